Context: an optimization exercise on an open-source flow, tuned for small area and a short achievable clock period. The choices shown serve that exercise and are no tape-out recipe. The RTL was checked by simulation tests, not by an equivalence proof against the original design. Order is by start time. A run may have started before the one above it ended, and the first run may already hold edits. The series may have gaps, and a smaller design here may also do less where the tests do not look. Power and IR drop assume default switching activity. The clock port is modelled as an ideal driver; clocking choices that lean on that would not hold on a real chip.

[flow/constraint.sdc]
create_clock -name core_clock -period 5.0 [get_ports {clk}]
set_input_delay 1.0000 -clock core_clock [delete_from_list [all_inputs] [get_ports {clk}]]
set_output_delay 1.0000 -clock core_clock [all_outputs]
set_load 0.01 [all_outputs]
[flow/run.sh]
#!/bin/bash
# synth_recipe.tcl (not shown) runs the flow's synth.tcl, then flattens the netlist and writes it again
# the make line also repeats each setting of config.mk as NAME=value (left out here)
make -C /OpenROAD-flow-scripts/flow DESIGN_CONFIG=/design/flow/config.mk WORK_HOME=/design/flow/orfs CLKGATE_MAP_FILE= SYNTH_SCRIPT=/design/flow/synth_recipe.tcl finish
[flow/design.v]
module mem_responder #(
  parameter int DEPTH   = 64,
  parameter int LATENCY = 2
) (
  input  logic        clk,
  input  logic        reset,
  input  logic        req_valid,
  output logic        req_ready,
  input  logic        req_we,
  input  logic [31:0] req_addr,
  input  logic [31:0] req_wdata,
  output logic        resp_valid,
  input  logic        resp_ready,
  output logic [31:0] resp_rdata,
  output logic        resp_err
);
  localparam int AW = $clog2(DEPTH);
  localparam int CW = (LATENCY > 2) ? $clog2(LATENCY) : 1;
  localparam logic [CW-1:0] CNT_LOAD = (LATENCY > 1) ? CW'(LATENCY - 2) : '0;
  localparam logic [32:0] LIMIT = 33'(4 * DEPTH);
  typedef enum logic [1:0] {IDLE, WAIT, RESP} state_t;
  state_t        state, state_nx;
  logic [CW-1:0] cnt, cnt_nx;
  logic          we_q;
  logic [31:0]   addr_q, wdata_q;
  logic [31:0]   mem [DEPTH];
  logic          accept, commit;
  logic          op_we, op_err;
  logic [31:0]   op_addr, op_wdata;
  logic [AW-1:0] op_idx;
  assign req_ready  = (state == IDLE) && reset;
  assign resp_valid = (state == RESP);
  assign accept     = req_valid && req_ready;
  assign op_we    = (state == IDLE) ? req_we    : we_q;
  assign op_addr  = (state == IDLE) ? req_addr  : addr_q;
  assign op_wdata = (state == IDLE) ? req_wdata : wdata_q;
  assign op_err   = (op_addr[1:0] != 2'b00) || ({1'b0, op_addr} >= LIMIT);
  assign op_idx   = op_addr[AW+1:2];
  always_comb begin
    state_nx = state;
    cnt_nx   = cnt;
    commit   = 1'b0;
    case (state)
      IDLE: begin
        if (accept) begin
          if (LATENCY == 1) begin
            state_nx = RESP;
            commit   = 1'b1;
          end else begin
            state_nx = WAIT;
            cnt_nx   = CNT_LOAD;
          end
        end
      end
      WAIT: begin
        if (cnt == '0) begin
          state_nx = RESP;
          commit   = 1'b1;
        end else begin
          cnt_nx = cnt - 1'b1;
        end
      end
      RESP: begin
        if (resp_ready) state_nx = IDLE;
      end
      default: state_nx = IDLE;
    endcase
  end
  always_ff @(posedge clk or negedge reset) begin
    if (!reset) begin
      state      <= IDLE;
      cnt        <= '0;
      we_q       <= 1'b0;
      addr_q     <= '0;
      wdata_q    <= '0;
      resp_rdata <= '0;
      resp_err   <= 1'b0;
    end else begin
      state <= state_nx;
      cnt   <= cnt_nx;
      if (accept) begin
        we_q    <= req_we;
        addr_q  <= req_addr;
        wdata_q <= req_wdata;
      end
      if (commit) begin
        resp_err   <= op_err;
        resp_rdata <= (op_err || op_we) ? 32'h0 : mem[op_idx];
      end
    end
  end
  always_ff @(posedge clk) begin
    if (commit && op_we && !op_err) mem[op_idx] <= op_wdata;
  end
endmodule
[flow/config.mk]
export PLATFORM = sky130hd
export DESIGN_NAME = mem_responder
export DESIGN_NICKNAME = mem_responder
export VERILOG_FILES = /design/flow/design.v
export SDC_FILE = /design/flow/constraint.sdc
export NUM_CORES = 4
export LEC_CHECK = 0
export CAP_MARGIN = 20
export CORE_MARGIN = 2
export CORE_UTILIZATION = 40
export SLEW_MARGIN = 20
==> run summary, run 1 <==
* Relative slew slack at 22.87%
* Worst-path fanout max at 18
* Num rows at 165
* Cts-stage hold buffer count at 1
* TritonCTS clock tree: done
* Vias per inst at 6.511
* Met1 Wirelength at 110100 um
* Crit-path cells: or2_2 > o21ai_0 > nand2_2 > buf_4 > nor2_4 > buf_4
* Asr flop ratio synth at 4.655%
* CORE AREA at 0.2015 mm2
* Syn nets at 5208
* RSZ-0062 raised after global routing: no
* Proportion of layout cells with a drive suffix above 1 at 15.23%
* Final min period at 4195 ps
* WL final at 308100 um
* Tcrit/Tclk final at 83.91%
* Comb power frac at 16.3%
* FF+latch count, synth at 2148
* Sequential share of power at 48.1%
* Final worst slack at 804.7 ps
* DP Worst Slack at 374.8 ps
* Remaining antenna violation count at 0
* Worst-Margin Slew at 1148 ps
* I/O Buffers at 103
* Top cell type's share of synthesized area at 76.07%
* Internal at 31.17 mW
* Final HPWL from detailed placement at 175100 um
* Routability cong. at 0.9053
* Worst Path Arrival at 4650 ps
* Sequential share of the synthesized area at 79.17%
* Total Neg Setup Slack at 0 ps
* Largest net degree at the start of global routing at 70
* Avg Inst Size Synth at 15.73 um2
* Post-CTS setup buffer count at 0
* Total grt overflow at 0
* Clock Latency Late Sink at 890 ps
* Max-cap violation count at 0
* Top sig layer: met5
* Die span in x at 453.6 um
* Max Clock Freq at 238.4 MHz
* Ports at 104
* WP data required at 5450 ps
* Yosys warning total at 1
* Routed wl met2 at 138200 um
* Area growth syn-to-layout at 17.50%
* Worst-path clk slew at 60 ps
* H-tree Lvls at 4
* Worst Path Class, Setup: flop to flop
* Final nets at 5535
* Sw power at 12.36 mW
* Startpoint types: flop
* Clk pwr share at 35.6%
* Final Skew at 85.98 ps
* Initial Utilization at 40.12%
* Post-synthesis cell area at 0.08085 mm2
* Top cells by area, synth: edfxtp_1, nand2_1, o22ai_1, dfrtp_1, a21oi_1
* Area of all placed cells without fillers at 0.09500 mm2
* Number of synthesized flops with an enable pin at 2048
* Die height at 453.6 um
* Die ar. at 0.2057 mm2
* Worst path max stage delay at 880 ps
* Leading area contributor after synthesis: edfxtp_1
* First-pass GRT wire length at 418200 um
* CTS buffer count at 215
* CTS max path bufs at 3
* Type of the tightest min-delay check: flop to flop
* Fin. max-slew vios at 0
* Setup violators final at 0
* Vias in the first global route at 50630
* Max VDD drop at 393.5 uV
* DRT Pass-1 Iters at 7
* Sw Share at 28.39%
* Hold depth at 1
* Root Buffer: clkbuf_16
* Slowest CP cell: o21ai_0
* Met3 wire len at 39540 um
* TritonCTS Sinks at 2148
* Cell family with the largest share of critical-path delay: simple AND/OR/NAND/NOR gates
* Unique cell type count in the Yosys netlist at 80
* DP Area at 0.08821 mm2
* Hold Vio Cnt, Final at 0
* WL per Instance at 36.96 um
* Crit path top cell by count: buf_4
* Leak at 30.84 nW
* # resized after CTS at 0
* Buf/Inv on CP at 2
* Critical Path Sink Type: flop
* FILL cells at 17170
* Run status: no timing/DRC/antenna violations
* Synth Flop Type: edfxtp_1
* Vias at 54290
* Initial antenna violation count at 11
* Pwr Density at 458.2 mW/mm2
* GRT Total Usage at 29.43%
* R2R cell count at 6
* DR DRC count at 0
* Flop2flop setup slack at 800 ps
* Iter 0 DRT Violations at 10050
* CP Depth at 6
* Mapped Cells at 5139
-- per-stage QoR --
stage | util [%] | hold WS, ps | power [mW] | instances
2_1_floorplan | - | 480.6 | 24.73 | 5139
3_3_place_gp | 43.74 | 490.0 | 28.02 | 7917
3_5_place_dp | 43.78 | 495.3 | 28.14 | 7920
4_1_cts | 47.11 | 509.3 | 43.32 | 8326
5_1_grt | 47.13 | 521.9 | 44.40 | 8328
6_report | 47.15 | 505.3 | 43.53 | 8338
-- power groups by stage --
| stage | combinational [mW] | clock [mW] | sequential (mW) |
|---|---|---|---|
| floorplan | 3.44 | 0 | 21.3 |
| global placement | 6.72 | 0 | 21.3 |
| detailed placement | 6.83 | 0 | 21.3 |
| CTS | 6.84 | 15.5 | 20.9 |
| global route | 7.22 | 16.2 | 20.9 |
| finish | 7.09 | 15.5 | 20.9 |
-- final timing paths --
path,from,end
hold / removal,addr_q[19],addr_q[19]
min in group asynchronous,reset,addr_q[27]
max in group asynchronous,reset,resp_rdata[2]
setup reg to reg,state[1],mem[58][21]
hold reg to reg,addr_q[19],addr_q[19]
setup / recovery,state[1],mem[58][21]
-- cell usage in the layout (no fill, tap or decap), types with 43 or more instances in the layout --
| cell | n |
|---|---|
| clkinv_1 | 46 |
| mux2i_1 | 43 |
| clkbuf_16 | 216 |
| nand3_1 | 72 |
| buf_4 | 232 |
| dfrtp_1 | 100 |
| a21oi_1 | 304 |
| o21ai_0 | 49 |
| nand2_1 | 759 |
| nor3_1 | 52 |
| a31oi_1 | 118 |
| nor2_1 | 92 |
| a32oi_1 | 60 |
| buf_12 | 98 |
| o22ai_1 | 468 |
| clkdlybuf4s50_1 | 102 |
| nor2_4 | 68 |
| mux2_2 | 95 |
| edfxtp_1 | 2048 |
| clkbuf_1 | 75 |
-- sequential cells by signal, indices dropped and copies added (netlist names) --
signal and cells:
mem 2048, addr_q 32, resp_rdata 32, wdata_q 32, state 2, resp_err 1
we_q 1
-- area by class of cell --
| class | count | area (um2) | area share, % |
|---|---|---|---|
| inverters | 10 | 37.54 | 0.03951 |
| repair buffers | 436 | 4788 | 5.041 |
| clock inverters | 101 | 840.8 | 0.8851 |
| flip-flops and latches | 2148 | 64000 | 67.37 |
| diodes | 12 | 30.03 | 0.03161 |
| well taps | 2672 | 3343 | 3.519 |
| clock buffers | 304 | 5866 | 6.175 |
| multi-input cells | 2655 | 16090 | 16.94 |
-- logic make-up (layout without fill, tap and decap cells) --
kind of cell,count (synthesis),count (layout),synth area share (%)
compound gates,1298,1298,10.65
buf+inv,336,851,1.958
flops,2148,2148,79.17
mux,141,141,1.897
other cells,0,12,0
simple gates,1216,1216,6.330
-- metal layers --
metal  vias up  global-route usage, %
met5         -                      0
met4        10                  16.91
met3       959                  7.216
met2      4583                  44.47
met1     27680                  38.83
li1      21060                      -
-- Yosys cell counts, types with 14 or more instances --
master / n
a211oi_1: 16
a21oi_1: 304
a22oi_1: 14
a31oi_1: 118
a32o_1: 36
a32oi_1: 60
and3_1: 35
buf_1: 38
buf_2: 173
buf_4: 22
clkbuf_1: 90
dfrtp_1: 100
edfxtp_1: 2048
mux2_2: 95
mux2i_1: 45
nand2_1: 798
nand3_1: 73
nor2_1: 161
nor3_1: 52
nor4_1: 27
o2111ai_1: 17
o21ai_0: 49
o221ai_1: 39
o22a_1: 20
o22ai_1: 469
o31ai_1: 42
o41ai_1: 18
==> run 2: changes to the inputs <==
==> flow/design.v (replaced) <==
module mem_responder #(
  parameter int DEPTH   = 64,
  parameter int LATENCY = 2
) (
  input  logic        clk,
  input  logic        reset,
  input  logic        req_valid,
  output logic        req_ready,
  input  logic        req_we,
  input  logic [31:0] req_addr,
  input  logic [31:0] req_wdata,
  output logic        resp_valid,
  input  logic        resp_ready,
  output logic [31:0] resp_rdata,
  output logic        resp_err
);
  localparam int AW = $clog2(DEPTH);
  logic          idle_q, wait_q, resp_q;
  logic          we_q, err_q;
  logic [AW-1:0] idx_q;
  logic [31:0]   wdata_q;
  logic [31:0]   rdata_q;
  logic [31:0]   mem [DEPTH];
  logic          err_in;
  logic [DEPTH-1:0] sel;
  logic [31:0]   rd;
  assign req_ready  = idle_q & reset;
  assign resp_valid = resp_q;
  assign resp_rdata = rdata_q;
  assign resp_err   = err_q;
  assign err_in = (req_addr[1:0] != 2'b00) || (req_addr[31:AW+2] != '0);
  always_ff @(posedge clk or negedge reset) begin
    if (!reset) begin
      idle_q <= 1'b1;
      wait_q <= 1'b0;
      resp_q <= 1'b0;
    end else begin
      idle_q <= idle_q ? !req_valid : (resp_q & resp_ready);
      wait_q <= idle_q & req_valid;
      resp_q <= wait_q | (resp_q & !resp_ready);
    end
  end
  always_ff @(posedge clk) begin
    if (idle_q) begin
      we_q    <= req_we;
      err_q   <= err_in;
      idx_q   <= req_addr[AW+1:2];
      wdata_q <= req_wdata;
    end
  end
  always_comb begin
    for (int i = 0; i < DEPTH; i++) sel[i] = (idx_q == AW'(i));
  end
  always_comb begin
    rd = '0;
    for (int i = 0; i < DEPTH; i++) rd = rd | (mem[i] & {32{sel[i]}});
  end
  always_ff @(posedge clk) begin
    if (wait_q) rdata_q <= (we_q | err_q) ? 32'h0 : rd;
  end
  always_ff @(posedge clk) begin
    for (int i = 0; i < DEPTH; i++)
      if (wait_q & we_q & !err_q & sel[i]) mem[i] <= wdata_q;
  end
endmodule
==> run 2 against run 1 <==
  * Core utilization up 0.12 points
  * Cell count down 15%
  * Cell area down 5.2%
  * Critical path depth up 1
  * Register-to-register slack worse by 290 ps
  * Critical endpoint is now rdata_q[0]
  * Global-route usage up 0.68 points
  * Die area down 4.8%
  * Highest routed layer unchanged
  * Non-clock buffer count down 97
  * Flip-flop and latch count down 25
==> run summary, run 2 <==
* Die ar. at 0.1958 mm2
* Relative slew slack at 14.77%
* H-tree Lvls at 4
* Synth Flop Type: edfxtp_1
* Total Neg Setup Slack at 0 ps
* Proportion of layout cells with a drive suffix above 1 at 15.99%
* Post-synthesis cell area at 0.07692 mm2
* Fin. max-slew vios at 0
* Critical Path Sink Type: flop
* DRT Pass-1 Iters at 8
* Die height at 442.5 um
* Mapped Cells at 4126
* Worst-path fanout max at 21
* Top cells by area, synth: edfxtp_1, a22oi_1, nand4_1, mux2_2, and3_1
* Cts-stage hold buffer count at 0
* Worst-Margin Slew at 1278 ps
* WL final at 301900 um
* Largest net degree at the start of global routing at 65
* Unique cell type count in the Yosys netlist at 51
* Remaining antenna violation count at 0
* Slowest CP cell: a2111oi_0
* Num rows at 160
* Syn nets at 4195
* Ports at 104
* CORE AREA at 0.1906 mm2
* Largest regs: mem: 2048 flops, rdata_q: 32 flops, wdata_q: 32 flops
* Yosys warning total at 2
* Initial Utilization at 40.36%
* Final worst slack at 519.3 ps
* TritonCTS clock tree: done
* Asr flop ratio synth at 0.1413%
* Hold Vio Cnt, Final at 0
* GRT Total Usage at 30.11%
* Vias in the first global route at 44030
* Type of the tightest min-delay check: input port to asynchronous set/reset pin
* Max reg flops at 2048
* Post-CTS setup buffer count at 0
* Avg Inst Size Synth at 18.64 um2
* Total grt overflow at 0
* RSZ-0062 raised after global routing: no
* Most frequent cells after synthesis: edfxtp_1, a22oi_1, nand2_1
* Buf/Inv on CP at 1
* DP Worst Slack at 831.7 ps
* Vias at 47960
* Most flop-heavy register: mem
* Worst path max stage delay at 1010 ps
* # resized after CTS at 0
* Max Clock Freq at 223.2 MHz
* Iter 0 DRT Violations at 9816
* Number of synthesized flops with an enable pin at 2120
* Most common cell after layout, fill and taps aside: edfxtp_1
* Run status: no timing/DRC/antenna violations
* CTS max path bufs at 3
* Root Buffer: clkbuf_16
* Initial antenna violation count at 12
* Routability cong. at 0.9315
* Sequential share of the synthesized area at 82.86%
* Clock Latency Late Sink at 890 ps
* Setup violators final at 0
* FF+latch count, synth at 2123
* Final nets at 4480
* Leading area contributor after synthesis: edfxtp_1
* Tcrit/Tclk final at 89.61%
* CTS buffer count at 203
* Die span in x at 442.5 um
* Max-cap violation count at 0
* Cell family with the largest share of critical-path delay: simple AND/OR/NAND/NOR gates
* Worst-path clk slew at 60 ps
* First-pass GRT wire length at 397300 um
* Cell with the most instances after synthesis: edfxtp_1
* Area growth syn-to-layout at 17.12%
* WP data required at 5590 ps
* Startpoint types: flop
* Top cell type's share of synthesized area at 82.76%
* Final min period at 4481 ps
* I/O Buffers at 103
* Final HPWL from detailed placement at 174100 um
* TritonCTS Sinks at 2123
* DR DRC count at 0
* Crit-path cells: nand2b_2 > nor2_4 > buf_4 > a2111oi_0 > nand3_1 > nor4_1 > a31oi_1
* Worst Path Class, Setup: flop to flop
* Vias per inst at 6.746
* Most frequent cells in the layout: edfxtp_1, a22oi_1, clkbuf_16
* Worst Path Arrival at 5070 ps
* WL per Instance at 42.47 um
* Final Skew at 53.50 ps
## run 2: cell types whose count changed after synthesis, moves of 62 or more
cell,before,now
nand2_1,798,136
dfrtp_1,100,2
buf_2,173,99
a21oi_1,304,3
nor2_1,161,99
nand4_1,6,127
a22oi_1,14,886
o22ai_1,469,0
edfxtp_1,2048,2120
a31oi_1,118,30
## run 2: cell type report
class | count | area, um2
fillers | 15780 | 100500
well taps | 2511 | 3142
multi-input cells | 1743 | 12690
repair buffers | 339 | 3638
inverters | 1 | 3.754
clock inverters | 132 | 1508
flip-flops and latches | 2123 | 63740
clock buffers | 247 | 5330
diodes | 13 | 32.53
## run 2: cells by family (layout without fill, tap and decap cells)
group / count (synthesis) / in the layout / share of synthesized area [%]
buffers and inverters: 260 / 719 / 1.581
flip-flops: 2123 / 2123 / 82.86
AND/OR/NAND/NOR: 687 / 687 / 4.844
multiplexers: 53 / 53 / 0.7710
other: 0 / 13 / 0
AO/OA/AOI/OAI: 1003 / 1003 / 9.945
## run 2: metrics by stage
step	cell area, um2	cells	hold slack [ps]	util, %
finish	90090	7109	345.4	47.27
global route	90060	7097	349.4	47.26
CTS	90020	7094	303.5	47.23
detailed placement	83180	6715	493.3	43.65
global placement	83070	6711	498.0	43.59
floorplan	76920	4126	532.1	-
## run 2: worst paths after layout
check,startpoint,endpoint,slack [ps],cells after the start
max in group asynchronous,reset,idle_q,4420,1
min in group core_clock,resp_q,resp_q,510,1
max reg2reg,idx_q[5],rdata_q[0],520,7
max,idx_q[5],rdata_q[0],520,7
min reg2reg,resp_q,resp_q,510,1
min,reset,resp_q,350,1
## run 2: layer usage
layer | part of all wire (%) | track usage (%)
met1 | 35 | 39.31
met5 | 0.054 | 0.3663
met4 | 7.3 | 18.05
met3 | 15 | 9.515
met2 | 43 | 44.04
Power of run 2 is not shown: the default activity estimate is doubtful for this run.
==> run 3: changes to the inputs <==
==> flow/design.v (replaced) <==
module mem_responder #(
  parameter int DEPTH   = 64,
  parameter int LATENCY = 2
) (
  input  logic        clk,
  input  logic        reset,
  input  logic        req_valid,
  output logic        req_ready,
  input  logic        req_we,
  input  logic [31:0] req_addr,
  input  logic [31:0] req_wdata,
  output logic        resp_valid,
  input  logic        resp_ready,
  output logic [31:0] resp_rdata,
  output logic        resp_err
);
  localparam int AW = $clog2(DEPTH);
  localparam int NS = DEPTH / 3;         
  localparam int NR = DEPTH - 3 * NS;    
  logic          busy_q, resp_q;
  logic          we_q, err_q;
  logic [AW-1:0] idx_q;
  logic [31:0]   data_q;
  logic [31:0]   mem [DEPTH];
  logic          idle, wait_s, rd_ok, err_in;
  logic [DEPTH-1:0] sel;
  logic [31:0]   rd;
  assign idle       = !busy_q;
  assign wait_s     = busy_q & !resp_q;
  assign req_ready  = !busy_q & reset;
  assign resp_valid = resp_q;
  assign resp_rdata = data_q;
  assign resp_err   = err_q;
  assign err_in = (req_addr[1:0] != 2'b00) || (req_addr[31:AW+2] != '0);
  assign rd_ok  = !we_q & !err_q;
  always_ff @(posedge clk or negedge reset) begin
    if (!reset) begin
      busy_q <= 1'b0;
      resp_q <= 1'b0;
    end else begin
      busy_q <= busy_q ? !(resp_q & resp_ready) : req_valid;
      resp_q <= busy_q & !(resp_q & resp_ready);
    end
  end
  always_ff @(posedge clk) begin
    if (idle) begin
      we_q  <= req_we;
      err_q <= err_in;
      idx_q <= req_addr[AW+1:2];
    end
  end
  always_comb begin
    for (int i = 0; i < DEPTH; i++) sel[i] = (idx_q == AW'(i));
  end
  for (genvar b = 0; b < 32; b++) begin : g_bit
    logic [DEPTH-1:0] col;
    logic [NS-1:0]    y;
    logic             rest;
    for (genvar i = 0; i < DEPTH; i++) begin : g_col
      assign col[i] = mem[i][b];
    end
    for (genvar k = 0; k < NS; k++) begin : g_s
      mem_responder_aoi3 u_aoi (.d(col[3*k+:3]), .s(sel[3*k+:3]), .y(y[k]));
    end
    always_comb begin
      rest = 1'b0;
      for (int i = 3 * NS; i < DEPTH; i++) rest = rest | (col[i] & sel[i]);
    end
    assign rd[b] = !(&y) | rest;
  end
  always_ff @(posedge clk) begin
    if (idle)        data_q <= req_wdata;
    else if (wait_s) data_q <= rd_ok ? rd : 32'h0;
  end
  always_ff @(posedge clk) begin
    for (int i = 0; i < DEPTH; i++)
      if (wait_s & we_q & !err_q & sel[i]) mem[i] <= data_q;
  end
endmodule
module mem_responder_aoi3 (
  input  logic [2:0] d,
  input  logic [2:0] s,
  output logic       y
);
  assign y = !((d[0] & s[0]) | (d[1] & s[1]) | (d[2] & s[2]));
endmodule
--- a/flow/config.mk
+++ b/flow/config.mk
@@ -7,5 +7,8 @@
 export LEC_CHECK = 0
 export CAP_MARGIN = 20
 export CORE_MARGIN = 2
-export CORE_UTILIZATION = 40
+export CORE_UTILIZATION = 60
+export PLACE_DENSITY = 0.7
+export SETUP_SLACK_MARGIN = 2.5
 export SLEW_MARGIN = 20
+export SYNTH_HIERARCHICAL = 1
==> run 3 against run 2 <==
  * Now fails the layout checks on slew limit
  * Die area decreased by 37%
  * Clock skew shrank 20 ps
  * Routed wire length fell by 17%
  * Cell area is 0.99% lower
  * Register-to-register slack worse by 180 ps
  * Count of clock-buffer cells in the layout down 17
  * Non-clock buffer count grew 299
  * Critical path depth grew 2
  * Cell count fell by 16%
  * Critical path type unchanged
==> run summary, run 3 <==
* Run status: failed layout checks
* Mapped Cells at 3351
* I/O Buffers at 103
* Die span in x at 351.9 um
* Initial Utilization at 60.52%
* Yosys warning total at 8
* Sw power at 12.96 mW
* Total grt overflow at 0
* DRT Pass-1 Iters at 14
* Num rows at 127
* WL per Instance at 42.36 um
* Die height at 351.9 um
* Number of synthesized flops with an enable pin at 2088
* Internal at 31.38 mW
* Final nets at 4236
* Critical Path Sink Type: flop
* Leading area contributor after synthesis: edfxtp_1
* Max reg flops at 2048
* Synth Flop Type: edfxtp_1
* Worst path max stage delay at 1200 ps
* Iter 0 DRT Violations at 12660
* Clk pwr share at 32.3%
* Area occupied by registers at 0.06275 mm2
* Avg Inst Size Synth at 21.67 um2
* Worst Path Class, Setup: flop to flop
* Startpoint types: flop
* Hold Vio Cnt, Final at 0
* Final Non-Filler Cells at 5944
* Clock Latency Late Sink at 840 ps
* FF+latch count, synth at 2090
* CORE AREA at 0.1200 mm2
* Max Clock Freq at 214.8 MHz
* Max VDD drop at 613.4 uV
* Max-cap violation count at 0
* Final min period at 4656 ps
* Unique cell type count in the Yosys netlist at 29
* Top cell type's share of synthesized area at 86.36%
* Routability cong. at 0.8970
* Sequential share of power at 48.6%
* Final HPWL from detailed placement at 130300 um
* SO Faults: slew limit
* Final Skew at 33.24 ps
* Asr flop ratio synth at 0.09569%
* Most frequent cells in the layout: edfxtp_1, a222oi_1, buf_4
* Vias per inst at 7.762
* Area growth syn-to-layout at 22.86%
* Cell with the most instances after synthesis: edfxtp_1
* Sw Share at 29.23%
* Buf/Inv on CP at 2
* H-tree Lvls at 4
* Most flop-heavy register: mem
* Vias at 46140
* Slowest CP cell: a222oi_1
* Most frequent cells after synthesis: edfxtp_1, a222oi_1, nand4_1
* Die ar. at 0.1238 mm2
* Largest regs: mem: 2048 flops, data_q: 32 flops, idx_q: 6 flops
* Crit-path cells: nor2b_4 > nand3_4 > buf_8 > nor2_4 > buf_12 > a222oi_1 > nand4_1 > nor4_4 > a31oi_1
* Fin. max-slew vios at 1
* TritonCTS clock tree: done
* Leak at 28.84 nW
* RSZ-0062 raised after global routing: yes
* Pwr Density at 497.0 mW/mm2
* Comb power frac at 19.2%
* Syn nets at 3420
* WL final at 251800 um
* Proportion of layout cells with a drive suffix above 1 at 24.82%
* Worst-path clk slew at 60 ps
* Largest net degree at the start of global routing at 65
* Worst Path Arrival at 5180 ps
* Relative slew slack at -5.966%
* Ports at 104
* CTS max path bufs at 3
* Setup violators final at 0
* Placed Cells at 5248
* Root Buffer: clkbuf_16
* Hold WS at 90.23 ps
* CTS buffer count at 194
* FILL cells at 6318
* Remaining antenna violation count at 0
* First-pass GRT wire length at 328200 um
* Type of the tightest min-delay check: input port to asynchronous set/reset pin
* Cell family with the largest share of critical-path delay: simple AND/OR/NAND/NOR gates
* Worst-path fanout max at 8
* GRT Total Usage at 38.77%
* Initial antenna violation count at 24
* Tcrit/Tclk final at 93.13%
* Worst-Margin Slew at 1589 ps
* Vias in the first global route at 42870
* DR DRC count at 0
* Multi-input gate area at 0.01135 mm2
* Top cells by area, synth: edfxtp_1, a222oi_1, nand4_1, nor2_1, nor4_1
* Post-synthesis cell area at 0.07261 mm2
* Sequential share of the synthesized area at 86.43%
* TritonCTS Sinks at 2090
* WP data required at 5520 ps
* Most common cell after layout, fill and taps aside: edfxtp_1
-- run 3: cell families (layout without fill, tap and decap cells) --
kind of cell,count (synthesis),count (layout),synth area share (%)
and+or+nand+nor,524,536,3.776
buffers and inverters,31,995,0.2412
other,0,5,0
DFF,2090,2090,86.43
AOI/OAI and AO/OA,706,706,9.557
-- run 3: area by class of cell --
| class | instances | area share (%) |
|---|---|---|
| diodes | 5 | 0.01403 |
| clock buffers | 230 | 5.689 |
| inverters | 1 | 0.004208 |
| well taps | 1612 | 2.261 |
| repair buffers | 638 | 7.879 |
| flip-flops and latches | 2090 | 70.35 |
| multi-input cells | 1242 | 12.73 |
| clock inverters | 126 | 1.076 |
-- run 3: what timing repair did --
action | 4_1_cts | 5_1_grt
cloned | 22 | 4
hold buffers | 0 | 0
gates resized for setup | 387 | 126
setup endpoints to repair | 2083 | 1391
setup buffers | 178 | 128
pin swaps | 162 | 142
-- run 3: Yosys stat by module, one instance, submodules excluded --
module | cells inside | area, um2
mem_responder | 2679 | 65880
mem_responder_aoi3 | 1 | 10.01
-- run 3: metrics by stage --
stage | area [um2] | power [mW] | util (%) | TNS [ps] | setup WS [ps]
after floorplan | 72630 | 24.19 | - | 0 | 2042
after global placement | 77470 | 27.71 | 64.58 | -1410 | -643.5
after detailed placement | 78300 | 28.07 | 65.27 | 0 | 450.1
after CTS | 87560 | 43.03 | 72.99 | 0 | 1707
after global routing | 89190 | 44.84 | 74.34 | 0 | 645.3
final | 89200 | 44.34 | 74.35 | 0 | 343.5
-- run 3: path summary, 6_finish.rpt --
path / cells after the start / slack [ps] / endpoint / startpoint
worst max-delay path: 9 / 340 / data_q[18] / idx_q[0]
worst min-delay path: 1 / 90 / resp_q / reset
worst max register to register: 9 / 340 / data_q[18] / idx_q[0]
worst min register to register: 1 / 590 / mem[53][18] / data_q[18]
max in group asynchronous: 1 / 4760 / busy_q / reset
min in group core_clock: 1 / 590 / mem[53][18] / data_q[18]
-- run 3: metal layers --
layer | global-route usage (%) | wire, um
met2 | 57.49 | 110700
met1 | 49.62 | 75890
met5 | 0 | 242
met3 | 13.74 | 45120
met4 | 23.50 | 19890
-- run 3: power by group through the flow --
stage	Clock (mW)	Combinational, mW	Sequential [mW]
floorplan	0	1.27	22.9
global placement	0	5.66	22.0
detailed placement	0	6.00	22.1
CTS	14.1	7.39	21.5
global route	14.9	8.38	21.5
finish	14.3	8.49	21.5
==> run 4: changes to the inputs <==
==> flow/design.v (replaced) <==
module mem_responder #(
  parameter int DEPTH   = 64,
  parameter int LATENCY = 2
) (
  input  logic        clk,
  input  logic        reset,
  input  logic        req_valid,
  output logic        req_ready,
  input  logic        req_we,
  input  logic [31:0] req_addr,
  input  logic [31:0] req_wdata,
  output logic        resp_valid,
  input  logic        resp_ready,
  output logic [31:0] resp_rdata,
  output logic        resp_err
);
  localparam int AW = $clog2(DEPTH);
  logic          busy_q, wait_q, resp_q, wr_q;
  logic          we_q, err_q;
  logic [DEPTH-1:0] sel_q;
  logic [31:0]   data_q;
  logic [31:0]   mem [DEPTH];
  logic          idle, err_in;
  logic [DEPTH-1:0] sel_in, sel;
  logic [31:0]   rd;
  assign idle       = !busy_q;
  assign req_ready  = !busy_q & reset;
  assign resp_valid = resp_q;
  assign resp_rdata = data_q;
  assign resp_err   = err_q;
  assign err_in = (req_addr[1:0] != 2'b00) || (req_addr[31:AW+2] != '0);
  always_comb begin
    for (int i = 0; i < DEPTH; i++) sel_in[i] = (req_addr[AW+1:2] == AW'(i));
  end
  always_ff @(posedge clk or negedge reset) begin
    if (!reset) begin
      busy_q <= 1'b0;
      wait_q <= 1'b0;
      resp_q <= 1'b0;
      wr_q   <= 1'b0;
    end else begin
      busy_q <= busy_q ? !(resp_q & resp_ready) : req_valid;
      wait_q <= !busy_q & req_valid;
      resp_q <= wait_q | (resp_q & !resp_ready);
      wr_q   <= !busy_q & req_valid & req_we & !err_in;
    end
  end
  always_ff @(posedge clk) begin
    if (idle) begin
      we_q  <= req_we;
      err_q <= err_in;
      sel_q <= sel_in;
    end
  end
  assign sel = sel_q;
  for (genvar b = 0; b < 32; b++) begin : g_bit
    logic [DEPTH-1:0] col;
    logic [7:0]       p;
    logic [3:0]       q;
    for (genvar i = 0; i < DEPTH; i++) begin : g_col
      assign col[i] = mem[i][b];
    end
    for (genvar k = 0; k < 8; k++) begin : g_g
      mem_responder_or8 u_grp (.d(col[8*k+:8]), .s(sel[8*k+:8]), .y(p[k]));
    end
    for (genvar k = 0; k < 4; k++) begin : g_n
      mem_responder_nor2 u_nor (.a(p[2*k+:2]), .y(q[k]));
    end
    mem_responder_nand4 u_out (.a(q), .y(rd[b]));
  end
  always_ff @(posedge clk) begin
    if (idle)        data_q <= req_wdata;
    else if (wait_q) data_q <= (we_q | err_q) ? 32'h0 : rd;
  end
  always_ff @(posedge clk) begin
    for (int i = 0; i < DEPTH; i++)
      if (wr_q & sel[i]) mem[i] <= data_q;
  end
endmodule
module mem_responder_or8 (
  input  logic [7:0] d,
  input  logic [7:0] s,
  output logic       y
);
  assign y = |(d & s);
endmodule
module mem_responder_nand4 (
  input  logic [3:0] a,
  output logic       y
);
  assign y = !(&a);
endmodule
module mem_responder_nor2 (
  input  logic [1:0] a,
  output logic       y
);
  assign y = !(|a);
endmodule
==> flow/flow/run.sh (new file) <==
#!/bin/bash
# The standard layout (standard.sh, unchanged synthesis and steps) with two
# resizer settings changed: the port buffers are plain buf_2 cells instead of
# the delay cells buffer_ports picks by default, and gate sizing may change a
# cell's footprint (MATCH_CELL_FOOTPRINT=0). make's output goes to
# flow_make.log; each ORFS step keeps its own log under orfs/logs.
set -euo pipefail
export BUFFER_PORTS_ARGS="-buffer_cell sky130_fd_sc_hd__buf_2"
if ! bash standard.sh MATCH_CELL_FOOTPRINT=0 finish > flow_make.log 2>&1; then
  tail -50 flow_make.log
  exit 1
fi
tail -20 flow_make.log
==> flow/standard.sh (new file) <==
#!/bin/bash
# synth_recipe.tcl (not shown) runs the flow's synth.tcl, then flattens the netlist and writes it again
# the make line also repeats each setting of config.mk as NAME=value (left out here)
make -C /OpenROAD-flow-scripts/flow DESIGN_CONFIG=/design/flow/config.mk WORK_HOME=/design/flow/orfs CLKGATE_MAP_FILE= SYNTH_SCRIPT=/design/flow/synth_recipe.tcl "${@:-finish}"
--- a/flow/config.mk
+++ b/flow/config.mk
@@ -8,7 +8,9 @@
 export CAP_MARGIN = 20
 export CORE_MARGIN = 2
 export CORE_UTILIZATION = 60
+export CTS_CLUSTER_DIAMETER = 80
+export CTS_CLUSTER_SIZE = 24
 export PLACE_DENSITY = 0.7
-export SETUP_SLACK_MARGIN = 2.5
+export SETUP_SLACK_MARGIN = 2.6
 export SLEW_MARGIN = 20
 export SYNTH_HIERARCHICAL = 1
removed: flow/run.sh
==> run 4 against run 3 <==
  * The run now finishes clean
  * Die area grew 4.3%
  * Worst hold slack lost 61 ps
  * Cell count grew 0.87%
  * Critical path type is now flop to output pin
  * Total power shrank 27%
  * Fmax grew 84%
==> run summary, run 4 <==
* Ports at 104
* Mapped Cells at 3817
* Xor and xnor area share after synthesis at 0%
* Relative slew slack at 33.17%
* Largest regs: mem: 2048 flops, sel_q: 64 flops, data_q: 32 flops
* Vias in the first global route at 39820
* RSZ-0062 raised after global routing: yes
* Startpoint types: flop
* Unique cell type count in the Yosys netlist at 23
* Final worst slack at 2468 ps
* Final Non-Filler Cells at 5996
* Buf/Inv on CP at 1
* Max VDD drop at 253.6 uV
* Worst-path clk slew at 100 ps
* FF+latch count, synth at 2150
* Slowest CP cell: edfxtp_1
* Max-cap violation count at 0
* Run status: no timing/DRC/antenna violations
* Post-synthesis cell area at 0.07578 mm2
* Routability cong. at 0.8922
* Die ar. at 0.1292 mm2
* Iter 0 DRT Violations at 7129
* Num rows at 130
* First-pass GRT wire length at 305400 um
* Leak at 26.42 nW
* TritonCTS clock tree: done
* Placed Cells at 5671
* Most flop-heavy register: mem
* DP Area at 0.07927 mm2
* TritonCTS Sinks at 2150
* WL per Instance at 36.79 um
* Most common cell after layout, fill and taps aside: edfxtp_1
* Total power at 32.57 mW
* Die height at 359.4 um
* Largest family of logic cells by synthesized area: compound AO/OA/AOI/OAI gates
* Crit-path cells: buf_2
* Vias at 43010
* Final nets at 4386
* Total Neg Setup Slack at 0 ps
* Multiplexer area fraction after synthesis at 0%
* Largest net degree at the start of global routing at 78
* Compound-cell area share of the yosys netlist at 10.53%
* CORE AREA at 0.1254 mm2
* Type of the tightest min-delay check: input port to asynchronous set/reset pin
* Initial antenna violation count at 20
* Syn nets at 3886
* Root Buffer: clkbuf_16
* I/O Buffers at 103
* Final Skew at 44.98 ps
* Fin. max-slew vios at 0
* Pwr Density at 385.0 mW/mm2
* Setup violators final at 0
* Synth Flop Type: edfxtp_1
* Most frequent cells after synthesis: edfxtp_1, a22oi_1, nand4_1
* Cell family with the largest share of critical-path delay: flip-flops
* Tcrit/Tclk final at 50.65%
* Number of synthesized flops with an enable pin at 2146
* H-tree Lvls at 3
* Worst-path fanout max at 2
* Area of all placed cells without fillers at 0.08459 mm2
* Most frequent cells in the layout: edfxtp_1, a22oi_1, nand4_1
* Top cell type's share of synthesized area at 85.04%
* Sequential share of the synthesized area at 85.17%
* CTS max path bufs at 3
* Adder-Cell Fraction of Synth Area at 0%
* Worst path max stage delay at 570 ps
* Max Clock Freq at 394.9 MHz
* Clock Latency Late Sink at 740 ps
* Hold Vio Cnt, Final at 0
* Initial Utilization at 60.43%
* Post-synthesis simple-gate area fraction at 4.169%
* DP Worst Slack at 1888 ps
* FILL cells at 7934
* Critical Path Sink Type: output pin
* Remaining antenna violation count at 0
* Final HPWL from detailed placement at 121100 um
* Worst-Margin Slew at 1003 ps
* WL final at 220600 um
* CTS buffer count at 100
* WP data required at 4000 ps
* Avg Inst Size Synth at 19.85 um2
* DR DRC count at 0
* Total grt overflow at 0
* Worst Path Arrival at 1530 ps
* GRT Total Usage at 33.89%
* Asr flop ratio synth at 0.1860%
* Die span in x at 359.4 um
* Hold WS at 29.47 ps
* Area growth syn-to-layout at 11.63%
* Max reg flops at 2048
* Worst Path Class, Setup: flop to output pin
* Leading area contributor after synthesis: edfxtp_1
* Cell with the most instances after synthesis: edfxtp_1
* Final min period at 2532 ps
* Final Util at 67.45%
* Yosys warning total at 8
* Top cells by area, synth: edfxtp_1, a22oi_1, nand4_1, nor2_1, and2_1
* Vias per inst at 7.172
* DRT Pass-1 Iters at 8
* Proportion of layout cells with a drive suffix above 1 at 15.14%
==> run 4: changes by cell type in the layout (fill, tap and decap cells not counted), sizes merged, moves of 58 or more <==
| cell | before | now |
|---|---|---|
| a222oi | 672 | 0 |
| clkdlybuf4s50 | 67 | 0 |
| buf | 558 | 400 |
| and2 | 0 | 64 |
| a22oi | 0 | 1024 |
| clkbuf | 233 | 132 |
| clkinv | 94 | 3 |
| edfxtp | 2088 | 2146 |
| nand4 | 162 | 290 |
==> run 4: power breakdown <==
| part | total (mW) | internal, mW | switching, mW |
|---|---|---|---|
| registers | 20.5 | 20.4 | 0.113 |
| clock network | 8.96 | 3.72 | 5.23 |
| logic | 3.14 | 0.849 | 2.29 |
==> run 4: kinds of logic (layout without fill, tap and decap cells) <==
group           count (synthesis)  after routing
compound gates               1058           1058
flops                        2150           2150
simple gates                  587            587
buf+inv                        22            538
other cells                     0             13
==> run 4: timing repair <==
action	4_1_cts	5_1_grt
setup endpoints to repair	1356	90
pin swaps	4	9
cloned	23	0
hold buffers	0	0
hold endpoints to repair	0	0
gates resized for setup	178	35
setup buffers	140	31
==> run 4: modules after synthesis, one instance, submodules excluded <==
module / copies in the design / cell area [um2] / flops+latches
mem_responder_or8: 256 / 36.28 / 0
mem_responder: 1 / 65810 / 2150
mem_responder_nand4: 32 / 6.256 / 0
mem_responder_nor2: 128 / 3.754 / 0
==> run 4: path summary, 6_finish.rpt <==
path                            start  depth (start not counted)             to  slack [ps]
min                             reset                          1         busy_q          30
max in group asynchronous       reset                          1           wr_q        4860
min in group core_clock    resp_ready                          2         busy_q         470
max reg2reg                 sel_q[17]                          6     data_q[19]        2560
min reg2reg                    wait_q                          1         resp_q         470
max                         data_q[1]                          1  resp_rdata[1]        2470
==> run 4: layer usage <==
| layer | part of all wire [%] | global-route usage (%) |
|---|---|---|
| met2 | 45 | 49.88 |
| met5 | 0.15 | 0 |
| met1 | 35 | 46.04 |
| met3 | 15 | 11.52 |
| met4 | 5.6 | 16.08 |
==> run 4: final cells by class <==
| class | instances | area [um2] | area share, % |
|---|---|---|---|
| Antenna cell | 13 | 32.53 | 0.03846 |
| Clock buffer | 114 | 2619 | 3.096 |
| Clock inverter | 4 | 50.05 | 0.05917 |
| Inverter | 2 | 8.758 | 0.01035 |
| Multi-Input combinational cell | 1645 | 11510 | 13.61 |
| Sequential cell | 2150 | 64550 | 76.31 |
| Tap cell | 1650 | 2064 | 2.441 |
| Timing Repair Buffer | 418 | 3755 | 4.439 |
==> run 5: changes to the inputs <==
--- a/flow/config.mk
+++ b/flow/config.mk
@@ -7,10 +7,10 @@
 export LEC_CHECK = 0
 export CAP_MARGIN = 20
 export CORE_MARGIN = 2
-export CORE_UTILIZATION = 60
+export CORE_UTILIZATION = 70
 export CTS_CLUSTER_DIAMETER = 80
 export CTS_CLUSTER_SIZE = 24
-export PLACE_DENSITY = 0.7
+export PLACE_DENSITY = 0.8
 export SETUP_SLACK_MARGIN = 2.6
 export SLEW_MARGIN = 20
 export SYNTH_HIERARCHICAL = 1
==> run 5 against run 4 <==
  * Sequential power hardly changed
  * Synthesized cell count stayed put
  * Critical path depth is 1 higher
==> run summary, run 5 <==
* FILL cells at 5192
* Largest net degree at the start of global routing at 65
* RSZ-0062 raised after global routing: yes
* Routability cong. at 0.9470
* Setup violators final at 0
* Ports at 104
* Vias in the first global route at 41700
* Comb power frac at 9.7%
* WP data required at 4000 ps
* WL final at 223400 um
* Unique cell type count in the Yosys netlist at 23
* Vias per inst at 7.778
* Relative slew slack at 33.05%
* CORE AREA at 0.1072 mm2
* Sw power at 7.662 mW
* Root Buffer: clkbuf_16
* H-tree Lvls at 3
* I/O Buffers at 103
* Startpoint types: flop
* Num rows at 120
* Total Neg Setup Slack at 0 ps
* Max-cap violation count at 0
* Iter 0 DRT Violations at 8469
* Die span in x at 333.0 um
* Die ar. at 0.1109 mm2
* Total grt overflow at 0
* Syn nets at 3886
* Multi-input gate area at 0.01148 mm2
* Clk pwr share at 27.5%
* Worst Path Arrival at 1650 ps
* Area occupied by registers at 0.06455 mm2
* Placed Cells at 5455
* Initial antenna violation count at 31
* DR DRC count at 0
* GRT Total Usage at 39.83%
* Synth Flop Type: edfxtp_1
* Asr flop ratio synth at 0.1860%
* Critical Path Source: data_q[3]
* Critical Path Sink Type: output pin
* Largest regs: mem: 2048 flops, sel_q: 64 flops, data_q: 32 flops
* Yosys warning total at 8
* Most flop-heavy register: mem
* CTS max path bufs at 3
* Clock Latency Late Sink at 740 ps
* Sequential share of power at 62.9%
* Area growth syn-to-layout at 11.37%
* Cts-stage hold buffer count at 0
* Tcrit/Tclk final at 53.00%
* Leading area contributor after synthesis: edfxtp_1
* Die height at 333.0 um
* TritonCTS Sinks at 2150
* Pwr Density at 386.1 mW/mm2
* Final nets at 4401
* Worst-Margin Slew at 1004 ps
* Internal at 24.92 mW
* Remaining antenna violation count at 0
* Proportion of layout cells with a drive suffix above 1 at 14.62%
* Mapped Cells at 3817
* TritonCTS clock tree: done
* Most common cell after layout, fill and taps aside: edfxtp_1
* Cell with the most instances after synthesis: edfxtp_1
* FF+latch count, synth at 2150
* CTS buffer count at 100
* First-pass GRT wire length at 306600 um
* Number of synthesized flops with an enable pin at 2146
* Avg Inst Size Synth at 19.85 um2
* Vias at 44900
* Post-synthesis cell area at 0.07578 mm2
* Final Skew at 48.70 ps
* Worst Path Class, Setup: flop to output pin
* Most frequent cells in the layout: edfxtp_1, a22oi_1, nand4_1
* Max reg flops at 2048
* Sw Share at 23.52%
* Worst-path fanout max at 2
* WL per Instance at 38.69 um
* Fin. max-slew vios at 0
* Worst-path clk slew at 100 ps
* Max Clock Freq at 377.3 MHz
* Final min period at 2650 ps
* Leak at 26.50 nW
* Top cell type's share of synthesized area at 85.04%
* Final HPWL from detailed placement at 123900 um
* RR Startpoint: sel_q[38]
* Max VDD drop at 271.9 uV
* Run status: no timing/DRC/antenna violations
* Final Non-Filler Cells at 5773
* Top cells by area, synth: edfxtp_1, a22oi_1, nand4_1, nor2_1, and2_1
* Initial Utilization at 70.69%
* Most frequent cells after synthesis: edfxtp_1, a22oi_1, nand4_1
* Hold Vio Cnt, Final at 0
* Type of the tightest min-delay check: input port to asynchronous set/reset pin
* Sequential share of the synthesized area at 85.17%
* DRT Pass-1 Iters at 9
-- run 5: cell types whose count changed in the layout (fill, tap and decap cells not counted), moves of 2 or more --
cell / previous run / this run
and2_1: 0 / 27
and2_2: 31 / 5
buf_4: 244 / 262
buf_6: 55 / 45
clkbuf_1: 11 / 21
nor2_2: 39 / 30
nor2_1: 140 / 148
buf_12: 24 / 28
a22oi_1: 1021 / 1018
a22oi_2: 3 / 6
clkinv_2: 2 / 0
-- run 5: worst paths after layout --
kind | to | slack, ps | cells after the start
hold reg to reg | resp_q | 480 | 1
setup reg to reg | data_q[15] | 2430 | 6
hold / removal | wr_q | 40 | 1
min in group core_clock | busy_q | 480 | 2
max in group asynchronous | busy_q | 4820 | 1
setup / recovery | resp_rdata[3] | 2350 | 2
-- run 5: layer usage --
| layer | vias to the layer above | routed length, um | track usage [%] |
|---|---|---|---|
| li1 | 17440 | - | - |
| met1 | 22260 | 68500 | 51.75 |
| met2 | 4338 | 98370 | 58.43 |
| met3 | 830 | 39220 | 15.59 |
| met4 | 34 | 16910 | 22.35 |
| met5 | - | 359 | 0 |
-- run 5: per-module statistics from Yosys, one instance, submodules excluded --
module / flip-flops and latches / times used / cells inside
mem_responder: 2150 / 1 / 2377
mem_responder_nor2: 0 / 128 / 1
mem_responder_nand4: 0 / 32 / 1
mem_responder_or8: 0 / 256 / 5
-- run 5: stage by stage --
| stage | utilization, % | hold slack (ps) | setup slack (ps) | power [mW] | cell area (um2) |
|---|---|---|---|---|---|
| after global placement | 73.83 | 426.2 | 2098 | 23.19 | 79150 |
| final | 78.72 | 40.49 | 2350 | 32.58 | 84390 |
| after global routing | 78.69 | 48.86 | 2389 | 33.03 | 84360 |
| after floorplan | - | 419.3 | 2803 | 21.96 | 75780 |
| after detailed placement | 73.83 | 452.4 | 2039 | 23.27 | 79150 |
| after CTS | 78.07 | 39.26 | 2396 | 32.13 | 83690 |
-- run 5: cell families after synthesis --
family                 Yosys count  share of synthesized area [%]
DFF                           2150                          85.17
AOI/OAI and AO/OA             1058                          10.53
and+or+nand+nor                587                          4.169
buffers and inverters           22                         0.1255
-- run 5: power groups by stage --
stage,Combinational (mW),Sequential [mW],Clock [mW]
6_report,3.15,20.5,8.96
4_1_cts,2.83,20.5,8.80
3_5_place_dp,2.26,21.0,0
5_1_grt,3.16,20.5,9.40
2_1_floorplan,0.506,21.5,0
3_3_place_gp,2.19,21.0,0
-- run 5: layout make-up --
cell class                      count  share of cell area [%]
Sequential cell                  2150                   76.49
Multi-Input combinational cell   1645                   13.60
Timing Repair Buffer              433                   4.602
Clock buffer                      123                   3.118
Tap cell                         1403                   2.080
Clock inverter                      3                 0.06227
Antenna cell                       14                 0.04151
Inverter                            2                 0.01186
-- run 5: critical path: stages (launching register included) --
cell	delay, ps
edfxtp_1	560
buf_12	230
buf_6	120
-- run 5: timing repair --
action,CTS,global route
setup buffers,105,54
setup endpoints to repair,1354,137
pin swaps,1,11
cloned,18,0
gates resized for setup,165,49
hold endpoints to repair,0,0
==> run 6: changes to the inputs <==
--- a/flow/design.v
+++ b/flow/design.v
@@ -18,16 +18,18 @@
   logic          busy_q, wait_q, resp_q, wr_q;
   logic          we_q, err_q;
   logic [DEPTH-1:0] sel_q;
-  logic [31:0]   data_q;
+  logic [31:0]   wdata_q, rdata_q;
   logic [31:0]   mem [DEPTH];
   logic          idle, err_in;
   logic [DEPTH-1:0] sel_in, sel;
   logic [31:0]   rd;
+  logic          no_rd;
   assign idle       = !busy_q;
   assign req_ready  = !busy_q & reset;
   assign resp_valid = resp_q;
-  assign resp_rdata = data_q;
+  assign resp_rdata = rdata_q;
   assign resp_err   = err_q;
+  assign no_rd  = we_q | err_q;   
   assign err_in = (req_addr[1:0] != 2'b00) || (req_addr[31:AW+2] != '0);
   always_comb begin
     for (int i = 0; i < DEPTH; i++) sel_in[i] = (req_addr[AW+1:2] == AW'(i));
@@ -66,15 +68,15 @@
     for (genvar k = 0; k < 4; k++) begin : g_n
       mem_responder_nor2 u_nor (.a(p[2*k+:2]), .y(q[k]));
     end
-    mem_responder_nand4 u_out (.a(q), .y(rd[b]));
+    mem_responder_aoi41 u_out (.a(q), .b(no_rd), .y(rd[b]));
   end
   always_ff @(posedge clk) begin
-    if (idle)        data_q <= req_wdata;
-    else if (wait_q) data_q <= (we_q | err_q) ? 32'h0 : rd;
+    if (idle)   wdata_q <= req_wdata;
+    if (wait_q) rdata_q <= rd;
   end
   always_ff @(posedge clk) begin
     for (int i = 0; i < DEPTH; i++)
-      if (wr_q & sel[i]) mem[i] <= data_q;
+      if (wr_q & sel[i]) mem[i] <= wdata_q;
   end
 endmodule
 module mem_responder_or8 (
@@ -84,11 +86,12 @@
 );
   assign y = |(d & s);
 endmodule
-module mem_responder_nand4 (
+module mem_responder_aoi41 (
   input  logic [3:0] a,
+  input  logic       b,
   output logic       y
 );
-  assign y = !(&a);
+  assign y = !((&a) | b);
 endmodule
 module mem_responder_nor2 (
   input  logic [1:0] a,
==> run 6 against run 5 <==
  * Still clean on timing, DRC and antenna
  * Synthesized cell count decreased by 0.18%
  * Die area increased by 1.2%
  * First-iteration DRC count decreased by 3.8%
  * Cell count decreased by 2.4%
  * Worst hold slack improved by 12 ps
  * Non-clock buffer count decreased by 132
  * Cell area decreased by 0.96%
  * Largest power group unchanged
  * Highest routed layer unchanged
==> run summary, run 6 <==
* Critical Path Sink Type: output pin
* Cell with the most instances after synthesis: edfxtp_1
* Cts-stage hold buffer count at 0
* Die ar. at 0.1123 mm2
* Largest regs: mem: 2048 flops, sel_q: 64 flops
* Post-synthesis cell area at 0.07673 mm2
* Worst-Margin Slew at 1190 ps
* Syn nets at 3879
* R2R cell count at 5
* Most flop-heavy register: mem
* Slowest CP cell: edfxtp_1
* DR DRC count at 0
* Leak at 25.81 nW
* CP Depth at 1
* Worst Path Class, Setup: flop to output pin
* H-tree Lvls at 3
* Ports at 104
* Clock Latency Late Sink at 730 ps
* CTS buffer count at 101
* Asr flop ratio synth at 0.1833%
* Root Buffer: clkbuf_16
* Setup violators final at 0
* Top cells by area, synth: edfxtp_1, a22oi_1, nand4_1, nor2_1, a41oi_2
* Final HPWL from detailed placement at 121700 um
* Most common cell after layout, fill and taps aside: edfxtp_1
* Final worst slack at 2372 ps
* Max-cap violation count at 0
* TritonCTS Sinks at 2182
* Sequential share of the synthesized area at 85.37%
* CTS max path bufs at 3
* Leading area contributor after synthesis: edfxtp_1
* Worst Path Arrival at 1630 ps
* GRT Total Usage at 36.70%
* DP Worst Slack at 2044 ps
* Relative slew slack at 20.66%
* CORE AREA at 0.1089 mm2
* RSZ-0062 raised after global routing: yes
* Top cell type's share of synthesized area at 85.24%
* Placed Cells at 5461
* DP Area at 0.08021 mm2
* Worst-path fanout max at 1
* Pwr Density at 376.8 mW/mm2
* Flop2flop setup slack at 2550 ps
* Total Neg Setup Slack at 0 ps
* Vias per inst at 7.602
* Max VDD drop at 378.8 uV
* FF+latch count, synth at 2182
* Worst R2R End: rdata_q[5]
* Area growth syn-to-layout at 8.926%
* Fin. max-slew vios at 0
* Total grt overflow at 0
* Tcrit/Tclk final at 52.55%
* Total power at 31.49 mW
* Startpoint types: flop
* WL per Instance at 36.57 um
* Worst-path clk slew at 90 ps
* Cell family with the largest share of critical-path delay: flip-flops
* Synth Flop Type: edfxtp_1
* RR Startpoint: sel_q[26]
* WL final at 206100 um
* Buf/Inv on CP at 1
* Max reg flops at 2048
* Vias at 42840
* First-pass GRT wire length at 288000 um
* WP data required at 4000 ps
* Final min period at 2628 ps
* TritonCTS clock tree: done
* Vias in the first global route at 39650
* Mapped Cells at 3810
* Final Non-Filler Cells at 5635
* Area of all placed cells without fillers at 0.08358 mm2
* Final nets at 4269
* Max Clock Freq at 380.6 MHz
* Worst path max stage delay at 710 ps
* Initial Utilization at 70.49%
* Routability cong. at 0.9658
* Iter 0 DRT Violations at 8144
* Type of the tightest min-delay check: input port to asynchronous set/reset pin
* Number of synthesized flops with an enable pin at 2178
* DRT Pass-1 Iters at 6
* Die height at 335.1 um
* Remaining antenna violation count at 0
* Unique cell type count in the Yosys netlist at 20
* Die span in x at 335.1 um
* Avg Inst Size Synth at 20.14 um2
* Crit-path cells: buf_6
* Yosys warning total at 8
* Most frequent cells in the layout: edfxtp_1, a22oi_1, nand4_1
* Largest net degree at the start of global routing at 67
* Initial antenna violation count at 20
* Proportion of layout cells with a drive suffix above 1 at 12.03%
* Final Skew at 36.71 ps
* Hold Vio Cnt, Final at 0
* I/O Buffers at 103
* Most frequent cells after synthesis: edfxtp_1, a22oi_1, nand4_1
* Run status: no timing/DRC/antenna violations
* Num rows at 121
==> run 6: cell count changes in the layout (fill, tap and decap cells not counted), sizes merged, moves of 2 or more <==
cell	previous run	this run
a22o	32	0
buf	413	298
edfxtp	2146	2178
nand4	290	258
diode	14	6
a41oi	0	32
clkbuf	143	117
clkinvlp	0	2
==> run 6: report_power, final <==
group | leakage, nW | switching, mW | internal (mW) | total, mW
clock | 1.30 | 5.16 | 3.72 | 8.88
sequential | 19.7 | 0.165 | 20.4 | 20.5
combinational | 4.86 | 1.57 | 0.487 | 2.06
total | 25.8 | 6.90 | 24.6 | 31.5
==> run 6: layout make-up <==
| class | count | area, um2 |
|---|---|---|
| Fill cell | 5531 | 25280 |
| Clock inverter | 4 | 41.29 |
| Clock buffer | 114 | 2619 |
| Sequential cell | 2182 | 65510 |
| Antenna cell | 6 | 15.01 |
| Tap cell | 1414 | 1769 |
| Inverter | 2 | 11.26 |
| Multi-Input combinational cell | 1612 | 11310 |
| Timing Repair Buffer | 301 | 2302 |
==> run 6: worst max-delay path by stage <==
| stage | end | slack, ps | from |
|---|---|---|---|
| floorplan | err_q | 2740 | busy_q |
| global placement | err_q | 2090 | req_addr[8] |
| detailed placement | err_q | 2040 | req_addr[8] |
| CTS | resp_rdata[31] | 2400 | rdata_q[31] |
| global route | resp_rdata[13] | 2360 | rdata_q[13] |
| finish | resp_rdata[31] | 2370 | rdata_q[31] |
==> run 6: stage by stage <==
| stage | utilization, % | hold WS [ps] |
|---|---|---|
| 2_1_floorplan | - | 513.1 |
| 5_1_grt | 76.77 | 40.90 |
| 6_report | 76.78 | 52.43 |
| 3_5_place_dp | 73.69 | 470.5 |
| 3_3_place_gp | 73.54 | 458.6 |
| 4_1_cts | 76.55 | 59.34 |
==> run 6: Yosys stat by module (local to each module, per instance) <==
| module | cell area (um2) | flops+latches | times used |
|---|---|---|---|
| mem_responder | 66440 | 2182 | 1 |
| mem_responder_nor2 | 3.754 | 0 | 128 |
| mem_responder_or8 | 36.28 | 0 | 256 |
| mem_responder_aoi41 | 16.27 | 0 | 32 |
==> run 6: metal layers <==
layer,global-route usage [%],share of wire (%)
met1,53.77,34
met4,12.37,4.2
met3,10.99,17
met5,0,0.047
met2,54.10,45
==> run 6: repair_timing <==
action | CTS | global route
setup buffers | 32 | 17
endpoints found under the setup margin | 1153 | 453
resized for setup | 40 | 26
==> run 6: logic make-up (layout without fill, tap and decap cells) <==
| kind of cell | Yosys count | after routing | synth area share, % |
|---|---|---|---|
| simple gates | 554 | 554 | 3.835 |
| flops | 2182 | 2182 | 85.37 |
| other cells | 0 | 6 | 0 |
| compound gates | 1058 | 1058 | 10.72 |
| buf+inv | 16 | 421 | 0.07991 |
==> run 7: changes to the inputs <==
--- a/flow/config.mk
+++ b/flow/config.mk
@@ -7,10 +7,10 @@
 export LEC_CHECK = 0
 export CAP_MARGIN = 20
 export CORE_MARGIN = 2
-export CORE_UTILIZATION = 70
+export CORE_UTILIZATION = 60
 export CTS_CLUSTER_DIAMETER = 80
 export CTS_CLUSTER_SIZE = 24
-export PLACE_DENSITY = 0.8
+export PLACE_DENSITY = 0.7
 export SETUP_SLACK_MARGIN = 2.6
 export SLEW_MARGIN = 20
 export SYNTH_HIERARCHICAL = 1
==> run 7 against run 6 <==
  * Clock skew rose by 2.5 ps
  * Fmax is 0.85% lower
  * Critical path depth unchanged
  * Still clean
  * Highest routed layer unchanged
  * Sequential share of layout area down 0.49 points
  * Register-to-register slack got worse by 110 ps
  * Die area grew 16%
  * Worst setup slack lost 23 ps
  * Largest cell class unchanged
  * Total power is 1.1% higher
  * Cell area increased by 0.63%
  * Cell count grew 4.7%
==> run summary, run 7 <==
* Run status: no timing/DRC/antenna violations
* Die height at 361.6 um
* Worst-path fanout max at 1
* TritonCTS clock tree: done
* RR Startpoint: sel_q[16]
* Clock Latency Late Sink at 750 ps
* Startpoint types: flop
* Number of synthesized flops with an enable pin at 2178
* Comb power frac at 6.5%
* CTS max path bufs at 3
* Root Buffer: clkbuf_16
* Total power at 31.85 mW
* Multi-input gate area at 0.01146 mm2
* Syn nets at 3879
* Num rows at 131
* Final nets at 4271
* Unique cell type count in the Yosys netlist at 20
* RSZ-0062 raised after global routing: yes
* Worst Path Class, Setup: flop to output pin
* Worst-path clk slew at 100 ps
* Setup violators final at 0
* Vias in the first global route at 38650
* CTS buffer count at 102
* Top cells by area, synth: edfxtp_1, a22oi_1, nand4_1, nor2_1, a41oi_2
* Max VDD drop at 337.5 uV
* Sw power at 7.079 mW
* Worst R2R End: rdata_q[2]
* Die ar. at 0.1308 mm2
* Most common cell after layout, fill and taps aside: edfxtp_1
* FILL cells at 8265
* Crit-path cells: buf_2
* Vias at 41770
* Top cell type's share of synthesized area at 85.24%
* Worst-Margin Slew at 1230 ps
* Tcrit/Tclk final at 53.01%
* Buf/Inv on CP at 1
* H-tree Lvls at 3
* Initial Utilization at 60.33%
* Max Clock Freq at 377.3 MHz
* Final Skew at 39.20 ps
* Flop2flop setup slack at 2440 ps
* Total grt overflow at 0
* Hold Vio Cnt, Final at 0
* Avg Inst Size Synth at 20.14 um2
* Routability cong. at 0.9273
* FF+latch count, synth at 2182
* Max reg flops at 2048
* Yosys warning total at 8
* DR DRC count at 0
* Final min period at 2650 ps
* Leading area contributor after synthesis: edfxtp_1
* Area growth syn-to-layout at 9.608%
* WL final at 207100 um
* Initial antenna violation count at 17
* Most frequent cells after synthesis: edfxtp_1, a22oi_1, nand4_1
* Final Non-Filler Cells at 5901
* Proportion of layout cells with a drive suffix above 1 at 13.18%
* Clk pwr share at 29.0%
* Synth Flop Type: edfxtp_1
* R2R cell count at 5
* DP Area at 0.08023 mm2
* TritonCTS Sinks at 2182
* Post-synthesis cell area at 0.07673 mm2
* Area of all placed cells without fillers at 0.08410 mm2
* Sequential share of the synthesized area at 85.37%
* Cts-stage hold buffer count at 0
* Internal at 24.77 mW
* Worst Path Arrival at 1650 ps
* Type of the tightest min-delay check: input port to asynchronous set/reset pin
* Mapped Cells at 3810
* Max-cap violation count at 0
* GRT Total Usage at 31.48%
* CORE AREA at 0.1272 mm2
* Most flop-heavy register: mem
* Placed Cells at 5677
* Critical Path Sink Type: output pin
* Area occupied by registers at 0.06551 mm2
* Sw Share at 22.23%
* CP Depth at 1
* DRT Pass-1 Iters at 6
* Ports at 104
* Asr flop ratio synth at 0.1833%
* WL per Instance at 35.10 um
* Cell with the most instances after synthesis: edfxtp_1
* Relative slew slack at 18.01%
* Remaining antenna violation count at 0
* Die span in x at 361.6 um
* CP Capture Point: resp_rdata[2]
* Slowest CP cell: edfxtp_1
* Worst path max stage delay at 680 ps
* I/O Buffers at 103
* Cell family with the largest share of critical-path delay: flip-flops
* Most frequent cells in the layout: edfxtp_1, a22oi_1, nand4_1
* Vias per inst at 7.079
* Iter 0 DRT Violations at 7093
* Largest regs: mem: 2048 flops, sel_q: 64 flops
* WP data required at 4000 ps
* Total Neg Setup Slack at 0 ps
* Critical Path Source: rdata_q[2]
* Sequential share of power at 64.5%
* Final HPWL from detailed placement at 117600 um
* Leak at 25.87 nW
* First-pass GRT wire length at 289300 um
* Pwr Density at 378.7 mW/mm2
* Largest net degree at the start of global routing at 65
* Fin. max-slew vios at 0
## run 7: cell counts after synthesis
Identical to the previous run, type by type.
## run 7: area by class of cell
| type | count | area share (%) |
|---|---|---|
| multi-input cells | 1612 | 13.63 |
| clock buffers | 127 | 3.260 |
| well taps | 1662 | 2.473 |
| diodes | 5 | 0.01488 |
| repair buffers | 301 | 2.602 |
| inverters | 2 | 0.01339 |
| clock inverters | 9 | 0.1041 |
| flip-flops and latches | 2182 | 77.89 |
| repair inverters | 1 | 0.008926 |
## run 7: worst min path at each step
stage                     startpoint     end  cells past startpoint
after floorplan               resp_q  busy_q                      1
after global placement        resp_q  busy_q                      1
after detailed placement      resp_q  busy_q                      1
after CTS                      reset  resp_q                      1
after global routing           reset  resp_q                      1
final                          reset  resp_q                      1
## run 7: per-stage QoR
step / hold slack, ps / util (%) / worst slack, ps
after floorplan: 513.1 / - / 2735
after global placement: 463.1 / 63.05 / 1692
after detailed placement: 492.3 / 63.08 / 2074
after CTS: 28.71 / 65.81 / 2346
after global routing: 18.64 / 66.11 / 2319
final: 35.94 / 66.12 / 2350
## run 7: modules after synthesis, one instance, submodules excluded
module | flip-flops and latches | cells inside | copies in the design | cell area, um2
mem_responder | 2182 | 2370 | 1 | 66440
mem_responder_or8 | 0 | 5 | 256 | 36.28
mem_responder_aoi41 | 0 | 1 | 32 | 16.27
mem_responder_nor2 | 0 | 1 | 128 | 3.754
## run 7: logic make-up (layout without fill, tap and decap cells)
group | after synthesis | count (layout) | share of synthesized area (%)
flip-flops | 2182 | 2182 | 85.37
buffers and inverters | 16 | 440 | 0.07991
other | 0 | 5 | 0
AND/OR/NAND/NOR | 554 | 554 | 3.835
AO/OA/AOI/OAI | 1058 | 1058 | 10.72
## run 7: power groups by stage
| stage | logic (mW) | registers, mW | clock network (mW) |
|---|---|---|---|
| 2_1_floorplan | 0.471 | 21.3 | 0 |
| 4_1_cts | 1.94 | 20.6 | 9.26 |
| 5_1_grt | 2.15 | 20.6 | 9.87 |
| 3_3_place_gp | 1.73 | 21.1 | 0 |
| 3_5_place_dp | 1.78 | 21.1 | 0 |
| 6_report | 2.06 | 20.6 | 9.23 |
## run 7: per-layer routing
metal | GRT usage [%] | wire, um | up-vias
li1 | - | - | 17180
met1 | 46.25 | 77170 | 21350
met2 | 47.36 | 94750 | 2951
met3 | 8.258 | 28950 | 282
met4 | 9.060 | 6171 | 8
met5 | 0 | 50 | -
## run 7: what timing repair did
action	CTS	global route
pin swaps	0	0
cloned	1	0
setup endpoints to repair	1146	116
setup buffers	42	40
gates resized for setup	98	20
==> run 8: changes to the inputs <==
--- a/flow/design.v
+++ b/flow/design.v
@@ -48,11 +48,12 @@
     end
   end
   always_ff @(posedge clk) begin
-    if (idle) begin
-      we_q  <= req_we;
-      err_q <= err_in;
-      sel_q <= sel_in;
-    end
+    if (idle) err_q <= err_in;
+  end
+  always_ff @(posedge clk) begin
+    we_q    <= req_we;
+    sel_q   <= sel_in;
+    wdata_q <= req_wdata;
   end
   assign sel = sel_q;
   for (genvar b = 0; b < 32; b++) begin : g_bit
@@ -71,7 +72,6 @@
     mem_responder_aoi41 u_out (.a(q), .b(no_rd), .y(rd[b]));
   end
   always_ff @(posedge clk) begin
-    if (idle)   wdata_q <= req_wdata;
     if (wait_q) rdata_q <= rd;
   end
   always_ff @(posedge clk) begin
==> run 8 against run 7 <==
  * Worst setup slack worse by 28 ps
  * Fmax down 1.0%
  * Critical path type unchanged
  * Largest power group unchanged
  * Register-to-register slack better by 120 ps
  * Sequential power down 2%
  * Synthesized area down 1.3%
  * Synthesized cell count unchanged
  * Clock power up 2.4%
  * First-iteration DRC count down 1.3%
==> run summary, run 8 <==
* Type of the tightest min-delay check: input port to asynchronous set/reset pin
* Initial antenna violation count at 8
* Crit-path cells: buf_2
* GRT Total Usage at 30.62%
* Die ar. at 0.1291 mm2
* Number of synthesized flops with an enable pin at 2081
* Relative slew slack at 31.62%
* Most common cell after layout, fill and taps aside: edfxtp_1
* Vias per inst at 6.989
* Post-synthesis cell area at 0.07576 mm2
* Unique cell type count in the Yosys netlist at 21
* FF+latch count, synth at 2182
* Iter 0 DRT Violations at 7004
* Sequential share of the synthesized area at 85.18%
* Leading area contributor after synthesis: edfxtp_1
* Worst-Margin Slew at 1026 ps
* Die height at 359.3 um
* Total Neg Setup Slack at 0 ps
* Clock Latency Late Sink at 760 ps
* Tcrit/Tclk final at 53.56%
* Critical Path Sink Type: output pin
* WL final at 198300 um
* Worst-path fanout max at 1
* RR Startpoint: sel_q[20]
* Proportion of layout cells with a drive suffix above 1 at 11.89%
* Num rows at 130
* Remaining antenna violation count at 0
* Final min period at 2678 ps
* Vias in the first global route at 38170
* Worst path max stage delay at 690 ps
* Largest net degree at the start of global routing at 65
* Largest regs: mem: 2048 flops, sel_q: 64 flops
* Die span in x at 359.3 um
* Startpoint types: flop
* Synth Flop Type: edfxtp_1
* Root Buffer: clkbuf_16
* DRT Pass-1 Iters at 5
* WL per Instance at 33.95 um
* Hold WS at 42.04 ps
* TritonCTS Sinks at 2182
* Buf/Inv on CP at 1
* Vias at 40830
* Cell family with the largest share of critical-path delay: flip-flops
* DP Worst Slack at 2186 ps
* Most frequent cells after synthesis: edfxtp_1, a22oi_1, nand4_1
* Hold Vio Cnt, Final at 0
* Worst Path Class, Setup: flop to output pin
* Total grt overflow at 0
* Most frequent cells in the layout: edfxtp_1, a22oi_1, nand4_1
* Avg Inst Size Synth at 19.88 um2
* Syn nets at 3879
* Flop2flop setup slack at 2560 ps
* Worst Path Arrival at 1680 ps
* Initial Utilization at 60.41%
* RSZ-0062 raised after global routing: yes
* Routability cong. at 0.8471
* Final worst slack at 2322 ps
* Yosys warning total at 8
* Leak at 24.57 nW
* Final Skew at 27.68 ps
* TritonCTS clock tree: done
* Pwr Density at 368.3 mW/mm2
* Max Clock Freq at 373.4 MHz
* CTS max path bufs at 3
* First-pass GRT wire length at 281800 um
* Asr flop ratio synth at 0.1833%
* Run status: no timing/DRC/antenna violations
* CTS buffer count at 102
* Max VDD drop at 434.9 uV
* Area growth syn-to-layout at 8.843%
* Final nets at 4170
* Cts-stage hold buffer count at 0
* I/O Buffers at 103
* Slowest CP cell: edfxtp_1
* Cell with the most instances after synthesis: edfxtp_1
* Mapped Cells at 3810
* WP data required at 4000 ps
* H-tree Lvls at 3
* Worst-path clk slew at 90 ps
* Fin. max-slew vios at 0
* Placed Cells at 5644
* FILL cells at 8132
* Top cells by area, synth: edfxtp_1, a22oi_1, dfxtp_1, nand4_1, nor2_1
* Critical Path Source: rdata_q[7]
* Ports at 104
* Final HPWL from detailed placement at 116300 um
* DR DRC count at 0
* Top cell type's share of synthesized area at 82.49%
* Final Non-Filler Cells at 5842
* Max-cap violation count at 0
* CORE AREA at 0.1254 mm2
* Most flop-heavy register: mem
* Max reg flops at 2048
* Setup violators final at 0
* Final Util at 65.75%
run 8: changes by cell type in the layout (fill, tap and decap cells not counted), moves of 25 or more:
cell	previous run	this run
edfxtp_1	2178	2081
buf_4	180	95
dfxtp_1	0	60
clkbuf_1	20	78
and2_2	26	59
dfxtp_2	0	32
and2_4	29	4
run 8: through the flow:
stage | instance area [um2] | power, mW
after detailed placement | 79150 | 21.29
after global routing | 82440 | 31.07
final | 82460 | 30.37
after CTS | 82360 | 30.38
after global placement | 79120 | 21.27
after floorplan | 75760 | 20.75
run 8: cell type report:
class / instances / area (um2) / area share [%]
Clock buffer: 185 / 2959 / 3.589
Antenna cell: 5 / 12.51 / 0.01517
Timing Repair Buffer: 201 / 1334 / 1.618
Clock inverter: 5 / 47.55 / 0.05766
Tap cell: 1650 / 2064 / 2.504
Inverter: 2 / 7.507 / 0.009104
Sequential cell: 2182 / 64600 / 78.34
Multi-Input combinational cell: 1612 / 11440 / 13.87
run 8: power by group:
part           switching [mW]  internal [mW]
logic                   0.659          0.144
clock network            5.40           4.05
registers               0.114           20.0
run 8: cell families after synthesis:
logic type	Yosys count	synth area share [%]
buf+inv	16	0.08093
simple gates	554	3.885
flops	2182	85.18
compound gates	1058	10.85
run 8: final timing paths:
check	to	cells after the start
setup / recovery	resp_rdata[7]	1
hold / removal	wait_q	1
setup reg to reg	rdata_q[26]	5
hold reg to reg	busy_q	1
max in group asynchronous	wait_q	1
min in group core_clock	wdata_q[25]	1
run 8: Yosys stat by module (local to each module, per instance):
| module | cell area, um2 | cells inside | times used |
|---|---|---|---|
| mem_responder_or8 | 36.28 | 5 | 256 |
| mem_responder | 65470 | 2370 | 1 |
| mem_responder_aoi41 | 16.27 | 1 | 32 |
| mem_responder_nor2 | 3.754 | 1 | 128 |
run 8: what timing repair did:
action                     CTS  global route
gates resized for setup     60            25
setup endpoints to repair  153           638
pin swaps                    0             1
setup buffers                2             1
run 8: metal layers:
| metal | vias up | track usage (%) | routed length, um |
|---|---|---|---|
| li1 | 16930 | - | - |
| met4 | 4 | 7.694 | 5564 |
| met2 | 2537 | 44.74 | 88870 |
| met1 | 21100 | 46.65 | 77710 |
| met3 | 260 | 7.984 | 26140 |
| met5 | - | 0 | 25 |
==> run 9: changes to the inputs <==
==> flow/flow/run.sh (replaced) <==
#!/bin/bash
# The standard layout (standard.sh, unchanged synthesis and steps) with a
# few resizer/placement settings changed:
#  - the port buffers are plain buf_2 cells instead of the delay cells that
#    buffer_ports picks by default;
#  - gate sizing may change a cell's footprint (MATCH_CELL_FOOTPRINT=0);
#  - after the placement-stage repair_design, each output port's buffer is
#    moved next to the cell driving it (flow/outbuf.tcl), so the buffer drives
#    the long wire to the pin; detailed placement then legalizes it.
# make's output goes to flow_make.log; each ORFS step keeps its own log under
# orfs/logs.
set -euo pipefail
here=$(pwd)
export BUFFER_PORTS_ARGS="-buffer_cell sky130_fd_sc_hd__buf_2"
export POST_RESIZE_TCL="$here/flow/outbuf.tcl"
if ! bash standard.sh MATCH_CELL_FOOTPRINT=0 finish > flow_make.log 2>&1; then
  tail -50 flow_make.log
  exit 1
fi
tail -20 flow_make.log
==> flow/flow/outbuf.tcl (new file) <==
# Move each output port's buffer next to the cell that drives it, so the
# buffer (which timing repair can upsize) drives the long wire to the pin
# instead of the weak driving cell. Detailed placement legalizes afterwards.
set block [ord::get_db_block]
set moved 0
foreach bterm [$block getBTerms] {
  if {[$bterm getIoType] != "OUTPUT"} { continue }
  set net [$bterm getNet]
  if {$net == "NULL"} { continue }
  foreach iterm [$net getITerms] {
    if {![$iterm isOutputSignal]} { continue }
    set buf [$iterm getInst]
    foreach it2 [$buf getITerms] {
      if {![$it2 isInputSignal]} { continue }
      set n2 [$it2 getNet]
      if {$n2 == "NULL"} { continue }
      foreach it3 [$n2 getITerms] {
        if {![$it3 isOutputSignal]} { continue }
        set loc [[$it3 getInst] getLocation]
        $buf setLocation [lindex $loc 0] [lindex $loc 1]
        incr moved
      }
    }
  }
}
puts "outbuf: moved $moved output buffers next to their drivers"
==> run 9 against run 8 <==
  * Still clean
  * Die area stayed put
  * Flip-flop and latch count stayed put
  * Critical path depth is 3 higher
  * Cell count hardly changed
  * Global-route usage is 0.066 points higher
  * Sequential share of layout area hardly changed
  * Worst setup slack better by 190 ps
  * Routed wire length is 0.53% higher
  * Synthesized area stayed put
  * Count of clock-buffer cells in the layout is 2 lower
  * Combinational power is 2% higher
  * Worst hold slack worse by 2.1 ps
  * Largest cell class unchanged
==> run summary, run 9 <==
* Setup violators final at 0
* Vias per inst at 6.987
* Proportion of layout cells with a drive suffix above 1 at 11.84%
* Top cell type's share of synthesized area at 82.49%
* Pwr Density at 369.9 mW/mm2
* Die ar. at 0.1291 mm2
* Most common cell after layout, fill and taps aside: edfxtp_1
* Final worst slack at 2508 ps
* Routing usage on met2 at 45.35%
* Multi-input gate area at 0.01141 mm2
* Tcrit/Tclk final at 49.85%
* Die span in x at 359.3 um
* Worst Path Class, Setup: flop to flop
* Worst-Margin Slew at 1020 ps
* Remaining antenna violation count at 0
* First-pass GRT wire length at 282700 um
* Worst-path fanout max at 21
* Synth Flop Type: edfxtp_1
* DP Worst Slack at 2190 ps
* Area growth syn-to-layout at 8.819%
* GR Util met1 at 47.13%
* FILL cells at 8186
* Number of synthesized flops with an enable pin at 2081
* TritonCTS Sinks at 2182
* Num rows at 130
* Avg Inst Size Synth at 19.88 um2
* RSZ-0062 raised after global routing: yes
* Largest regs: mem: 2048 flops, sel_q: 64 flops
* Critical Path Sink Type: flop
* TritonCTS clock tree: done
* Final nets at 4169
* CTS buffer count at 102
* Largest net degree at the start of global routing at 65
* Vias in the first global route at 38010
* Max-cap violation count at 0
* RR Startpoint: sel_q[22]
* Area occupied by registers at 0.06460 mm2
* Run status: no timing/DRC/antenna violations
* H-tree Lvls at 3
* Routability cong. at 0.8471
* Relative slew slack at 32.03%
* Vias at 40830
* Final Skew at 42.05 ps
* Final Util at 65.74%
* WP data required at 5440 ps
* Ports at 104
* Hold WS at 39.95 ps
* Most Used Layer, Global Route: met1
* Most frequent cells after synthesis: edfxtp_1, a22oi_1, nand4_1
* Clock Latency Late Sink at 760 ps
* Post-synthesis cell area at 0.07576 mm2
* Fin. max-slew vios at 0
* Die height at 359.3 um
* Mapped Cells at 3810
* WL per Instance at 34.11 um
* Final HPWL from detailed placement at 116700 um
* Max reg flops at 2048
* Initial Utilization at 60.41%
* Type of the tightest min-delay check: input port to asynchronous set/reset pin
* Cell with the most instances after synthesis: edfxtp_1
* DR DRC count at 0
* Leak at 24.56 nW
* Top cells by area, synth: edfxtp_1, a22oi_1, dfxtp_1, nand4_1, nor2_1
* DRT Pass-1 Iters at 5
* WL final at 199400 um
* Worst R2R End: rdata_q[24]
* Total grt overflow at 0
* Sequential share of the synthesized area at 85.18%
* GRT Total Usage at 30.69%
* Final min period at 2492 ps
* Iter 0 DRT Violations at 6867
* Leading area contributor after synthesis: edfxtp_1
* Met3 GRT Util at 7.029%
* Flop2flop setup slack at 2510 ps
* R2R cell count at 4
* Yosys warning total at 8
* Max Clock Freq at 401.2 MHz
* Total Neg Setup Slack at 0 ps
* Worst Path Arrival at 2930 ps
* Most flop-heavy register: mem
* Worst-path clk slew at 100 ps
* FF+latch count, synth at 2182
* Unique cell type count in the Yosys netlist at 21
* Hold Vio Cnt, Final at 0
* CORE AREA at 0.1254 mm2
* Asr flop ratio synth at 0.1833%
* CTS max path bufs at 3
* Startpoint types: flop
* Initial antenna violation count at 6
* Max VDD drop at 345.7 uV
* I/O Buffers at 103
* Most frequent cells in the layout: edfxtp_1, a22oi_1, nand4_1
* Syn nets at 3879
* Total power at 30.49 mW
* Root Buffer: clkbuf_16
run 9: changes by cell type in the layout (fill, tap and decap cells not counted), sizes merged:
cell / change
inv: +3
clkinvlp: +1
buf: -3
bufinv: +2
clkinv: -1
run 9: repair_timing:
action,CTS,global route
endpoints found under the setup margin,170,983
hold buffers,0,0
gates resized for setup,43,30
setup buffers,1,1
pin swaps,0,1
run 9: area by class of cell:
class / instances / share of cell area, %
flip-flops and latches: 2182 / 78.36
multi-input cells: 1612 / 13.84
clock buffers: 183 / 3.555
well taps: 1650 / 2.504
repair buffers: 200 / 1.551
clock inverters: 10 / 0.1745
diodes: 5 / 0.01518
inverters: 2 / 0.009106
run 9: per-module statistics from Yosys (local to each module, per instance):
module | cells inside | flops+latches | area [um2]
mem_responder | 2370 | 2182 | 65470
mem_responder_aoi41 | 1 | 0 | 16.27
mem_responder_or8 | 5 | 0 | 36.28
mem_responder_nor2 | 1 | 0 | 3.754
run 9: worst max-delay path by stage:
stage | start | to | slack, ps | cells after the start
3_5_place_dp | sel_q[40] | rdata_q[20] | 2190 | 5
2_1_floorplan | reset | req_ready | 2800 | 1
5_1_grt | busy_q | req_ready | 2530 | 2
4_1_cts | busy_q | req_ready | 2590 | 2
3_3_place_gp | sel_q[43] | rdata_q[20] | 2080 | 5
6_report | sel_q[22] | rdata_q[24] | 2510 | 4
run 9: power breakdown:
part | internal, mW | switching (mW)
clock network | 4.13 | 5.44
registers | 20.0 | 0.0978
logic | 0.139 | 0.679
run 9: worst max-delay path, cell delays in order (launching register included):
cell and delay (ps):
dfxtp_1 640, a22oi_1 280, nand4_1 260, nor2_1 740
a41oi_2 250
run 9: layer usage:
metal	wire length (um)	share of wire, %	vias up
li1	-	-	16940
met4	5239	2.6	2
met2	90210	45	2581
met5	13	0.0065	-
met3	25880	13	237
met1	78020	39	21080
run 9: through the flow:
step                      cells  area (um2)
after floorplan            3810       75760
after global placement     5643       79120
after detailed placement   5644       79150
after CTS                  5838       82340
after global routing       5839       82430
final                      5844       82440
run 9: logic make-up after synthesis:
kind of cell / synth area share, %
and+or+nand+nor: 3.885
buffers and inverters: 0.08093
DFF: 85.18
AOI/OAI and AO/OA: 10.85
==> run 10: changes to the inputs <==
--- a/flow/config.mk
+++ b/flow/config.mk
@@ -8,8 +8,9 @@
 export CAP_MARGIN = 20
 export CORE_MARGIN = 2
 export CORE_UTILIZATION = 60
-export CTS_CLUSTER_DIAMETER = 80
-export CTS_CLUSTER_SIZE = 24
+export CTS_BUF_LIST = sky130_fd_sc_hd__clkbuf_8
+export CTS_CLUSTER_DIAMETER = 60
+export CTS_CLUSTER_SIZE = 16
 export PLACE_DENSITY = 0.7
 export SETUP_SLACK_MARGIN = 2.6
 export SLEW_MARGIN = 20
==> run 10 against run 9 <==
  * Largest cell class unchanged
  * Critical path type is now flop to output pin
  * Still clean
  * Synthesized area stayed put
  * Flip-flop and latch count stayed put
  * Worst hold slack better by 140 ps
  * Clock skew is 4.2 ps lower
  * Combinational power is 2% higher
  * Global-route usage is 0.24 points higher
  * First-iteration DRC count is 4.3% lower
  * Sequential power hardly changed
  * Worst setup slack worse by 53 ps
  * Routed wire length is 0.20% higher
  * Register-to-register slack hardly changed
==> run summary, run 10 <==
* Iter 0 DRT Violations at 6574
* Ports at 104
* Die span in x at 359.3 um
* Largest family of logic cells by synthesized area: compound AO/OA/AOI/OAI gates
* Die ar. at 0.1291 mm2
* Sw power at 6.235 mW
* Placed Cells at 5644
* Worst hold start: req_wdata[13]
* CORE AREA at 0.1254 mm2
* Max-cap violation count at 0
* Number of synthesized flops with an enable pin at 2081
* Max Clock Freq at 392.8 MHz
* DRT Pass-1 Iters at 6
* Xor and xnor area share after synthesis at 0%
* Initial antenna violation count at 10
* Worst-Margin Slew at 1010 ps
* Die height at 359.3 um
* TritonCTS Sinks at 2182
* Final Util at 65.65%
* Buf/Inv on CP at 1
* Worst R2R End: rdata_q[23]
* Max VDD drop at 298.8 uV
* Vias per inst at 6.921
* Worst-path clk slew at 100 ps
* Vias at 40930
* Post-synthesis cell area at 0.07576 mm2
* Type of the tightest min-delay check: input port to flop
* Fin. max-slew vios at 0
* Worst-path fanout max at 2
* Sequential share of power at 68.0%
* GRT Total Usage at 30.93%
* Startpoint types: flop
* Worst Path Class, Setup: flop to output pin
* Top cells by area, synth: edfxtp_1, a22oi_1, dfxtp_1, nand4_1, nor2_1
* Synth Flop Type: edfxtp_1
* Run status: no timing/DRC/antenna violations
* Sw Share at 21.08%
* Largest net degree at the start of global routing at 65
* Leak at 24.83 nW
* Sequential share of the synthesized area at 85.18%
* Final Non-Filler Cells at 5914
* Area growth syn-to-layout at 8.677%
* DR DRC count at 0
* Routability cong. at 0.8471
* Num rows at 130
* Hold endpoint: wdata_q[13]
* WL per Instance at 33.78 um
* Adder-Cell Fraction of Synth Area at 0%
* Post-synthesis simple-gate area fraction at 3.885%
* RSZ-0062 raised after global routing: yes
* Clk pwr share at 29.2%
* First-pass GRT wire length at 283800 um
* Comb power frac at 2.8%
* I/O Buffers at 103
* Relative slew slack at 32.65%
* Compound-cell area share of the yosys netlist at 10.85%
* Unique cell type count in the Yosys netlist at 21
* Cell with the most instances after synthesis: edfxtp_1
* Hold Vio Cnt, Final at 0
* Total grt overflow at 0
* Hold depth at 1
* Slowest CP cell: dfrtp_1
* Most frequent cells after synthesis: edfxtp_1, a22oi_1, nand4_1
* Pwr Density at 359.3 mW/mm2
* Max reg flops at 2048
* TritonCTS clock tree: done
* FILL cells at 8196
* Syn nets at 3879
* Asr flop ratio synth at 0.1833%
* Final min period at 2546 ps
* Mapped Cells at 3810
* Avg Inst Size Synth at 19.88 um2
* Clock Latency Late Sink at 920 ps
* Most flop-heavy register: mem
* Final Skew at 37.87 ps
* H-tree Lvls at 4
* Crit-path cells: nor2b_1 > buf_2
* Tcrit/Tclk final at 50.92%
* Internal at 23.34 mW
* Yosys warning total at 8
* Multiplexer area fraction after synthesis at 0%
* Most frequent cells in the layout: edfxtp_1, a22oi_1, nand4_1
* Leading area contributor after synthesis: edfxtp_1
* Remaining antenna violation count at 0
* Worst path max stage delay at 390 ps
* FF+latch count, synth at 2182
* Initial Utilization at 60.41%
* Vias in the first global route at 38410
* WP data required at 4000 ps
* Top cell type's share of synthesized area at 82.49%
* Worst Path Arrival at 1550 ps
* Hold WS at 181.8 ps
* R2R cell count at 5
* Final nets at 4227
* Largest regs: mem: 2048 flops, sel_q: 64 flops
* Root Buffer: clkbuf_8
* Total Neg Setup Slack at 0 ps
* Critical Path Sink Type: output pin
* WL final at 199800 um
* Most common cell after layout, fill and taps aside: edfxtp_1
* Flop2flop setup slack at 2510 ps
* Cell family with the largest share of critical-path delay: flip-flops
* Setup violators final at 0
* CTS max path bufs at 3
* Final HPWL from detailed placement at 116700 um
* RR Startpoint: sel_q[11]
* CTS buffer count at 157
* Proportion of layout cells with a drive suffix above 1 at 13.27%
## run 10: cell types whose count changed in the layout (fill, tap and decap cells not counted), sizes merged
cell         delta
clkinv          +3
diode           +2
dlygate4sd3     +1
clkbuf         -19
buf             +4
clkinvlp        +8
inv            +71
## run 10: area by class of cell
class / count / area (um2) / share of cell area (%)
well taps: 1650 / 2064 / 2.508
repair buffers: 203 / 1451 / 1.763
clock inverters: 92 / 447.9 / 0.5441
inverters: 2 / 7.507 / 0.009118
clock buffers: 166 / 2285 / 2.775
flip-flops and latches: 2182 / 64600 / 78.46
multi-input cells: 1612 / 11460 / 13.92
diodes: 7 / 17.52 / 0.02128
## run 10: layer usage
metal  up-vias  wire length, um  part of all wire, %  global-route usage (%)
met5         -               24                0.012                       0
met2      2559            89780                   45                   45.06
met1     21070            78010                   39                   47.01
met4         4             5239                  2.6                   8.091
li1      17040                -                    -                       -
met3       263            26710                   13                   8.202
## run 10: worst max-delay path by stage
stage	from	to	slack (ps)	cells past startpoint
after global routing	busy_q	req_ready	2330	2
after CTS	busy_q	req_ready	2380	2
after global placement	sel_q[43]	rdata_q[20]	2080	5
final	busy_q	req_ready	2450	2
after detailed placement	sel_q[40]	rdata_q[20]	2190	5
after floorplan	reset	req_ready	2800	1
## run 10: logic make-up after synthesis
kind of cell	after synthesis
compound gates	1058
simple gates	554
buf+inv	16
flops	2182
## run 10: power groups by stage
stage	Clock [mW]	Combinational [mW]	Sequential (mW)
6_report	8.64	0.835	20.1
3_5_place_dp	0	0.778	20.5
4_1_cts	8.72	0.804	20.1
5_1_grt	9.35	0.858	20.1
3_3_place_gp	0	0.744	20.5
2_1_floorplan	0	0.152	20.6
## run 10: worst register-to-register path, stage by stage, from the launching register on
cell,delay [ps]
dfxtp_1,510
buf_4,330
a22oi_1,210
nand4_1,190
nor2_1,740
a41oi_2,220
## run 10: modules after synthesis (local to each module, per instance)
module               cells  cell area (um2)  flip-flops and latches  copies in the design
mem_responder         2370            65470                    2182                     1
mem_responder_nor2       1            3.754                       0                   128
mem_responder_or8        5            36.28                       0                   256
mem_responder_aoi41      1            16.27                       0                    32
## run 10: stage by stage
| step | setup WS, ps | cell area [um2] | power [mW] |
|---|---|---|---|
| after floorplan | 2803 | 75760 | 20.75 |
| after global placement | 2078 | 79120 | 21.27 |
| after detailed placement | 2190 | 79150 | 21.29 |
| after CTS | 2379 | 82210 | 29.62 |
| after global routing | 2333 | 82320 | 30.32 |
| final | 2454 | 82330 | 29.58 |
## run 10: what timing repair did
| action | CTS | global route |
|---|---|---|
| hold buffers | 1 | 0 |
| pin swaps | 0 | 1 |
| hold endpoints to repair | 4 | 0 |
| setup buffers | 3 | 1 |
| gates resized for setup | 119 | 40 |
| endpoints found under the setup margin | 197 | 908 |
==> run 11: changes to the inputs <==
--- a/flow/config.mk
+++ b/flow/config.mk
@@ -8,10 +8,9 @@
 export CAP_MARGIN = 20
 export CORE_MARGIN = 2
 export CORE_UTILIZATION = 60
-export CTS_BUF_LIST = sky130_fd_sc_hd__clkbuf_8
-export CTS_CLUSTER_DIAMETER = 60
-export CTS_CLUSTER_SIZE = 16
+export CTS_CLUSTER_DIAMETER = 80
+export CTS_CLUSTER_SIZE = 24
 export PLACE_DENSITY = 0.7
-export SETUP_SLACK_MARGIN = 2.6
+export SETUP_SLACK_MARGIN = 2.75
 export SLEW_MARGIN = 20
 export SYNTH_HIERARCHICAL = 1
==> run 11 against run 10 <==
  * Clock power rose by 11%
  * Cell area rose by 0.58%
  * Combinational power rose by 1%
  * Worst hold slack got worse by 140 ps
  * Register-to-register slack improved by 170 ps
  * Via count fell by 0.52%
  * Global-route usage fell by 0.22 points
  * Sequential power barely moved
  * Still clean on timing, DRC and antenna
  * Critical endpoint unchanged
  * Flip-flop and latch count did not move
  * Critical path depth rose by 1
  * Clock skew rose by 2.9 ps
  * Critical path type is now input port to output pin
  * Highest routed layer unchanged
  * Worst setup slack improved by 160 ps
==> run summary, run 11 <==
* Mapped Cells at 3810
* FF+latch count, synth at 2182
* Cts-stage hold buffer count at 0
* Most frequent cells in the layout: edfxtp_1, a22oi_1, nand4_1
* Final Skew at 40.81 ps
* Run status: no timing/DRC/antenna violations
* DR DRC count at 0
* Asr flop ratio synth at 0.1833%
* FILL cells at 8129
* Unique cell type count in the Yosys netlist at 21
* Met1 Wirelength at 76910 um
* Worst-path fanout max at 5
* Worst-path clk slew at 90 ps
* Area growth syn-to-layout at 9.303%
* Top cell type's share of synthesized area at 82.49%
* Yosys warning total at 8
* Type of the tightest min-delay check: input port to asynchronous set/reset pin
* Remaining antenna violation count at 0
* Max-cap violation count at 0
* Met3 wire len at 26660 um
* CTS max path bufs at 3
* Final Non-Filler Cells at 5844
* Tcrit/Tclk final at 47.79%
* Area of all placed cells without fillers at 0.08281 mm2
* Number of synthesized flops with an enable pin at 2081
* Die span in x at 359.3 um
* Placed Cells at 5644
* Top sig layer: met5
* CTS buffer count at 102
* Clock Latency Late Sink at 760 ps
* Initial antenna violation count at 7
* Worst-Margin Slew at 1018 ps
* Max reg flops at 2048
* Top cells by area, synth: edfxtp_1, a22oi_1, dfxtp_1, nand4_1, nor2_1
* Startpoint types: input port
* Leading area contributor after synthesis: edfxtp_1
* Max Clock Freq at 418.5 MHz
* Sequential share of the synthesized area at 85.18%
* Hold Vio Cnt, Final at 0
* DP Area at 0.07915 mm2
* Max VDD drop at 339.2 uV
* H-tree Lvls at 3
* Relative slew slack at 32.10%
* RSZ-0062 raised after global routing: yes
* WP data required at 4000 ps
* Avg Inst Size Synth at 19.88 um2
* Die height at 359.3 um
* Iter 0 DRT Violations at 6718
* Routed wl met2 at 90060 um
* Largest regs: mem: 2048 flops, sel_q: 64 flops
* Total Neg Setup Slack at 0 ps
* Post-synthesis cell area at 0.07576 mm2
* Area occupied by registers at 0.06461 mm2
* First-pass GRT wire length at 283000 um
* Setup violators final at 0
* Cell with the most instances after synthesis: edfxtp_1
* DRT Pass-1 Iters at 6
* Crit-path cells: buf_4 > nor2b_1 > buf_2
* Proportion of layout cells with a drive suffix above 1 at 12.46%
* Worst path max stage delay at 130 ps
* Final min period at 2390 ps
* Root Buffer: clkbuf_16
* Worst Path Class, Setup: input port to output pin
* Most flop-heavy register: mem
* Syn nets at 3879
* Worst Path Arrival at 1390 ps
* TritonCTS Sinks at 2182
* Critical Path Sink Type: output pin
* Total power at 30.51 mW
* Ports at 104
* Die ar. at 0.1291 mm2
* DP Worst Slack at 2190 ps
* Pwr Density at 368.5 mW/mm2
* Slowest CP cell: buf_4
* Vias at 40710
* CORE AREA at 0.1254 mm2
* Total grt overflow at 0
* Final worst slack at 2610 ps
* Synth Flop Type: edfxtp_1
* Most frequent cells after synthesis: edfxtp_1, a22oi_1, nand4_1
* Most common cell after layout, fill and taps aside: edfxtp_1
* Vias in the first global route at 38090
* Initial Utilization at 60.41%
* WL final at 199300 um
* WL per Instance at 34.10 um
* Final nets at 4171
* Final HPWL from detailed placement at 116700 um
* Num rows at 130
* Multi-input gate area at 0.01160 mm2
* TritonCTS clock tree: done
* Fin. max-slew vios at 0
* GRT Total Usage at 30.71%
* Leak at 24.70 nW
* I/O Buffers at 103
* Largest net degree at the start of global routing at 65
* Vias per inst at 6.967
* Routability cong. at 0.8471
[run 11: cell counts after synthesis]
Identical to the previous run, type by type.
[run 11: logic make-up after synthesis]
family,count (synthesis),share of synthesized area [%]
flip-flops,2182,85.18
AO/OA/AOI/OAI,1058,10.85
AND/OR/NAND/NOR,554,3.885
buffers and inverters,16,0.08093
[run 11: modules after synthesis (local to each module, per instance)]
module	copies in the design	cell area (um2)
mem_responder	1	65470
mem_responder_aoi41	32	16.27
mem_responder_or8	256	36.28
mem_responder_nor2	128	3.754
[run 11: worst max-delay path: cells and delay by family]
kind,cells,cell delay [ps]
buffers and inverters,2,260
and+or+nand+nor,1,130
[run 11: worst paths after layout]
kind,from,endpoint,slack (ps),cells past startpoint
min,reset,busy_q,40,1
max in group asynchronous,reset,wait_q,4840,1
max reg2reg,sel_q[40],rdata_q[29],2680,5
min in group core_clock,req_wdata[0],wdata_q[0],350,1
min reg2reg,busy_q,wait_q,580,2
max,reset,req_ready,2610,3
[run 11: per-layer routing]
| metal | vias to the layer above | track usage [%] |
|---|---|---|
| met3 | 260 | 7.810 |
| met2 | 2541 | 45.30 |
| met4 | 10 | 7.711 |
| li1 | 16940 | - |
| met5 | - | 0 |
| met1 | 20960 | 46.53 |
[run 11: cell type report]
cell class,count,share of cell area [%]
Clock inverter,10,0.1738
Tap cell,1650,2.493
Multi-Input combinational cell,1612,14.01
Clock buffer,183,3.539
Antenna cell,3,0.009066
Inverter,2,0.009066
Sequential cell,2182,78.02
Timing Repair Buffer,202,1.744
[run 11: repair_timing]
action / in CTS / in global routing
setup buffers: 3 / 1
pin swaps: 3 / 10
endpoints found under the setup margin: 1433 / 433
gates resized for setup: 154 / 55
gates cloned: 0 / 0
[run 11: power by group]
| group | total (mW) | internal [mW] | switching, mW |
|---|---|---|---|
| combinational | 0.846 | 0.159 | 0.687 |
| sequential | 20.1 | 20.0 | 0.0996 |
| clock | 9.56 | 4.13 | 5.43 |
| total | 30.5 | 24.3 | 6.22 |
[run 11: through the flow]
step	util [%]	hold WS [ps]
3_5_place_dp	63.11	486.2
6_report	66.03	43.52
5_1_grt	66.02	8.474
4_1_cts	65.89	3.596
2_1_floorplan	-	481.5
3_3_place_gp	63.09	477.4
==> run 12: changes to the inputs <==
--- a/flow/design.v
+++ b/flow/design.v
@@ -23,13 +23,13 @@
   logic          idle, err_in;
   logic [DEPTH-1:0] sel_in, sel;
   logic [31:0]   rd;
-  logic          no_rd;
+  logic          rd_ok;
   assign idle       = !busy_q;
   assign req_ready  = !busy_q & reset;
   assign resp_valid = resp_q;
   assign resp_rdata = rdata_q;
   assign resp_err   = err_q;
-  assign no_rd  = we_q | err_q;   
+  assign rd_ok  = !(we_q | err_q);   
   assign err_in = (req_addr[1:0] != 2'b00) || (req_addr[31:AW+2] != '0);
   always_comb begin
     for (int i = 0; i < DEPTH; i++) sel_in[i] = (req_addr[AW+1:2] == AW'(i));
@@ -67,9 +67,9 @@
       mem_responder_or8 u_grp (.d(col[8*k+:8]), .s(sel[8*k+:8]), .y(p[k]));
     end
     for (genvar k = 0; k < 4; k++) begin : g_n
-      mem_responder_nor2 u_nor (.a(p[2*k+:2]), .y(q[k]));
+      mem_responder_or2 u_or (.a(p[2*k+:2]), .y(q[k]));
     end
-    mem_responder_aoi41 u_out (.a(q), .b(no_rd), .y(rd[b]));
+    mem_responder_oa41 u_out (.a(q), .b(rd_ok), .y(rd[b]));
   end
   always_ff @(posedge clk) begin
     if (wait_q) rdata_q <= rd;
@@ -86,16 +86,16 @@
 );
   assign y = |(d & s);
 endmodule
-module mem_responder_aoi41 (
+module mem_responder_oa41 (
   input  logic [3:0] a,
   input  logic       b,
   output logic       y
 );
-  assign y = !((&a) | b);
+  assign y = (|a) & b;
 endmodule
-module mem_responder_nor2 (
+module mem_responder_or2 (
   input  logic [1:0] a,
   output logic       y
 );
-  assign y = !(|a);
+  assign y = |a;
 endmodule
--- a/flow/config.mk
+++ b/flow/config.mk
@@ -11,6 +11,6 @@
 export CTS_CLUSTER_DIAMETER = 80
 export CTS_CLUSTER_SIZE = 24
 export PLACE_DENSITY = 0.7
-export SETUP_SLACK_MARGIN = 2.75
+export SETUP_SLACK_MARGIN = 2.6
 export SLEW_MARGIN = 20
 export SYNTH_HIERARCHICAL = 1
==> run 12 against run 11 <==
  * Still clean on timing, DRC and antenna
  * Combinational power shrank 2%
  * Fmax is essentially flat
  * Count of clock-buffer cells in the layout is the same
  * Core utilization shrank 0.25 points
  * Synthesized area grew 0.21%
  * Worst hold slack gained 4.4 ps
  * Critical path type unchanged
  * Highest routed layer unchanged
==> run summary, run 12 <==
* FILL cells at 8329
* Internal at 24.40 mW
* Max VDD drop at 369.6 uV
* Remaining antenna violation count at 0
* Type of the tightest min-delay check: input port to asynchronous set/reset pin
* Sw power at 6.226 mW
* Final worst slack at 2611 ps
* Total Neg Setup Slack at 0 ps
* Placed Cells at 5649
* Max reg flops at 2048
* TritonCTS clock tree: done
* GRT Total Usage at 30.63%
* Mapped Cells at 3810
* Worst Path Arrival at 1390 ps
* Total power at 30.62 mW
* Max Clock Freq at 418.5 MHz
* DR DRC count at 0
* DRT Pass-1 Iters at 6
* Sw Share at 20.33%
* WP data required at 4000 ps
* Vias at 40970
* CTS max path bufs at 3
* Largest regs: mem: 2048 flops, sel_q: 64 flops
* Vias per inst at 7.003
* Final HPWL from detailed placement at 114400 um
* Setup violators final at 0
* Unique cell type count in the Yosys netlist at 22
* Fin. max-slew vios at 0
* Num rows at 130
* Final min period at 2389 ps
* Hold Vio Cnt, Final at 0
* Final Non-Filler Cells at 5850
* Met3 GRT Util at 5.580%
* Routability cong. at 0.8904
* Vias in the first global route at 38180
* WL final at 200300 um
* Relative slew slack at 21.40%
* Leak at 25.09 nW
* Most flop-heavy register: mem
* Final Skew at 32.60 ps
* Die span in x at 359.7 um
* Iter 0 DRT Violations at 6674
* H-tree Lvls at 3
* Initial antenna violation count at 13
* Hold WS at 47.96 ps
* Cell with the most instances after synthesis: edfxtp_1
* Initial Utilization at 60.46%
* Routing usage on met2 at 47.05%
* Number of synthesized flops with an enable pin at 2081
* Critical Path Sink Type: output pin
* CORE AREA at 0.1256 mm2
* I/O Buffers at 103
* Largest net degree at the start of global routing at 65
* Run status: no timing/DRC/antenna violations
* Comb power frac at 2.7%
* Most Used Layer, Global Route: met2
* Worst Path Class, Setup: input port to output pin
* First-pass GRT wire length at 282000 um
* Worst-path fanout max at 5
* Avg Inst Size Synth at 19.93 um2
* Area growth syn-to-layout at 8.803%
* Post-synthesis cell area at 0.07592 mm2
* Top cell type's share of synthesized area at 82.32%
* Most frequent cells after synthesis: edfxtp_1, a22oi_1, nand4_1
* Sequential share of the synthesized area at 85.01%
* CTS buffer count at 103
* Most frequent cells in the layout: edfxtp_1, a22oi_1, nand4_1
* Ports at 104
* DP Worst Slack at 2318 ps
* Asr flop ratio synth at 0.1833%
* Yosys warning total at 8
* RSZ-0062 raised after global routing: yes
* Syn nets at 3879
* Area of all placed cells without fillers at 0.08260 mm2
* Pwr Density at 370.8 mW/mm2
* Proportion of layout cells with a drive suffix above 1 at 10.56%
* Max-cap violation count at 0
* Die ar. at 0.1294 mm2
* GR Util met1 at 44.93%
* Final Util at 65.78%
* Die height at 359.7 um
* Worst-Margin Slew at 1179 ps
* DP Area at 0.07933 mm2
* Most common cell after layout, fill and taps aside: edfxtp_1
* FF+latch count, synth at 2182
* Sequential share of power at 65.5%
* Tcrit/Tclk final at 47.78%
* Startpoint types: input port
* Synth Flop Type: edfxtp_1
* Root Buffer: clkbuf_16
* Worst-path clk slew at 90 ps
* Final nets at 4175
* Top cells by area, synth: edfxtp_1, a22oi_1, dfxtp_1, nand4_1, or2_1
* Total grt overflow at 0
* Leading area contributor after synthesis: edfxtp_1
* WL per Instance at 34.24 um
* Clock Latency Late Sink at 740 ps
* TritonCTS Sinks at 2182
* Clk pwr share at 31.8%
[run 12: path summary, 6_finish.rpt]
path	from	endpoint	slack [ps]	depth (start not counted)
max	reset	req_ready	2610	3
min	reset	wait_q	50	1
max reg2reg	sel_q[59]	rdata_q[6]	2610	5
min reg2reg	resp_q	busy_q	510	1
max in group asynchronous	reset	wr_q	4840	1
min in group core_clock	req_wdata[8]	wdata_q[8]	360	1
[run 12: power by group through the flow]
| stage | logic (mW) | clock network (mW) | registers (mW) |
|---|---|---|---|
| after floorplan | 0.150 | 0 | 20.6 |
| after global placement | 0.766 | 0 | 20.5 |
| after detailed placement | 0.808 | 0 | 20.5 |
| after CTS | 0.813 | 9.77 | 20.1 |
| after global routing | 0.849 | 10.4 | 20.1 |
| final | 0.831 | 9.73 | 20.1 |
[run 12: Yosys stat by module (local to each module, per instance)]
module              cell area [um2]  copies in the design  flops+latches  cells
mem_responder_or2             6.256                   128              0      1
mem_responder_or8             36.28                   256              0      5
mem_responder_oa41            11.26                    32              0      1
mem_responder                 65470                     1           2182   2370
[run 12: what timing repair did]
| action | CTS | global route |
|---|---|---|
| setup buffers | 2 | 0 |
| cloned | 0 | 0 |
| pin swaps | 0 | 0 |
| resized for setup | 10 | 45 |
| endpoints found under the setup margin | 1034 | 1124 |
| hold buffers | 0 | 0 |
[run 12: cell type report]
class / instances / area [um2] / share of cell area, %
Sequential cell: 2182 / 64600 / 78.21
Multi-Input combinational cell: 1612 / 11460 / 13.88
Clock buffer: 183 / 3003 / 3.636
Tap cell: 1650 / 2064 / 2.499
Timing Repair Buffer: 205 / 1291 / 1.563
Clock inverter: 12 / 162.7 / 0.1969
Antenna cell: 4 / 10.01 / 0.01212
Inverter: 2 / 7.507 / 0.009089
[run 12: layer usage]
metal / share of wire (%) / routed length (um)
met3: 11 / 22530
met1: 39 / 77440
met5: 0.016 / 32
met2: 46 / 92860
met4: 3.7 / 7433
[run 12: kinds of logic after synthesis]
| logic type | synth area share (%) |
|---|---|
| buf+inv | 0.08076 |
| compound gates | 10.62 |
| flops | 85.01 |
| simple gates | 4.295 |
[run 12: worst max-delay path, cell delays in order]
cell     delay, ps
buf_4          130
nor2b_1        120
buf_2          130
==> run 13: changes to the inputs <==
--- a/flow/config.mk
+++ b/flow/config.mk
@@ -11,6 +11,6 @@
 export CTS_CLUSTER_DIAMETER = 80
 export CTS_CLUSTER_SIZE = 24
 export PLACE_DENSITY = 0.7
-export SETUP_SLACK_MARGIN = 2.6
+export SETUP_SLACK_MARGIN = 2.75
 export SLEW_MARGIN = 20
 export SYNTH_HIERARCHICAL = 1
==> run 13 against run 12 <==
  * Clock skew rose by 1.4 ps
  * Highest routed layer unchanged
  * Core utilization up 0.29 points
  * Critical path type is now flop to output pin
  * Still clean
  * Sequential share of layout area fell by 0.32 points
==> run summary, run 13 <==
* Worst Path Class, Setup: flop to output pin
* GRT Total Usage at 30.73%
* CTS buffer count at 103
* Final Non-Filler Cells at 5856
* DP Worst Slack at 2318 ps
* Max Clock Freq at 422.5 MHz
* Avg Inst Size Synth at 19.93 um2
* Routability cong. at 0.8904
* Worst Path Arrival at 1370 ps
* Ports at 104
* I/O Buffers at 103
* Top cells by area, synth: edfxtp_1, a22oi_1, dfxtp_1, nand4_1, or2_1
* Critical Path Sink Type: output pin
* Placed Cells at 5649
* R2R cell count at 5
* Remaining antenna violation count at 0
* Pwr Density at 369.5 mW/mm2
* Sequential share of the synthesized area at 85.01%
* TritonCTS clock tree: done
* Final nets at 4180
* Largest net degree at the start of global routing at 65
* Yosys warning total at 8
* First-pass GRT wire length at 282900 um
* Iter 0 DRT Violations at 6645
* Tcrit/Tclk final at 47.33%
* Vias at 41130
* Fin. max-slew vios at 0
* WP data required at 4000 ps
* Final Skew at 33.96 ps
* Largest regs: mem: 2048 flops, sel_q: 64 flops
* Most flop-heavy register: mem
* Die span in x at 359.7 um
* DR DRC count at 0
* Unique cell type count in the Yosys netlist at 22
* Most frequent cells in the layout: edfxtp_1, a22oi_1, nand4_1
* RSZ-0062 raised after global routing: yes
* Setup violators final at 0
* Synth Flop Type: edfxtp_1
* Most frequent cells after synthesis: edfxtp_1, a22oi_1, nand4_1
* Num rows at 130
* Max-cap violation count at 0
* DRT Pass-1 Iters at 6
* Vias per inst at 7.024
* Area growth syn-to-layout at 9.279%
* Total grt overflow at 0
* Relative slew slack at 21.03%
* Leading area contributor after synthesis: edfxtp_1
* Worst-path fanout max at 2
* Total power at 30.65 mW
* Die ar. at 0.1294 mm2
* CTS max path bufs at 3
* Cts-stage hold buffer count at 0
* Run status: no timing/DRC/antenna violations
* CP Capture Point: req_ready
* Critical Path Source: busy_q
* Proportion of layout cells with a drive suffix above 1 at 11.74%
* H-tree Lvls at 3
* Final HPWL from detailed placement at 114400 um
* Startpoint types: flop
* Initial antenna violation count at 15
* Die height at 359.7 um
* Total Neg Setup Slack at 0 ps
* Leak at 25.18 nW
* Vias in the first global route at 38430
* Worst-path clk slew at 90 ps
* TritonCTS Sinks at 2182
* Final min period at 2367 ps
* WL final at 200600 um
* Worst-Margin Slew at 1185 ps
* Most common cell after layout, fill and taps aside: edfxtp_1
* Final Util at 66.07%
* WL per Instance at 34.26 um
* Max reg flops at 2048
* Root Buffer: clkbuf_16
* Flop2flop setup slack at 2730 ps
* Asr flop ratio synth at 0.1833%
* Type of the tightest min-delay check: input port to asynchronous set/reset pin
* Initial Utilization at 60.46%
* Syn nets at 3879
* Worst R2R End: rdata_q[5]
* FF+latch count, synth at 2182
* Hold Vio Cnt, Final at 0
* Clock Latency Late Sink at 740 ps
* Mapped Cells at 3810
* Final worst slack at 2633 ps
* Max VDD drop at 370.7 uV
* CORE AREA at 0.1256 mm2
* Top cell type's share of synthesized area at 82.32%
* Number of synthesized flops with an enable pin at 2081
* RR Startpoint: sel_q[15]
* Cell with the most instances after synthesis: edfxtp_1
* Post-synthesis cell area at 0.07592 mm2
==> run 13: cell counts after synthesis <==
Identical to the previous run, type by type.
==> run 13: modules after synthesis, one instance, submodules excluded <==
module | copies in the design | flops+latches
mem_responder_or2 | 128 | 0
mem_responder | 1 | 2182
mem_responder_oa41 | 32 | 0
mem_responder_or8 | 256 | 0
==> run 13: power by group <==
| part | switching [mW] | internal, mW | total (mW) |
|---|---|---|---|
| Clock | 5.48 | 4.24 | 9.72 |
| Sequential | 0.0595 | 20.0 | 20.1 |
| Combinational | 0.683 | 0.180 | 0.863 |
==> run 13: logic make-up (layout without fill, tap and decap cells) <==
logic type      count (synthesis)  in the layout  synth area share, %
flops                        2182           2182                85.01
compound gates               1058           1058                10.62
simple gates                  554            557                4.295
buf+inv                        16            404              0.08076
other cells                     0              5                    0
==> run 13: worst min path at each step <==
stage	startpoint	end	slack, ps	depth (start not counted)
detailed placement	resp_q	busy_q	500	1
CTS	reset	wr_q	7	1
global placement	resp_q	busy_q	460	1
finish	reset	wait_q	30	1
global route	reset	busy_q	20	1
floorplan	busy_q	wait_q	480	1
==> run 13: area by class of cell <==
cell class                 count  area [um2]
clock buffer                 183        3003
timing repair buffer         207        1503
antenna                        5       12.51
sequential                  2182       64620
multi-input combinational   1615       11590
inverter                       2       7.507
clock inverter                12       162.7
tap                         1650        2064
fill                        8273       42610
==> run 13: worst max-delay path, stage by stage (launching register included) <==
cell and delay, ps:
dfrtp_1 400, nor2b_1 110, buf_2 140
==> run 13: stage by stage <==
step / area, um2 / hold slack (ps)
detailed placement: 79330 / 499.1
global route: 82950 / 21.24
global placement: 79330 / 461.5
floorplan: 75920 / 481.5
finish: 82960 / 29.51
CTS: 82850 / 6.934
==> run 13: repair_timing <==
action / in CTS / in global routing
gates cloned: 3 / 0
resized for setup: 158 / 30
endpoints found under the setup margin: 1332 / 91
pin swaps: 7 / 9
setup buffers: 3 / 1
==> run 13: metal layers <==
layer  share of wire, %  vias to the layer above  track usage, %  wire length, um
met1                 38                    21190           44.57            76820
li1                   -                    16950               -                -
met2                 46                     2616           47.05            92320
met5              0.044                        -               0               88
met3                 12                      359           6.266            23220
met4                4.1                       14           11.13             8168
==> run 14: changes to the inputs <==
--- a/flow/config.mk
+++ b/flow/config.mk
@@ -8,8 +8,9 @@
 export CAP_MARGIN = 20
 export CORE_MARGIN = 2
 export CORE_UTILIZATION = 60
-export CTS_CLUSTER_DIAMETER = 80
-export CTS_CLUSTER_SIZE = 24
+export CTS_BUF_LIST = sky130_fd_sc_hd__clkbuf_8
+export CTS_CLUSTER_DIAMETER = 60
+export CTS_CLUSTER_SIZE = 16
 export PLACE_DENSITY = 0.7
 export SETUP_SLACK_MARGIN = 2.75
 export SLEW_MARGIN = 20
==> run 14 against run 13 <==
  * Sequential share of layout area rose by 0.24 points
  * Synthesized area did not move
  * First-iteration DRC count fell by 8.2%
  * Die area did not move
  * Routed wire length rose by 0.17%
  * Core utilization fell by 0.20 points
  * Critical endpoint unchanged
  * Largest cell class unchanged
  * Total power fell by 2.9%
  * Critical path type unchanged
  * Combinational power barely moved
==> run summary, run 14 <==
* Final worst slack at 2454 ps
* DP Area at 0.07933 mm2
* Max VDD drop at 302.7 uV
* Number of synthesized flops with an enable pin at 2081
* Routability cong. at 0.8904
* Setup violators final at 0
* First-pass GRT wire length at 284300 um
* Leak at 25.48 nW
* Area growth syn-to-layout at 8.948%
* Initial Utilization at 60.46%
* Final Skew at 34.09 ps
* TritonCTS Sinks at 2182
* Largest net degree at the start of global routing at 65
* WP data required at 4000 ps
* FF+latch count, synth at 2182
* H-tree Lvls at 4
* Type of the tightest min-delay check: input port to flop
* Total Neg Setup Slack at 0 ps
* WL final at 201000 um
* Remaining antenna violation count at 0
* Max-cap violation count at 0
* Post-synthesis cell area at 0.07592 mm2
* Final nets at 4239
* Worst-path fanout max at 2
* WL per Instance at 33.80 um
* Hold Vio Cnt, Final at 0
* Iter 0 DRT Violations at 6097
* Worst hold start: req_wdata[27]
* Initial antenna violation count at 17
* DR DRC count at 0
* Root Buffer: clkbuf_8
* Top cell type's share of synthesized area at 82.32%
* CORE AREA at 0.1256 mm2
* RSZ-0062 raised after global routing: yes
* Area of all placed cells without fillers at 0.08271 mm2
* DP Worst Slack at 2318 ps
* Vias in the first global route at 38780
* Tcrit/Tclk final at 50.92%
* Worst-path clk slew at 100 ps
* Total grt overflow at 0
* Final min period at 2546 ps
* Run status: no timing/DRC/antenna violations
* Unique cell type count in the Yosys netlist at 22
* GRT Total Usage at 30.99%
* Total power at 29.76 mW
* TritonCTS clock tree: done
* Vias at 41100
* Top cells by area, synth: edfxtp_1, a22oi_1, dfxtp_1, nand4_1, or2_1
* Ports at 104
* Yosys warning total at 8
* Final Non-Filler Cells at 5946
* Clock Latency Late Sink at 930 ps
* Die ar. at 0.1294 mm2
* Placed Cells at 5649
* Leading area contributor after synthesis: edfxtp_1
* Most frequent cells in the layout: edfxtp_1, a22oi_1, nand4_1
* Worst R2R End: rdata_q[28]
* Proportion of layout cells with a drive suffix above 1 at 13.13%
* Max Clock Freq at 392.8 MHz
* Pwr Density at 359.8 mW/mm2
* Hold depth at 1
* Die span in x at 359.7 um
* RR Startpoint: sel_q[11]
* Syn nets at 3879
* Cell with the most instances after synthesis: edfxtp_1
* CTS max path bufs at 3
* Hold endpoint: wdata_q[27]
* Worst-Margin Slew at 1013 ps
* Fin. max-slew vios at 0
* Relative slew slack at 32.49%
* Most flop-heavy register: mem
* Avg Inst Size Synth at 19.93 um2
* Critical Path Sink Type: output pin
* Final HPWL from detailed placement at 114400 um
* Num rows at 130
* Die height at 359.7 um
* Sequential share of the synthesized area at 85.01%
* DRT Pass-1 Iters at 6
* Max reg flops at 2048
* Worst Path Arrival at 1550 ps
* Mapped Cells at 3810
* Asr flop ratio synth at 0.1833%
* Synth Flop Type: edfxtp_1
* Vias per inst at 6.912
* R2R cell count at 5
* Most common cell after layout, fill and taps aside: edfxtp_1
* Worst Path Class, Setup: flop to output pin
* Final Util at 65.87%
* Most frequent cells after synthesis: edfxtp_1, a22oi_1, nand4_1
* Largest regs: mem: 2048 flops, sel_q: 64 flops
* Hold WS at 171.3 ps
* Startpoint types: flop
* Flop2flop setup slack at 2700 ps
* CTS buffer count at 160
* I/O Buffers at 103
[run 14: timing repair]
| action | in CTS | in global routing |
|---|---|---|
| setup endpoints to repair | 1312 | 58 |
| pin swaps | 5 | 14 |
| gates cloned | 4 | 0 |
| gates resized for setup | 152 | 33 |
| setup buffers | 3 | 0 |
| hold buffers | 1 | 0 |
| endpoints found under the hold margin | 4 | 0 |
[run 14: how the worst max path moves through the flow]
| stage | startpoint | endpoint | slack (ps) | cells after the start |
|---|---|---|---|---|
| 4_1_cts | busy_q | req_ready | 2390 | 2 |
| 5_1_grt | busy_q | req_ready | 2360 | 2 |
| 6_report | busy_q | req_ready | 2450 | 2 |
| 3_3_place_gp | wr_q | mem[51][0] | 2400 | 2 |
| 3_5_place_dp | wr_q | mem[20][23] | 2320 | 2 |
| 2_1_floorplan | reset | req_ready | 2800 | 1 |
[run 14: routing by layer]
| metal | vias up | part of all wire [%] | global-route usage [%] |
|---|---|---|---|
| met5 | - | 0.047 | 0 |
| met2 | 2566 | 47 | 47.92 |
| li1 | 17080 | - | - |
| met1 | 21060 | 38 | 44.14 |
| met4 | 16 | 3.6 | 10.50 |
| met3 | 373 | 12 | 7.244 |
[run 14: per-module statistics from Yosys (local to each module, per instance)]
module | area (um2) | flops+latches
mem_responder_or2 | 6.256 | 0
mem_responder_or8 | 36.28 | 0
mem_responder | 65470 | 2182
mem_responder_oa41 | 11.26 | 0
[run 14: logic make-up after synthesis]
family	Yosys count	share of synthesized area [%]
buffers and inverters	16	0.08076
and+or+nand+nor	554	4.295
DFF	2182	85.01
AOI/OAI and AO/OA	1058	10.62
[run 14: final cells by class]
cell class / instances / area (um2)
clock inverter: 110 / 523.0
fill: 8307 / 42860
antenna: 7 / 17.52
timing repair buffer: 208 / 1508
inverter: 2 / 7.507
sequential: 2182 / 64620
multi-input combinational: 1616 / 11620
clock buffer: 171 / 2354
tap: 1650 / 2064
[run 14: where the power goes]
| group | switching (mW) | internal, mW | total (mW) |
|---|---|---|---|
| registers | 0.0598 | 20.0 | 20.1 |
| logic | 0.681 | 0.181 | 0.862 |
| clock network | 5.57 | 3.26 | 8.83 |
[run 14: critical path: stages (launching register included)]
cell and delay (ps):
dfrtp_1 400, nor2b_1 100, buf_2 140
==> run 15: changes to the inputs <==
==> flow/flow/run.sh (replaced) <==
#!/bin/bash
# The standard layout (standard.sh, unchanged synthesis and steps) with a
# few resizer/placement settings changed:
#  - the port buffers are plain buf_2 cells instead of the delay cells that
#    buffer_ports picks by default;
#  - gate sizing may change a cell's footprint (MATCH_CELL_FOOTPRINT=0);
#  - after the placement-stage repair_design, flow/place_hook.tcl moves each
#    output port's buffer next to the cell driving it, and puts the flip-flop
#    reset pins behind their own buffer; detailed placement then legalizes.
# make's output goes to flow_make.log; each ORFS step keeps its own log under
# orfs/logs.
set -euo pipefail
here=$(pwd)
export BUFFER_PORTS_ARGS="-buffer_cell sky130_fd_sc_hd__buf_2"
export POST_RESIZE_TCL="$here/flow/place_hook.tcl"
if ! bash standard.sh MATCH_CELL_FOOTPRINT=0 finish > flow_make.log 2>&1; then
  tail -50 flow_make.log
  exit 1
fi
tail -20 flow_make.log
==> flow/flow/place_hook.tcl (new file) <==
# Placement-stage hook (runs after repair_design in 3_4 resize, before
# detailed placement legalizes):
#  1. Move each output port's buffer next to the cell that drives it, so the
#     buffer (which timing repair can upsize) drives the long wire to the pin
#     instead of the weak driving cell.
#  2. Give the flip-flops' asynchronous reset pins their own buffer behind the
#     reset port's input buffer, so that input buffer drives only the
#     combinational load (req_ready's gate).
set block [ord::get_db_block]
set moved 0
foreach bterm [$block getBTerms] {
  if {[$bterm getIoType] != "OUTPUT"} { continue }
  set net [$bterm getNet]
  if {$net == "NULL"} { continue }
  foreach iterm [$net getITerms] {
    if {![$iterm isOutputSignal]} { continue }
    set buf [$iterm getInst]
    foreach it2 [$buf getITerms] {
      if {![$it2 isInputSignal]} { continue }
      set n2 [$it2 getNet]
      if {$n2 == "NULL"} { continue }
      foreach it3 [$n2 getITerms] {
        if {![$it3 isOutputSignal]} { continue }
        set loc [[$it3 getInst] getLocation]
        $buf setLocation [lindex $loc 0] [lindex $loc 1]
        incr moved
      }
    }
  }
}
puts "hook: moved $moved output buffers next to their drivers"

set rterm [$block findBTerm reset]
if {$rterm != "NULL"} {
  set rnet [$rterm getNet]
  foreach iterm [$rnet getITerms] {
    set inbuf [$iterm getInst]
    foreach it2 [$inbuf getITerms] {
      if {![$it2 isOutputSignal]} { continue }
      set onet [$it2 getNet]
      set loads {}
      foreach it3 [$onet getITerms] {
        set mt [[$it3 getMTerm] getName]
        if {$mt == "RESET_B" || $mt == "SET_B"} {
          lappend loads "[[$it3 getInst] getName]/$mt"
        }
      }
      if {[llength $loads] > 0} {
        set loc [$inbuf getLocation]
        insert_buffer -buffer_cell sky130_fd_sc_hd__buf_2 -net [$onet getName] \
          -load_pins $loads -location [list [expr {[lindex $loc 0] / 1000.0}] [expr {[lindex $loc 1] / 1000.0}]] \
          -buffer_name reset_ff_buf
        puts "hook: reset flip-flop pins behind their own buffer: $loads"
      }
    }
  }
}
--- a/flow/config.mk
+++ b/flow/config.mk
@@ -8,9 +8,8 @@
 export CAP_MARGIN = 20
 export CORE_MARGIN = 2
 export CORE_UTILIZATION = 60
-export CTS_BUF_LIST = sky130_fd_sc_hd__clkbuf_8
-export CTS_CLUSTER_DIAMETER = 60
-export CTS_CLUSTER_SIZE = 16
+export CTS_CLUSTER_DIAMETER = 80
+export CTS_CLUSTER_SIZE = 24
 export PLACE_DENSITY = 0.7
 export SETUP_SLACK_MARGIN = 2.75
 export SLEW_MARGIN = 20
removed: flow/flow/outbuf.tcl
==> run 15 against run 14 <==
  * Routed wire length shrank 0.45%
  * Via count shrank 0.74%
  * Register-to-register slack gained 30 ps
  * Core utilization grew 0.18 points
  * Non-clock buffer count grew 1
  * Largest power group unchanged
  * Flip-flop and latch count is the same
  * Still clean on timing, DRC and antenna
==> run summary, run 15 <==
* Run status: no timing/DRC/antenna violations
* Startpoint types: flop
* DRT Pass-1 Iters at 6
* Root Buffer: clkbuf_16
* Total grt overflow at 0
* Worst path max stage delay at 390 ps
* Most common cell after layout, fill and taps aside: edfxtp_1
* Most frequent cells in the layout: edfxtp_1, a22oi_1, nand4_1
* Hold WS at 147.6 ps
* WL final at 200100 um
* Largest net degree at the start of global routing at 65
* Unique cell type count in the Yosys netlist at 22
* Final Util at 66.05%
* Largest regs: mem: 2048 flops, sel_q: 64 flops
* Worst Path Arrival at 1360 ps
* Cts-stage hold buffer count at 0
* Slowest CP cell: dfrtp_1
* Top cells by area, synth: edfxtp_1, a22oi_1, dfxtp_1, nand4_1, or2_1
* WL per Instance at 34.15 um
* Final Skew at 25.74 ps
* Die span in x at 359.7 um
* TritonCTS clock tree: done
* Vias per inst at 6.963
* Clock Latency Late Sink at 730 ps
* Vias in the first global route at 38340
* Worst Path Class, Setup: flop to output pin
* Max reg flops at 2048
* FILL cells at 8308
* Iter 0 DRT Violations at 6900
* Most frequent cells after synthesis: edfxtp_1, a22oi_1, nand4_1
* Final worst slack at 2637 ps
* Max-cap violation count at 0
* R2R cell count at 5
* Proportion of layout cells with a drive suffix above 1 at 11.74%
* GRT Total Usage at 30.82%
* Worst-path clk slew at 90 ps
* H-tree Lvls at 3
* Die ar. at 0.1294 mm2
* Pwr Density at 367.9 mW/mm2
* Die height at 359.7 um
* Cell family with the largest share of critical-path delay: flip-flops
* Final HPWL from detailed placement at 114400 um
* Synth Flop Type: edfxtp_1
* Worst-Margin Slew at 1034 ps
* Top cell type's share of synthesized area at 82.32%
* CTS max path bufs at 3
* Hold Vio Cnt, Final at 0
* Final nets at 4183
* DP Worst Slack at 2336 ps
* Initial Utilization at 60.46%
* Post-synthesis cell area at 0.07592 mm2
* FF+latch count, synth at 2182
* Max Clock Freq at 423.1 MHz
* Sequential share of the synthesized area at 85.01%
* Most flop-heavy register: mem
* Relative slew slack at 31.05%
* Mapped Cells at 3810
* Ports at 104
* Remaining antenna violation count at 0
* Fin. max-slew vios at 0
* Area growth syn-to-layout at 9.248%
* Type of the tightest min-delay check: input port to asynchronous set/reset pin
* Yosys warning total at 8
* Vias at 40790
* Syn nets at 3879
* Asr flop ratio synth at 0.1833%
* Number of synthesized flops with an enable pin at 2081
* Initial antenna violation count at 20
* I/O Buffers at 103
* Tcrit/Tclk final at 47.27%
* Num rows at 130
* Crit-path cells: nor2b_1 > buf_2
* Cell with the most instances after synthesis: edfxtp_1
* Setup violators final at 0
* Leading area contributor after synthesis: edfxtp_1
* First-pass GRT wire length at 283800 um
* CP Depth at 2
* TritonCTS Sinks at 2182
* CORE AREA at 0.1256 mm2
* Leak at 25.16 nW
* Total Neg Setup Slack at 0 ps
* Buf/Inv on CP at 1
* WP data required at 4000 ps
* Max VDD drop at 269.9 uV
* CTS buffer count at 103
* Worst-path fanout max at 2
* DR DRC count at 0
* Routability cong. at 0.8904
* Final min period at 2363 ps
* RSZ-0062 raised after global routing: yes
* Avg Inst Size Synth at 19.93 um2
* Critical Path Sink Type: output pin
run 15: repair_timing:
action                                 in CTS  in global routing
pin swaps                                   4                 10
gates resized for setup                   158                 27
gates cloned                                4                  0
endpoints found under the hold margin       0                  0
setup endpoints to repair                1526                 55
setup buffers                               3                  1
run 15: routing by layer:
layer	GRT usage [%]	vias to the layer above	share of wire, %
li1	-	16960	-
met1	45.03	20890	38
met2	47.20	2599	46
met3	6.082	330	12
met4	10.69	10	3.7
met5	0	-	0.031
run 15: cells by family after synthesis:
| logic type | count (synthesis) | share of synthesized area, % |
|---|---|---|
| AOI/OAI and AO/OA | 1058 | 10.62 |
| buffers and inverters | 16 | 0.08076 |
| DFF | 2182 | 85.01 |
| and+or+nand+nor | 554 | 4.295 |
run 15: worst paths after layout:
kind,start,end,slack (ps)
worst max-delay path,busy_q,req_ready,2640
worst min-delay path,reset,wr_q,150
worst max register to register,sel_q[21],rdata_q[12],2730
worst min register to register,busy_q,wait_q,580
max in group asynchronous,reset,wait_q,4710
min in group core_clock,req_wdata[21],wdata_q[21],360
run 15: worst reg2reg max path, cell delays in order, from the launching register on:
cell     delay (ps)
dfxtp_1         310
buf_4           250
a22oi_1         290
nand4_1         320
or2_4           410
o41a_1          450
run 15: metrics by stage:
step	instance area [um2]	instances	power, mW
after floorplan	75920	3810	20.75
after global placement	79330	5649	21.27
after detailed placement	79330	5650	21.29
after CTS	82790	5848	30.56
after global routing	82910	5850	31.23
final	82940	5859	30.51
run 15: modules after synthesis, one instance, submodules excluded:
module / cells inside / times used / area [um2] / flip-flops and latches
mem_responder: 2370 / 1 / 65470 / 2182
mem_responder_or8: 5 / 256 / 36.28 / 0
mem_responder_or2: 1 / 128 / 6.256 / 0
mem_responder_oa41: 1 / 32 / 11.26 / 0
run 15: cell type report:
cell class                      count  area [um2]  area share [%]
Tap cell                         1650        2064           2.489
Clock inverter                      9       127.6          0.1539
Timing Repair Buffer              209        1529           1.844
Antenna cell                        9       22.52         0.02716
Inverter                            2       7.507        0.009052
Sequential cell                  2182       64620           77.91
Multi-Input combinational cell   1616       11600           13.99
Clock buffer                      182        2967           3.577
run 15: power breakdown:
part / total [mW] / switching [mW] / leakage (nW) / internal, mW
clock: 9.59 / 5.41 / 1.47 / 4.18
sequential: 20.1 / 0.0597 / 19.6 / 20.0
combinational: 0.860 / 0.680 / 4.13 / 0.180
total: 30.5 / 6.15 / 25.2 / 24.4
==> run 16: changes to the inputs <==
==> flow/flow/run.sh (replaced) <==
#!/bin/bash
# The standard layout (standard.sh, unchanged synthesis and steps) with a
# few resizer/placement/CTS settings changed:
#  - the port buffers are plain buf_2 cells instead of the delay cells that
#    buffer_ports picks by default;
#  - gate sizing may change a cell's footprint (MATCH_CELL_FOOTPRINT=0);
#  - after the placement-stage repair_design, flow/place_hook.tcl moves each
#    output port's buffer next to the cell driving it, and puts the flip-flop
#    reset pins behind their own buffer; detailed placement then legalizes;
#  - clock tree synthesis (24-sink clusters, as config.mk says) adds no dummy
#    load cells (-dont_use_dummy_load).
# make's output goes to flow_make.log; each ORFS step keeps its own log under
# orfs/logs.
set -euo pipefail
here=$(pwd)
export BUFFER_PORTS_ARGS="-buffer_cell sky130_fd_sc_hd__buf_2"
export POST_RESIZE_TCL="$here/flow/place_hook.tcl"
export CTS_ARGS="-sink_clustering_enable -repair_clock_nets -sink_clustering_size 24 -sink_clustering_max_diameter 80 -dont_use_dummy_load"
if ! bash standard.sh MATCH_CELL_FOOTPRINT=0 finish > flow_make.log 2>&1; then
  tail -50 flow_make.log
  exit 1
fi
tail -20 flow_make.log
==> run 16 against run 15 <==
  * Cell area fell by 0.62%
  * Largest power group unchanged
  * Clock skew is 28 ps higher
  * Fmax rose by 0.38%
  * Non-clock buffer count unchanged
==> run summary, run 16 <==
* First-pass GRT wire length at 283200 um
* Num rows at 130
* Hold Vio Cnt, Final at 0
* I/O Buffers at 103
* DRT Pass-1 Iters at 6
* WP data required at 4000 ps
* Worst-path clk slew at 90 ps
* Die height at 359.7 um
* Most Used Layer, Global Route: met2
* Max Clock Freq at 424.7 MHz
* Syn nets at 3879
* Critical Path Sink Type: output pin
* Largest net degree at the start of global routing at 65
* Largest regs: mem: 2048 flops, sel_q: 64 flops
* Setup violators final at 0
* WL per Instance at 34.69 um
* Asr flop ratio synth at 0.1833%
* GR Util met1 at 44.65%
* Flop2flop setup slack at 2730 ps
* Final nets at 4183
* Hold WS at 156.2 ps
* Cell with the most instances after synthesis: edfxtp_1
* Synth Flop Type: edfxtp_1
* Final HPWL from detailed placement at 114400 um
* Max VDD drop at 268.2 uV
* Remaining antenna violation count at 0
* Total grt overflow at 0
* Worst Path Arrival at 1350 ps
* Critical Path Source: busy_q
* Vias in the first global route at 38390
* Top cell type's share of synthesized area at 82.32%
* Final Skew at 53.35 ps
* Startpoint types: flop
* Number of synthesized flops with an enable pin at 2081
* Routability cong. at 0.8904
* Most flop-heavy register: mem
* RR Startpoint: sel_q[14]
* Max reg flops at 2048
* WL final at 200000 um
* Post-synthesis cell area at 0.07592 mm2
* Routing usage on met2 at 46.93%
* Most frequent cells in the layout: edfxtp_1, a22oi_1, nand4_1
* Final min period at 2354 ps
* R2R cell count at 5
* GRT Total Usage at 30.75%
* Area growth syn-to-layout at 8.565%
* Iter 0 DRT Violations at 6503
* Vias per inst at 7.066
* Area of all placed cells without fillers at 0.08242 mm2
* Sequential share of the synthesized area at 85.01%
* Most frequent cells after synthesis: edfxtp_1, a22oi_1, nand4_1
* TritonCTS clock tree: done
* Leading area contributor after synthesis: edfxtp_1
* Leak at 24.96 nW
* Initial Utilization at 60.46%
* Relative slew slack at 30.84%
* Type of the tightest min-delay check: input port to asynchronous set/reset pin
* Initial antenna violation count at 18
* Met3 GRT Util at 6.141%
* CTS max path bufs at 3
* Most common cell after layout, fill and taps aside: edfxtp_1
* Clock Latency Late Sink at 730 ps
* Worst R2R End: rdata_q[11]
* Die ar. at 0.1294 mm2
* DR DRC count at 0
* CTS buffer count at 103
* Max-cap violation count at 0
* CORE AREA at 0.1256 mm2
* Fin. max-slew vios at 0
* DP Area at 0.07933 mm2
* RSZ-0062 raised after global routing: yes
* H-tree Lvls at 3
* Proportion of layout cells with a drive suffix above 1 at 11.65%
* Worst Path Class, Setup: flop to output pin
* Mapped Cells at 3810
* Tcrit/Tclk final at 47.09%
* Ports at 104
* Pwr Density at 361.4 mW/mm2
* Yosys warning total at 8
* Die span in x at 359.7 um
* Worst-path fanout max at 2
* Vias at 40730
* Root Buffer: clkbuf_16
* Run status: no timing/DRC/antenna violations
* Total Neg Setup Slack at 0 ps
* TritonCTS Sinks at 2182
* FF+latch count, synth at 2182
* Avg Inst Size Synth at 19.93 um2
* Unique cell type count in the Yosys netlist at 22
* Top cells by area, synth: edfxtp_1, a22oi_1, dfxtp_1, nand4_1, or2_1
* Worst-Margin Slew at 1037 ps
-- run 16: cell counts after synthesis --
Identical to the previous run, type by type.
-- run 16: routing by layer --
metal  wire length (um)  vias up
met5                 93        -
met4               8564       16
met3              23550      364
met2              92070     2627
met1              75700    20850
li1                   -    16880
-- run 16: critical path, cell delays in order, from the launching register on --
cell and delay [ps]:
dfrtp_1 390, nor2b_1 110, buf_2 140
-- run 16: logic make-up after synthesis --
| family | synth area share, % |
|---|---|
| AO/OA/AOI/OAI | 10.62 |
| flip-flops | 85.01 |
| buffers and inverters | 0.08076 |
| AND/OR/NAND/NOR | 4.295 |
-- run 16: Yosys stat by module, one instance, submodules excluded --
module              cells inside  copies in the design  cell area, um2
mem_responder_or2              1                   128           6.256
mem_responder_or8              5                   256           36.28
mem_responder_oa41             1                    32           11.26
mem_responder               2370                     1           65470
-- run 16: through the flow --
step                      total power, mW  std cells  util (%)  setup slack (ps)
after floorplan                     20.75       3810         -              2803
after global placement              21.27       5649     63.17              2398
after detailed placement            21.29       5650     63.18              2336
after CTS                           29.81       5760     65.51              2605
after global routing                30.46       5762     65.63              2585
final                               29.79       5765     65.63              2646
-- run 16: how the worst max path moves through the flow --
| stage | slack, ps | cells after the start | to |
|---|---|---|---|
| 2_1_floorplan | 2800 | 1 | req_ready |
| 3_3_place_gp | 2400 | 2 | mem[51][0] |
| 3_5_place_dp | 2340 | 2 | mem[16][27] |
| 4_1_cts | 2600 | 2 | req_ready |
| 5_1_grt | 2590 | 2 | req_ready |
| 6_report | 2650 | 2 | req_ready |
-- run 16: cell type report --
type | count | area, um2
antenna | 3 | 7.507
clock buffer | 103 | 2577
fill | 8351 | 43150
inverter | 2 | 7.507
multi-input combinational | 1616 | 11610
sequential | 2182 | 64620
tap | 1650 | 2064
timing repair buffer | 209 | 1533
-- run 16: what timing repair did --
action | 4_1_cts | 5_1_grt
hold buffers | 0 | 0
cloned | 4 | 0
endpoints found under the hold margin | 0 | 0
resized for setup | 156 | 34
setup buffers | 3 | 1
pin swaps | 5 | 12
endpoints found under the setup margin | 1709 | 91
-- run 16: report_power, final --
group | switching [mW] | leakage [nW] | internal [mW] | total (mW)
logic | 0.680 | 4.13 | 0.180 | 0.860
registers | 0.0592 | 19.6 | 20.0 | 20.1
clock network | 5.19 | 1.27 | 3.67 | 8.87
total | 5.93 | 25.0 | 23.9 | 29.8
==> run 17: changes to the inputs <==
--- a/flow/config.mk
+++ b/flow/config.mk
@@ -7,10 +7,10 @@
 export LEC_CHECK = 0
 export CAP_MARGIN = 20
 export CORE_MARGIN = 2
-export CORE_UTILIZATION = 60
+export CORE_UTILIZATION = 65
 export CTS_CLUSTER_DIAMETER = 80
 export CTS_CLUSTER_SIZE = 24
-export PLACE_DENSITY = 0.7
+export PLACE_DENSITY = 0.75
 export SETUP_SLACK_MARGIN = 2.75
 export SLEW_MARGIN = 20
 export SYNTH_HIERARCHICAL = 1
==> run 17 against run 16 <==
  * Combinational power is 0.8% higher
  * Sequential share of layout area grew 0.26 points
  * Critical path depth down 1
  * Worst hold slack lost 11 ps
  * Sequential power hardly changed
  * Largest power group unchanged
  * Worst setup slack worse by 120 ps
  * Highest routed layer unchanged
  * Fmax decreased by 4.8%
  * Via count about the same
  * First-iteration DRC count down 3.1%
  * Total power down 0.44%
  * Synthesized area unchanged
  * Clock skew rose by 5.8 ps
==> run summary, run 17 <==
* Routability cong. at 0.8748
* Worst Path Class, Setup: flop to flop
* Cell with the most instances after synthesis: edfxtp_1
* Yosys warning total at 8
* Hold Vio Cnt, Final at 0
* Relative slew slack at 29.07%
* Die span in x at 345.8 um
* Vias at 40770
* Max VDD drop at 327.6 uV
* TritonCTS clock tree: done
* Vias in the first global route at 38110
* Pwr Density at 361.0 mW/mm2
* Ports at 104
* CORE AREA at 0.1160 mm2
* RR Startpoint: wr_q
* WP data required at 5310 ps
* Flop2flop setup slack at 2530 ps
* Final Util at 70.79%
* Syn nets at 3879
* Proportion of layout cells with a drive suffix above 1 at 11.20%
* TritonCTS Sinks at 2182
* Tcrit/Tclk final at 49.48%
* I/O Buffers at 103
* Synth Flop Type: edfxtp_1
* Die ar. at 0.1195 mm2
* Placed Cells at 5523
* Area growth syn-to-layout at 8.208%
* Most frequent cells in the layout: edfxtp_1, a22oi_1, nand4_1
* Num rows at 125
* Worst-Margin Slew at 1064 ps
* Worst R2R End: mem[2][0]
* Final worst slack at 2526 ps
* Iter 0 DRT Violations at 6300
* Setup violators final at 0
* Leak at 24.91 nW
* GRT Total Usage at 32.79%
* Top cell type's share of synthesized area at 82.32%
* R2R cell count at 1
* Total grt overflow at 0
* Vias per inst at 7.231
* Final min period at 2474 ps
* DR DRC count at 0
* FF+latch count, synth at 2182
* Final Non-Filler Cells at 5638
* Buf/Inv on CP at 0
* Unique cell type count in the Yosys netlist at 22
* DRT Pass-1 Iters at 6
* Remaining antenna violation count at 0
* Largest regs: mem: 2048 flops, sel_q: 64 flops
* Final HPWL from detailed placement at 111400 um
* Worst path max stage delay at 960 ps
* Asr flop ratio synth at 0.1833%
* Die height at 345.8 um
* CTS max path bufs at 3
* Cell family with the largest share of critical-path delay: simple AND/OR/NAND/NOR gates
* First-pass GRT wire length at 278300 um
* Root Buffer: clkbuf_16
* Total Neg Setup Slack at 0 ps
* WL final at 196500 um
* Type of the tightest min-delay check: input port to asynchronous set/reset pin
* Sequential share of the synthesized area at 85.01%
* DP Worst Slack at 2447 ps
* Leading area contributor after synthesis: edfxtp_1
* Post-synthesis cell area at 0.07592 mm2
* Number of synthesized flops with an enable pin at 2081
* Mapped Cells at 3810
* Critical Path Sink Type: flop
* Crit-path cells: and2_2
* Worst-path fanout max at 64
* Worst Path Arrival at 2790 ps
* Initial Utilization at 65.42%
* Initial antenna violation count at 17
* Clock Latency Late Sink at 740 ps
* Fin. max-slew vios at 0
* WL per Instance at 34.85 um
* Most frequent cells after synthesis: edfxtp_1, a22oi_1, nand4_1
* Worst-path clk slew at 90 ps
* Top cells by area, synth: edfxtp_1, a22oi_1, dfxtp_1, nand4_1, or2_1
* Avg Inst Size Synth at 19.93 um2
* Max Clock Freq at 404.2 MHz
* Most common cell after layout, fill and taps aside: edfxtp_1
* Most flop-heavy register: mem
* Max-cap violation count at 0
* Max reg flops at 2048
* Largest net degree at the start of global routing at 65
* Run status: no timing/DRC/antenna violations
* CTS buffer count at 101
* RSZ-0062 raised after global routing: yes
* Startpoint types: flop
* FILL cells at 6896
* Final Skew at 59.11 ps
* Slowest CP cell: and2_2
* Final nets at 4178
* H-tree Lvls at 3
==> run 17: per-stage QoR <==
| stage | hold slack [ps] | power [mW] | instance area (um2) |
|---|---|---|---|
| global placement | 465.2 | 21.25 | 79140 |
| finish | 145.6 | 29.66 | 82150 |
| CTS | 116.4 | 29.64 | 82000 |
| global route | 140.3 | 30.30 | 82130 |
| detailed placement | 475.7 | 21.27 | 79190 |
| floorplan | 481.5 | 20.75 | 75920 |
==> run 17: layout make-up <==
class / instances / area, um2 / area share, %
diodes: 7 / 17.52 / 0.02132
clock buffers: 101 / 2527 / 3.077
inverters: 2 / 7.507 / 0.009139
multi-input cells: 1612 / 11510 / 14.01
flip-flops and latches: 2182 / 64610 / 78.66
well taps: 1524 / 1907 / 2.321
repair buffers: 210 / 1567 / 1.907
==> run 17: logic make-up after synthesis <==
| kind of cell | count (synthesis) | share of synthesized area, % |
|---|---|---|
| AND/OR/NAND/NOR | 554 | 4.295 |
| AO/OA/AOI/OAI | 1058 | 10.62 |
| flip-flops | 2182 | 85.01 |
| buffers and inverters | 16 | 0.08076 |
==> run 17: Yosys stat by module (local to each module, per instance) <==
module,cells,times used,flip-flops and latches
mem_responder,2370,1,2182
mem_responder_or8,5,256,0
mem_responder_oa41,1,32,0
mem_responder_or2,1,128,0
==> run 17: report_power, final <==
group	switching, mW	total, mW	internal [mW]
clock	5.14	8.75	3.60
sequential	0.0448	20.0	20.0
combinational	0.687	0.867	0.180
==> run 17: layer usage <==
metal | vias up | GRT usage (%) | share of wire (%)
met5 | - | 0 | 0.028
met4 | 10 | 13.47 | 4.7
met3 | 384 | 7.971 | 14
met2 | 2825 | 49.23 | 46
met1 | 20680 | 47.10 | 36
li1 | 16870 | - | -
==> run 17: worst max-delay path by stage <==
stage	from	endpoint	slack [ps]	cells past startpoint
after floorplan	reset	req_ready	2800	1
after global placement	wr_q	mem[13][31]	2300	1
after detailed placement	sel_q[11]	rdata_q[23]	2450	5
after CTS	wr_q	mem[56][24]	2570	1
after global routing	wr_q	mem[52][18]	2500	1
final	wr_q	mem[2][0]	2530	1
==> run 17: what timing repair did <==
item	4_1_cts	5_1_grt
pin swaps	3	12
hold buffers	0	0
setup buffers	3	4
resized for setup	123	34
endpoints found under the setup margin	2083	2017
==> run 18: changes to the inputs <==
--- a/flow/config.mk
+++ b/flow/config.mk
@@ -7,10 +7,10 @@
 export LEC_CHECK = 0
 export CAP_MARGIN = 20
 export CORE_MARGIN = 2
-export CORE_UTILIZATION = 65
+export CORE_UTILIZATION = 60
 export CTS_CLUSTER_DIAMETER = 80
 export CTS_CLUSTER_SIZE = 24
-export PLACE_DENSITY = 0.75
-export SETUP_SLACK_MARGIN = 2.75
+export PLACE_DENSITY = 0.7
+export SETUP_SLACK_MARGIN = 2.85
 export SLEW_MARGIN = 20
 export SYNTH_HIERARCHICAL = 1
==> run 18 against run 17 <==
  * Worst setup slack better by 130 ps
  * Synthesized cell count unchanged
  * Register-to-register slack improved by 290 ps
  * Die area grew 8.2%
  * Count of clock-buffer cells in the layout up 2
  * Cell count rose by 2.3%
  * Highest routed layer unchanged
  * Critical path depth up 1
  * Routed wire length down 0.76%
  * Flip-flop and latch count stayed put
  * Critical path type is now flop to output pin
  * Core utilization fell by 5.0 points
  * Global-route usage shrank 3.1 points
==> run summary, run 18 <==
* Sequential share of the synthesized area at 85.01%
* CTS max path bufs at 3
* Most flop-heavy register: mem
* Clk pwr share at 29.8%
* Type of the tightest min-delay check: input port to asynchronous set/reset pin
* Num rows at 130
* Leading area contributor after synthesis: edfxtp_1
* Number of synthesized flops with an enable pin at 2081
* Internal at 23.86 mW
* Hold Vio Cnt, Final at 0
* Initial Utilization at 60.46%
* FF+latch count, synth at 2182
* TritonCTS clock tree: done
* Max VDD drop at 331.3 uV
* Largest regs: mem: 2048 flops, sel_q: 64 flops
* Final Util at 65.79%
* GRT Total Usage at 29.73%
* Startpoint types: flop
* Adder-Cell Fraction of Synth Area at 0%
* Cell with the most instances after synthesis: edfxtp_1
* Worst-path clk slew at 90 ps
* Max-cap violation count at 0
* Pwr Density at 360.2 mW/mm2
* Sw power at 5.892 mW
* Mapped Cells at 3810
* Cts-stage hold buffer count at 0
* Relative slew slack at 32.76%
* Final HPWL from detailed placement at 107300 um
* Syn nets at 3879
* Most common cell after layout, fill and taps aside: edfxtp_1
* Worst-Margin Slew at 1009 ps
* Vias per inst at 6.965
* Die ar. at 0.1294 mm2
* Setup violators final at 0
* Root Buffer: clkbuf_16
* Max reg flops at 2048
* Compound-cell area share of the yosys netlist at 10.62%
* Clock Latency Late Sink at 740 ps
* Final nets at 4184
* WL per Instance at 33.81 um
* I/O Buffers at 103
* Area growth syn-to-layout at 8.821%
* Die height at 359.7 um
* RSZ-0062 raised after global routing: yes
* Critical Path Sink Type: output pin
* Flop2flop setup slack at 2820 ps
* Top cell type's share of synthesized area at 82.32%
* R2R cell count at 5
* Iter 0 DRT Violations at 5601
* Worst Path Arrival at 1340 ps
* Initial antenna violation count at 11
* Final min period at 2344 ps
* Die span in x at 359.7 um
* Proportion of layout cells with a drive suffix above 1 at 12.21%
* Worst Path Class, Setup: flop to output pin
* Run status: no timing/DRC/antenna violations
* Routability cong. at 0.8478
* Sw Share at 19.80%
* FILL cells at 8141
* Post-synthesis cell area at 0.07592 mm2
* DRT Pass-1 Iters at 6
* Largest net degree at the start of global routing at 65
* Worst-path fanout max at 2
* Total power at 29.75 mW
* Sequential share of power at 67.3%
* TritonCTS Sinks at 2182
* Ports at 104
* WL final at 195000 um
* Unique cell type count in the Yosys netlist at 22
* Final Skew at 69.38 ps
* Asr flop ratio synth at 0.1833%
* Xor and xnor area share after synthesis at 0%
* Vias in the first global route at 37460
* Max Clock Freq at 426.6 MHz
* CTS buffer count at 103
* Top cells by area, synth: edfxtp_1, a22oi_1, dfxtp_1, nand4_1, or2_1
* Final Non-Filler Cells at 5767
* H-tree Lvls at 3
* Fin. max-slew vios at 0
* DR DRC count at 0
* Placed Cells at 5649
* Tcrit/Tclk final at 46.88%
* Area occupied by registers at 0.06462 mm2
* Most frequent cells in the layout: edfxtp_1, a22oi_1, nand4_1
* WP data required at 4000 ps
* Total Neg Setup Slack at 0 ps
* Post-synthesis simple-gate area fraction at 4.295%
* Vias at 40170
* Avg Inst Size Synth at 19.93 um2
* Remaining antenna violation count at 0
* Multiplexer area fraction after synthesis at 0%
* Most frequent cells after synthesis: edfxtp_1, a22oi_1, nand4_1
* Largest family of logic cells by synthesized area: compound AO/OA/AOI/OAI gates
* Leak at 25.00 nW
* Total grt overflow at 0
* First-pass GRT wire length at 274700 um
* Comb power frac at 2.9%
* CORE AREA at 0.1256 mm2
* Yosys warning total at 8
* Synth Flop Type: edfxtp_1
* Multi-input gate area at 0.01168 mm2
[run 18: timing repair]
item | 4_1_cts | 5_1_grt
gates resized for setup | 161 | 74
pin swaps | 9 | 21
setup buffers | 4 | 7
endpoints found under the setup margin | 2104 | 1585
endpoints found under the hold margin | 0 | 0
[run 18: cells by family after synthesis]
family,count (synthesis)
flops,2182
buf+inv,16
simple gates,554
compound gates,1058
[run 18: worst paths after layout]
kind	startpoint	end
worst max-delay path	busy_q	req_ready
worst min-delay path	reset	wr_q
worst max register to register	sel_q[11]	rdata_q[27]
worst min register to register	resp_q	busy_q
max in group asynchronous	reset	wait_q
min in group core_clock	req_wdata[4]	wdata_q[4]
[run 18: final cells by class]
cell class	instances	share of cell area (%)
multi-input cells	1612	14.14
inverters	2	0.009087
clock buffers	103	3.120
repair buffers	214	1.992
flip-flops and latches	2182	78.23
well taps	1650	2.499
diodes	4	0.01212
[run 18: routing by layer]
layer | wire, um | track usage (%) | vias to the layer above | share of wire, %
met1 | 75770 | 43.10 | 20790 | 39
met4 | 6159 | 8.445 | 12 | 3.2
li1 | - | - | 16890 | -
met5 | 86 | 0 | - | 0.044
met3 | 20120 | 5.536 | 292 | 10
met2 | 92830 | 46.99 | 2182 | 48
[run 18: Yosys stat by module (local to each module, per instance)]
module	cells inside	cell area, um2	flip-flops and latches	copies in the design
mem_responder	2370	65470	2182	1
mem_responder_or2	1	6.256	0	128
mem_responder_oa41	1	11.26	0	32
mem_responder_or8	5	36.28	0	256
[run 18: critical path, cell delays in order (launching register included)]
cell,delay (ps)
dfrtp_2,440
nor2b_4,110
buf_6,100
[run 18: power by group through the flow]
stage          Combinational, mW  Sequential (mW)  Clock (mW)
2_1_floorplan              0.150             20.6           0
3_3_place_gp               0.764             20.5           0
3_5_place_dp               0.799             20.5           0
4_1_cts                    0.835             20.0        8.90
5_1_grt                    0.885             20.0        9.46
6_report                   0.857             20.0        8.86
[run 18: per-stage QoR]
step | hold WS, ps | instance area (um2) | setup WS [ps]
detailed placement | 485.4 | 79340 | 2418
floorplan | 513.1 | 75920 | 2868
finish | 182.6 | 82610 | 2656
CTS | 149.3 | 82350 | 2618
global placement | 481.1 | 79310 | 2366
global route | 164.0 | 82600 | 2613
==> run 19: changes to the inputs <==
--- a/flow/flow/run.sh
+++ b/flow/flow/run.sh
@@ -1,7 +1,7 @@
 #!/bin/bash
 # The standard layout (standard.sh, unchanged synthesis and steps) with a
 # few resizer/placement/CTS settings changed:
-#  - the port buffers are plain buf_2 cells instead of the delay cells that
+#  - the port buffers are plain buf_1 cells instead of the delay cells that
 #    buffer_ports picks by default;
 #  - gate sizing may change a cell's footprint (MATCH_CELL_FOOTPRINT=0);
 #  - after the placement-stage repair_design, flow/place_hook.tcl moves each
@@ -13,7 +13,7 @@
 # orfs/logs.
 set -euo pipefail
 here=$(pwd)
-export BUFFER_PORTS_ARGS="-buffer_cell sky130_fd_sc_hd__buf_2"
+export BUFFER_PORTS_ARGS="-buffer_cell sky130_fd_sc_hd__buf_1"
 export POST_RESIZE_TCL="$here/flow/place_hook.tcl"
 export CTS_ARGS="-sink_clustering_enable -repair_clock_nets -sink_clustering_size 24 -sink_clustering_max_diameter 80 -dont_use_dummy_load"
 if ! bash standard.sh MATCH_CELL_FOOTPRINT=0 finish > flow_make.log 2>&1; then
==> run 19 against run 18 <==
  * Routed wire length is 3.0% higher
  * Synthesized cell count is the same
  * Fmax decreased by 2.3%
  * Worst hold slack got worse by 15 ps
  * Critical endpoint unchanged
  * Largest power group unchanged
  * Highest routed layer unchanged
==> run summary, run 19 <==
* Run status: no timing/DRC/antenna violations
* Sequential share of the synthesized area at 85.01%
* Total power at 29.84 mW
* Most frequent cells after synthesis: edfxtp_1, a22oi_1, nand4_1
* Final worst slack at 2601 ps
* Most common cell after layout, fill and taps aside: edfxtp_1
* Final nets at 4218
* DR DRC count at 0
* Worst-Margin Slew at 1025 ps
* Crit-path cells: nor2b_4 > buf_6
* Area growth syn-to-layout at 9.182%
* Type of the tightest min-delay check: input port to asynchronous set/reset pin
* Adder-Cell Fraction of Synth Area at 0%
* Comb power frac at 3.0%
* WL per Instance at 34.63 um
* Max-cap violation count at 0
* Sw power at 5.913 mW
* Sequential share of power at 67.2%
* CTS max path bufs at 3
* Unique cell type count in the Yosys netlist at 22
* Max reg flops at 2048
* Top cells by area, synth: edfxtp_1, a22oi_1, dfxtp_1, nand4_1, or2_1
* DP Area at 0.07924 mm2
* Critical Path Sink Type: output pin
* Area of all placed cells without fillers at 0.08289 mm2
* Most flop-heavy register: mem
* Most frequent cells in the layout: edfxtp_1, a22oi_1, nand4_1
* Initial Utilization at 60.46%
* Internal at 23.93 mW
* Total Neg Setup Slack at 0 ps
* Ports at 104
* Vias per inst at 6.966
* Leading area contributor after synthesis: edfxtp_1
* Clk pwr share at 29.9%
* TritonCTS Sinks at 2182
* Die height at 359.7 um
* Proportion of layout cells with a drive suffix above 1 at 11.26%
* Iter 0 DRT Violations at 6273
* Pwr Density at 360.0 mW/mm2
* CTS buffer count at 105
* Sw Share at 19.81%
* Vias at 40410
* Root Buffer: clkbuf_16
* Tcrit/Tclk final at 47.98%
* Leak at 24.98 nW
* Worst Path Class, Setup: flop to output pin
* GRT Total Usage at 30.73%
* Clock Latency Late Sink at 740 ps
* Vias in the first global route at 37620
* Final HPWL from detailed placement at 110100 um
* Avg Inst Size Synth at 19.93 um2
* Compound-cell area share of the yosys netlist at 10.62%
* Num rows at 130
* Setup violators final at 0
* First-pass GRT wire length at 281000 um
* Die ar. at 0.1294 mm2
* Worst path max stage delay at 440 ps
* Syn nets at 3879
* Slowest CP cell: dfrtp_2
* Max Clock Freq at 416.9 MHz
* Largest family of logic cells by synthesized area: compound AO/OA/AOI/OAI gates
* TritonCTS clock tree: done
* RSZ-0062 raised after global routing: yes
* Final min period at 2399 ps
* Hold Vio Cnt, Final at 0
* Largest regs: mem: 2048 flops, sel_q: 64 flops
* Mapped Cells at 3810
* Final Skew at 81.46 ps
* Fin. max-slew vios at 0
* Die span in x at 359.7 um
* Max VDD drop at 320.0 uV
* Total grt overflow at 0
* WP data required at 4000 ps
* Worst Path Arrival at 1400 ps
* I/O Buffers at 103
* Post-synthesis cell area at 0.07592 mm2
* Largest net degree at the start of global routing at 72
* Relative slew slack at 31.67%
* Synth Flop Type: edfxtp_1
* CORE AREA at 0.1256 mm2
* DP Worst Slack at 2357 ps
* DRT Pass-1 Iters at 7
* Asr flop ratio synth at 0.1833%
* WL final at 200900 um
* H-tree Lvls at 3
* Remaining antenna violation count at 0
* Cts-stage hold buffer count at 0
* Final Util at 66.01%
* Startpoint types: flop
* Worst-path clk slew at 90 ps
* Number of synthesized flops with an enable pin at 2081
* FF+latch count, synth at 2182
* Post-synthesis simple-gate area fraction at 4.295%
* Xor and xnor area share after synthesis at 0%
* Yosys warning total at 8
* Top cell type's share of synthesized area at 82.32%
* Cell with the most instances after synthesis: edfxtp_1
* Initial antenna violation count at 20
* Worst-path fanout max at 2
* Multiplexer area fraction after synthesis at 0%
* Routability cong. at 0.8690
-- run 19: changes by cell type in the layout (fill, tap and decap cells not counted), sizes merged --
cell | before | now
and2 | 64 | 100
buf | 214 | 206
clkbuf | 103 | 109
-- run 19: repair_timing --
action,4_1_cts,5_1_grt
gates resized for setup,275,71
gates cloned,35,1
hold endpoints to repair,0,0
setup endpoints to repair,1993,374
pin swaps,45,26
setup buffers,3,4
-- run 19: area by class of cell --
class / instances / area [um2]
Sequential cell: 2182 / 64610
Fill cell: 8126 / 42680
Multi-Input combinational cell: 1648 / 12000
Clock buffer: 105 / 2628
Tap cell: 1650 / 2064
Timing Repair Buffer: 210 / 1564
Antenna cell: 4 / 10.01
Inverter: 2 / 7.507
-- run 19: kinds of logic after synthesis --
logic type      after synthesis
buf+inv                      16
simple gates                554
flops                      2182
compound gates             1058
-- run 19: through the flow --
| step | hold slack [ps] | std cells |
|---|---|---|
| after floorplan | 513.1 | 3810 |
| after global placement | 483.9 | 5646 |
| after detailed placement | 490.9 | 5649 |
| after CTS | 138.2 | 5792 |
| after global routing | 170.6 | 5797 |
| final | 167.6 | 5801 |
-- run 19: path summary, 6_finish.rpt --
kind	start	depth (start not counted)	to	slack, ps
min	reset	2	wait_q	170
min reg2reg	busy_q	2	wait_q	630
max reg2reg	sel_q[21]	5	rdata_q[1]	2830
max	busy_q	2	req_ready	2600
max in group asynchronous	reset	2	wr_q	4690
min in group core_clock	req_wdata[27]	1	wdata_q[27]	370
-- run 19: power groups by stage --
stage	registers, mW	logic, mW	clock network (mW)
floorplan	20.6	0.150	0
global placement	20.5	0.771	0
detailed placement	20.5	0.810	0
CTS	20.0	0.853	8.97
global route	20.0	0.910	9.58
finish	20.0	0.881	8.92
-- run 19: critical path, delay by kind of cell, from the launching register on --
family / cells / cell delay [ps]
flops: 1 / 440
simple gates: 1 / 120
buf+inv: 1 / 100
-- run 19: metal layers --
| layer | vias up | share of wire (%) | track usage [%] |
|---|---|---|---|
| li1 | 16980 | - | - |
| met1 | 20490 | 37 | 43.59 |
| met2 | 2576 | 46 | 47.00 |
| met3 | 345 | 13 | 7.502 |
| met4 | 24 | 4.1 | 11.36 |
| met5 | - | 0.081 | 0 |
-- run 19: modules after synthesis (local to each module, per instance) --
module	cells inside	cell area, um2
mem_responder	2370	65470
mem_responder_or8	5	36.28
mem_responder_oa41	1	11.26
mem_responder_or2	1	6.256
==> run 20: changes to the inputs <==
==> flow/flow/run.sh (replaced) <==
#!/bin/bash
# The standard layout (standard.sh, unchanged synthesis and steps) with a
# few resizer/placement/CTS settings changed:
#  - the port buffers are plain buf_2 cells instead of the delay cells that
#    buffer_ports picks by default;
#  - gate sizing may change a cell's footprint (MATCH_CELL_FOOTPRINT=0);
#  - after the placement-stage repair_design, flow/place_hook.tcl moves each
#    output port's buffer next to the cell driving it, and puts the flip-flop
#    reset pins behind their own buffer; detailed placement then legalizes;
#  - clock tree synthesis (26-sink clusters, as config.mk says) adds no dummy
#    load cells (-dont_use_dummy_load).
# make's output goes to flow_make.log; each ORFS step keeps its own log under
# orfs/logs.
set -euo pipefail
here=$(pwd)
export BUFFER_PORTS_ARGS="-buffer_cell sky130_fd_sc_hd__buf_2"
export POST_RESIZE_TCL="$here/flow/place_hook.tcl"
export CTS_ARGS="-sink_clustering_enable -repair_clock_nets -sink_clustering_size 26 -sink_clustering_max_diameter 80 -dont_use_dummy_load"
if ! bash standard.sh MATCH_CELL_FOOTPRINT=0 finish > flow_make.log 2>&1; then
  tail -50 flow_make.log
  exit 1
fi
tail -20 flow_make.log
--- a/flow/config.mk
+++ b/flow/config.mk
@@ -9,7 +9,7 @@
 export CORE_MARGIN = 2
 export CORE_UTILIZATION = 60
 export CTS_CLUSTER_DIAMETER = 80
-export CTS_CLUSTER_SIZE = 24
+export CTS_CLUSTER_SIZE = 26
 export PLACE_DENSITY = 0.7
 export SETUP_SLACK_MARGIN = 2.85
 export SLEW_MARGIN = 20
==> run 20 against run 19 <==
  * Via count fell by 0.87%
  * Synthesized cell count did not move
  * Cell count fell by 0.67%
  * Largest power group unchanged
  * Critical endpoint unchanged
  * Die area did not move
  * Clock skew fell by 16 ps
  * Fmax rose by 3.0%
==> run summary, run 20 <==
* CORE AREA at 0.1256 mm2
* Fin. max-slew vios at 0
* Die span in x at 359.7 um
* RR Startpoint: wr_q
* Worst-Margin Slew at 904.4 ps
* RSZ-0062 raised after global routing: yes
* Type of the tightest min-delay check: input port to asynchronous set/reset pin
* Unique cell type count in the Yosys netlist at 22
* Leak at 24.92 nW
* DP Worst Slack at 2418 ps
* Syn nets at 3879
* Cts-stage hold buffer count at 0
* Top cell type's share of synthesized area at 82.32%
* Cell with the most instances after synthesis: edfxtp_1
* Max VDD drop at 323.8 uV
* Initial Utilization at 60.46%
* Total grt overflow at 0
* Hold WS at 199.3 ps
* Initial antenna violation count at 10
* FF+latch count, synth at 2182
* CTS max path bufs at 3
* Final worst slack at 2671 ps
* Die ar. at 0.1294 mm2
* Vias in the first global route at 37310
* GRT Total Usage at 29.75%
* WL per Instance at 33.67 um
* WL final at 194000 um
* TritonCTS Sinks at 2182
* Die height at 359.7 um
* Avg Inst Size Synth at 19.93 um2
* Vias at 40060
* Top cells by area, synth: edfxtp_1, a22oi_1, dfxtp_1, nand4_1, or2_1
* First-pass GRT wire length at 274800 um
* Largest net degree at the start of global routing at 65
* Sw power at 5.810 mW
* Final Util at 65.71%
* WP data required at 4000 ps
* Tcrit/Tclk final at 46.57%
* Comb power frac at 2.9%
* Proportion of layout cells with a drive suffix above 1 at 12.16%
* Vias per inst at 6.952
* Critical Path Source: busy_q
* Max reg flops at 2048
* Synth Flop Type: edfxtp_1
* Clk pwr share at 29.0%
* Routability cong. at 0.8478
* Internal at 23.63 mW
* CTS buffer count at 96
* Remaining antenna violation count at 0
* Area growth syn-to-layout at 8.686%
* DRT Pass-1 Iters at 6
* Setup violators final at 0
* Post-synthesis cell area at 0.07592 mm2
* H-tree Lvls at 3
* Startpoint types: flop
* Critical Path Sink Type: output pin
* Total Neg Setup Slack at 0 ps
* Most common cell after layout, fill and taps aside: edfxtp_1
* TritonCTS clock tree: done
* Sw Share at 19.73%
* Most frequent cells in the layout: edfxtp_1, a22oi_1, nand4_1
* Worst Path Arrival at 1330 ps
* DR DRC count at 0
* Yosys warning total at 8
* Most frequent cells after synthesis: edfxtp_1, a22oi_1, nand4_1
* Relative slew slack at 39.71%
* Most flop-heavy register: mem
* Root Buffer: clkbuf_16
* Final nets at 4176
* Clock Latency Late Sink at 730 ps
* Worst-path clk slew at 100 ps
* Run status: no timing/DRC/antenna violations
* Iter 0 DRT Violations at 5768
* Number of synthesized flops with an enable pin at 2081
* Max-cap violation count at 0
* Final HPWL from detailed placement at 107300 um
* Largest regs: mem: 2048 flops, sel_q: 64 flops
* Hold Vio Cnt, Final at 0
* Max Clock Freq at 429.4 MHz
* Final Skew at 65.53 ps
* Sequential share of power at 68.1%
* Worst Path Class, Setup: flop to output pin
* Leading area contributor after synthesis: edfxtp_1
* Num rows at 130
* Mapped Cells at 3810
* Ports at 104
* I/O Buffers at 103
* Pwr Density at 356.8 mW/mm2
* Asr flop ratio synth at 0.1833%
* Worst-path fanout max at 2
* Sequential share of the synthesized area at 85.01%
* Final min period at 2329 ps
-- run 20: cell count changes in the layout (fill, tap and decap cells not counted), moves of 7 or more --
cell	delta
buf_2	+78
and2_4	-17
and2_2	-19
a22oi_2	+7
clkbuf_16	-9
buf_1	-68
a22oi_1	-7
-- run 20: modules after synthesis, one instance, submodules excluded --
module	cell area, um2	copies in the design	cells
mem_responder_or8	36.28	256	5
mem_responder_or2	6.256	128	1
mem_responder_oa41	11.26	32	1
mem_responder	65470	1	2370
-- run 20: cell families (layout without fill, tap and decap cells) --
family | count (synthesis) | count (layout) | share of synthesized area [%]
buffers and inverters | 16 | 311 | 0.08076
other | 0 | 7 | 0
AO/OA/AOI/OAI | 1058 | 1058 | 10.62
flip-flops | 2182 | 2182 | 85.01
AND/OR/NAND/NOR | 554 | 554 | 4.295
-- run 20: worst max-delay path: stages, from the launching register on --
cell	delay, ps
dfrtp_2	440
nor2b_4	110
buf_6	100
-- run 20: layout make-up --
class | instances | area [um2]
Antenna cell | 7 | 17.52
Clock buffer | 96 | 2402
Fill cell | 8172 | 43060
Inverter | 2 | 7.507
Multi-Input combinational cell | 1612 | 11730
Sequential cell | 2182 | 64620
Tap cell | 1650 | 2064
Timing Repair Buffer | 213 | 1662
-- run 20: timing repair --
item,in CTS,in global routing
gates resized for setup,179,87
endpoints found under the setup margin,2104,769
setup buffers,6,4
pin swaps,14,22
-- run 20: final timing paths --
path / cells after the start / end / slack [ps]
worst min-delay path: 2 / wr_q / 200
worst max register to register: 2 / mem[49][20] / 2840
max in group asynchronous: 2 / wait_q / 4670
worst max-delay path: 2 / req_ready / 2670
worst min register to register: 2 / busy_q / 570
min in group core_clock: 1 / wdata_q[4] / 360
-- run 20: layer usage --
metal / GRT usage (%) / vias to the layer above / part of all wire [%] / wire length, um
met2: 46.85 / 2207 / 48 / 92570
met3: 5.054 / 284 / 10 / 19940
li1: - / 16880 / - / -
met4: 8.535 / 10 / 3.0 / 5802
met1: 43.63 / 20680 / 39 / 75640
met5: 0 / - / 0.035 / 67
-- run 20: metrics by stage --
| step | instances | power (mW) | cell area, um2 |
|---|---|---|---|
| final | 5762 | 29.44 | 82510 |
| after global routing | 5756 | 30.09 | 82490 |
| after CTS | 5751 | 29.47 | 82210 |
| after detailed placement | 5649 | 21.25 | 79340 |
| after global placement | 5647 | 21.23 | 79310 |
| after floorplan | 3810 | 20.75 | 75920 |
-- run 20: power groups by stage --
stage / sequential, mW / combinational [mW] / clock [mW]
after global routing: 20.0 / 0.884 / 9.16
after detailed placement: 20.5 / 0.799 / 0
final: 20.0 / 0.854 / 8.55
after floorplan: 20.6 / 0.150 / 0
after CTS: 20.0 / 0.833 / 8.60
after global placement: 20.5 / 0.764 / 0
==> run 21: changes to the inputs <==
--- a/flow/flow/run.sh
+++ b/flow/flow/run.sh
@@ -7,7 +7,7 @@
 #  - after the placement-stage repair_design, flow/place_hook.tcl moves each
 #    output port's buffer next to the cell driving it, and puts the flip-flop
 #    reset pins behind their own buffer; detailed placement then legalizes;
-#  - clock tree synthesis (26-sink clusters, as config.mk says) adds no dummy
+#  - clock tree synthesis (30-sink clusters, as config.mk says) adds no dummy
 #    load cells (-dont_use_dummy_load).
 # make's output goes to flow_make.log; each ORFS step keeps its own log under
 # orfs/logs.
@@ -15,7 +15,7 @@
 here=$(pwd)
 export BUFFER_PORTS_ARGS="-buffer_cell sky130_fd_sc_hd__buf_2"
 export POST_RESIZE_TCL="$here/flow/place_hook.tcl"
-export CTS_ARGS="-sink_clustering_enable -repair_clock_nets -sink_clustering_size 26 -sink_clustering_max_diameter 80 -dont_use_dummy_load"
+export CTS_ARGS="-sink_clustering_enable -repair_clock_nets -sink_clustering_size 30 -sink_clustering_max_diameter 80 -dont_use_dummy_load"
 if ! bash standard.sh MATCH_CELL_FOOTPRINT=0 finish > flow_make.log 2>&1; then
   tail -50 flow_make.log
   exit 1
--- a/flow/config.mk
+++ b/flow/config.mk
@@ -9,7 +9,7 @@
 export CORE_MARGIN = 2
 export CORE_UTILIZATION = 60
 export CTS_CLUSTER_DIAMETER = 80
-export CTS_CLUSTER_SIZE = 26
+export CTS_CLUSTER_SIZE = 30
 export PLACE_DENSITY = 0.7
 export SETUP_SLACK_MARGIN = 2.85
 export SLEW_MARGIN = 20
==> run 21 against run 20 <==
  * Critical path type unchanged
  * Fmax hardly changed
  * Count of clock-buffer cells in the layout is 9 lower
  * Largest cell class unchanged
  * Clock skew is 8.7 ps higher
  * Flip-flop and latch count stayed put
  * Non-clock buffer count is 3 higher
  * First-iteration DRC count is 2.1% lower
  * Die area stayed put
  * Critical endpoint unchanged
  * Clock power is 4.1% lower
==> run summary, run 21 <==
* Cts-stage hold buffer count at 0
* Worst path max stage delay at 440 ps
* Num rows at 130
* DP Worst Slack at 2418 ps
* Yosys warning total at 8
* TritonCTS clock tree: done
* CORE AREA at 0.1256 mm2
* Startpoint types: flop
* Vias in the first global route at 37140
* Avg Inst Size Synth at 19.93 um2
* CTS max path bufs at 3
* Root Buffer: clkbuf_16
* Fin. max-slew vios at 0
* Top cell type's share of synthesized area at 82.32%
* Crit-path cells: nor2b_4 > buf_6
* TritonCTS Sinks at 2182
* Syn nets at 3879
* Leading area contributor after synthesis: edfxtp_1
* Final HPWL from detailed placement at 107300 um
* Final Util at 65.55%
* RSZ-0062 raised after global routing: yes
* Slowest CP cell: dfrtp_2
* RR Startpoint: sel_q[1]
* Max reg flops at 2048
* Final Skew at 74.25 ps
* Largest net degree at the start of global routing at 65
* Tcrit/Tclk final at 46.58%
* Vias at 40240
* Cell with the most instances after synthesis: edfxtp_1
* Most frequent cells after synthesis: edfxtp_1, a22oi_1, nand4_1
* Clock Latency Late Sink at 740 ps
* Placed Cells at 5649
* Post-synthesis cell area at 0.07592 mm2
* DR DRC count at 0
* Initial Utilization at 60.46%
* WL final at 195500 um
* Worst Path Arrival at 1330 ps
* WP data required at 4000 ps
* Synth Flop Type: edfxtp_1
* Top cells by area, synth: edfxtp_1, a22oi_1, dfxtp_1, nand4_1, or2_1
* Proportion of layout cells with a drive suffix above 1 at 12.05%
* R2R cell count at 5
* Critical Path Sink Type: output pin
* Pwr Density at 353.4 mW/mm2
* Type of the tightest min-delay check: input port to asynchronous set/reset pin
* Number of synthesized flops with an enable pin at 2081
* Die height at 359.7 um
* First-pass GRT wire length at 274000 um
* Remaining antenna violation count at 0
* Final Non-Filler Cells at 5755
* Worst Path Class, Setup: flop to output pin
* Vias per inst at 6.991
* Mapped Cells at 3810
* Critical Path Source: busy_q
* Most common cell after layout, fill and taps aside: edfxtp_1
* Iter 0 DRT Violations at 5645
* Final nets at 4171
* Relative slew slack at 38.44%
* I/O Buffers at 103
* Worst-Margin Slew at 923.4 ps
* Largest regs: mem: 2048 flops, sel_q: 64 flops
* Asr flop ratio synth at 0.1833%
* Worst-path fanout max at 2
* DRT Pass-1 Iters at 6
* Final worst slack at 2671 ps
* Area growth syn-to-layout at 8.429%
* Total grt overflow at 0
* Initial antenna violation count at 9
* Sequential share of the synthesized area at 85.01%
* Hold Vio Cnt, Final at 0
* Ports at 104
* WL per Instance at 33.97 um
* Max Clock Freq at 429.4 MHz
* FILL cells at 8173
* H-tree Lvls at 3
* Run status: no timing/DRC/antenna violations
* Worst-path clk slew at 100 ps
* Routability cong. at 0.8478
* Setup violators final at 0
* GRT Total Usage at 29.68%
* Max VDD drop at 304.8 uV
* CTS buffer count at 87
* Max-cap violation count at 0
* Unique cell type count in the Yosys netlist at 22
* Final min period at 2329 ps
* FF+latch count, synth at 2182
* Total Neg Setup Slack at 0 ps
* Leak at 24.83 nW
* Most flop-heavy register: mem
* Die span in x at 359.7 um
* Die ar. at 0.1294 mm2
* Most frequent cells in the layout: edfxtp_1, a22oi_1, nand4_1
## run 21: area by class of cell
cell class                      count  area (um2)  share of cell area [%]
Timing Repair Buffer              216        1692                   2.055
Antenna cell                        5       12.51                 0.01520
Inverter                            2       7.507                0.009120
Multi-Input combinational cell   1613       11730                   14.25
Clock buffer                       87        2177                   2.645
Tap cell                         1650        2064                   2.508
Sequential cell                  2182       64630                   78.52
## run 21: per-module statistics from Yosys (local to each module, per instance)
| module | cells inside | area [um2] |
|---|---|---|
| mem_responder_or2 | 1 | 6.256 |
| mem_responder_or8 | 5 | 36.28 |
| mem_responder_oa41 | 1 | 11.26 |
| mem_responder | 2370 | 65470 |
## run 21: per-stage QoR
step | hold slack [ps] | power, mW | area [um2]
2_1_floorplan | 513.1 | 20.75 | 75920
3_3_place_gp | 481.1 | 21.23 | 79310
3_5_place_dp | 485.4 | 21.25 | 79340
4_1_cts | 164.8 | 29.10 | 81980
5_1_grt | 178.5 | 29.69 | 82300
6_report | 200.6 | 29.09 | 82310
## run 21: worst max-delay path, delay by kind of cell, from the launching register on
family                 cells  cell delay [ps]
DFF                        1              440
and+or+nand+nor            1              110
buffers and inverters      1              100
## run 21: cells by family after synthesis
| group | count (synthesis) | share of synthesized area [%] |
|---|---|---|
| buffers and inverters | 16 | 0.08076 |
| AOI/OAI and AO/OA | 1058 | 10.62 |
| DFF | 2182 | 85.01 |
| and+or+nand+nor | 554 | 4.295 |
## run 21: what timing repair did
item / CTS / global route
gates resized for setup: 180 / 87
gates cloned: 0 / 1
pin swaps: 13 / 19
endpoints found under the setup margin: 2104 / 742
endpoints found under the hold margin: 0 / 0
setup buffers: 5 / 8
## run 21: final timing paths
kind	slack, ps	to
worst min-delay path	200	wait_q
worst max register to register	2830	rdata_q[26]
max in group asynchronous	4660	wr_q
worst min register to register	570	busy_q
worst max-delay path	2670	req_ready
min in group core_clock	370	wdata_q[4]
## run 21: power by group
part,internal [mW],total [mW],switching [mW]
sequential,20.0,20.0,0.0360
clock,3.14,8.20,5.06
combinational,0.192,0.858,0.666
## run 21: per-layer routing
metal,global-route usage (%),wire length (um),vias up
met5,0,86,-
met4,8.329,5887,12
met3,4.885,20340,275
met2,47.05,93230,2301
met1,43.42,75930,20780
li1,-,-,16860
==> run 22: changes to the inputs <==
--- a/flow/config.mk
+++ b/flow/config.mk
@@ -5,12 +5,12 @@
 export SDC_FILE = /design/flow/constraint.sdc
 export NUM_CORES = 4
 export LEC_CHECK = 0
-export CAP_MARGIN = 20
+export CAP_MARGIN = 10
 export CORE_MARGIN = 2
 export CORE_UTILIZATION = 60
 export CTS_CLUSTER_DIAMETER = 80
 export CTS_CLUSTER_SIZE = 30
 export PLACE_DENSITY = 0.7
 export SETUP_SLACK_MARGIN = 2.85
-export SLEW_MARGIN = 20
+export SLEW_MARGIN = 10
 export SYNTH_HIERARCHICAL = 1
==> run 22 against run 21 <==
  * Largest power group unchanged
  * Synthesized area stayed put
  * Sequential power is essentially flat
  * Critical endpoint is now mem[49][20]
  * Total power grew 0.20%
  * Non-clock buffer count fell by 2
  * Highest routed layer unchanged
  * First-iteration DRC count grew 3.5%
  * Flip-flop and latch count unchanged
  * Synthesized cell count unchanged
  * Worst hold slack lost 10 ps
  * Critical path depth unchanged
  * Core utilization is 0.092 points lower
==> run summary, run 22 <==
* Run status: no timing/DRC/antenna violations
* Type of the tightest min-delay check: input port to asynchronous set/reset pin
* Area growth syn-to-layout at 8.277%
* Total Neg Setup Slack at 0 ps
* Setup violators final at 0
* Ports at 104
* I/O Buffers at 103
* Critical Path Source: wr_q
* Cts-stage hold buffer count at 0
* Initial antenna violation count at 15
* FF+latch count, synth at 2182
* Final Util at 65.46%
* GRT Total Usage at 29.63%
* TritonCTS clock tree: done
* Largest regs: mem: 2048 flops, sel_q: 64 flops
* Final nets at 4170
* Worst-path fanout max at 33
* Relative slew slack at 15.41%
* Max Clock Freq at 416.3 MHz
* Total grt overflow at 0
* Synth Flop Type: edfxtp_1
* Flop2flop setup slack at 2600 ps
* WL final at 195000 um
* Worst R2R End: mem[49][20]
* Die height at 359.7 um
* Initial Utilization at 60.46%
* Most common cell after layout, fill and taps aside: edfxtp_1
* Top cells by area, synth: edfxtp_1, a22oi_1, dfxtp_1, nand4_1, or2_1
* Mapped Cells at 3810
* Worst Path Class, Setup: flop to flop
* WL per Instance at 33.88 um
* Leak at 24.79 nW
* RR Startpoint: wr_q
* CTS buffer count at 88
* DP Worst Slack at 2316 ps
* First-pass GRT wire length at 273400 um
* Vias in the first global route at 36980
* Most flop-heavy register: mem
* R2R cell count at 2
* Sequential share of the synthesized area at 85.01%
* Max reg flops at 2048
* Final min period at 2402 ps
* Leading area contributor after synthesis: edfxtp_1
* Top cell type's share of synthesized area at 82.32%
* Root Buffer: clkbuf_16
* CTS max path bufs at 3
* Post-synthesis cell area at 0.07592 mm2
* Number of synthesized flops with an enable pin at 2081
* Max-cap violation count at 0
* RSZ-0062 raised after global routing: yes
* Clock Latency Late Sink at 730 ps
* Hold Vio Cnt, Final at 0
* Die ar. at 0.1294 mm2
* Vias at 40060
* Pwr Density at 354.6 mW/mm2
* Startpoint types: flop
* Final Skew at 82.38 ps
* Max VDD drop at 243.3 uV
* Avg Inst Size Synth at 19.93 um2
* Largest net degree at the start of global routing at 65
* Asr flop ratio synth at 0.1833%
* Worst Path Arrival at 2720 ps
* Syn nets at 3879
* Worst-Margin Slew at 1269 ps
* Vias per inst at 6.961
* Proportion of layout cells with a drive suffix above 1 at 11.98%
* Area of all placed cells without fillers at 0.08220 mm2
* Final HPWL from detailed placement at 107100 um
* Critical Path Sink Type: flop
* Routability cong. at 0.8478
* H-tree Lvls at 3
* Yosys warning total at 8
* TritonCTS Sinks at 2182
* Final worst slack at 2598 ps
* Die span in x at 359.7 um
* Tcrit/Tclk final at 48.04%
* DR DRC count at 0
* Iter 0 DRT Violations at 5840
* Most frequent cells after synthesis: edfxtp_1, a22oi_1, nand4_1
* Hold WS at 190.4 ps
* Num rows at 130
* Cell with the most instances after synthesis: edfxtp_1
* Fin. max-slew vios at 0
* Unique cell type count in the Yosys netlist at 22
* WP data required at 5320 ps
* CORE AREA at 0.1256 mm2
* DP Area at 0.07932 mm2
* Remaining antenna violation count at 0
* DRT Pass-1 Iters at 6
* Worst-path clk slew at 90 ps
* Most frequent cells in the layout: edfxtp_1, a22oi_1, nand4_1
-- run 22: cell count changes in the layout (fill, tap and decap cells not counted), sizes merged --
| cell | change |
|---|---|
| and2 | -1 |
| buf | -1 |
| nor2 | +1 |
| diode | +1 |
-- run 22: worst max path at each step --
| stage | cells past startpoint | endpoint | slack, ps |
|---|---|---|---|
| 2_1_floorplan | 1 | req_ready | 2870 |
| 3_3_place_gp | 2 | mem[6][14] | 2370 |
| 3_5_place_dp | 1 | mem[1][23] | 2320 |
| 4_1_cts | 2 | req_ready | 2630 |
| 5_1_grt | 2 | mem[28][22] | 2540 |
| 6_report | 2 | mem[49][20] | 2600 |
-- run 22: cell families after synthesis --
logic type,after synthesis,share of synthesized area [%]
buffers and inverters,16,0.08076
and+or+nand+nor,554,4.295
DFF,2182,85.01
AOI/OAI and AO/OA,1058,10.62
-- run 22: metal layers --
layer / track usage, % / vias up / part of all wire, %
li1: - / 16840 / -
met1: 43.70 / 20580 / 39
met2: 47.38 / 2368 / 48
met3: 4.587 / 258 / 11
met4: 7.085 / 12 / 2.4
met5: 0 / - / 0.052
-- run 22: modules after synthesis, one instance, submodules excluded --
module / area [um2] / copies in the design / cells inside / flip-flops and latches
mem_responder: 65470 / 1 / 2370 / 2182
mem_responder_oa41: 11.26 / 32 / 1 / 0
mem_responder_or2: 6.256 / 128 / 1 / 0
mem_responder_or8: 36.28 / 256 / 5 / 0
-- run 22: critical path: stages (launching register included) --
cell and delay (ps):
dfrtp_4 820, buf_12 310, and2_2 820
-- run 22: timing repair --
item / 4_1_cts / 5_1_grt
gates cloned: 0 / 1
pin swaps: 12 / 12
setup buffers: 4 / 8
gates resized for setup: 162 / 44
hold endpoints to repair: 0 / 0
endpoints found under the setup margin: 2115 / 1545
-- run 22: metrics by stage --
stage,instances,total power [mW]
6_report,5755,29.15
5_1_grt,5749,29.75
4_1_cts,5740,29.15
3_5_place_dp,5648,21.25
3_3_place_gp,5647,21.23
2_1_floorplan,3810,20.75
-- run 22: power breakdown --
group          switching, mW  internal (mW)
clock                   5.09           3.17
sequential            0.0370           20.0
combinational          0.664          0.190
-- run 22: area by class of cell --
cell class / count / area [um2]
well taps: 1650 / 2064
repair buffers: 214 / 1613
multi-input cells: 1613 / 11670
inverters: 2 / 7.507
fillers: 8194 / 43370
diodes: 6 / 15.01
clock buffers: 88 / 2202
flip-flops and latches: 2182 / 64620
==> run 23: changes to the inputs <==
==> flow/config.mk (replaced) <==
export PLATFORM = sky130hd
export DESIGN_NAME = mem_responder
export DESIGN_NICKNAME = mem_responder
export VERILOG_FILES = /design/flow/design.v
export SDC_FILE = /design/flow/constraint.sdc
export NUM_CORES = 4
export LEC_CHECK = 0
export CAP_MARGIN = 20
export CORE_MARGIN = 2
export CORE_UTILIZATION = 55
export CTS_CLUSTER_DIAMETER = 80
export CTS_CLUSTER_SIZE = 30
export PLACE_DENSITY = 0.65
export SETUP_SLACK_MARGIN = 2.85
export SLEW_MARGIN = 20
export SYNTH_HIERARCHICAL = 1
==> run 23 against run 22 <==
  * Combinational power rose by 5.0%
  * Fmax down 0.85%
  * Clock skew up 1.3 ps
  * Sequential power about the same
  * Worst hold slack worse by 50 ps
  * Largest power group unchanged
  * Critical path type is now flop to output pin
==> run summary, run 23 <==
* Vias per inst at 6.709
* Pwr Density at 356.3 mW/mm2
* Final Non-Filler Cells at 5923
* Routing usage on met2 at 43.74%
* Fin. max-slew vios at 0
* Largest family of logic cells by synthesized area: compound AO/OA/AOI/OAI gates
* Initial Utilization at 55.28%
* Most flop-heavy register: mem
* Final nets at 4194
* Leading area contributor after synthesis: edfxtp_1
* Vias in the first global route at 37300
* Most frequent cells after synthesis: edfxtp_1, a22oi_1, nand4_1
* RR Startpoint: sel_q[59]
* Area growth syn-to-layout at 9.137%
* TritonCTS Sinks at 2182
* Leak at 25.01 nW
* DP Worst Slack at 2328 ps
* Run status: no timing/DRC/antenna violations
* CTS max path bufs at 3
* Routability cong. at 0.8376
* First-pass GRT wire length at 279300 um
* Die ar. at 0.1410 mm2
* Hold WS at 140.5 ps
* WP data required at 4000 ps
* Top cell type's share of synthesized area at 82.32%
* Worst Path Arrival at 1420 ps
* Largest net degree at the start of global routing at 65
* Final worst slack at 2577 ps
* FF+latch count, synth at 2182
* RSZ-0062 raised after global routing: yes
* Type of the tightest min-delay check: input port to asynchronous set/reset pin
* Worst-path clk slew at 110 ps
* Unique cell type count in the Yosys netlist at 22
* Asr flop ratio synth at 0.1833%
* Final min period at 2423 ps
* Tcrit/Tclk final at 48.45%
* DR DRC count at 0
* Total Neg Setup Slack at 0 ps
* R2R cell count at 5
* Total power at 29.52 mW
* Met3 GRT Util at 3.678%
* Top cells by area, synth: edfxtp_1, a22oi_1, dfxtp_1, nand4_1, or2_1
* Critical Path Sink Type: output pin
* TritonCTS clock tree: done
* Crit-path cells: nor2b_4 > buf_6
* Mapped Cells at 3810
* Number of synthesized flops with an enable pin at 2081
* Post-synthesis simple-gate area fraction at 4.295%
* Slowest CP cell: dfrtp_2
* Flop2flop setup slack at 2830 ps
* Worst path max stage delay at 440 ps
* Cell family with the largest share of critical-path delay: flip-flops
* Initial antenna violation count at 14
* Synth Flop Type: edfxtp_1
* Clock Latency Late Sink at 770 ps
* Worst-path fanout max at 2
* Max-cap violation count at 0
* Largest regs: mem: 2048 flops, sel_q: 64 flops
* Num rows at 136
* Iter 0 DRT Violations at 5818
* Max Clock Freq at 412.8 MHz
* Worst-Margin Slew at 995.0 ps
* Syn nets at 3879
* Proportion of layout cells with a drive suffix above 1 at 13.15%
* Vias at 39740
* Max VDD drop at 232.2 uV
* WL per Instance at 33.40 um
* Worst Path Class, Setup: flop to output pin
* Root Buffer: clkbuf_16
* H-tree Lvls at 3
* Die height at 375.5 um
* Relative slew slack at 33.66%
* GR Util met1 at 41.59%
* Xor and xnor area share after synthesis at 0%
* Total grt overflow at 0
* Post-synthesis cell area at 0.07592 mm2
* CTS buffer count at 96
* Hold Vio Cnt, Final at 0
* Avg Inst Size Synth at 19.93 um2
* Worst R2R End: rdata_q[6]
* CORE AREA at 0.1373 mm2
* Final Skew at 83.72 ps
* Setup violators final at 0
* Remaining antenna violation count at 0
* Compound-cell area share of the yosys netlist at 10.62%
* Most Used Layer, Global Route: met2
* Ports at 104
* Critical Path Source: busy_q
* DRT Pass-1 Iters at 5
* Cts-stage hold buffer count at 0
* Die span in x at 375.5 um
* WL final at 197900 um
* Final HPWL from detailed placement at 112300 um
* FILL cells at 9687
* Placed Cells at 5793
* I/O Buffers at 103
* Sequential share of the synthesized area at 85.01%
* Max reg flops at 2048
* Most frequent cells in the layout: edfxtp_1, a22oi_1, nand4_1
* Startpoint types: flop
* GRT Total Usage at 27.96%
* Yosys warning total at 8
* Multiplexer area fraction after synthesis at 0%
* Cell with the most instances after synthesis: edfxtp_1
* Buf/Inv on CP at 1
* Adder-Cell Fraction of Synth Area at 0%
* Most common cell after layout, fill and taps aside: edfxtp_1
run 23: cell counts after synthesis:
No cell type changed its count.
run 23: through the flow:
stage                     util [%]  cell area [um2]
after CTS                    60.11            82550
after detailed placement     57.92            79540
final                        60.33            82850
after global placement       57.88            79490
after floorplan                  -            75920
after global routing         60.32            82840
run 23: kinds of logic after synthesis:
family / count (synthesis)
and+or+nand+nor: 554
AOI/OAI and AO/OA: 1058
buffers and inverters: 16
DFF: 2182
run 23: what timing repair did:
| action | in CTS | in global routing |
|---|---|---|
| setup endpoints to repair | 2115 | 66 |
| resized for setup | 216 | 45 |
| setup buffers | 12 | 16 |
| pin swaps | 33 | 16 |
| hold endpoints to repair | 0 | 0 |
run 23: power by group:
group          internal, mW  switching [mW]  leakage [nW]  total, mW
logic                 0.197           0.700          4.27      0.897
registers              20.0          0.0379          19.6       20.0
clock network          3.44            5.15          1.18       8.59
total                  23.6            5.89          25.0       29.5
run 23: how the worst max path moves through the flow:
stage          cells past startpoint  slack (ps)          end
2_1_floorplan                      1        2870    req_ready
4_1_cts                            2        2540    req_ready
6_report                           2        2580    req_ready
3_5_place_dp                       2        2330  mem[52][22]
5_1_grt                            2        2550    req_ready
3_3_place_gp                       5        2360   rdata_q[3]
run 23: final cells by class:
cell class	count	area, um2	share of cell area [%]
repair buffers	231	1758	2.122
inverters	2	7.507	0.009061
multi-input cells	1612	11770	14.21
flip-flops and latches	2182	64650	78.03
well taps	1794	2245	2.709
diodes	6	15.01	0.01812
clock buffers	96	2402	2.900
run 23: modules after synthesis, one instance, submodules excluded:
module	copies in the design	cells
mem_responder	1	2370
mem_responder_oa41	32	1
mem_responder_or2	128	1
mem_responder_or8	256	5
run 23: routing by layer:
layer / share of wire [%] / wire [um]
met3: 8.8 / 17480
met2: 47 / 93580
met4: 3.0 / 6026
met5: 0.022 / 43
met1: 41 / 80720

==> static timing again, ports no longer ideal <==
The results above use ideal ports. As a check the final layouts listed here were re-extracted and re-timed, cells and wires unchanged.
Step 1 (the two cells are an assumption about what drives the block):
set clk [get_ports {clk}]
set_driving_cell -lib_cell sky130_fd_sc_hd__clkbuf_16 $clk
set_driving_cell -lib_cell sky130_fd_sc_hd__buf_2 [delete_from_list [all_inputs] $clk]
Step 2 times the ports against the registers' clock, not the clock port: input delays grow and output delays shrink by t, the midpoint of the rising clock arrivals with the driver on.
Slacks: ideal ports / drivers / drivers and shift; pairs: ideal ports / drivers.
run | t, ns | setup slack, ns | hold slack, ns | worst setup path after step 2 | clock arrival spread, ns
run 1 | 0.939 | 0.805 / 0.805 / 0.212 | 0.505 / 0.488 / 0.505 | input to register | 0.089 / 0.090
run 2 | 0.941 | 0.519 / 0.519 / 0.519 | 0.345 / 0.292 / 0.512 | register to register | 0.055 / 0.055
run 3 | 0.887 | 0.344 / 0.344 / 0.344 | 0.090 / 0.044 / 0.587 | register to register | 0.039 / 0.039
run 4 | 0.800 | 2.468 / 2.386 / 2.250 | 0.029 / -0.012 / 0.474 | input to register | 0.047 / 0.047
run 5 | 0.782 | 2.350 / 2.283 / 2.190 | 0.040 / 0.035 / 0.481 | input to register | 0.055 / 0.055
run 6 | 0.788 | 2.372 / 2.294 / 1.847 | 0.052 / 0.016 / 0.505 | input to register | 0.037 / 0.037
run 7 | 0.811 | 2.350 / 2.268 / 2.337 | 0.036 / -0.004 / 0.523 | input to register | 0.040 / 0.040
run 8 | 0.827 | 2.322 / 2.241 / 2.474 | 0.042 / -0.014 / 0.506 | input to register | 0.028 / 0.028
run 9 | 0.814 | 2.508 / 2.508 / 2.508 | 0.040 / -0.008 / 0.514 | register to register | 0.044 / 0.044
run 10 | 0.978 | 2.454 / 2.377 / 2.511 | 0.182 / 0.127 / 0.572 | register to register | 0.039 / 0.038
run 11 | 0.812 | 2.610 / 2.552 / 2.537 | 0.044 / -0.003 / 0.576 | input to register | 0.043 / 0.043
run 12 | 0.800 | 2.611 / 2.536 / 2.508 | 0.048 / -0.005 / 0.508 | input to register | 0.036 / 0.036
run 13 | 0.801 | 2.633 / 2.557 / 2.482 | 0.030 / -0.009 / 0.577 | input to register | 0.037 / 0.037
run 14 | 0.983 | 2.454 / 2.380 / 2.495 | 0.171 / 0.120 / 0.578 | input to register | 0.036 / 0.036
run 15 | 0.801 | 2.637 / 2.556 / 2.470 | 0.148 / 0.090 / 0.575 | input to register | 0.030 / 0.030
run 16 | 0.789 | 2.646 / 2.564 / 2.573 | 0.156 / 0.097 / 0.571 | input to register | 0.057 / 0.057
run 17 | 0.777 | 2.526 / 2.526 / 2.526 | 0.146 / 0.099 / 0.556 | register to register | 0.060 / 0.060
run 18 | 0.786 | 2.656 / 2.579 / 2.603 | 0.183 / 0.128 / 0.566 | input to register | 0.070 / 0.070
run 19 | 0.780 | 2.601 / 2.521 / 2.393 | 0.168 / 0.121 / 0.629 | input to register | 0.087 / 0.086
run 20 | 0.781 | 2.671 / 2.592 / 2.567 | 0.199 / 0.143 / 0.567 | input to register | 0.065 / 0.066
run 21 | 0.775 | 2.671 / 2.593 / 2.613 | 0.201 / 0.146 / 0.567 | input to register | 0.077 / 0.078
run 22 | 0.758 | 2.598 / 2.592 / 2.598 | 0.190 / 0.143 / 0.563 | register to register | 0.085 / 0.086
run 23 | 0.814 | 2.577 / 2.495 / 2.564 | 0.141 / 0.086 / 0.621 | input to register | 0.088 / 0.088
The setup slack of run 1, which loses most, moves by 0.000 ns with the drivers and by -0.593 ns with both steps.
